This is an optimization exercise on Yosys and OpenROAD, whose aim is small area, not a production implementation.
In this exercise RTL edits were held to simulation tests only and were not proved equivalent to the original.
Runs are listed by start time; runs that overlapped did not see each other's results, and the first one shown may already differ from the original design.
Some runs may be left out. An edit can pass the tests and still lose a function that they never use.

### design/flow/config.mk
export PLATFORM = sky130hd
export DESIGN_NAME = raster_core
export DESIGN_NICKNAME = raster_core
export VERILOG_FILES = /design/flow/design.v
export SDC_FILE = /design/flow/constraint.sdc
export NUM_CORES = 4
export LEC_CHECK = 0
export CAP_MARGIN = 20
export CORE_MARGIN = 2
export CORE_UTILIZATION = 40
export SLEW_MARGIN = 20
### design/flow/design.v
module raster_core #(
  parameter int XW = 7,
  parameter int YW = 6,
  parameter int CW = 6,
  parameter int DW = 3
) (
  input  logic            clk,
  input  logic            rst_n,
  input  logic            frame_start_in,
  input  logic            px_valid_in,
  input  logic [XW-1:0]   px_x_in,
  input  logic [YW-1:0]   px_y_in,
  input  logic [CW-1:0]   bg_color_in,
  input  logic [2*CW-1:0] poly_color_in,
  input  logic [2*XW-1:0] v0_x_in,
  input  logic [2*XW-1:0] v1_x_in,
  input  logic [2*XW-1:0] v2_x_in,
  input  logic [2*YW-1:0] v0_y_in,
  input  logic [2*YW-1:0] v1_y_in,
  input  logic [2*YW-1:0] v2_y_in,
  input  logic [2*DW-1:0] poly_depth_in,
  input  logic            en_screen_in,
  input  logic [1:0]      poly_enable_in,
  output logic [CW-1:0]   color_out,
  output logic            color_valid_out
);
  localparam int EW = XW + YW + 3;
  function automatic logic signed [EW-1:0] edge_fn(
    input logic [XW-1:0] ax, input logic [YW-1:0] ay,
    input logic [XW-1:0] bx, input logic [YW-1:0] by,
    input logic [XW-1:0] px, input logic [YW-1:0] py
  );
    logic signed [XW:0]   dpx, dbx;
    logic signed [YW:0]   dpy, dby;
    logic signed [EW-1:0] t0, t1;
    dpx = $signed({1'b0, px}) - $signed({1'b0, ax});
    dbx = $signed({1'b0, bx}) - $signed({1'b0, ax});
    dpy = $signed({1'b0, py}) - $signed({1'b0, ay});
    dby = $signed({1'b0, by}) - $signed({1'b0, ay});
    t0 = $signed({{(EW-XW-1){dpx[XW]}}, dpx}) * $signed({{(EW-YW-1){dby[YW]}}, dby});
    t1 = $signed({{(EW-YW-1){dpy[YW]}}, dpy}) * $signed({{(EW-XW-1){dbx[XW]}}, dbx});
    edge_fn = t0 - t1;
  endfunction
  logic [CW-1:0]   bg_q;
  logic [2*CW-1:0] pcol_q;
  logic [2*XW-1:0] v0x_q, v1x_q, v2x_q;
  logic [2*YW-1:0] v0y_q, v1y_q, v2y_q;
  logic [2*DW-1:0] dep_q;
  logic            en_q;
  logic [1:0]      pen_q;
  logic [1:0]      degen_q;
  logic            setup_q;
  logic            setup_busy;
  assign setup_busy = frame_start_in | setup_q;
  always_ff @(posedge clk or negedge rst_n) begin
    if (!rst_n) begin
      bg_q    <= '0;
      pcol_q  <= '0;
      v0x_q   <= '0;
      v1x_q   <= '0;
      v2x_q   <= '0;
      v0y_q   <= '0;
      v1y_q   <= '0;
      v2y_q   <= '0;
      dep_q   <= '0;
      en_q    <= 1'b0;
      pen_q   <= '0;
      setup_q <= 1'b0;
    end else begin
      setup_q <= frame_start_in;
      if (frame_start_in) begin
        bg_q   <= bg_color_in;
        pcol_q <= poly_color_in;
        v0x_q  <= v0_x_in;
        v1x_q  <= v1_x_in;
        v2x_q  <= v2_x_in;
        v0y_q  <= v0_y_in;
        v1y_q  <= v1_y_in;
        v2y_q  <= v2_y_in;
        dep_q  <= poly_depth_in;
        en_q   <= en_screen_in;
        pen_q  <= poly_enable_in;
      end
    end
  end
  always_ff @(posedge clk or negedge rst_n) begin
    if (!rst_n) begin
      degen_q <= 2'b11;
    end else if (setup_q) begin
      for (int i = 0; i < 2; i++) begin
        degen_q[i] <= (edge_fn(v0x_q[i*XW +: XW], v0y_q[i*YW +: YW],
                               v1x_q[i*XW +: XW], v1y_q[i*YW +: YW],
                               v2x_q[i*XW +: XW], v2y_q[i*YW +: YW]) == '0);
      end
    end
  end
  logic          s1_valid, s1_busy;
  logic [XW-1:0] s1_x;
  logic [YW-1:0] s1_y;
  always_ff @(posedge clk or negedge rst_n) begin
    if (!rst_n) begin
      s1_valid <= 1'b0;
      s1_busy  <= 1'b0;
      s1_x     <= '0;
      s1_y     <= '0;
    end else begin
      s1_valid <= px_valid_in;
      s1_busy  <= setup_busy;
      s1_x     <= px_x_in;
      s1_y     <= px_y_in;
    end
  end
  logic                 s2_valid, s2_busy;
  logic signed [EW-1:0] e_q [2][3];
  always_ff @(posedge clk or negedge rst_n) begin
    if (!rst_n) begin
      s2_valid <= 1'b0;
      s2_busy  <= 1'b0;
      for (int i = 0; i < 2; i++) begin
        for (int k = 0; k < 3; k++) e_q[i][k] <= '0;
      end
    end else begin
      s2_valid <= s1_valid;
      s2_busy  <= s1_busy;
      for (int i = 0; i < 2; i++) begin
        e_q[i][0] <= edge_fn(v0x_q[i*XW +: XW], v0y_q[i*YW +: YW],
                             v1x_q[i*XW +: XW], v1y_q[i*YW +: YW], s1_x, s1_y);
        e_q[i][1] <= edge_fn(v1x_q[i*XW +: XW], v1y_q[i*YW +: YW],
                             v2x_q[i*XW +: XW], v2y_q[i*YW +: YW], s1_x, s1_y);
        e_q[i][2] <= edge_fn(v2x_q[i*XW +: XW], v2y_q[i*YW +: YW],
                             v0x_q[i*XW +: XW], v0y_q[i*YW +: YW], s1_x, s1_y);
      end
    end
  end
  logic [1:0]    hit;
  logic [CW-1:0] color_next;
  always_comb begin
    hit = 2'b00;
    for (int i = 0; i < 2; i++) begin
      hit[i] = pen_q[i] & ~degen_q[i] &
               (((e_q[i][0] >= 0) & (e_q[i][1] >= 0) & (e_q[i][2] >= 0)) |
                ((e_q[i][0] <= 0) & (e_q[i][1] <= 0) & (e_q[i][2] <= 0)));
    end
  end
  always_comb begin
    color_next = bg_q;
    if (!en_q || s2_busy) begin
      color_next = '0;
    end else if (hit == 2'b11) begin
      color_next = (dep_q[DW +: DW] < dep_q[0 +: DW]) ? pcol_q[CW +: CW] : pcol_q[0 +: CW];
    end else if (hit[0]) begin
      color_next = pcol_q[0 +: CW];
    end else if (hit[1]) begin
      color_next = pcol_q[CW +: CW];
    end
  end
  always_ff @(posedge clk or negedge rst_n) begin
    if (!rst_n) begin
      color_valid_out <= 1'b0;
      color_out       <= '0;
    end else begin
      color_valid_out <= s2_valid;
      if (s2_valid) color_out <= color_next;
    end
  end
endmodule
### design/flow/constraint.sdc
create_clock -name core_clock -period 8.0 [get_ports {clk}]
set_input_delay 1.6000 -clock core_clock [delete_from_list [all_inputs] [get_ports {clk}]]
set_output_delay 1.6000 -clock core_clock [all_outputs]
set_load 0.01 [all_outputs]
### design/flow/run.sh
#!/bin/bash
# synth_recipe.tcl (not shown) runs the flow's synth.tcl, then flattens the netlist and writes it again
# the make line also repeats each setting of config.mk as NAME=value (left out here)
make -C /OpenROAD-flow-scripts/flow DESIGN_CONFIG=/design/flow/config.mk WORK_HOME=/design/flow/orfs CLKGATE_MAP_FILE= SYNTH_SCRIPT=/design/flow/synth_recipe.tcl finish
==> reports/results.txt, run 1 <==
layout cell share with drive strength beyond 1: 4.523%
Pre-Repair DR Iteration Count: 6
ys flop type: dfrtp_1
post-route cell area: 54,580 um^2
core box area: 123,300 um^2
sequential fraction of the synthesis area: 11.51%
nets: 7,070
Max clock buf depth: 3
Worst Path Max Fanout: 7
first-pass GRT wire length: 205,800 um
Yosys top cell area share: 38.98%
Setup violations, final: 0
die height: 356.2 um
TritonCTS Buffers: 36
placed cell area: 53,360 um^2
Synth cell types: 67
Cell Count, Final, Fillers Out: 7,011
Syn Inst Count: 5,162
worst-skew pair later-pin latency: 620 ps
top cells by area, synth: fa_1, ha_1, dfrtp_1
WP data required: 8490 ps
Setup CP Type: register to register
number of flops mapped to enable cells by yosys: 0
initial antenna violation count: 4
Die X-Extent: 356.2 um
Placed Cells: 6,945
CP arrival: 7950 ps
DR iter-0 viols: 2,108
hold path cells: 0
total number of vias: 34,590
Syn-to-layout area delta: 10.03%
synthesized area: 49,610 um^2
Fin. Hold Viols: 0
IO buf count: 128
Rows: 129
detailed-placement wirelength estimate: 108,900 um
CTS tree: done
most frequent CP cell: fa_1
RePlAce Congestion: 0.8936
post-route setup TNS: 0 ps
Period minus WS final: 7451 ps
synthesized flop and latch total: 228
Antenna Violating Nets Remaining: 0
starting density of the core: 40.23%
Setup crit end kind: register
Avg Cell Area, Syn: 9.610 um^2
Hold Buf Count CTS: 0
Avg Vias per Cell: 4.933
WP buf/inv: 6
Slew Limit Fails: 0
GRT Util Overall: 20.92%
Util after Layout: 44.26%
slew margin rel.: 28.23%
fraction of registers with async set/reset: 100.0%
CP delay by family, top: adder cells
I/O pin total: 129
Max-cap violations: 0
status: finished clean
Setup Skew: 45.04 ps
YS warnings: 2
CP max stage delay: 560 ps
crit path max-delay cell type: fa_1
Post-route DRC: 0
clk sinks: 228
clock slew at reported path FFs: 60 ps
total grt overflow: 0
WP depth: 30
RSZ-0062 raised after global routing: false
worst-margin pin slew: 1069 ps
fmax: 134.2 MHz
die area: 126,900 um^2
clk root buf: clkbuf_16
Hold Path Class: register to register
Post-Route WL: 127,000 um
maximum number of pins on one net before global-route repair: 155
startpoint type of the worst setup path: register
most area-hungry cell type in the Yosys netlist: fa_1
Worst R2R Path Depth: 30
drt wl/cell: 18.11 um
number of global-route vias before repair: 37,220
fin crit share: 93.14%
htree depth: 2
-- metal layers --
metal  vias to the layer above  track usage (%)  routed length, um  share of wire, %
met2                       854            33.71              58110                46
met3                       161            4.568               9395               7.4
met1                     17450            28.38              55740                44
met5                         -                0                 13             0.010
li1                      16120                -                  -                 -
met4                         2            5.932               3718               2.9
-- per-stage QoR --
step	hold slack (ps)	setup WS [ps]
after floorplan	331.2	1069
after global placement	336.3	453.2
after detailed placement	334.7	369.3
after CTS	348.6	342.4
after global routing	374.4	70.58
final	347.6	548.9
-- cell families (layout without fill, tap and decap cells) --
family | count (synthesis) | after routing | share of synthesized area [%]
simple gates | 1330 | 1330 | 12.56
mux | 42 | 42 | 0.9408
flops | 228 | 228 | 11.51
buf+inv | 1187 | 1398 | 8.997
fa+ha+maj | 1602 | 1602 | 55.03
compound gates | 495 | 495 | 6.048
other cells | 0 | 1 | 0
xor+xnor | 278 | 278 | 4.923
-- layout by cell type (no fill, tap or decap), drive strengths merged, types with 10 or more instances in the layout --
master,count
o21ai,164
dfrtp,226
fa,966
nor2,459
o21bai,18
and2,130
a21o,76
nand3,23
nor3,21
xor2,64
clkbuf,39
nand2b,83
o21a,20
o211ai,15
buf,92
clkinv,10
clkdlybuf4s50,126
or2,70
mux2,37
inv,1124
ha,636
a41oi,14
a21boi,10
nor4,20
xnor2,214
a21oi,142
nor2b,121
o22ai,15
nand2,370
-- cell usage after synthesis (5+ instances only) --
master and count:
nor4_1 20, inv_1 1097, o21ai_0 120, mux2i_1 5
a21boi_1 9, or2_2 30, clkbuf_1 64, or2_1 40
a21oi_1 141, xor2_1 64, a41oi_1 14, o211ai_1 15
nor2_1 459, o21ai_1 44, nand3_1 23, mux2_2 25
nor3_1 20, mux2_1 12, inv_2 17, nor2b_1 120
o22ai_1 15, o21bai_1 16, o21a_1 20, ha_1 636
fa_1 966, dfrtp_1 226, nand2b_1 83, a21o_1 76
and3_1 9, and2_1 130, or3_1 9, xnor2_1 213
nand2_1 370
-- repair_timing --
item	in CTS	in global routing
hold endpoints to repair	0	0
resized for setup	0	5
setup buffers	0	0
endpoints found under the setup margin	0	3
-- cell type report --
| class | instances | area (um^2) |
|---|---|---|
| clock buffers | 39 | 932.1 |
| clock inverters | 26 | 274.0 |
| fillers | 11960 | 68730 |
| inverters | 1115 | 4189 |
| repair buffers | 218 | 1988 |
| flip-flops and latches | 228 | 5708 |
| well taps | 1637 | 2048 |
| diodes | 1 | 2.502 |
| multi-input cells | 3747 | 39440 |
-- final timing paths --
path,start,end,slack (ps)
min,s1_valid,s2_valid,350
max,v2x_q[7],degen_q[1],550
min in group asynchronous,rst_n,e_q[2][15],1010
max in group asynchronous,rst_n,e_q[3][12],5690
max reg2reg,v2x_q[7],degen_q[1],550
min reg2reg,s1_valid,s2_valid,350
-- sequential cells by signal, indices dropped and copies added, names as in the netlist, 6 cells and up --
signal / flops
bg_q: 6
color_out: 6
dep_q: 6
e_q: 96
pcol_q: 12
s1_x: 7
s1_y: 6
v0x_q: 14
v0y_q: 12
v1x_q: 14
v1y_q: 12
v2x_q: 14
v2y_q: 12
Power of run 1 is left out: the tool's default activity adds up to more than one toggle a clock period on the data nets, which glitch-free logic cannot reach.
## Run 2: large edit since run 1, in outline
design/flow/design.v: 166 -> 1474 lines; modules unchanged: 0
  raster_core: edited, 166 -> 1474 lines, shown in part
==> module raster_core, changes in run 2, first 48 of 1568 lines <==
@@ -25,142 +25,1450 @@
   output logic            color_valid_out
 );
-  localparam int EW = XW + YW + 3;
-  function automatic logic signed [EW-1:0] edge_fn(
-    input logic [XW-1:0] ax, input logic [YW-1:0] ay,
-    input logic [XW-1:0] bx, input logic [YW-1:0] by,
-    input logic [XW-1:0] px, input logic [YW-1:0] py
-  );
-    logic signed [XW:0]   dpx, dbx;
-    logic signed [YW:0]   dpy, dby;
-    logic signed [EW-1:0] t0, t1;
-    dpx = $signed({1'b0, px}) - $signed({1'b0, ax});
-    dbx = $signed({1'b0, bx}) - $signed({1'b0, ax});
-    dpy = $signed({1'b0, py}) - $signed({1'b0, ay});
-    dby = $signed({1'b0, by}) - $signed({1'b0, ay});
-    t0 = $signed({{(EW-XW-1){dpx[XW]}}, dpx}) * $signed({{(EW-YW-1){dby[YW]}}, dby});
-    t1 = $signed({{(EW-YW-1){dpy[YW]}}, dpy}) * $signed({{(EW-XW-1){dbx[XW]}}, dbx});
-    edge_fn = t0 - t1;
-  endfunction
   logic [CW-1:0]   bg_q;
   logic [2*CW-1:0] pcol_q;
-  logic [2*XW-1:0] v0x_q, v1x_q, v2x_q;
-  logic [2*YW-1:0] v0y_q, v1y_q, v2y_q;
-  logic [2*DW-1:0] dep_q;
+  logic            p1_first_q;    
   logic            en_q;
   logic [1:0]      pen_q;
-  logic [1:0]      degen_q;
-  logic            setup_q;
-  logic            setup_busy;
-  assign setup_busy = frame_start_in | setup_q;
+  logic            setup_q;       
+  logic            s1_setup;      
+  logic            s1_blank, s2_blank;
+  logic            s1_valid, s2_valid;
+  logic [1:0]      hit, hit_q;
+  always_ff @(posedge clk) begin
+    if (frame_start_in) begin
+      bg_q       <= bg_color_in;
+      pcol_q     <= poly_color_in;
+      p1_first_q <= poly_depth_in[DW +: DW] < poly_depth_in[0 +: DW];
+    end
+  end
   always_ff @(posedge clk or negedge rst_n) begin
     if (!rst_n) begin
-      bg_q    <= '0;
-      pcol_q  <= '0;
==> reports/results.txt, run 2 <==
status: finished clean
Antenna Violating Nets Remaining: 0
Cell Count, Final, Fillers Out: 3,332
synthesized area: 23,710 um^2
clk root buf: clkbuf_16
total number of vias: 16,220
CP max stage delay: 540 ps
YS warnings: 1
Yosys top cell area share: 30.91%
Util after Layout: 45.53%
sequential fraction of the synthesis area: 21.05%
fraction of registers with async set/reset: 3.867%
drt wl/cell: 17.50 um
clock slew at reported path FFs: 80 ps
worst-margin pin slew: 1066 ps
Syn Inst Count: 2,399
Synth cell types: 59
Placed Cells: 3,294
number of flops mapped to enable cells by yosys: 133
hold path cells: 0
Max clock buf depth: 2
post-route cell area: 26,770 um^2
Setup CP Type: register to register
total grt overflow: 0
most frequent CP cell: fa_1
Hold Buf Count CTS: 0
highest-count cells in the layout ignoring fill and taps: inv_1, fa_1, and2_1, ha_1, nand2_1
most area-hungry cell type in the Yosys netlist: fa_1
IO buf count: 128
starting density of the core: 40.32%
min-delay src: s1_blank
Syn-to-layout area delta: 12.93%
fin crit share: 96.37%
CTS tree: done
most frequent cells after synthesis: inv_1, fa_1, and2_1, ha_1, nand2_1
Avg Cell Area, Syn: 9.882 um^2
Period minus WS final: 7709 ps
RSZ-0062 raised after global routing: true
startpoint type of the worst setup path: register
detailed-placement wirelength estimate: 49,120 um
initial antenna violation count: 1
layout cell share with drive strength beyond 1: 4.142%
first-pass GRT wire length: 94,040 um
top-count cell post-synth: inv_1
Avg Vias per Cell: 4.869
I/O pin total: 129
Worst R2R Path Depth: 29
Slew Limit Fails: 0
WP data required: 8430 ps
Fin. Hold Viols: 0
Pre-Repair DR Iteration Count: 5
Rows: 89
htree depth: 4
Setup violations, final: 0
n_diodes: 0
slew margin rel.: 28.91%
placed cell area: 26,090 um^2
die height: 247.4 um
reg2reg start: t0_dx2[6]
crit path max-delay cell type: fa_1
Setup Skew: 10.36 ps
Setup crit end kind: register
biggest regs: t0_a_q (14), t1_a_q (14), pcol_q (12)
Worst Path Max Fanout: 7
Post-Route WL: 58,300 um
CP arrival: 8140 ps
nets: 3,280
core box area: 58,800 um^2
DR iter-0 viols: 863
RePlAce Congestion: 0.8860
number of global-route vias before repair: 17,410
Die X-Extent: 247.4 um
Max-cap violations: 0
top cells by area, synth: fa_1, edfxtp_1, ha_1
maximum number of pins on one net before global-route repair: 57
synthesized flop and latch total: 181
ys flop type: edfxtp_1
TritonCTS Buffers: 17
clk sinks: 181
worst-skew pair later-pin latency: 500 ps
Post-route DRC: 0
worst setup path start: t0_dx2[6]
commonest non-fill, non-tap cell in the layout: inv_1
fmax: 129.7 MHz
Hold Path Class: register to register
GRT Util Overall: 20.13%
die area: 61,230 um^2
post-route setup TNS: 0 ps
==> run 2: cells by family after synthesis <==
family | synth area share (%)
flip-flops | 21.05
multiplexers | 0.5700
AO/OA/AOI/OAI | 7.046
adder cells (fa/ha/maj) | 43.89
buffers and inverters | 9.184
XOR/XNOR | 4.360
AND/OR/NAND/NOR | 13.90
==> run 2: worst paths after layout <==
check | to | slack (ps)
max | hit_q[0] | 290
min | s2_blank | 330
max reg2reg | hit_q[0] | 290
min reg2reg | s2_blank | 330
max in group asynchronous | setup_q | 6360
min in group asynchronous | s2_valid | 1370
==> run 2: final cells by class <==
cell class	instances	area, um^2
clock buffer	18	439.2
clock inverter	14	137.6
fill	5617	32020
inverter	532	1997
multi-input combinational	1638	16600
sequential	181	4994
tap	773	967.2
timing repair buffer	176	1639
==> run 2: layer usage <==
layer / vias to the layer above / routed length, um / global-route usage (%)
met4: 0 / 1185 / 5.953
met2: 357 / 27140 / 32.97
met5: - / 0 / 0
met1: 8063 / 26980 / 27.20
li1: 7747 / - / -
met3: 55 / 2999 / 3.698
==> run 2: timing repair <==
| action | in CTS | in global routing |
|---|---|---|
| setup endpoints to repair | 0 | 2 |
| hold endpoints to repair | 0 | 0 |
| resized for setup | 0 | 12 |
| setup buffers | 0 | 6 |
==> run 2: through the flow <==
| stage | hold WS (ps) | setup WS [ps] |
|---|---|---|
| floorplan | 309.6 | 432.1 |
| global placement | 311.6 | 160.8 |
| detailed placement | 316.5 | 102.3 |
| CTS | 333.8 | 35.68 |
| global route | 338.5 | -92.72 |
| finish | 332.2 | 290.5 |
==> run 2: critical path, delay by kind of cell, from the launching register on <==
kind / cells / cell delay, ps
fa+ha+maj: 10 / 4250
compound gates: 8 / 1630
simple gates: 3 / 760
flops: 1 / 480
buf+inv: 6 / 340
xor+xnor: 2 / 190
Power of run 2 is left out for the same reason.
## Run 3: large edit since run 2, in outline
design/flow/design.v: 1474 -> 1482 lines; modules unchanged: 0
  raster_core: edited, 1474 -> 1474 lines, shown in part
  rc_fa: new, 4 lines
  rc_ha: new, 4 lines
==> module raster_core as of run 3, first 59 of 1474 lines <==
module raster_core #(
  parameter int XW = 7,
  parameter int YW = 6,
  parameter int CW = 6,
  parameter int DW = 3
) (
  input  logic            clk,
  input  logic            rst_n,
  input  logic            frame_start_in,
  input  logic            px_valid_in,
  input  logic [XW-1:0]   px_x_in,
  input  logic [YW-1:0]   px_y_in,
  input  logic [CW-1:0]   bg_color_in,
  input  logic [2*CW-1:0] poly_color_in,
  input  logic [2*XW-1:0] v0_x_in,
  input  logic [2*XW-1:0] v1_x_in,
  input  logic [2*XW-1:0] v2_x_in,
  input  logic [2*YW-1:0] v0_y_in,
  input  logic [2*YW-1:0] v1_y_in,
  input  logic [2*YW-1:0] v2_y_in,
  input  logic [2*DW-1:0] poly_depth_in,
  input  logic            en_screen_in,
  input  logic [1:0]      poly_enable_in,
  output logic [CW-1:0]   color_out,
  output logic            color_valid_out
);
  logic [CW-1:0]   bg_q;
  logic [2*CW-1:0] pcol_q;
  logic            p1_first_q;    
  logic            en_q;
  logic [1:0]      pen_q;
  logic            setup_q;       
  logic            s1_setup;      
  logic            s1_blank, s2_blank;
  logic            s1_valid, s2_valid;
  logic [1:0]      hit, hit_q;
  always_ff @(posedge clk) begin
    if (frame_start_in) begin
      bg_q       <= bg_color_in;
      pcol_q     <= poly_color_in;
      p1_first_q <= poly_depth_in[DW +: DW] < poly_depth_in[0 +: DW];
    end
  end
  always_ff @(posedge clk or negedge rst_n) begin
    if (!rst_n) begin
      en_q    <= 1'b0;
      pen_q   <= '0;
      setup_q <= 1'b0;
      s1_valid <= 1'b0;
      s2_valid <= 1'b0;
      color_valid_out <= 1'b0;
    end else begin
      setup_q <= frame_start_in;
      if (frame_start_in) begin
        en_q  <= en_screen_in;
        pen_q <= poly_enable_in;
      end
      s1_valid <= px_valid_in;
      s2_valid <= s1_valid;
==> module rc_fa as of run 3 <==
module rc_fa (input logic a, b, c, output logic s, co);
  assign s  = a ^ b ^ c;
  assign co = (a & b) | (a & c) | (b & c);
endmodule
==> module rc_ha as of run 3 <==
module rc_ha (input logic a, b, output logic s, co);
  assign s  = a ^ b;
  assign co = a & b;
endmodule
removed: design/flow/run.sh
==> design/flow/flow/run.sh (new file) <==
#!/bin/bash
# Standard layout, except that synthesis places the design's rc_fa / rc_ha adder
# cells directly as library full / half adders (flow/premap.tcl, run right after
# the design is read), instead of flattening them and re-extracting adders.
set -euo pipefail
bash standard.sh SYNTH_CANONICALIZE_TCL="$PWD/flow/premap.tcl" finish > standard.log 2>&1
==> design/flow/flow/fa_map.v (new file) <==
// Map the design's adder cells straight onto the library's adder cells.
module rc_fa (input a, b, c, output s, co);
  sky130_fd_sc_hd__fa_1 _TECHMAP_REPLACE_ (.A(a), .B(b), .CIN(c), .SUM(s), .COUT(co));
endmodule

module rc_ha (input a, b, output s, co);
  sky130_fd_sc_hd__ha_1 _TECHMAP_REPLACE_ (.A(a), .B(b), .SUM(s), .COUT(co));
endmodule
==> design/flow/flow/premap.tcl (new file) <==
# Run after the design is read: place the design's rc_fa / rc_ha adder cells
# as library full / half adders, so the rest of synthesis keeps them as they are.
techmap -map [file join [file dirname [info script]] fa_map.v] t:rc_fa t:rc_ha
==> design/flow/standard.sh (new file) <==
#!/bin/bash
# synth_recipe.tcl (not shown) runs the flow's synth.tcl, then flattens the netlist and writes it again
# the make line also repeats each setting of config.mk as NAME=value (left out here)
make -C /OpenROAD-flow-scripts/flow DESIGN_CONFIG=/design/flow/config.mk WORK_HOME=/design/flow/orfs CLKGATE_MAP_FILE= SYNTH_SCRIPT=/design/flow/synth_recipe.tcl "${@:-finish}"
==> reports/results.txt, run 3 <==
first-pass GRT wire length: 89,820 um
Setup violations, final: 0
drt wl/cell: 18.92 um
number of flops mapped to enable cells by yosys: 133
starting density of the core: 40.61%
Antenna Violating Nets Remaining: 0
clk root buf: clkbuf_16
status: finished clean
top cells by area, synth: fa_1, edfxtp_1, ha_1
initial antenna violation count: 0
Avg Cell Area, Syn: 11.08 um^2
Synth cell types: 63
Hold Path Class: register to register
Max-cap violations: 0
YS warnings: 1
slew margin rel.: 36.35%
top-count cell post-synth: fa_1
maximum number of pins on one net before global-route repair: 72
Post-CTS Setup Bufs: 0
# fillers: 5,196
fmax: 133.1 MHz
sequential fraction of the synthesis area: 22.21%
Syn-to-layout area delta: 12.87%
most area-hungry cell type in the Yosys netlist: fa_1
Avg Vias per Cell: 5.065
Worst Path Max Fanout: 8
TritonCTS Buffers: 17
highest-count cells in the layout ignoring fill and taps: fa_1, nand2_1, and2_1, ha_1, inv_1
CTS tree: done
n_diodes: 0
WP data required: 8410 ps
DR iter-0 viols: 806
RSZ-0062 raised after global routing: false
Rows: 86
Post-Route WL: 55,590 um
number of global-route vias before repair: 16,560
GRT Util Overall: 20.36%
die height: 241.0 um
Syn Inst Count: 2,028
ys flop type: edfxtp_1
total number of vias: 14,890
synthesized area: 22,460 um^2
IO buf count: 128
startpoint type of the worst setup path: register
Slew Limit Fails: 0
RePlAce Congestion: 0.8957
Hold Buf Count CTS: 0
Setup Skew: 17.66 ps
R2R Setup Slk: 480 ps
detailed-placement wirelength estimate: 46,460 um
worst-margin pin slew: 954.7 ps
Fin. Hold Viols: 0
worst-skew pair later-pin latency: 490 ps
I/O pin total: 129
htree depth: 4
Max clock buf depth: 2
Setup CP Type: register to register
clk sinks: 181
commonest non-fill, non-tap cell in the layout: fa_1
most frequent cells after synthesis: fa_1, nand2_1, and2_1, ha_1, inv_1
biggest regs: t0_a_q (14), t1_a_q (14), pcol_q (12)
total grt overflow: 0
CP arrival: 7920 ps
Pre-Repair DR Iteration Count: 5
fin crit share: 93.94%
core box area: 55,310 um^2
nets: 2,924
Setup crit end kind: register
Post-route DRC: 0
synthesized flop and latch total: 181
post-route setup TNS: 0 ps
layout cell share with drive strength beyond 1: 3.514%
die area: 58,070 um^2
# resized after CTS: 0
clock slew at reported path FFs: 70 ps
Die X-Extent: 241.0 um
Period minus WS final: 7515 ps
Yosys top cell area share: 36.01%
fraction of registers with async set/reset: 3.867%
run 3: per-layer routing:
metal,vias to the layer above,wire length [um],track usage [%]
met5,-,0,0
met3,65,2413,3.134
li1,6942,-,-
met2,356,26440,33.78
met1,7522,25590,27.61
met4,0,1145,6.079
run 3: worst paths after layout:
check | start | endpoint | depth (start not counted)
setup / recovery | t1_dy0[5] | hit_q[1] | 24
hold / removal | s1_blank | s2_blank | 0
setup reg to reg | t1_dy0[5] | hit_q[1] | 24
hold reg to reg | s1_blank | s2_blank | 0
max in group asynchronous | rst_n | setup_q | 1
min in group asynchronous | rst_n | color_valid_out | 1
run 3: area by class of cell:
class	count	area [um^2]	area share [%]
Multi-Input combinational cell	1673	16820	66.34
Sequential cell	181	4991	19.69
Timing Repair Buffer	156	1489	5.872
Tap cell	748	935.9	3.691
Inverter	149	559.3	2.206
Clock buffer	19	432.9	1.707
Clock inverter	13	126.4	0.4984
run 3: stage by stage:
step | instances | cell area, um^2 | hold slack (ps) | util (%) | setup slack (ps)
2_1_floorplan | 2055 | 22560 | 309.6 | - | 984.0
3_3_place_gp | 2907 | 24800 | 311.1 | 44.83 | 718.4
3_5_place_dp | 2907 | 24800 | 314.4 | 44.83 | 463.0
4_1_cts | 2939 | 25350 | 330.7 | 45.84 | 450.7
5_1_grt | 2939 | 25350 | 341.0 | 45.84 | 77.80
6_report | 2939 | 25350 | 327.4 | 45.84 | 484.5
run 3: cell families (layout without fill, tap and decap cells):
logic type,Yosys count,count (layout),synth area share [%]
compound gates,257,257,7.252
buf+inv,201,337,3.359
other cells,1,28,0.01669
flops,181,181,22.21
mux,10,10,0.4734
xor+xnor,97,97,3.782
simple gates,657,657,14.64
fa+ha+maj,624,624,48.26
run 3: worst max-delay path: stages, from the launching register on:
cell and delay, ps:
edfxtp_1 490, and2_1 230, fa_1 500, fa_1 520, fa_1 520, fa_1 430, fa_1 550, fa_1 420
ha_1 220, nor2_1 110, nand2_1 90, o21bai_1 210, a311oi_1 360, o21bai_1 120, a21oi_1 180, xnor2_1 190
ha_1 300, fa_1 470, ha_1 220, a211oi_1 290, o211ai_1 130, o221ai_1 200, xnor2_1 110, or4_1 400
a21oi_1 180
Power of run 3 is left out for the same reason.
## Run 4: large edit since run 3, in outline
design/flow/design.v: 1482 -> 1634 lines; modules unchanged: 2
  raster_core: edited, 1474 -> 1626 lines, shown in part
==> module raster_core, changes in run 4, first 36 of 2833 lines <==
@@ -67,1402 +67,1554 @@
     hit_q    <= hit;
   end
-  logic [6:0] t0_x0;
-  logic [5:0] t0_y0;
+  logic [6:0] t0_x0n;    
+  logic [5:0] t0_y0n;    
   logic signed [7:0] t0_dx0, t0_dx2, t0_u;
   logic signed [6:0] t0_dy0, t0_dy2, t0_w;
   logic [13:0] t0_a_q;
+  wire [6:0] t0_x0n_in = ~v0_x_in[6:0];
+  wire [5:0] t0_y0n_in = ~v0_y_in[5:0];
+  wire [6:0] t0_v1x_in = v1_x_in[6:0], t0_v2x_in = v2_x_in[6:0];
+  wire [5:0] t0_v1y_in = v1_y_in[5:0], t0_v2y_in = v2_y_in[5:0];
+  wire t0_s1, t0_c2;
+  rc_fa t0_u3 (.a(t0_v1x_in[0]), .b(t0_x0n_in[0]), .c(1'b1), .s(t0_s1), .co(t0_c2));
+  wire t0_s4, t0_c5;
+  rc_fa t0_u6 (.a(t0_v1x_in[1]), .b(t0_x0n_in[1]), .c(t0_c2), .s(t0_s4), .co(t0_c5));
+  wire t0_s7, t0_c8;
+  rc_fa t0_u9 (.a(t0_v1x_in[2]), .b(t0_x0n_in[2]), .c(t0_c5), .s(t0_s7), .co(t0_c8));
+  wire t0_s10, t0_c11;
+  rc_fa t0_u12 (.a(t0_v1x_in[3]), .b(t0_x0n_in[3]), .c(t0_c8), .s(t0_s10), .co(t0_c11));
+  wire t0_s13, t0_c14;
+  rc_fa t0_u15 (.a(t0_v1x_in[4]), .b(t0_x0n_in[4]), .c(t0_c11), .s(t0_s13), .co(t0_c14));
+  wire t0_s16, t0_c17;
+  rc_fa t0_u18 (.a(t0_v1x_in[5]), .b(t0_x0n_in[5]), .c(t0_c14), .s(t0_s16), .co(t0_c17));
+  wire t0_s19, t0_c20;
+  rc_fa t0_u21 (.a(t0_v1x_in[6]), .b(t0_x0n_in[6]), .c(t0_c17), .s(t0_s19), .co(t0_c20));
+  wire [7:0] t0_dx0_in = {~t0_c20, t0_s19, t0_s16, t0_s13, t0_s10, t0_s7, t0_s4, t0_s1};
+  wire t0_s22, t0_c23;
+  rc_fa t0_u24 (.a(t0_v1y_in[0]), .b(t0_y0n_in[0]), .c(1'b1), .s(t0_s22), .co(t0_c23));
+  wire t0_s25, t0_c26;
+  rc_fa t0_u27 (.a(t0_v1y_in[1]), .b(t0_y0n_in[1]), .c(t0_c23), .s(t0_s25), .co(t0_c26));
+  wire t0_s28, t0_c29;
+  rc_fa t0_u30 (.a(t0_v1y_in[2]), .b(t0_y0n_in[2]), .c(t0_c26), .s(t0_s28), .co(t0_c29));
+  wire t0_s31, t0_c32;
==> reports/results.txt, run 4 <==
synthesized flop and latch total: 181
biggest regs: t0_a_q (14), t1_a_q (14), pcol_q (12)
core box area: 52,450 um^2
starting density of the core: 40.38%
XOR/XNOR Fraction of Synth Area: 2.357%
Period minus WS final: 7370 ps
ys flop type: edfxtp_1
# resized after CTS: 0
placed cell area: 23,380 um^2
RSZ-0062 raised after global routing: false
top-count cell post-synth: fa_1
top cells by area, synth: fa_1, edfxtp_1, ha_1
synthesized area: 21,180 um^2
TritonCTS Buffers: 17
detailed-placement wirelength estimate: 43,180 um
Setup Skew: 11.66 ps
worst-margin pin slew: 925.9 ps
slew margin rel.: 38.19%
htree depth: 4
fraction of registers with async set/reset: 3.867%
Post-route DRC: 0
worst slack at placement: 642.6 ps
Pre-Repair DR Iteration Count: 5
YS warnings: 1
I/O pin total: 129
number of global-route vias before repair: 15,030
IO buf count: 128
total number of vias: 13,120
most frequent CP cell: fa_1
Simple-Gate Fraction of Synth Area: 13.57%
Hold Path Class: register to register
CP max stage delay: 660 ps
drt wl/cell: 20.19 um
clock slew at reported path FFs: 80 ps
Rows: 84
die area: 54,800 um^2
nets: 2,590
Hold Buf Count CTS: 0
WP data required: 8380 ps
layout cell share with drive strength beyond 1: 4.966%
clk sinks: 181
most area-hungry cell type in the Yosys netlist: fa_1
Syn-to-layout area delta: 13.17%
post-synthesis adder-cell area fraction: 51.40%
Max-cap violations: 0
Avg Cell Area, Syn: 12.17 um^2
Slew Limit Fails: 0
Post-Route WL: 52,130 um
Worst Path Max Fanout: 14
Max clock buf depth: 2
Setup crit end kind: register
Setup violations, final: 0
largest family of logic cells by synthesized area: adder cells
Fin. Hold Viols: 0
most frequent cells after synthesis: fa_1, nand2_1, and2_1, edfxtp_1, ha_1
first-pass GRT wire length: 84,350 um
status: finished clean
number of flops mapped to enable cells by yosys: 133
highest-count cells in the layout ignoring fill and taps: fa_1, nand2_1, and2_1, edfxtp_1, clkdlybuf4s50_1
crit path max-delay cell type: dfxtp_1
startpoint type of the worst setup path: register
Synth cell types: 58
commonest non-fill, non-tap cell in the layout: fa_1
RePlAce Congestion: 0.8448
worst-skew pair later-pin latency: 460 ps
GRT Util Overall: 20.43%
Syn Inst Count: 1,740
total grt overflow: 0
Avg Vias per Cell: 5.081
initial antenna violation count: 4
Antenna Violating Nets Remaining: 0
post-route cell area: 23,970 um^2
fmax: 135.7 MHz
mux contribution to synthesized area: 1.832%
die height: 234.1 um
sequential fraction of the synthesis area: 23.56%
CTS tree: done
CP arrival: 7750 ps
Setup CP Type: register to register
post-route setup slack: 629.7 ps
maximum number of pins on one net before global-route repair: 59
Compound-Gate Fraction of Synth Area: 4.461%
clk root buf: clkbuf_16
Yosys top cell area share: 44.43%
post-route setup TNS: 0 ps
Post-CTS Setup Bufs: 0
critical path, cell by cell: nand2_1 > fa_1 > fa_1 > fa_1 > fa_1 > fa_1 > fa_1 > ha_1 > or4_1 > o221a_2 > o21ai_0 > nand2b_1 > a21o_1 > xor2_1 > ha_1 > fa_1 > ha_1 > a21o_1 > a21oi_1 > o21ai_0 > xnor2_1 > a211oi_2
Die X-Extent: 234.1 um
fin crit share: 92.13%
DR iter-0 viols: 843
[run 4: final cells by class]
| type | count | area [um^2] |
|---|---|---|
| sequential | 181 | 4990 |
| timing repair buffer | 153 | 1466 |
| fill | 4724 | 28480 |
| multi-input combinational | 1418 | 15650 |
| clock inverter | 13 | 132.6 |
| clock buffer | 19 | 454.2 |
| antenna | 1 | 2.502 |
| tap | 688 | 860.8 |
| inverter | 109 | 409.1 |
[run 4: cells by family (layout without fill, tap and decap cells)]
group	count (synthesis)	count (layout)
adder cells (fa/ha/maj)	588	588
AND/OR/NAND/NOR	577	577
flip-flops	181	181
buffers and inverters	156	294
AO/OA/AOI/OAI	145	145
XOR/XNOR	57	57
multiplexers	35	35
other	1	17
[run 4: stage by stage]
stage               hold WS [ps]  cells  util [%]
finish                     334.5   2582     45.70
floorplan                  309.6   1755         -
global placement           315.4   2549     44.57
CTS                        342.5   2581     45.69
detailed placement         318.0   2549     44.57
global route               356.0   2581     45.69
[run 4: worst paths after layout]
kind                           from        to  slack [ps]  cells past startpoint
max                         t0_u[0]  hit_q[0]         630                     22
min                        s1_blank  s2_blank         330                      0
max reg2reg                 t0_u[0]  hit_q[0]         630                     22
min reg2reg                s1_blank  s2_blank         330                      0
max in group asynchronous     rst_n  pen_q[1]        6120                      1
min in group asynchronous     rst_n  pen_q[0]        1500                      1
[run 4: worst max-delay path: cells and delay by family (launching register included)]
family | cells | cell delay [ps]
AO/OA/AOI/OAI | 7 | 1240
adder cells (fa/ha/maj) | 10 | 4330
AND/OR/NAND/NOR | 3 | 760
XOR/XNOR | 2 | 300
flip-flops | 1 | 660
[run 4: per-layer routing]
| layer | track usage, % | vias up | wire (um) |
|---|---|---|---|
| li1 | - | 5905 | - |
| met1 | 28.25 | 6772 | 23510 |
| met2 | 32.34 | 390 | 24090 |
| met3 | 4.852 | 48 | 3425 |
| met4 | 5.538 | 4 | 1079 |
| met5 | 0 | - | 30 |
Power of run 4 is left out for the same reason.
==> inputs of run 5 (changes only) <==
==> design/flow/flow/run.sh (replaced) <==
#!/bin/bash
# Standard layout, with these changes:
#  - synthesis places the design's rc_fa / rc_ha adder cells directly as library
#    full / half adders (flow/premap.tcl, run right after the design is read);
#  - synthesis keeps yosys's default Brent-Kung carry chains (SYNTH_OPERATIONS_ARGS
#    set, so the Kogge-Stone map is not added);
#  - every port still gets its buffer, a buf_1;
#  - clock tree options below.
set -euo pipefail
bash standard.sh SYNTH_CANONICALIZE_TCL="$PWD/flow/premap.tcl" \
  SYNTH_OPERATIONS_ARGS=-noshare \
  BUFFER_PORTS_ARGS="-buffer_cell sky130_fd_sc_hd__buf_1" \
  CTS_ARGS="-sink_clustering_enable -repair_clock_nets -buf_list sky130_fd_sc_hd__clkbuf_8 -dont_use_dummy_load" finish > standard.log 2>&1
==> reports/results.txt, run 5 <==
Setup violations, final: 0
Setup Skew: 44.47 ps
die area: 53,900 um^2
met1 usage: 28.93%
Setup CP Type: register to register
grt peak-use layer: met2
met2 Usage GRT: 32.48%
fmax: 132.3 MHz
number of global-route vias before repair: 14,500
sequential fraction of the synthesis area: 23.96%
critical path, cell by cell: and2_1 > fa_1 > fa_1 > fa_1 > fa_1 > fa_1 > fa_1 > ha_1 > o21a_1 > o21ai_0 > nand2b_1 > and3_1 > a221oi_1 > fa_1 > inv_1 > ha_1 > fa_1 > ha_1 > nor2_1 > nor2_1 > a221o_1 > a311oi_1 > xnor2_1 > a211oi_2
commonest non-fill, non-tap cell in the layout: fa_1
nets: 2,524
CP arrival: 8000 ps
total grt overflow: 0
RePlAce Congestion: 0.8811
Syn-to-layout area delta: 8.328%
post-route setup slack: 444.0 ps
Max clock buf depth: 2
met3 usage: 3.966%
Cell Count, Final, Fillers Out: 2,478
most frequent cells after synthesis: fa_1, nand2_1, and2_1, inv_1, edfxtp_1
most frequent CP cell: fa_1
Pre-Repair DR Iteration Count: 5
WP buf/inv: 1
Die X-Extent: 232.2 um
maximum number of pins on one net before global-route repair: 67
die height: 232.2 um
worst-margin pin slew: 916.0 ps
YS warnings: 1
total number of vias: 12,550
RSZ-0062 raised after global routing: false
clk root buf: clkbuf_8
first-pass GRT wire length: 82,380 um
highest-count cells in the layout ignoring fill and taps: fa_1, nand2_1, and2_1, inv_1, edfxtp_1
Post-route DRC: 0
CTS tree: done
CP max stage delay: 540 ps
Post-CTS Setup Bufs: 0
Syn Inst Count: 1,647
synthesized area: 20,820 um^2
biggest regs: t0_a_q (14), t1_a_q (14), pcol_q (12)
Slew Limit Fails: 0
status: finished clean
clk sinks: 181
core box area: 51,410 um^2
CP delay by family, top: adder cells
Fin. Hold Viols: 0
synthesized flop and latch total: 181
Avg Vias per Cell: 5.063
fraction of registers with async set/reset: 3.867%
clock slew at reported path FFs: 120 ps
startpoint type of the worst setup path: register
number of flops mapped to enable cells by yosys: 133
WP data required: 8440 ps
TritonCTS Buffers: 17
most area-hungry cell type in the Yosys netlist: fa_1
detailed-placement wirelength estimate: 43,150 um
post-route setup TNS: 0 ps
top cells by area, synth: fa_1, edfxtp_1, ha_1
Max-cap violations: 0
# fillers: 4,768
ys flop type: edfxtp_1
crit path max-delay cell type: fa_1
Post-Route WL: 51,330 um
worst-skew pair later-pin latency: 520 ps
Synth cell types: 46
fin crit share: 94.45%
layout cell share with drive strength beyond 1: 5.398%
DR iter-0 viols: 775
slew margin rel.: 38.93%
Antenna Violating Nets Remaining: 0
initial antenna violation count: 5
htree depth: 4
starting density of the core: 40.51%
R2R Setup Slk: 440 ps
Avg Cell Area, Syn: 12.64 um^2
GRT Util Overall: 20.49%
Period minus WS final: 7556 ps
Placed Cells: 2,460
Setup crit end kind: register
top-count cell post-synth: fa_1
drt wl/cell: 20.72 um
Yosys top cell area share: 47.49%
IO buf count: 128
Worst Path Max Fanout: 8
I/O pin total: 129
worst slack at placement: 265.0 ps
Hold Path Class: register to register
Rows: 83
-- run 5: per-layer routing --
metal | routed length [um] | up-vias
met2 | 23880 | 430
met3 | 3526 | 51
met1 | 22910 | 6581
li1 | - | 5478
met4 | 975 | 6
met5 | 41 | -
-- run 5: worst reg2reg max path, cell delays in order (launching register included) --
cell,delay [ps]
edfxtp_1,520
and2_1,200
fa_1,470
fa_1,530
fa_1,510
fa_1,430
fa_1,540
fa_1,420
ha_1,340
o21a_1,190
o21ai_0,160
nand2b_1,100
and3_1,180
a221oi_1,310
fa_1,490
inv_1,80
ha_1,240
fa_1,460
ha_1,320
nor2_1,110
nor2_1,60
a221o_1,290
a311oi_1,260
xnor2_1,130
a211oi_2,150
-- run 5: kinds of logic (layout without fill, tap and decap cells) --
family / Yosys count / in the layout / synth area share [%]
fa+ha+maj: 603 / 603 / 54.04
simple gates: 515 / 515 / 12.38
buf+inv: 191 / 326 / 3.479
flops: 181 / 181 / 23.96
compound gates: 87 / 87 / 2.836
xor+xnor: 35 / 35 / 1.472
mux: 34 / 34 / 1.815
other cells: 1 / 17 / 0.01801
-- run 5: area by class of cell --
type	count	area (um^2)	share of cell area (%)
Timing Repair Buffer	168	784.5	3.478
Multi-Input combinational cell	1290	15170	67.23
Inverter	141	529.3	2.346
Tap cell	680	850.8	3.772
Clock buffer	17	234.0	1.037
Sequential cell	181	4991	22.13
Antenna cell	1	2.502	0.01109
-- run 5: metrics by stage --
stage | hold WS [ps] | utilization, % | area (um^2)
after global placement | 317.2 | 43.42 | 22320
after floorplan | 309.6 | - | 20880
final | 319.6 | 43.88 | 22560
after CTS | 316.5 | 43.87 | 22550
after detailed placement | 322.9 | 43.42 | 22320
after global routing | 321.5 | 43.88 | 22560
-- run 5: path summary, 6_finish.rpt --
kind | start | endpoint | depth (start not counted)
worst max-delay path | t1_dy0[4] | hit_q[1] | 24
worst min-delay path | s1_blank | s2_blank | 0
worst max register to register | t1_dy0[4] | hit_q[1] | 24
worst min register to register | s1_blank | s2_blank | 0
max in group asynchronous | rst_n | pen_q[1] | 1
min in group asynchronous | rst_n | color_valid_out | 1
-- run 5: timing repair --
item | CTS | global route
endpoints found under the hold margin | 0 | 0
endpoints found under the setup margin | 0 | 1
resized for setup | 0 | 1
hold buffers | 0 | 0
Power of run 5 is left out for the same reason.
==> inputs of run 6 (changes only) <==
--- a/design/flow/config.mk
+++ b/design/flow/config.mk
@@ -9,3 +9,4 @@
 export CORE_MARGIN = 2
 export CORE_UTILIZATION = 40
+export GPL_TIMING_DRIVEN = 0
 export SLEW_MARGIN = 20
==> reports/results.txt, run 6 <==
status: finished clean
ys flop type: edfxtp_1
YS warnings: 1
Setup Skew: 39.30 ps
slew margin rel.: 43.94%
Max clock buf depth: 2
Util after Layout: 44.51%
Yosys top cell area share: 47.49%
RePlAce Congestion: 0.8640
critical path, cell by cell: clkbuf_8 > nand2_1 > fa_1 > fa_1 > fa_1 > fa_1 > fa_1 > fa_1 > ha_1 > a2111oi_4 > nor2_1 > fa_1 > xor2_2 > ha_1 > fa_1 > ha_1 > nand4_1 > nor2_1 > a221o_1 > a311oi_2 > xnor2_2 > a211oi_4
I/O pin total: 129
detailed-placement wirelength estimate: 42,070 um
clock slew at reported path FFs: 80 ps
initial antenna violation count: 6
Post-route DRC: 0
total grt overflow: 0
nets: 2,539
fin crit share: 97.11%
startpoint type of the worst setup path: register
Setup crit end kind: register
synthesized area: 20,820 um^2
Cell Count, Final, Fillers Out: 2,494
Avg Cell Area, Syn: 12.64 um^2
layout cell share with drive strength beyond 1: 6.898%
number of flops mapped to enable cells by yosys: 133
top-count cell post-synth: fa_1
htree depth: 4
# fillers: 4,736
number of global-route vias before repair: 14,090
Setup violations, final: 0
total number of vias: 12,530
most frequent CP cell: fa_1
highest-count cells in the layout ignoring fill and taps: fa_1, nand2_1, and2_1, inv_1, edfxtp_1
biggest regs: t0_a_q (14), t1_a_q (14), pcol_q (12)
TritonCTS Buffers: 17
most frequent cells after synthesis: fa_1, nand2_1, and2_1, inv_1, edfxtp_1
Worst Path Max Fanout: 10
most area-hungry cell type in the Yosys netlist: fa_1
Antenna Violating Nets Remaining: 0
Max-cap violations: 0
die height: 232.2 um
sequential fraction of the synthesis area: 23.96%
CTS tree: done
worst-skew pair later-pin latency: 510 ps
DR iter-0 viols: 879
maximum number of pins on one net before global-route repair: 33
Rows: 83
Synth cell types: 46
synthesized flop and latch total: 181
fmax: 128.7 MHz
Hold Buf Count CTS: 0
drt wl/cell: 19.85 um
crit path max-delay cell type: fa_1
Avg Vias per Cell: 5.023
core box area: 51,410 um^2
first-pass GRT wire length: 79,450 um
Setup CP Type: register to register
CP max stage delay: 540 ps
fraction of registers with async set/reset: 3.867%
Hold Path Class: register to register
Post-Route WL: 49,520 um
clk root buf: clkbuf_8
Fin. Hold Viols: 0
GRT Util Overall: 19.66%
WP data required: 8360 ps
die area: 53,900 um^2
top cells by area, synth: fa_1, edfxtp_1, ha_1
commonest non-fill, non-tap cell in the layout: fa_1
CP arrival: 8130 ps
Pre-Repair DR Iteration Count: 5
worst-margin pin slew: 841.0 ps
clk sinks: 181
starting density of the core: 40.51%
Slew Limit Fails: 0
Die X-Extent: 232.2 um
IO buf count: 128
Syn-to-layout area delta: 9.866%
Syn Inst Count: 1,647
Placed Cells: 2,474
Period minus WS final: 7769 ps
run 6: changes by cell type in the layout (fill, tap and decap cells not counted), sizes merged:
cell	previous run	this run
buf	167	146
clkbuf	18	54
diode	1	2
run 6: repair_timing:
action	4_1_cts	5_1_grt
resized for setup	55	43
pin swaps	10	13
endpoints found under the setup margin	2	2
setup buffers	3	2
run 6: critical path: cells and delay by family, from the launching register on:
family	cells	cell delay (ps)
simple gates	4	370
compound gates	4	1350
buf+inv	1	240
xor+xnor	2	370
flops	1	470
fa+ha+maj	11	4820
run 6: logic make-up after synthesis:
logic type               count (synthesis)  share of synthesized area, %
AO/OA/AOI/OAI                           87                         2.836
XOR/XNOR                                35                         1.472
adder cells (fa/ha/maj)                603                         54.04
buffers and inverters                  191                         3.479
flip-flops                             181                         23.96
multiplexers                            34                         1.815
other                                    1                       0.01801
AND/OR/NAND/NOR                        515                         12.38
run 6: final timing paths:
path | depth (start not counted) | slack, ps | start | to
worst max register to register | 22 | 230 | t1_w[0] | hit_q[1]
worst max-delay path | 22 | 230 | t1_w[0] | hit_q[1]
max in group asynchronous | 1 | 6390 | rst_n | s1_valid
worst min register to register | 0 | 330 | s2_valid | color_valid_out
min in group asynchronous | 1 | 1120 | rst_n | en_q
worst min-delay path | 0 | 330 | s2_valid | color_valid_out
run 6: metal layers:
metal / global-route usage [%] / wire length (um) / vias up
li1: - / - / 5513
met5: 0 / 44 / -
met2: 30.49 / 22820 / 358
met3: 3.671 / 2980 / 44
met4: 5.669 / 1120 / 6
met1: 28.24 / 22550 / 6607
run 6: final cells by class:
| type | instances | area, um^2 | share of cell area, % |
|---|---|---|---|
| sequential | 181 | 5014 | 21.91 |
| buffer | 46 | 279.0 | 1.220 |
| antenna | 2 | 5.005 | 0.02188 |
| inverter | 141 | 529.3 | 2.313 |
| timing repair buffer | 137 | 606.8 | 2.652 |
| multi-input combinational | 1290 | 15360 | 67.14 |
| clock buffer | 17 | 234.0 | 1.023 |
| tap | 680 | 850.8 | 3.719 |
run 6: stage by stage:
stage / cell area (um^2) / TNS (ps) / hold WS [ps] / setup WS [ps]
2_1_floorplan: 20880 / 0 / 309.6 / 713.5
3_3_place_gp: 22210 / -1456 / 315.1 / -742.7
3_5_place_dp: 22300 / -1493 / 321.2 / -763.6
4_1_cts: 22750 / 0 / 338.4 / 5.143
5_1_grt: 22880 / -2.201 / 343.0 / -2.201
6_report: 22880 / 0 / 331.9 / 231.3
Power of run 6 is left out for the same reason.
==> inputs of run 7 (changes only) <==
--- a/design/flow/config.mk
+++ b/design/flow/config.mk
@@ -6,7 +6,7 @@
 export NUM_CORES = 4
 export LEC_CHECK = 0
-export CAP_MARGIN = 20
+export CAP_MARGIN = 0
 export CORE_MARGIN = 2
 export CORE_UTILIZATION = 40
 export GPL_TIMING_DRIVEN = 0
-export SLEW_MARGIN = 20
+export SLEW_MARGIN = 0
==> reports/results.txt, run 7 <==
top-count cell post-synth: fa_1
die height: 232.2 um
WP buf/inv: 1
worst-margin pin slew: 846.7 ps
crit path max-delay cell type: fa_1
clk root buf: clkbuf_8
maximum number of pins on one net before global-route repair: 38
clk sinks: 181
CTS tree: done
CP arrival: 8130 ps
fmax: 128.8 MHz
Hold Path Class: register to register
Worst Path Max Fanout: 10
status: finished clean
CP delay by family, top: adder cells
Yosys top cell area share: 47.49%
hold path cells: 0
worst slack at placement: -745.7 ps
Post-Route WL: 49,780 um
sequential fraction of the synthesis area: 23.96%
Avg Vias per Cell: 5.014
# fillers: 4,731
htree depth: 4
Syn Inst Count: 1,647
first-pass GRT wire length: 79,590 um
number of flops mapped to enable cells by yosys: 133
fraction of registers with async set/reset: 3.867%
DR iter-0 viols: 738
drt wl/cell: 19.97 um
die area: 53,900 um^2
critical path, cell by cell: clkbuf_4 > nand2_1 > fa_1 > fa_1 > fa_1 > fa_1 > fa_1 > fa_1 > ha_1 > o21ai_0 > nand2b_1 > a21oi_2 > o31ai_1 > fa_1 > ha_1 > fa_1 > ha_1 > or3_1 > a211oi_2 > a31oi_1 > xnor2_1 > a211oi_4
WHS: 340.9 ps
Setup crit end kind: register
initial antenna violation count: 5
number of global-route vias before repair: 14,150
total grt overflow: 0
Max clock buf depth: 2
Synth cell types: 46
RePlAce Congestion: 0.8640
area occupied by registers: 5011 um^2
min-delay src: s1_blank
multi-input logic area: 15,350 um^2
worst-skew pair later-pin latency: 510 ps
slew margin rel.: 43.56%
Setup Skew: 26.50 ps
Die X-Extent: 232.2 um
Worst R2R Path Depth: 22
top cells by area, synth: fa_1, edfxtp_1, ha_1
total number of vias: 12,500
Period minus WS final: 7763 ps
I/O pin total: 129
clock slew at reported path FFs: 100 ps
synthesized area: 20,820 um^2
startpoint type of the worst setup path: register
Fin. Hold Viols: 0
IO buf count: 128
Setup violations, final: 0
Antenna Violating Nets Remaining: 0
biggest regs: t0_a_q (14), t1_a_q (14), pcol_q (12)
nets: 2,539
post-route setup slack: 236.6 ps
core box area: 51,410 um^2
most frequent cells after synthesis: fa_1, nand2_1, and2_1, inv_1, edfxtp_1
Syn-to-layout area delta: 9.722%
WP data required: 8370 ps
most area-hungry cell type in the Yosys netlist: fa_1
Rows: 83
ys flop type: edfxtp_1
Hold EP: s2_blank
Slew Limit Fails: 0
TritonCTS Buffers: 17
GRT Util Overall: 19.77%
highest-count cells in the layout ignoring fill and taps: fa_1, nand2_1, and2_1, inv_1, edfxtp_1
Post-route DRC: 0
reg2reg start: t0_w[0]
YS warnings: 1
Max-cap violations: 0
layout cell share with drive strength beyond 1: 6.843%
R2R Setup Slk: 240 ps
Avg Cell Area, Syn: 12.64 um^2
Pre-Repair DR Iteration Count: 5
Setup CP Type: register to register
commonest non-fill, non-tap cell in the layout: fa_1
detailed-placement wirelength estimate: 42,150 um
synthesized flop and latch total: 181
r2r endpoint: hit_q[0]
fin crit share: 97.04%
starting density of the core: 40.51%
CP max stage delay: 570 ps
most frequent CP cell: fa_1
run 7: how the worst max path moves through the flow:
stage	to	from	slack, ps	cells past startpoint
3_3_place_gp	hit_q[0]	t0_u[0]	-740	24
4_1_cts	hit_q[1]	t1_u[1]	10	25
6_report	hit_q[0]	t0_w[0]	240	22
5_1_grt	hit_q[0]	t0_w[2]	-5	24
3_5_place_dp	hit_q[1]	t1_u[0]	-750	25
2_1_floorplan	hit_q[1]	t1_u[0]	710	25
run 7: per-layer routing:
layer,GRT usage (%),vias up,wire [um]
met3,3.942,43,2852
met5,0,-,24
met2,31.18,360,23140
li1,-,5515,-
met1,27.89,6579,22780
met4,5.369,4,978
run 7: cells by family (layout without fill, tap and decap cells):
| family | Yosys count | in the layout | synth area share (%) |
|---|---|---|---|
| adders and majority gates | 603 | 603 | 54.04 |
| and+or+nand+nor | 515 | 515 | 12.38 |
| buffers and inverters | 191 | 341 | 3.479 |
| DFF | 181 | 181 | 23.96 |
| AOI/OAI and AO/OA | 87 | 87 | 2.836 |
| xor gates and xnor gates | 35 | 35 | 1.472 |
| muxes | 34 | 34 | 1.815 |
| other | 1 | 17 | 0.01801 |
run 7: cell type report:
| type | instances | area share [%] |
|---|---|---|
| Multi-Input combinational cell | 1290 | 67.19 |
| Timing Repair Buffer | 136 | 2.535 |
| Antenna cell | 1 | 0.01095 |
| Buffer | 47 | 1.265 |
| Sequential cell | 181 | 21.93 |
| Clock buffer | 17 | 1.024 |
| Tap cell | 680 | 3.724 |
| Inverter | 141 | 2.316 |
run 7: per-stage QoR:
step	setup TNS [ps]	utilization, %	instance area (um^2)	std cells
2_1_floorplan	0	-	20880	1662
3_3_place_gp	-1456	43.21	22210	2470
3_5_place_dp	-1475	43.33	22270	2473
4_1_cts	0	44.25	22750	2491
5_1_grt	-5.451	44.45	22850	2493
6_report	0	44.45	22850	2493
run 7: what timing repair did:
| item | CTS | global route |
|---|---|---|
| pin swaps | 11 | 16 |
| gates resized for setup | 56 | 41 |
| hold buffers | 0 | 0 |
| endpoints found under the hold margin | 0 | 0 |
| setup buffers | 3 | 2 |
| setup endpoints to repair | 2 | 2 |
Power of run 7 is left out for the same reason.
==> inputs of run 8 (changes only) <==
--- a/design/flow/config.mk
+++ b/design/flow/config.mk
@@ -6,7 +6,6 @@
 export NUM_CORES = 4
 export LEC_CHECK = 0
-export CAP_MARGIN = 0
+export CAP_MARGIN = 20
 export CORE_MARGIN = 2
-export CORE_UTILIZATION = 40
-export GPL_TIMING_DRIVEN = 0
-export SLEW_MARGIN = 0
+export CORE_UTILIZATION = 50
+export SLEW_MARGIN = 20
==> reports/results.txt, run 8 <==
status: finished clean
CP arrival: 7870 ps
Util after Layout: 54.53%
drt wl/cell: 21.52 um
Worst Path Max Fanout: 8
GRT Util Overall: 24.77%
Fin. Hold Viols: 0
highest-count cells in the layout ignoring fill and taps: fa_1, nand2_1, and2_1, inv_1, edfxtp_1
routed length on met3: 3339 um
CP max stage delay: 540 ps
Avg Cell Area, Syn: 12.64 um^2
clk root buf: clkbuf_8
slew margin rel.: 41.78%
most area-hungry cell type in the Yosys netlist: fa_1
most frequent cells after synthesis: fa_1, nand2_1, and2_1, inv_1, edfxtp_1
Metal-1 WL: 23,180 um
Post-CTS Setup Bufs: 0
number of global-route vias before repair: 14,350
Rows: 74
WP buf/inv: 1
clock slew at reported path FFs: 100 ps
Die X-Extent: 208.1 um
synthesized area: 20,820 um^2
die area: 43,300 um^2
Yosys top cell area share: 47.49%
Placed Cells: 2,305
initial antenna violation count: 2
# fillers: 3,542
post-route setup TNS: 0 ps
Syn Inst Count: 1,647
layout cell share with drive strength beyond 1: 4.972%
Antenna Violating Nets Remaining: 0
synthesized flop and latch total: 181
WL met2: 22,360 um
n_diodes: 0
min-delay src: s1_blank
sequential fraction of the synthesis area: 23.96%
critical path, cell by cell: and2_1 > fa_1 > fa_1 > fa_1 > fa_1 > fa_1 > fa_1 > ha_1 > o21a_1 > o21ai_0 > nand2b_1 > and3_1 > a221oi_1 > fa_1 > inv_1 > ha_1 > fa_1 > ha_1 > nor2_1 > nor2_1 > a221o_1 > a311oi_1 > xnor2_1 > a211oi_2
Hold Path Class: register to register
total number of vias: 12,510
worst-skew pair later-pin latency: 510 ps
ys flop type: edfxtp_1
detailed-placement wirelength estimate: 42,380 um
nets: 2,517
Post-route DRC: 0
YS warnings: 1
Hold Buf Count CTS: 0
Avg Vias per Cell: 5.388
top-count cell post-synth: fa_1
crit path max-delay cell type: fa_1
Pre-Repair DR Iteration Count: 7
core box area: 40,920 um^2
# resized after CTS: 0
Setup CP Type: register to register
Setup violations, final: 0
Period minus WS final: 7499 ps
Slew Limit Fails: 0
RSZ-0062 raised after global routing: false
TritonCTS Buffers: 17
Synth cell types: 46
reg2reg start: t1_dy0[5]
I/O pin total: 129
Max clock buf depth: 2
fin crit share: 93.74%
startpoint type of the worst setup path: register
most frequent CP cell: fa_1
commonest non-fill, non-tap cell in the layout: fa_1
fraction of registers with async set/reset: 3.867%
WP data required: 8370 ps
Max-cap violations: 0
worst setup path start: t1_dy0[5]
CTS tree: done
Syn-to-layout area delta: 7.168%
clk sinks: 181
htree depth: 4
die height: 208.1 um
Setup Skew: 27.41 ps
total grt overflow: 0
Max Used Layer: met5
RePlAce Congestion: 0.8743
Post-Route WL: 49,960 um
maximum number of pins on one net before global-route repair: 61
first-pass GRT wire length: 80,620 um
Cell Count, Final, Fillers Out: 2,322
starting density of the core: 50.88%
number of flops mapped to enable cells by yosys: 133
IO buf count: 128
Setup crit end kind: register
worst-margin pin slew: 873.2 ps
fmax: 133.4 MHz
biggest regs: t0_a_q (14), t1_a_q (14), pcol_q (12)
CP delay by family, top: adder cells
top cells by area, synth: fa_1, edfxtp_1, ha_1
DR iter-0 viols: 890
R2R Setup Slk: 500 ps
==> run 8: cell counts after synthesis <==
No cell type changed its count.
==> run 8: cell families (layout without fill, tap and decap cells) <==
logic type | Yosys count | after routing | synth area share [%]
adders and majority gates | 603 | 603 | 54.04
and+or+nand+nor | 515 | 515 | 12.38
buffers and inverters | 191 | 319 | 3.479
DFF | 181 | 181 | 23.96
AOI/OAI and AO/OA | 87 | 87 | 2.836
xor gates and xnor gates | 35 | 35 | 1.472
muxes | 34 | 34 | 1.815
other | 1 | 16 | 0.01801
==> run 8: path summary, 6_finish.rpt <==
check                      endpoint  cells after the start
max                        hit_q[1]                     24
min                        s2_blank                      0
max reg2reg                hit_q[1]                     24
min reg2reg                s2_blank                      0
max in group asynchronous  s2_valid                      1
min in group asynchronous   setup_q                      1
==> run 8: routing by layer <==
| layer | up-vias | GRT usage (%) |
|---|---|---|
| met5 | - | 0.1112 |
| li1 | 5464 | - |
| met2 | 404 | 37.28 |
| met4 | 2 | 6.872 |
| met3 | 49 | 5.177 |
| met1 | 6592 | 36.78 |
==> run 8: worst reg2reg max path, stage by stage (launching register included) <==
cell and delay [ps]:
edfxtp_1 490, and2_1 200, fa_1 490, fa_1 520, fa_1 520, fa_1 430, fa_1 540, fa_1 420
ha_1 340, o21a_1 190, o21ai_0 140, nand2b_1 90, and3_1 190, a221oi_1 300, fa_1 480, inv_1 80
ha_1 240, fa_1 460, ha_1 320, nor2_1 100, nor2_1 60, a221o_1 290, a311oi_1 250, xnor2_1 170
a211oi_2 50
==> run 8: final cells by class <==
class / count / area [um^2] / area share (%)
multi-input combinational: 1290 / 15170 / 67.96
clock buffer: 17 / 234.0 / 1.048
sequential: 181 / 4990 / 22.36
tap: 532 / 665.6 / 2.983
timing repair buffer: 161 / 732.0 / 3.280
inverter: 141 / 529.3 / 2.372
==> run 8: per-stage QoR <==
stage | area, um^2 | hold WS (ps) | setup WS, ps
floorplan | 20880 | 309.6 | 713.5
global placement | 22080 | 315.5 | 566.3
detailed placement | 22080 | 318.8 | 466.9
CTS | 22320 | 317.1 | 475.6
global route | 22320 | 334.7 | 141.5
finish | 22320 | 319.6 | 501.1
Power of run 8 is left out for the same reason.
==> inputs of run 9 (changes only) <==
--- a/design/flow/config.mk
+++ b/design/flow/config.mk
@@ -8,4 +8,5 @@
 export CAP_MARGIN = 20
 export CORE_MARGIN = 2
-export CORE_UTILIZATION = 50
+export CORE_UTILIZATION = 60
+export PLACE_DENSITY = 0.75
 export SLEW_MARGIN = 20
==> reports/results.txt, run 9 <==
Synth cell types: 46
Hold Path Class: register to register
Post-route DRC: 0
WP data required: 8410 ps
worst-skew pair later-pin latency: 510 ps
Setup CP Type: register to register
post-route setup TNS: 0 ps
most frequent cells after synthesis: fa_1, nand2_1, and2_1, inv_1, edfxtp_1
htree depth: 4
top cells by area, synth: fa_1, edfxtp_1, ha_1
slew margin rel.: 37.85%
number of global-route vias before repair: 14,490
Setup Skew: 38.26 ps
hold path cells: 0
total grt overflow: 0
Hold EP: s2_blank
Post-Route WL: 48,000 um
YS warnings: 1
Worst R2R Path Depth: 21
IO buf count: 128
starting density of the core: 60.58%
maximum number of pins on one net before global-route repair: 65
detailed-placement wirelength estimate: 40,380 um
Worst Path Max Fanout: 11
min-delay src: s1_blank
die height: 190.3 um
Syn Inst Count: 1,647
top-count cell post-synth: fa_1
most frequent CP cell: fa_1
fraction of registers with async set/reset: 3.867%
r2r endpoint: hit_q[1]
Die X-Extent: 190.3 um
biggest regs: t0_a_q (14), t1_a_q (14), pcol_q (12)
layout cell share with drive strength beyond 1: 4.975%
Yosys top cell area share: 47.49%
I/O pin total: 129
Hold Buf Count CTS: 0
clock slew at reported path FFs: 110 ps
initial antenna violation count: 4
first-pass GRT wire length: 77,200 um
crit path max-delay cell type: dfxtp_1
highest-count cells in the layout ignoring fill and taps: fa_1, nand2_1, and2_1, inv_1, edfxtp_1
routed length on met3: 4417 um
Fin. Hold Viols: 0
synthesized flop and latch total: 181
CP max stage delay: 610 ps
number of flops mapped to enable cells by yosys: 133
TritonCTS Buffers: 17
die area: 36,210 um^2
commonest non-fill, non-tap cell in the layout: fa_1
DR iter-0 viols: 884
Slew Limit Fails: 0
Max-cap violations: 0
clk root buf: clkbuf_8
Antenna Violating Nets Remaining: 0
CTS tree: done
synthesized area: 20,820 um^2
fmax: 133.2 MHz
ys flop type: edfxtp_1
Setup violations, final: 0
RePlAce Congestion: 0.8783
worst-margin pin slew: 932.2 ps
Avg Vias per Cell: 5.648
core box area: 34,370 um^2
reg2reg start: t1_w[0]
total number of vias: 12,680
Syn-to-layout area delta: 6.711%
Metal-1 WL: 19,630 um
fin crit share: 93.87%
clk sinks: 181
Max Used Layer: met5
Avg Cell Area, Syn: 12.64 um^2
sequential fraction of the synthesis area: 23.96%
Max clock buf depth: 2
nets: 2,516
Period minus WS final: 7510 ps
Pre-Repair DR Iteration Count: 5
most area-hungry cell type in the Yosys netlist: fa_1
R2R Setup Slk: 490 ps
RSZ-0062 raised after global routing: false
Rows: 68
status: finished clean
critical path, cell by cell: nand2_1 > fa_1 > fa_1 > fa_1 > fa_1 > fa_1 > fa_1 > ha_1 > a2111oi_1 > nor2_1 > fa_1 > xor2_1 > ha_1 > fa_1 > ha_1 > nand4_1 > nor2_1 > a221o_1 > a311oi_1 > xnor2_1 > a211oi_2
drt wl/cell: 21.38 um
CP arrival: 7910 ps
startpoint type of the worst setup path: register
GRT Util Overall: 28.67%
WL met2: 22,720 um
Setup crit end kind: register
[run 9: cell counts after synthesis]
No cell type changed its count.
[run 9: worst max-delay path by stage]
stage | startpoint | to | slack, ps | cells past startpoint
floorplan | t1_u[0] | hit_q[1] | 710 | 25
global route | t1_dy0[6] | hit_q[1] | 50 | 24
finish | t1_w[0] | hit_q[1] | 490 | 21
global placement | t1_dy0[5] | hit_q[1] | 560 | 24
detailed placement | t1_dy0[5] | hit_q[1] | 450 | 24
CTS | t1_dy0[5] | hit_q[1] | 430 | 24
[run 9: area by class of cell]
class / instances / area [um^2]
Sequential cell: 181 / 4990
Multi-Input combinational cell: 1290 / 15170
Timing Repair Buffer: 160 / 724.4
Tap cell: 455 / 569.3
Antenna cell: 1 / 2.502
Fill cell: 2607 / 12150
Clock buffer: 17 / 234.0
Inverter: 141 / 529.3
[run 9: metal layers]
| layer | global-route usage, % | vias to the layer above |
|---|---|---|
| met2 | 45.16 | 523 |
| met3 | 8.520 | 79 |
| li1 | - | 5471 |
| met5 | 0 | - |
| met4 | 8.974 | 6 |
| met1 | 38.92 | 6601 |
[run 9: worst max-delay path: cells and delay by family, from the launching register on]
kind	cells	cell delay (ps)
and+or+nand+nor	4	430
xor gates and xnor gates	2	410
DFF	1	610
adders and majority gates	11	4730
AOI/OAI and AO/OA	4	1230
[run 9: kinds of logic after synthesis]
family / after synthesis / share of synthesized area (%)
compound gates: 87 / 2.836
xor+xnor: 35 / 1.472
fa+ha+maj: 603 / 54.04
buf+inv: 191 / 3.479
flops: 181 / 23.96
mux: 34 / 1.815
other cells: 1 / 0.01801
simple gates: 515 / 12.38
[run 9: per-stage QoR]
| step | hold slack (ps) | instance area (um^2) | util (%) | instances | setup slack [ps] |
|---|---|---|---|---|---|
| 2_1_floorplan | 309.6 | 20880 | - | 1662 | 713.5 |
| 3_3_place_gp | 313.6 | 21970 | 63.92 | 2226 | 563.2 |
| 3_5_place_dp | 316.8 | 21970 | 63.92 | 2226 | 448.5 |
| 4_1_cts | 349.2 | 22210 | 64.60 | 2243 | 432.1 |
| 5_1_grt | 350.9 | 22220 | 64.64 | 2244 | 49.74 |
| 6_report | 349.1 | 22220 | 64.65 | 2245 | 490.5 |
[run 9: timing repair]
| action | CTS | global route |
|---|---|---|
| setup endpoints to repair | 0 | 1 |
| setup buffers | 0 | 1 |
| resized for setup | 0 | 1 |
Power of run 9 is left out for the same reason.
==> inputs of run 10 (changes only) <==
--- a/design/flow/flow/run.sh
+++ b/design/flow/flow/run.sh
@@ -11,3 +11,3 @@
   SYNTH_OPERATIONS_ARGS=-noshare \
   BUFFER_PORTS_ARGS="-buffer_cell sky130_fd_sc_hd__buf_1" \
-  CTS_ARGS="-sink_clustering_enable -repair_clock_nets -buf_list sky130_fd_sc_hd__clkbuf_8 -dont_use_dummy_load" finish > standard.log 2>&1
+  CTS_ARGS="-sink_clustering_enable -repair_clock_nets -buf_list sky130_fd_sc_hd__clkbuf_16 -sink_clustering_size 40 -sink_clustering_max_diameter 150 -dont_use_dummy_load" finish > standard.log 2>&1
==> reports/results.txt, run 10 <==
Setup CP Type: register to register
ys flop type: edfxtp_1
TritonCTS Buffers: 17
htree depth: 4
most area-hungry cell type in the Yosys netlist: fa_1
mux contribution to synthesized area: 1.815%
total number of vias: 12,690
clk root buf: clkbuf_16
Setup crit end kind: register
Antenna Violating Nets Remaining: 0
Max clock buf depth: 2
post-route setup TNS: 0 ps
WP buf/inv: 0
number of global-route vias before repair: 14,630
YS warnings: 1
I/O pin total: 129
RePlAce Congestion: 0.8783
nets: 2,516
Post-Route WL: 48,230 um
CP max stage delay: 610 ps
detailed-placement wirelength estimate: 40,380 um
layout cell share with drive strength beyond 1: 4.975%
post-synthesis adder-cell area fraction: 54.04%
drt wl/cell: 21.48 um
fin crit share: 94.47%
Post-route DRC: 0
top-count cell post-synth: fa_1
die height: 190.3 um
Fin. Hold Viols: 0
startpoint type of the worst setup path: register
Synth cell types: 46
Pre-Repair DR Iteration Count: 6
XOR/XNOR Fraction of Synth Area: 1.472%
status: finished clean
initial antenna violation count: 4
most frequent CP cell: fa_1
starting density of the core: 60.58%
largest family of logic cells by synthesized area: adder cells
slew margin rel.: 38.52%
CTS tree: done
first-pass GRT wire length: 77,740 um
maximum number of pins on one net before global-route repair: 65
worst-skew pair later-pin latency: 450 ps
clock slew at reported path FFs: 70 ps
IO buf count: 128
critical path, cell by cell: nand2_1 > fa_1 > fa_1 > fa_1 > fa_1 > fa_1 > fa_1 > ha_1 > a2111oi_1 > o31ai_1 > fa_1 > ha_1 > fa_1 > ha_1 > nor2_1 > nor2_1 > a221o_1 > a311oi_1 > xnor2_1 > a211oi_2
crit path max-delay cell type: dfxtp_1
post-route setup slack: 442.6 ps
Worst Path Max Fanout: 11
fmax: 132.3 MHz
Compound-Gate Fraction of Synth Area: 2.836%
sequential fraction of the synthesis area: 23.96%
Simple-Gate Fraction of Synth Area: 12.38%
CP arrival: 7910 ps
worst-margin pin slew: 922.2 ps
CP delay by family, top: adder cells
GRT Util Overall: 28.86%
Max-cap violations: 0
Yosys top cell area share: 47.49%
Avg Vias per Cell: 5.654
top cells by area, synth: fa_1, edfxtp_1, ha_1
die area: 36,210 um^2
total grt overflow: 0
DR iter-0 viols: 682
worst slack at placement: 448.5 ps
most frequent cells after synthesis: fa_1, nand2_1, and2_1, inv_1, edfxtp_1
commonest non-fill, non-tap cell in the layout: fa_1
core box area: 34,370 um^2
Slew Limit Fails: 0
number of flops mapped to enable cells by yosys: 133
synthesized flop and latch total: 181
Avg Cell Area, Syn: 12.64 um^2
Rows: 68
synthesized area: 20,820 um^2
clk sinks: 181
RSZ-0062 raised after global routing: false
Syn Inst Count: 1,647
fraction of registers with async set/reset: 3.867%
Setup Skew: 20.44 ps
highest-count cells in the layout ignoring fill and taps: fa_1, nand2_1, and2_1, inv_1, edfxtp_1
biggest regs: t0_a_q (14), t1_a_q (14), pcol_q (12)
Setup violations, final: 0
Period minus WS final: 7557 ps
Die X-Extent: 190.3 um
Syn-to-layout area delta: 7.631%
Hold Path Class: register to register
WP data required: 8350 ps
## run 10: cell counts after synthesis
Identical to the previous run, type by type.
## run 10: cell families (layout without fill, tap and decap cells)
| group | after synthesis | count (layout) |
|---|---|---|
| DFF | 181 | 181 |
| adders and majority gates | 603 | 603 |
| and+or+nand+nor | 515 | 515 |
| xor gates and xnor gates | 35 | 35 |
| AOI/OAI and AO/OA | 87 | 87 |
| other | 1 | 17 |
| muxes | 34 | 34 |
| buffers and inverters | 191 | 318 |
## run 10: path summary, 6_finish.rpt
kind	startpoint	slack, ps	cells past startpoint	endpoint
worst max register to register	t1_w[0]	440	20	hit_q[1]
max in group asynchronous	rst_n	6430	1	s2_valid
worst min register to register	s1_blank	340	0	s2_blank
worst min-delay path	s1_blank	340	0	s2_blank
min in group asynchronous	rst_n	1140	1	setup_q
worst max-delay path	t1_w[0]	440	20	hit_q[1]
## run 10: what timing repair did
action / CTS / global route
resized for setup: 0 / 1
setup buffers: 0 / 1
hold buffers: 0 / 0
endpoints found under the setup margin: 0 / 1
## run 10: final cells by class
| type | count | area, um^2 |
|---|---|---|
| Inverter | 141 | 529.3 |
| Sequential cell | 181 | 4990 |
| Clock buffer | 17 | 425.4 |
| Fill cell | 2573 | 11960 |
| Antenna cell | 1 | 2.502 |
| Timing Repair Buffer | 160 | 724.4 |
| Multi-Input combinational cell | 1290 | 15170 |
| Tap cell | 455 | 569.3 |
## run 10: metal layers
metal / global-route usage, % / up-vias / part of all wire [%]
met5: 0 / - / 0.083
met4: 10.47 / 6 / 3.0
met3: 8.704 / 85 / 9.0
met2: 45.08 / 504 / 47
met1: 38.80 / 6615 / 41
li1: - / 5483 / -
## run 10: through the flow
step	cell area [um^2]	utilization, %	hold slack [ps]	instances
2_1_floorplan	20880	-	309.6	1662
3_3_place_gp	21970	63.92	313.6	2226
3_5_place_dp	21970	63.92	316.8	2226
4_1_cts	22400	65.16	341.5	2243
5_1_grt	22410	65.20	343.2	2244
6_report	22410	65.20	340.8	2245
Power of run 10 is left out for the same reason.
==> inputs of run 11 (changes only) <==
--- a/design/flow/flow/run.sh
+++ b/design/flow/flow/run.sh
@@ -11,3 +11,3 @@
   SYNTH_OPERATIONS_ARGS=-noshare \
   BUFFER_PORTS_ARGS="-buffer_cell sky130_fd_sc_hd__buf_1" \
-  CTS_ARGS="-sink_clustering_enable -repair_clock_nets -buf_list sky130_fd_sc_hd__clkbuf_16 -sink_clustering_size 40 -sink_clustering_max_diameter 150 -dont_use_dummy_load" finish > standard.log 2>&1
+  CTS_ARGS="-sink_clustering_enable -repair_clock_nets -buf_list sky130_fd_sc_hd__clkbuf_8 -sink_clustering_size 30 -dont_use_dummy_load" finish > standard.log 2>&1
==> reports/results.txt, run 11 <==
Setup violations, final: 0
fraction of registers with async set/reset: 3.867%
most frequent cells after synthesis: fa_1, nand2_1, and2_1, inv_1, edfxtp_1
die height: 190.3 um
starting density of the core: 60.58%
slew margin rel.: 37.85%
ys flop type: edfxtp_1
WP data required: 8410 ps
Max clock buf depth: 2
Avg Vias per Cell: 5.648
R2R Setup Slk: 490 ps
number of global-route vias before repair: 14,490
Antenna Violating Nets Remaining: 0
startpoint type of the worst setup path: register
Synth cell types: 46
number of flops mapped to enable cells by yosys: 133
Rows: 68
sequential fraction of the synthesis area: 23.96%
worst-margin pin slew: 932.2 ps
commonest non-fill, non-tap cell in the layout: fa_1
fin crit share: 93.87%
Avg Cell Area, Syn: 12.64 um^2
Fin. Hold Viols: 0
RSZ-0062 raised after global routing: false
highest-count cells in the layout ignoring fill and taps: fa_1, nand2_1, and2_1, inv_1, edfxtp_1
worst-skew pair later-pin latency: 510 ps
Hold Buf Count CTS: 0
status: finished clean
Setup crit end kind: register
die area: 36,210 um^2
Post-route DRC: 0
Hold Path Class: register to register
Setup crit end: hit_q[1]
Setup Skew: 38.26 ps
RePlAce Congestion: 0.8783
biggest regs: t0_a_q (14), t1_a_q (14), pcol_q (12)
top-count cell post-synth: fa_1
CP arrival: 7910 ps
hold path cells: 0
total number of vias: 12,680
detailed-placement wirelength estimate: 40,380 um
Pre-Repair DR Iteration Count: 5
synthesized flop and latch total: 181
total grt overflow: 0
htree depth: 4
clock slew at reported path FFs: 110 ps
CTS tree: done
Die X-Extent: 190.3 um
I/O pin total: 129
drt wl/cell: 21.38 um
first-pass GRT wire length: 77,200 um
DR iter-0 viols: 884
clk sinks: 181
synthesized area: 20,820 um^2
YS warnings: 1
r2r endpoint: hit_q[1]
Max-cap violations: 0
maximum number of pins on one net before global-route repair: 65
initial antenna violation count: 4
nets: 2,516
Worst Path Max Fanout: 11
Yosys top cell area share: 47.49%
core box area: 34,370 um^2
Period minus WS final: 7510 ps
most area-hungry cell type in the Yosys netlist: fa_1
fmax: 133.2 MHz
Slew Limit Fails: 0
post-route setup TNS: 0 ps
Syn-to-layout area delta: 6.711%
Worst R2R Path Depth: 21
Syn Inst Count: 1,647
Post-Route WL: 48,000 um
layout cell share with drive strength beyond 1: 4.975%
IO buf count: 128
worst setup path start: t1_w[0]
TritonCTS Buffers: 17
GRT Util Overall: 28.67%
clk root buf: clkbuf_8
reg2reg start: t1_w[0]
top cells by area, synth: fa_1, edfxtp_1, ha_1
Setup CP Type: register to register
[run 11: cell counts after synthesis]
No cell type changed its count.
[run 11: logic make-up after synthesis]
family / share of synthesized area [%]
adders and majority gates: 54.04
and+or+nand+nor: 12.38
buffers and inverters: 3.479
DFF: 23.96
AOI/OAI and AO/OA: 2.836
xor gates and xnor gates: 1.472
muxes: 1.815
other: 0.01801
[run 11: worst min path at each step]
stage | startpoint | end | slack, ps
after floorplan | s1_blank | s2_blank | 310
after global placement | s1_blank | s2_blank | 310
after detailed placement | s1_blank | s2_blank | 320
after CTS | s1_blank | s2_blank | 350
after global routing | s1_blank | s2_blank | 350
final | s1_blank | s2_blank | 350
[run 11: layout make-up]
type | instances | area, um^2
antenna | 1 | 2.502
multi-input combinational | 1290 | 15170
fill | 2607 | 12150
sequential | 181 | 4990
timing repair buffer | 160 | 724.4
clock buffer | 17 | 234.0
tap | 455 | 569.3
inverter | 141 | 529.3
[run 11: worst max-delay path, cell delays in order, from the launching register on]
cell and delay, ps:
dfxtp_1 610, nand2_1 150, fa_1 520, fa_1 450, fa_1 520, fa_1 470, fa_1 550, fa_1 430
ha_1 330, a2111oi_1 520, nor2_1 120, fa_1 400, xor2_1 270, ha_1 300, fa_1 460, ha_1 300
nand4_1 100, nor2_1 60, a221o_1 290, a311oi_1 260, xnor2_1 140, a211oi_2 160
[run 11: metrics by stage]
| step | instance area [um^2] | worst slack, ps | hold WS (ps) | cells | utilization [%] |
|---|---|---|---|---|---|
| after floorplan | 20880 | 713.5 | 309.6 | 1662 | - |
| after global placement | 21970 | 563.2 | 313.6 | 2226 | 63.92 |
| after detailed placement | 21970 | 448.5 | 316.8 | 2226 | 63.92 |
| after CTS | 22210 | 432.1 | 349.2 | 2243 | 64.60 |
| after global routing | 22220 | 49.74 | 350.9 | 2244 | 64.64 |
| final | 22220 | 490.5 | 349.1 | 2245 | 64.65 |
[run 11: what timing repair did]
action,CTS,global route
gates resized for setup,0,1
endpoints found under the hold margin,0,0
endpoints found under the setup margin,0,1
setup buffers,0,1
[run 11: per-layer routing]
metal / part of all wire, % / wire length (um) / track usage, % / up-vias
li1: - / - / - / 5471
met5: 0.077 / 37 / 0 / -
met4: 2.5 / 1187 / 8.974 / 6
met2: 47 / 22720 / 45.16 / 523
met3: 9.2 / 4417 / 8.520 / 79
met1: 41 / 19630 / 38.92 / 6601
Power of run 11 is left out for the same reason.
==> run 12: too many edits to list; what changed since run 11 <==
design/flow/design.v: 1634 -> 1584 lines; modules unchanged: 2
  raster_core: edited, 1626 -> 1576 lines, shown in part
==> module raster_core, changes in run 12, first 34 of 2704 lines <==
@@ -31,5 +31,4 @@
   logic [1:0]      pen_q;
   logic            setup_q;       
-  logic            s1_setup;      
   logic            s1_blank, s2_blank;
   logic            s1_valid, s2_valid;
@@ -62,5 +61,4 @@
   end
   always_ff @(posedge clk) begin
-    s1_setup <= setup_q;
     s1_blank <= frame_start_in | setup_q;
     s2_blank <= s1_blank;
@@ -104,60 +102,36 @@
   rc_fa t0_u39 (.a(t0_v1y_in[5]), .b(t0_y0n_in[5]), .c(t0_c35), .s(t0_s37), .co(t0_c38));
   wire [6:0] t0_dy0_in = {~t0_c38, t0_s37, t0_s34, t0_s31, t0_s28, t0_s25, t0_s22};
+  wire [6:0] t0_sxa = frame_start_in ? t0_v2x_in : px_x_in;
+  wire [6:0] t0_sxb = frame_start_in ? t0_x0n_in : t0_x0n;
+  wire [5:0] t0_sya = frame_start_in ? t0_v2y_in : px_y_in;
+  wire [5:0] t0_syb = frame_start_in ? t0_y0n_in : t0_y0n;
   wire t0_s40, t0_c41;
-  rc_fa t0_u42 (.a(t0_v2x_in[0]), .b(t0_x0n_in[0]), .c(1'b1), .s(t0_s40), .co(t0_c41));
+  rc_fa t0_u42 (.a(t0_sxa[0]), .b(t0_sxb[0]), .c(1'b1), .s(t0_s40), .co(t0_c41));
   wire t0_s43, t0_c44;
-  rc_fa t0_u45 (.a(t0_v2x_in[1]), .b(t0_x0n_in[1]), .c(t0_c41), .s(t0_s43), .co(t0_c44));
+  rc_fa t0_u45 (.a(t0_sxa[1]), .b(t0_sxb[1]), .c(t0_c41), .s(t0_s43), .co(t0_c44));
   wire t0_s46, t0_c47;
-  rc_fa t0_u48 (.a(t0_v2x_in[2]), .b(t0_x0n_in[2]), .c(t0_c44), .s(t0_s46), .co(t0_c47));
+  rc_fa t0_u48 (.a(t0_sxa[2]), .b(t0_sxb[2]), .c(t0_c44), .s(t0_s46), .co(t0_c47));
   wire t0_s49, t0_c50;
-  rc_fa t0_u51 (.a(t0_v2x_in[3]), .b(t0_x0n_in[3]), .c(t0_c47), .s(t0_s49), .co(t0_c50));
+  rc_fa t0_u51 (.a(t0_sxa[3]), .b(t0_sxb[3]), .c(t0_c47), .s(t0_s49), .co(t0_c50));
   wire t0_s52, t0_c53;
-  rc_fa t0_u54 (.a(t0_v2x_in[4]), .b(t0_x0n_in[4]), .c(t0_c50), .s(t0_s52), .co(t0_c53));
+  rc_fa t0_u54 (.a(t0_sxa[4]), .b(t0_sxb[4]), .c(t0_c50), .s(t0_s52), .co(t0_c53));
--- a/design/flow/flow/run.sh
+++ b/design/flow/flow/run.sh
@@ -11,3 +11,3 @@
   SYNTH_OPERATIONS_ARGS=-noshare \
   BUFFER_PORTS_ARGS="-buffer_cell sky130_fd_sc_hd__buf_1" \
-  CTS_ARGS="-sink_clustering_enable -repair_clock_nets -buf_list sky130_fd_sc_hd__clkbuf_8 -sink_clustering_size 30 -dont_use_dummy_load" finish > standard.log 2>&1
+  CTS_ARGS="-sink_clustering_enable -repair_clock_nets -buf_list sky130_fd_sc_hd__clkbuf_8 -dont_use_dummy_load" finish > standard.log 2>&1
==> reports/results.txt, run 12 <==
status: finished clean
n_diodes: 0
Max-cap violations: 0
Slew Limit Fails: 0
clk sinks: 180
layout cell share with drive strength beyond 1: 3.094%
number of flops mapped to enable cells by yosys: 107
Syn-to-layout area delta: 6.578%
Pre-Repair DR Iteration Count: 5
Max clock buf depth: 2
Avg Cell Area, Syn: 12.06 um^2
DR iter-0 viols: 807
worst-margin pin slew: 676.2 ps
CTS tree: done
Hold Path Class: register to register
Hold Buf Count CTS: 0
synthesized flop and latch total: 180
RePlAce Congestion: 0.9183
synthesized area: 20,260 um^2
Yosys top cell area share: 46.25%
fin crit share: 94.31%
starting density of the core: 60.72%
total grt overflow: 0
clock slew at reported path FFs: 80 ps
I/O pin total: 129
clk root buf: clkbuf_8
Post-Route WL: 45,920 um
Die X-Extent: 187.8 um
Period minus WS final: 7545 ps
Rows: 67
top cells by area, synth: fa_1, edfxtp_1, ha_1
drt wl/cell: 20.34 um
sequential fraction of the synthesis area: 23.25%
fraction of registers with async set/reset: 3.889%
die height: 187.8 um
die area: 35,250 um^2
Setup Skew: 33.95 ps
initial antenna violation count: 0
Synth cell types: 47
WP data required: 8320 ps
Setup crit end kind: register
reg2reg start: t0_dy0[4]
Setup violations, final: 0
Antenna Violating Nets Remaining: 0
fmax: 132.5 MHz
RSZ-0062 raised after global routing: false
# fillers: 2,607
nets: 2,511
min-delay src: s1_blank
startpoint type of the worst setup path: register
Worst Path Max Fanout: 8
Fin. Hold Viols: 0
worst-skew pair later-pin latency: 480 ps
number of global-route vias before repair: 14,480
most frequent cells after synthesis: fa_1, nand2_1, and2_1, inv_1, ha_1
Post-route DRC: 0
GRT Util Overall: 28.25%
slew margin rel.: 54.86%
YS warnings: 1
biggest regs: t0_a_q (14), t1_a_q (14), pcol_q (12)
ys flop type: edfxtp_1
Setup CP Type: register to register
commonest non-fill, non-tap cell in the layout: fa_1
Post-CTS Setup Bufs: 0
Avg Vias per Cell: 5.613
# resized after CTS: 0
top-count cell post-synth: fa_1
highest-count cells in the layout ignoring fill and taps: fa_1, nand2_1, and2_1, inv_1, buf_1
CP arrival: 7870 ps
worst setup path start: t0_dy0[4]
most area-hungry cell type in the Yosys netlist: fa_1
Syn Inst Count: 1,680
first-pass GRT wire length: 75,710 um
post-route setup TNS: 0 ps
detailed-placement wirelength estimate: 38,470 um
core box area: 33,360 um^2
IO buf count: 128
htree depth: 4
Util after Layout: 64.72%
TritonCTS Buffers: 17
maximum number of pins on one net before global-route repair: 103
total number of vias: 12,670
## run 12: cell types whose count changed after synthesis, sizes merged
cell | previous run | this run
edfxtp | 133 | 107
mux2i | 4 | 0
dfxtp | 41 | 66
nand2b | 12 | 25
buf | 5 | 3
fa | 494 | 468
nand2 | 250 | 302
clkbuf | 45 | 50
inv | 141 | 137
## run 12: kinds of logic (layout without fill, tap and decap cells)
family	after synthesis	after routing	synth area share, %
other cells	1	12	0.01851
buf+inv	190	309	3.539
flops	180	180	23.25
xor+xnor	35	35	1.513
fa+ha+maj	577	577	52.98
compound gates	87	87	2.958
mux	30	30	1.667
simple gates	580	580	14.08
## run 12: layer usage
metal / track usage (%) / routed length (um) / vias up
met5: 0 / 0 / -
met4: 9.509 / 1397 / 0
met3: 4.511 / 3154 / 75
met2: 46.28 / 21900 / 560
met1: 39.09 / 19470 / 6523
li1: - / - / 5516
## run 12: worst paths after layout
path                            endpoint  slack (ps)  cells after the start
min in group asynchronous       s2_valid        1060                      1
worst max-delay path            hit_q[0]         450                     24
worst min-delay path            s2_blank         340                      0
worst min register to register  s2_blank         340                      0
max in group asynchronous        setup_q        6570                      1
worst max register to register  hit_q[0]         450                     24
## run 12: area by class of cell
cell class                 count  area [um^2]  area share (%)
tap                          448        560.5           2.596
clock buffer                  17        234.0           1.084
sequential                   180         4710           21.81
timing repair buffer         155        699.4           3.239
multi-input combinational   1321        14870           68.89
inverter                     137        514.2           2.382
## run 12: critical path, stage by stage, from the launching register on
cell and delay [ps]:
edfxtp_1 510, and2_1 200, fa_1 470, fa_1 530, fa_1 520, fa_1 440, fa_1 540, fa_1 430
ha_1 330, o21a_1 200, o21ai_1 120, nand2b_1 80, and3_1 180, a221oi_1 330, fa_1 540, inv_1 90
ha_1 240, fa_1 460, ha_1 320, nor2_1 100, nor2_1 70, a221o_1 300, a311oi_2 220, xnor2_1 160
a211oi_2 50
## run 12: per-stage QoR
| step | hold WS, ps | instance area, um^2 | setup WS (ps) | instances |
|---|---|---|---|---|
| after floorplan | 309.6 | 20300 | 762.1 | 1691 |
| after global placement | 317.4 | 21360 | 578.1 | 2241 |
| after detailed placement | 316.4 | 21360 | 464.6 | 2241 |
| after CTS | 341.3 | 21590 | 445.7 | 2258 |
| after global routing | 345.9 | 21590 | 93.18 | 2258 |
| final | 340.2 | 21590 | 454.8 | 2258 |
Power of run 12 is left out for the same reason.
==> inputs of run 13 (changes only) <==
--- a/design/flow/config.mk
+++ b/design/flow/config.mk
@@ -9,4 +9,5 @@
 export CORE_MARGIN = 2
 export CORE_UTILIZATION = 60
+export GPL_ROUTABILITY_DRIVEN = 0
 export PLACE_DENSITY = 0.75
 export SLEW_MARGIN = 20
==> reports/results.txt, run 13 <==
status: finished clean
top-count cell post-synth: fa_1
Syn-to-layout area delta: 6.528%
worst-skew pair later-pin latency: 480 ps
CTS tree: done
Avg Vias per Cell: 5.593
clock slew at reported path FFs: 90 ps
Worst Path Max Fanout: 8
TritonCTS Buffers: 17
most frequent CP cell: fa_1
number of global-route vias before repair: 14,620
Yosys top cell area share: 46.25%
die height: 187.8 um
htree depth: 4
Max clock buf depth: 2
Synth cell types: 47
core box area: 33,360 um^2
Fin. Hold Viols: 0
RSZ-0062 raised after global routing: false
Setup crit end kind: register
maximum number of pins on one net before global-route repair: 66
detailed-placement wirelength estimate: 38,000 um
die area: 35,250 um^2
CP arrival: 7850 ps
GRT Util Overall: 28.03%
IO buf count: 128
Setup CP Type: register to register
most frequent cells after synthesis: fa_1, nand2_1, and2_1, inv_1, ha_1
worst-margin pin slew: 731.1 ps
fin crit share: 94.04%
YS warnings: 1
Pre-Repair DR Iteration Count: 5
Die X-Extent: 187.8 um
most area-hungry cell type in the Yosys netlist: fa_1
ys flop type: edfxtp_1
Post-Route WL: 45,300 um
commonest non-fill, non-tap cell in the layout: fa_1
Setup Skew: 54.18 ps
WP data required: 8330 ps
clk sinks: 180
Period minus WS final: 7523 ps
DR iter-0 viols: 827
Util after Layout: 64.69%
Avg Cell Area, Syn: 12.06 um^2
total grt overflow: 0
crit path max-delay cell type: fa_1
CP delay by family, top: adder cells
fraction of registers with async set/reset: 3.889%
CP max stage delay: 540 ps
Slew Limit Fails: 0
Post-route DRC: 0
# resized after CTS: 0
top cells by area, synth: fa_1, edfxtp_1, ha_1
nets: 2,511
Placed Cells: 2,241
biggest regs: t0_a_q (14), t1_a_q (14), pcol_q (12)
Hold Buf Count CTS: 0
critical path, cell by cell: and2_1 > fa_1 > fa_1 > fa_1 > fa_1 > fa_1 > fa_1 > ha_1 > o21a_1 > o21ai_1 > nand2b_1 > and3_1 > a221oi_1 > fa_1 > inv_1 > ha_1 > fa_1 > ha_1 > nor2_1 > nor2_1 > a221o_1 > a311oi_2 > xnor2_1 > a211oi_2
startpoint type of the worst setup path: register
sequential fraction of the synthesis area: 23.25%
synthesized area: 20,260 um^2
total number of vias: 12,630
Hold Path Class: register to register
Cell Count, Final, Fillers Out: 2,259
starting density of the core: 60.72%
WP buf/inv: 1
Setup violations, final: 0
highest-count cells in the layout ignoring fill and taps: fa_1, nand2_1, and2_1, inv_1, buf_1
initial antenna violation count: 0
synthesized flop and latch total: 180
Syn Inst Count: 1,680
Post-CTS Setup Bufs: 0
slew margin rel.: 51.26%
drt wl/cell: 20.05 um
WHS: 339.4 ps
fmax: 132.9 MHz
Max-cap violations: 0
post-route setup TNS: 0 ps
I/O pin total: 129
number of flops mapped to enable cells by yosys: 107
first-pass GRT wire length: 75,990 um
Rows: 67
clk root buf: clkbuf_8
Antenna Violating Nets Remaining: 0
layout cell share with drive strength beyond 1: 3.094%
## run 13: cell count changes in the layout (fill, tap and decap cells not counted), sizes merged
cell   before  now
diode       0    1
## run 13: cell families (layout without fill, tap and decap cells)
logic type,count (synthesis),in the layout,share of synthesized area [%]
xor gates and xnor gates,35,35,1.513
AOI/OAI and AO/OA,87,87,2.958
adders and majority gates,577,577,52.98
other,1,13,0.01851
DFF,180,180,23.25
muxes,30,30,1.667
and+or+nand+nor,580,580,14.08
buffers and inverters,190,309,3.539
## run 13: worst reg2reg max path, delay by kind of cell, from the launching register on
| family | cells | cell delay (ps) |
|---|---|---|
| xor+xnor | 1 | 170 |
| fa+ha+maj | 11 | 4810 |
| flops | 1 | 510 |
| simple gates | 5 | 650 |
| buf+inv | 1 | 90 |
| compound gates | 6 | 1180 |
## run 13: final timing paths
check / from / endpoint / slack [ps] / depth (start not counted)
hold reg to reg: s1_blank / s2_blank / 340 / 0
setup / recovery: t0_dy0[5] / hit_q[0] / 480 / 24
min in group asynchronous: rst_n / s1_valid / 1050 / 1
hold / removal: s1_blank / s2_blank / 340 / 0
max in group asynchronous: rst_n / pen_q[1] / 6610 / 1
setup reg to reg: t0_dy0[5] / hit_q[0] / 480 / 24
## run 13: through the flow
step / worst slack [ps] / cell area [um^2]
6_report: 476.7 / 21580
5_1_grt: 42.77 / 21580
4_1_cts: 443.0 / 21580
3_5_place_dp: 451.6 / 21350
3_3_place_gp: 576.5 / 21350
2_1_floorplan: 762.1 / 20300
## run 13: layout make-up
class	count	area (um^2)
repair buffers	155	686.9
diodes	1	2.502
well taps	448	560.5
fillers	2604	11780
clock buffers	17	234.0
flip-flops and latches	180	4710
multi-input cells	1321	14870
inverters	137	514.2
## run 13: per-layer routing
layer / global-route usage, % / vias to the layer above / routed length, um
li1: - / 5516 / -
met1: 38.45 / 6503 / 19020
met2: 46.70 / 542 / 21960
met3: 4.529 / 73 / 3166
met4: 8.419 / 0 / 1157
met5: 0 / - / 0
Power of run 13 is left out for the same reason.
==> inputs of run 14 (changes only) <==
--- a/design/flow/config.mk
+++ b/design/flow/config.mk
@@ -8,6 +8,5 @@
 export CAP_MARGIN = 20
 export CORE_MARGIN = 2
-export CORE_UTILIZATION = 60
-export GPL_ROUTABILITY_DRIVEN = 0
-export PLACE_DENSITY = 0.75
+export CORE_UTILIZATION = 70
+export PLACE_DENSITY = 0.85
 export SLEW_MARGIN = 20
==> reports/results.txt, run 14 <==
sequential fraction of the synthesis area: 23.25%
Avg Vias per Cell: 5.967
Hold Path Class: register to register
Setup violations, final: 0
synthesized flop and latch total: 180
detailed-placement wirelength estimate: 39,220 um
commonest non-fill, non-tap cell in the layout: fa_1
Period minus WS final: 7558 ps
Synth cell types: 47
r2r endpoint: hit_q[0]
Syn Inst Count: 1,680
biggest regs: t0_a_q (14), t1_a_q (14), pcol_q (12)
Worst Path Max Fanout: 8
worst-margin pin slew: 765.9 ps
fraction of registers with async set/reset: 3.889%
Post-CTS Setup Bufs: 0
WP data required: 8380 ps
number of flops mapped to enable cells by yosys: 107
clk root buf: clkbuf_8
starting density of the core: 70.78%
top-count cell post-synth: fa_1
Max clock buf depth: 2
R2R Setup Slk: 440 ps
RSZ-0062 raised after global routing: false
total number of vias: 13,110
Yosys top cell area share: 46.25%
first-pass GRT wire length: 77,000 um
Max-cap violations: 0
hold path cells: 0
ys flop type: edfxtp_1
htree depth: 4
# fillers: 1,721
I/O pin total: 129
Pre-Repair DR Iteration Count: 7
clock slew at reported path FFs: 80 ps
Die X-Extent: 174.1 um
most area-hungry cell type in the Yosys netlist: fa_1
worst-skew pair later-pin latency: 490 ps
die height: 174.1 um
Setup CP Type: register to register
total grt overflow: 0
Placed Cells: 2,180
initial antenna violation count: 0
GRT Util Overall: 33.83%
Worst R2R Path Depth: 24
fin crit share: 94.48%
CP arrival: 7940 ps
post-route setup TNS: 0 ps
CTS tree: done
TritonCTS Buffers: 17
Hold Buf Count CTS: 0
number of global-route vias before repair: 14,780
RePlAce Congestion: 0.9422
Setup Skew: 44.39 ps
startpoint type of the worst setup path: register
Syn-to-layout area delta: 6.232%
Hold EP: s2_blank
maximum number of pins on one net before global-route repair: 65
synthesized area: 20,260 um^2
Post-Route WL: 47,390 um
min-delay src: s1_blank
# resized after CTS: 0
die area: 30,320 um^2
IO buf count: 128
nets: 2,514
fmax: 132.3 MHz
Slew Limit Fails: 0
status: finished clean
core box area: 28,630 um^2
DR iter-0 viols: 1,146
Cell Count, Final, Fillers Out: 2,197
multi-input logic area: 14,870 um^2
clk sinks: 180
slew margin rel.: 48.94%
Avg Cell Area, Syn: 12.06 um^2
YS warnings: 1
highest-count cells in the layout ignoring fill and taps: fa_1, nand2_1, and2_1, inv_1, buf_1
reg2reg start: t0_dy0[5]
n_diodes: 0
Fin. Hold Viols: 0
Setup crit end kind: register
area occupied by registers: 4710 um^2
Post-route DRC: 0
most frequent cells after synthesis: fa_1, nand2_1, and2_1, inv_1, ha_1
drt wl/cell: 21.57 um
layout cell share with drive strength beyond 1: 3.254%
Antenna Violating Nets Remaining: 0
Rows: 62
top cells by area, synth: fa_1, edfxtp_1, ha_1
==> run 14: cell type report <==
class	instances	share of cell area, %
multi-input combinational	1321	69.11
sequential	180	21.88
inverter	137	2.389
tap	384	2.232
timing repair buffer	158	3.296
clock buffer	17	1.087
==> run 14: critical path: stages, from the launching register on <==
cell      delay (ps)
edfxtp_1         490
and2_1           210
fa_1             500
fa_1             540
fa_1             470
fa_1             540
fa_1             440
fa_1             480
ha_1             340
o21a_1           200
o21ai_1          110
nand2b_1          80
and3_1           180
a221oi_1         330
fa_1             520
inv_1             90
ha_1             240
fa_1             460
ha_1             320
nor2_1           100
nor2_1            70
a221o_1          300
a311oi_2         220
xnor2_1          120
a211oi_2         150
==> run 14: cell families after synthesis <==
logic type                 synth area share [%]
AOI/OAI and AO/OA                         2.958
xor gates and xnor gates                  1.513
adders and majority gates                 52.98
buffers and inverters                     3.539
DFF                                       23.25
muxes                                     1.667
other                                   0.01851
and+or+nand+nor                           14.08
==> run 14: worst max-delay path by stage <==
| stage | start | to | slack, ps | cells past startpoint |
|---|---|---|---|---|
| 3_5_place_dp | t0_dy0[5] | hit_q[0] | 440 | 24 |
| 6_report | t0_dy0[5] | hit_q[0] | 440 | 24 |
| 5_1_grt | t0_dy0[5] | hit_q[0] | 140 | 24 |
| 2_1_floorplan | t0_u[0] | hit_q[0] | 760 | 25 |
| 4_1_cts | t0_dy0[5] | hit_q[0] | 420 | 24 |
| 3_3_place_gp | t0_dy0[5] | hit_q[0] | 610 | 24 |
==> run 14: metal layers <==
| layer | global-route usage [%] | routed length [um] |
|---|---|---|
| met5 | 0 | 0 |
| met4 | 12.08 | 1617 |
| met3 | 6.824 | 4396 |
| met2 | 54.93 | 22940 |
| met1 | 46.40 | 18430 |
==> run 14: stage by stage <==
step / hold WS (ps) / util, % / setup WS, ps / cell area [um^2]
detailed placement: 333.5 / 74.37 / 442.6 / 21290
finish: 351.5 / 75.19 / 441.8 / 21520
global route: 359.2 / 75.19 / 137.0 / 21520
floorplan: 309.6 / - / 762.1 / 20300
CTS: 354.0 / 75.19 / 416.0 / 21520
global placement: 314.2 / 74.37 / 613.6 / 21290
Power of run 14 is left out for the same reason.
==> run 15: too many edits to list; what changed since run 14 <==
design/flow/design.v: 1584 -> 1678 lines; modules unchanged: 2
  raster_core: edited, 1576 -> 1670 lines, shown in part
==> module raster_core, changes in run 15, first 31 of 1414 lines <==
@@ -451,367 +451,414 @@
   wire t0_s473, t0_c474;
   rc_fa t0_u475 (.a(t0_c422), .b(t0_s425), .c(t0_n472), .s(t0_s473), .co(t0_c474));
-  wire [13:0] t0_f0 = {t0_c470, t0_c467, t0_c464, t0_c461, t0_c458, t0_c455, t0_c452, t0_c449, t0_c446, t0_c443, t0_c440, t0_c436, t0_c431, t0_s430} + {t0_s473, t0_s469, t0_s466, t0_s463, t0_s460, t0_s457, t0_s454, t0_s451, t0_s448, t0_s445, t0_s442, t0_s439, t0_s435, ~t0_s};
-  wire t0_n476 = t0_w[0] & t0_dx2[6];
-  wire t0_n477 = t0_w[1] & t0_dx2[5];
-  wire t0_n478 = t0_w[2] & t0_dx2[4];
+  wire t0_s476, t0_c477;
+  rc_ha t0_u478 (.a(t0_s430), .b(~t0_s), .s(t0_s476), .co(t0_c477));
   wire t0_s479, t0_c480;
-  rc_fa t0_u481 (.a(t0_n476), .b(t0_n477), .c(t0_n478), .s(t0_s479), .co(t0_c480));
-  wire t0_n482 = ~(t0_w[0] & t0_dx2[7]);
-  wire t0_n483 = t0_w[1] & t0_dx2[6];
-  wire t0_n484 = t0_w[2] & t0_dx2[5];
+  rc_fa t0_u481 (.a(t0_c431), .b(t0_s435), .c(t0_c477), .s(t0_s479), .co(t0_c480));
+  wire t0_s482, t0_c483;
+  rc_fa t0_u484 (.a(t0_c436), .b(t0_s439), .c(t0_c480), .s(t0_s482), .co(t0_c483));
   wire t0_s485, t0_c486;
-  rc_fa t0_u487 (.a(t0_n482), .b(t0_n483), .c(t0_n484), .s(t0_s485), .co(t0_c486));
-  wire t0_n488 = t0_w[0] & t0_dx2[4];
-  wire t0_n489 = t0_w[1] & t0_dx2[3];
-  wire t0_n490 = t0_w[2] & t0_dx2[2];
+  rc_fa t0_u487 (.a(t0_c440), .b(t0_s442), .c(t0_c483), .s(t0_s485), .co(t0_c486));
+  wire t0_s488, t0_c489;
+  rc_fa t0_u490 (.a(t0_c443), .b(t0_s445), .c(t0_c486), .s(t0_s488), .co(t0_c489));
   wire t0_s491, t0_c492;
-  rc_fa t0_u493 (.a(t0_n488), .b(t0_n489), .c(t0_n490), .s(t0_s491), .co(t0_c492));
-  wire t0_n494 = t0_w[0] & t0_dx2[5];
-  wire t0_n495 = t0_w[1] & t0_dx2[4];
-  wire t0_n496 = t0_w[2] & t0_dx2[3];
+  rc_fa t0_u493 (.a(t0_c446), .b(t0_s448), .c(t0_c489), .s(t0_s491), .co(t0_c492));
--- a/design/flow/config.mk
+++ b/design/flow/config.mk
@@ -8,5 +8,5 @@
 export CAP_MARGIN = 20
 export CORE_MARGIN = 2
-export CORE_UTILIZATION = 70
-export PLACE_DENSITY = 0.85
+export CORE_UTILIZATION = 60
+export PLACE_DENSITY = 0.75
 export SLEW_MARGIN = 20
==> reports/results.txt, run 15 <==
Worst Path Max Fanout: 7
Post-Route WL: 45,280 um
worst slack at placement: 254.2 ps
Fin. Hold Viols: 0
GRT Util Overall: 28.76%
layout cell share with drive strength beyond 1: 4.371%
I/O pin total: 129
number of global-route vias before repair: 13,450
WP data required: 8330 ps
top-count cell post-synth: fa_1
Syn Inst Count: 1,571
CP arrival: 7990 ps
top cells by area, synth: fa_1, edfxtp_1, and2_1
CTS tree: done
Period minus WS final: 7663 ps
Slew Limit Fails: 0
post-route setup TNS: 0 ps
Setup Skew: 40.23 ps
Antenna Violating Nets Remaining: 0
IO buf count: 128
Avg Vias per Cell: 5.525
slew margin rel.: 51.54%
Util after Layout: 65.24%
Avg Cell Area, Syn: 12.56 um^2
fmax: 130.5 MHz
number of flops mapped to enable cells by yosys: 107
commonest non-fill, non-tap cell in the layout: fa_1
clk root buf: clkbuf_8
total grt overflow: 0
Setup CP Type: register to register
die area: 34,360 um^2
Max-cap violations: 0
starting density of the core: 60.81%
Synth cell types: 34
total number of vias: 11,920
Die X-Extent: 185.4 um
clock slew at reported path FFs: 100 ps
biggest regs: t0_a_q (14), t1_a_q (14), pcol_q (12)
Post-route DRC: 0
ys flop type: edfxtp_1
nets: 2,408
initial antenna violation count: 0
Pre-Repair DR Iteration Count: 5
RePlAce Congestion: 0.9899
status: finished clean
Yosys top cell area share: 50.52%
most area-hungry cell type in the Yosys netlist: fa_1
Max clock buf depth: 2
fin crit share: 95.79%
highest-count cells in the layout ignoring fill and taps: fa_1, nand2_1, and2_1, buf_1, inv_1
clk sinks: 180
Syn-to-layout area delta: 7.291%
first-pass GRT wire length: 72,680 um
Hold Buf Count CTS: 0
core box area: 32,450 um^2
CP max stage delay: 570 ps
RSZ-0062 raised after global routing: false
synthesized area: 19,730 um^2
Rows: 66
most frequent cells after synthesis: fa_1, nand2_1, and2_1, inv_1, edfxtp_1
fraction of registers with async set/reset: 3.889%
most frequent CP cell: fa_1
post-route setup slack: 337.1 ps
sequential fraction of the synthesis area: 23.87%
Setup crit end kind: register
htree depth: 4
crit path max-delay cell type: fa_1
maximum number of pins on one net before global-route repair: 57
YS warnings: 1
die height: 185.4 um
worst-skew pair later-pin latency: 480 ps
detailed-placement wirelength estimate: 38,440 um
worst-margin pin slew: 725.9 ps
Hold Path Class: register to register
DR iter-0 viols: 818
n_diodes: 0
drt wl/cell: 20.98 um
startpoint type of the worst setup path: register
Setup violations, final: 0
TritonCTS Buffers: 17
synthesized flop and latch total: 180
## run 15: area by class of cell
type | count | area, um^2
multi-input combinational | 1218 | 14390
fill | 2388 | 11280
sequential | 180 | 4710
timing repair buffer | 168 | 784.5
tap | 442 | 553.0
inverter | 133 | 499.2
clock buffer | 17 | 234.0
## run 15: worst max-delay path: cells and delay by family (launching register included)
| kind | cells | cell delay (ps) |
|---|---|---|
| AO/OA/AOI/OAI | 5 | 760 |
| XOR/XNOR | 5 | 960 |
| AND/OR/NAND/NOR | 1 | 230 |
| adder cells (fa/ha/maj) | 12 | 4930 |
| flip-flops | 1 | 500 |
| buffers and inverters | 2 | 130 |
## run 15: routing by layer
| metal | vias up | GRT usage [%] | wire length, um |
|---|---|---|---|
| li1 | 5071 | - | - |
| met1 | 6235 | 40.14 | 18840 |
| met2 | 562 | 45.60 | 21450 |
| met4 | 0 | 6.984 | 838 |
| met5 | - | 0 | 0 |
| met3 | 55 | 7.786 | 4156 |
## run 15: what timing repair did
action | CTS | global route
setup buffers | 0 | 2
endpoints found under the hold margin | 0 | 0
gates resized for setup | 0 | 5
endpoints found under the setup margin | 0 | 2
## run 15: worst paths after layout
path / from / to / slack (ps) / cells past startpoint
worst max-delay path: t1_dx2[4] / hit_q[1] / 340 / 25
worst min-delay path: s1_blank / s2_blank / 340 / 0
worst max register to register: t1_dx2[4] / hit_q[1] / 340 / 25
worst min register to register: s1_blank / s2_blank / 340 / 0
max in group asynchronous: rst_n / setup_q / 6540 / 1
min in group asynchronous: rst_n / s1_valid / 1090 / 1
## run 15: kinds of logic after synthesis
kind of cell	after synthesis	synth area share, %
multiplexers	30	1.712
XOR/XNOR	22	0.9764
adder cells (fa/ha/maj)	568	54.96
other	1	0.01900
AND/OR/NAND/NOR	542	13.46
AO/OA/AOI/OAI	44	1.490
flip-flops	180	23.87
buffers and inverters	184	3.519
## run 15: through the flow
stage | hold WS, ps | cell area [um^2] | instances
after detailed placement | 313.6 | 20900 | 2139
after CTS | 345.6 | 21140 | 2156
final | 342.9 | 21170 | 2158
after global placement | 320.8 | 20900 | 2139
after global routing | 344.0 | 21170 | 2158
after floorplan | 309.6 | 19780 | 1582
Power of run 15 is left out for the same reason.
==> inputs of run 16 (changes only) <==
--- a/design/flow/config.mk
+++ b/design/flow/config.mk
@@ -6,7 +6,7 @@
 export NUM_CORES = 4
 export LEC_CHECK = 0
-export CAP_MARGIN = 20
+export CAP_MARGIN = 0
 export CORE_MARGIN = 2
 export CORE_UTILIZATION = 60
 export PLACE_DENSITY = 0.75
-export SLEW_MARGIN = 20
+export SLEW_MARGIN = 0
==> reports/results.txt, run 16 <==
status: finished clean
WP data required: 8330 ps
Max clock buf depth: 2
synthesized area: 19,730 um^2
n_diodes: 0
Rows: 66
highest-count cells in the layout ignoring fill and taps: fa_1, nand2_1, and2_1, buf_1, inv_1
area occupied by registers: 4710 um^2
TritonCTS Buffers: 17
slew margin rel.: 51.54%
CP arrival: 7990 ps
Setup CP Type: register to register
most area-hungry cell type in the Yosys netlist: fa_1
RSZ-0062 raised after global routing: false
drt wl/cell: 20.98 um
synthesized flop and latch total: 180
Post-route DRC: 0
worst-margin pin slew: 725.9 ps
total number of vias: 11,920
Setup Skew: 40.23 ps
top-count cell post-synth: fa_1
die area: 34,360 um^2
Metal-1 WL: 18,840 um
Die X-Extent: 185.4 um
Synth cell types: 34
post-route cell area: 21,170 um^2
top cells by area, synth: fa_1, edfxtp_1, and2_1
hold path cells: 0
worst-skew pair later-pin latency: 480 ps
most frequent CP cell: fa_1
Hold Buf Count CTS: 0
Slew Limit Fails: 0
sequential fraction of the synthesis area: 23.87%
crit path max-delay cell type: fa_1
Util after Layout: 65.24%
htree depth: 4
Max-cap violations: 0
Fin. Hold Viols: 0
Setup violations, final: 0
Avg Vias per Cell: 5.525
min-delay src: s1_blank
clk root buf: clkbuf_8
WL met2: 21,450 um
Period minus WS final: 7663 ps
core box area: 32,450 um^2
fmax: 130.5 MHz
worst setup path start: t1_dx2[4]
commonest non-fill, non-tap cell in the layout: fa_1
CP max stage delay: 570 ps
clk sinks: 180
maximum number of pins on one net before global-route repair: 57
first-pass GRT wire length: 72,680 um
Yosys top cell area share: 50.52%
detailed-placement wirelength estimate: 38,440 um
number of global-route vias before repair: 13,450
Syn-to-layout area delta: 7.291%
Worst R2R Path Depth: 25
Antenna Violating Nets Remaining: 0
# fillers: 2,388
ys flop type: edfxtp_1
Avg Cell Area, Syn: 12.56 um^2
most frequent cells after synthesis: fa_1, nand2_1, and2_1, inv_1, edfxtp_1
RePlAce Congestion: 0.9899
GRT Util Overall: 28.76%
I/O pin total: 129
fraction of registers with async set/reset: 3.889%
Setup crit end kind: register
CTS tree: done
clock slew at reported path FFs: 100 ps
Hold Path Class: register to register
layout cell share with drive strength beyond 1: 4.371%
YS warnings: 1
routed length on met3: 4156 um
post-route setup TNS: 0 ps
startpoint type of the worst setup path: register
multi-input logic area: 14,390 um^2
fin crit share: 95.79%
Pre-Repair DR Iteration Count: 5
Max Used Layer: met4
placed cell area: 20,900 um^2
Worst Path Max Fanout: 7
number of flops mapped to enable cells by yosys: 107
R2R Setup Slk: 340 ps
biggest regs: t0_a_q (14), t1_a_q (14), pcol_q (12)
DR iter-0 viols: 818
nets: 2,408
Post-Route WL: 45,280 um
total grt overflow: 0
die height: 185.4 um
initial antenna violation count: 0
starting density of the core: 60.81%
Syn Inst Count: 1,571
reg2reg start: t1_dx2[4]
IO buf count: 128
[run 16: cell counts after synthesis]
Identical to the previous run, type by type.
[run 16: final timing paths]
path / to
setup / recovery: hit_q[1]
hold / removal: s2_blank
setup reg to reg: hit_q[1]
hold reg to reg: s2_blank
max in group asynchronous: setup_q
min in group asynchronous: s1_valid
[run 16: worst max-delay path, delay by kind of cell (launching register included)]
family | cells | cell delay (ps)
buffers and inverters | 2 | 130
adders and majority gates | 12 | 4930
AOI/OAI and AO/OA | 5 | 760
DFF | 1 | 500
xor gates and xnor gates | 5 | 960
and+or+nand+nor | 1 | 230
[run 16: per-stage QoR]
step / cells / worst slack [ps] / hold WS [ps]
after floorplan: 1582 / 733.0 / 309.6
after global placement: 2139 / 355.7 / 320.8
after detailed placement: 2139 / 254.2 / 313.6
after CTS: 2156 / 250.4 / 345.6
after global routing: 2158 / 2.239 / 344.0
final: 2158 / 337.1 / 342.9
[run 16: cell type report]
cell class	instances	area share (%)
tap	442	2.612
multi-input combinational	1218	67.98
inverter	133	2.358
sequential	180	22.24
timing repair buffer	168	3.705
clock buffer	17	1.105
[run 16: cells by family (layout without fill, tap and decap cells)]
kind of cell / count (synthesis) / count (layout) / synth area share (%)
xor gates and xnor gates: 22 / 22 / 0.9764
adders and majority gates: 568 / 568 / 54.96
and+or+nand+nor: 542 / 542 / 13.46
AOI/OAI and AO/OA: 44 / 44 / 1.490
muxes: 30 / 30 / 1.712
other: 1 / 12 / 0.01900
DFF: 180 / 180 / 23.87
buffers and inverters: 184 / 318 / 3.519
[run 16: routing by layer]
layer  vias up  GRT usage [%]
li1       5071              -
met3        55          7.786
met1      6235          40.14
met5         -              0
met2       562          45.60
met4         0          6.984
[run 16: what timing repair did]
item / in CTS / in global routing
setup buffers: 0 / 2
endpoints found under the setup margin: 0 / 2
gates resized for setup: 0 / 5
Power of run 16 is left out for the same reason.
==> inputs of run 17 (changes only) <==
--- a/design/flow/config.mk
+++ b/design/flow/config.mk
@@ -6,7 +6,8 @@
 export NUM_CORES = 4
 export LEC_CHECK = 0
-export CAP_MARGIN = 0
+export CAP_MARGIN = 20
 export CORE_MARGIN = 2
 export CORE_UTILIZATION = 60
+export GPL_TIMING_DRIVEN = 0
 export PLACE_DENSITY = 0.75
-export SLEW_MARGIN = 0
+export SLEW_MARGIN = 20
==> reports/results.txt, run 17 <==
Yosys top cell area share: 50.52%
Worst R2R Path Depth: 25
synthesized area: 19,730 um^2
YS warnings: 1
WP data required: 8330 ps
min-delay src: s1_blank
Max clock buf depth: 2
met3 usage: 7.668%
total grt overflow: 0
htree depth: 4
reg2reg start: t0_dy0[3]
starting density of the core: 60.81%
sequential fraction of the synthesis area: 23.87%
top cells by area, synth: fa_1, edfxtp_1, and2_1
IO buf count: 128
crit path max-delay cell type: fa_1
Pre-Repair DR Iteration Count: 5
Setup crit end kind: register
most frequent cells after synthesis: fa_1, nand2_1, and2_1, inv_1, edfxtp_1
die area: 34,360 um^2
met1 usage: 38.61%
worst setup path start: t0_dy0[3]
biggest regs: t0_a_q (14), t1_a_q (14), pcol_q (12)
WP buf/inv: 3
commonest non-fill, non-tap cell in the layout: fa_1
Setup Skew: 34.57 ps
Compound-Gate Fraction of Synth Area: 1.490%
clock slew at reported path FFs: 90 ps
Hold EP: s2_blank
CP delay by family, top: adder cells
WP depth: 25
CP arrival: 8180 ps
Syn-to-layout area delta: 9.143%
I/O pin total: 129
most area-hungry cell type in the Yosys netlist: fa_1
Synth cell types: 34
initial antenna violation count: 1
R2R Setup Slk: 150 ps
Period minus WS final: 7855 ps
RePlAce Congestion: 0.9656
fmax: 127.3 MHz
Placed Cells: 2,154
grt peak-use layer: met2
Post-Route WL: 45,840 um
Fin. Hold Viols: 0
startpoint type of the worst setup path: register
Post-route DRC: 0
Simple-Gate Fraction of Synth Area: 13.46%
Avg Vias per Cell: 5.555
fraction of registers with async set/reset: 3.889%
met2 Usage GRT: 46.42%
Hold Buf Count CTS: 0
Worst Path Max Fanout: 8
CTS tree: done
clk sinks: 180
synthesized flop and latch total: 180
layout cell share with drive strength beyond 1: 7.499%
status: finished clean
n_diodes: 0
Antenna Violating Nets Remaining: 0
placed cell area: 20,850 um^2
highest-count cells in the layout ignoring fill and taps: fa_1, nand2_1, and2_1, buf_1, inv_1
Setup CP Type: register to register
core box area: 32,450 um^2
nets: 2,439
XOR/XNOR Fraction of Synth Area: 0.9764%
Avg Cell Area, Syn: 12.56 um^2
detailed-placement wirelength estimate: 38,140 um
worst-margin pin slew: 815.8 ps
GRT Util Overall: 29.06%
Hold Path Class: register to register
mux contribution to synthesized area: 1.712%
top-count cell post-synth: fa_1
DR iter-0 viols: 794
worst-skew pair later-pin latency: 480 ps
Syn Inst Count: 1,571
hold path cells: 0
total number of vias: 12,160
TritonCTS Buffers: 17
r2r endpoint: hit_q[0]
fin crit share: 98.18%
Die X-Extent: 185.4 um
first-pass GRT wire length: 72,890 um
ys flop type: edfxtp_1
die height: 185.4 um
clk root buf: clkbuf_8
CP max stage delay: 610 ps
most frequent CP cell: fa_1
number of flops mapped to enable cells by yosys: 107
slew margin rel.: 45.61%
post-route cell area: 21,540 um^2
drt wl/cell: 20.94 um
largest family of logic cells by synthesized area: adder cells
Cell Count, Final, Fillers Out: 2,189
Setup violations, final: 0
maximum number of pins on one net before global-route repair: 32
Max-cap violations: 0
number of global-route vias before repair: 13,840
Slew Limit Fails: 0
Rows: 66
post-synthesis adder-cell area fraction: 54.96%
run 17: cell counts after synthesis:
No cell type changed its count.
run 17: cell type report:
| class | instances | area (um^2) |
|---|---|---|
| well taps | 442 | 553.0 |
| fillers | 2370 | 10920 |
| plain buffers | 49 | 251.5 |
| inverters | 133 | 499.2 |
| flip-flops and latches | 180 | 4722 |
| clock buffers | 17 | 234.0 |
| repair buffers | 150 | 671.9 |
| multi-input cells | 1218 | 14610 |
run 17: timing repair:
item | CTS | global route
setup endpoints to repair | 2 | 2
gates resized for setup | 30 | 80
setup buffers | 5 | 15
pin swaps | 1 | 57
run 17: per-stage QoR:
stage / util (%) / hold WS, ps / TNS (ps) / setup slack [ps]
finish: 66.37 / 319.3 / 0 / 145.3
global route: 66.37 / 329.2 / -141.3 / -78.44
CTS: 65.32 / 318.7 / -51.20 / -51.20
detailed placement: 64.25 / 312.1 / -999.2 / -541.4
global placement: 64.12 / 312.2 / -8638 / -798.8
floorplan: - / 309.6 / 0 / 733.0
run 17: worst reg2reg max path: cells and delay by family, from the launching register on:
family	cells	cell delay [ps]
adder cells (fa/ha/maj)	13	5380
AO/OA/AOI/OAI	7	1200
flip-flops	1	550
AND/OR/NAND/NOR	1	250
buffers and inverters	3	180
XOR/XNOR	1	150
run 17: metal layers:
layer	up-vias	wire length (um)
li1	5142	-
met1	6338	18100
met2	589	22230
met3	90	3937
met4	0	1568
met5	-	0
run 17: how the worst max path moves through the flow:
stage,to,slack (ps)
after floorplan,hit_q[0],730
after global placement,t1_dx2[6],-800
after detailed placement,hit_q[1],-540
after CTS,hit_q[1],-50
after global routing,hit_q[0],-80
final,hit_q[0],150
run 17: kinds of logic after synthesis:
logic type,Yosys count
fa+ha+maj,568
xor+xnor,22
mux,30
compound gates,44
flops,180
other cells,1
simple gates,542
buf+inv,184
Power of run 17 is left out for the same reason.
## Run 18: large edit since run 17, in outline
design/flow/design.v: 1678 -> 1658 lines; modules unchanged: 2
  raster_core: edited, 1670 -> 1650 lines, shown in part
==> module raster_core, changes in run 18, first 43 of 2774 lines <==
@@ -147,718 +147,708 @@
   end
   wire t0_s = ~t0_a_q[13] & ~setup_q;
-  wire t0_n79 = ~(t0_u[0] & t0_dy0[6]);
-  wire t0_n80 = t0_u[1] & t0_dy0[5];
-  wire t0_n81 = t0_u[2] & t0_dy0[4];
-  wire t0_s82, t0_c83;
-  rc_fa t0_u84 (.a(t0_n79), .b(t0_n80), .c(t0_n81), .s(t0_s82), .co(t0_c83));
-  wire t0_n85 = ~(t0_u[1] & t0_dy0[6]);
-  wire t0_n86 = t0_u[2] & t0_dy0[5];
-  wire t0_n87 = t0_u[3] & t0_dy0[4];
-  wire t0_s88, t0_c89;
-  rc_fa t0_u90 (.a(t0_n85), .b(t0_n86), .c(t0_n87), .s(t0_s88), .co(t0_c89));
-  wire t0_n91 = t0_u[0] & t0_dy0[4];
-  wire t0_n92 = t0_u[1] & t0_dy0[3];
-  wire t0_n93 = t0_u[2] & t0_dy0[2];
-  wire t0_s94, t0_c95;
-  rc_fa t0_u96 (.a(t0_n91), .b(t0_n92), .c(t0_n93), .s(t0_s94), .co(t0_c95));
-  wire t0_n97 = t0_u[0] & t0_dy0[5];
-  wire t0_n98 = t0_u[1] & t0_dy0[4];
-  wire t0_n99 = t0_u[2] & t0_dy0[3];
-  wire t0_s100, t0_c101;
-  rc_fa t0_u102 (.a(t0_n97), .b(t0_n98), .c(t0_n99), .s(t0_s100), .co(t0_c101));
-  wire t0_n103 = t0_u[3] & t0_dy0[2];
-  wire t0_n104 = t0_u[4] & t0_dy0[1];
-  wire t0_n105 = t0_u[5] & t0_dy0[0];
-  wire t0_s106, t0_c107;
-  rc_fa t0_u108 (.a(t0_n103), .b(t0_n104), .c(t0_n105), .s(t0_s106), .co(t0_c107));
-  wire t0_n109 = t0_u[3] & t0_dy0[3];
-  wire t0_n110 = t0_u[4] & t0_dy0[2];
+  wire t0_n79 = t0_u[0] & t0_dy0[0];
+  wire t0_n80 = ~(t0_w[0] & t0_dx0[0]);
+  wire t0_s81, t0_c82;
+  rc_fa t0_u83 (.a(t0_n79), .b(t0_n80), .c(~t0_s), .s(t0_s81), .co(t0_c82));
+  wire t0_n84 = t0_u[0] & t0_dy0[1];
+  wire t0_n85 = t0_u[1] & t0_dy0[0];
+  wire t0_n86 = ~(t0_w[0] & t0_dx0[1]);
+  wire t0_s87, t0_c88;
+  rc_fa t0_u89 (.a(t0_n84), .b(t0_n85), .c(t0_n86), .s(t0_s87), .co(t0_c88));
+  wire t0_n90 = t0_u[0] & t0_dy0[2];
+  wire t0_n91 = t0_u[1] & t0_dy0[1];
+  wire t0_n92 = t0_u[2] & t0_dy0[0];
+  wire t0_s93, t0_c94;
--- a/design/flow/config.mk
+++ b/design/flow/config.mk
@@ -9,5 +9,4 @@
 export CORE_MARGIN = 2
 export CORE_UTILIZATION = 60
-export GPL_TIMING_DRIVEN = 0
 export PLACE_DENSITY = 0.75
 export SLEW_MARGIN = 20
==> reports/results.txt, run 18 <==
status: finished clean
highest-count cells in the layout ignoring fill and taps: fa_1, nand2_1, and2_1, buf_1, edfxtp_1
Placed Cells: 2,102
Pre-Repair DR Iteration Count: 5
Rows: 66
Hold Path Class: register to register
CTS tree: done
slew margin rel.: 50.78%
commonest non-fill, non-tap cell in the layout: fa_1
startpoint type of the worst setup path: register
WL met2: 21,050 um
clk root buf: clkbuf_8
most frequent cells after synthesis: fa_1, nand2_1, and2_1, edfxtp_1, inv_1
Setup Skew: 44.24 ps
Antenna Violating Nets Remaining: 0
core box area: 32,290 um^2
fraction of registers with async set/reset: 3.889%
total number of vias: 11,710
Cell Count, Final, Fillers Out: 2,120
post-route setup TNS: 0 ps
WHS: 340.3 ps
Setup violations, final: 0
Slew Limit Fails: 0
detailed-placement wirelength estimate: 38,040 um
total grt overflow: 0
Max Used Layer: met4
Yosys top cell area share: 51.08%
clock slew at reported path FFs: 90 ps
Setup CP Type: register to register
worst slack at placement: 441.1 ps
RSZ-0062 raised after global routing: false
Avg Vias per Cell: 5.523
fmax: 132.1 MHz
number of global-route vias before repair: 13,410
WP data required: 8380 ps
biggest regs: t0_a_q (14), t1_a_q (14), pcol_q (12)
sequential fraction of the synthesis area: 24.13%
Post-route DRC: 0
Setup crit end kind: register
Synth cell types: 35
TritonCTS Buffers: 17
Die X-Extent: 184.4 um
clk sinks: 180
Fin. Hold Viols: 0
RePlAce Congestion: 0.9352
initial antenna violation count: 1
htree depth: 4
# resized after CTS: 0
Max-cap violations: 0
die area: 33,980 um^2
routed length on met3: 3905 um
Post-Route WL: 44,660 um
ys flop type: edfxtp_1
Syn-to-layout area delta: 7.174%
worst-skew pair later-pin latency: 480 ps
DR iter-0 viols: 893
maximum number of pins on one net before global-route repair: 52
worst-margin pin slew: 737.3 ps
layout cell share with drive strength beyond 1: 4.830%
top cells by area, synth: fa_1, edfxtp_1, and2_1
number of flops mapped to enable cells by yosys: 107
IO buf count: 128
drt wl/cell: 21.06 um
CP arrival: 7950 ps
synthesized flop and latch total: 180
nets: 2,363
Max clock buf depth: 2
# fillers: 2,462
Metal-1 WL: 18,290 um
Syn Inst Count: 1,530
synthesized area: 19,520 um^2
most area-hungry cell type in the Yosys netlist: fa_1
top-count cell post-synth: fa_1
YS warnings: 1
Worst Path Max Fanout: 10
Hold Buf Count CTS: 0
Post-CTS Setup Bufs: 0
die height: 184.4 um
GRT Util Overall: 28.90%
I/O pin total: 129
post-route setup slack: 428.6 ps
Avg Cell Area, Syn: 12.76 um^2
Period minus WS final: 7571 ps
fin crit share: 94.64%
starting density of the core: 60.44%
first-pass GRT wire length: 72,360 um
run 18: cell types whose count changed after synthesis, moves of 5 or more:
| cell | delta |
|---|---|
| inv_2 | -10 |
| and2_1 | +8 |
| xnor2_1 | -5 |
| inv_1 | -22 |
| ha_1 | -6 |
| nand2_1 | -9 |
| mux2_1 | -29 |
| a21o_1 | -6 |
| mux2_2 | +28 |
run 18: cells by family (layout without fill, tap and decap cells):
family,after synthesis,in the layout,share of synthesized area (%)
other,1,25,0.01921
muxes,30,30,1.725
buffers and inverters,154,278,2.968
DFF,180,180,24.13
AOI/OAI and AO/OA,41,41,1.308
and+or+nand+nor,541,541,13.72
xor gates and xnor gates,21,21,0.9424
adders and majority gates,562,562,55.19
run 18: per-layer routing:
layer | global-route usage, % | vias up
met5 | 0 | -
met4 | 9.920 | 0
met3 | 6.441 | 71
met2 | 45.34 | 569
met1 | 40.58 | 6100
li1 | - | 4969
run 18: worst paths after layout:
path / startpoint / to / slack, ps / depth (start not counted)
max in group asynchronous: rst_n / pen_q[1] / 6510 / 1
worst min register to register: s1_blank / s2_blank / 340 / 0
min in group asynchronous: rst_n / s2_valid / 1090 / 1
worst max-delay path: t0_w[4] / hit_q[0] / 430 / 21
worst min-delay path: s1_blank / s2_blank / 340 / 0
worst max register to register: t0_w[4] / hit_q[0] / 430 / 21
run 18: stage by stage:
| step | instance area [um^2] | util [%] |
|---|---|---|
| after global placement | 20680 | 64.05 |
| after CTS | 20910 | 64.77 |
| after floorplan | 19600 | - |
| after detailed placement | 20680 | 64.05 |
| final | 20920 | 64.78 |
| after global routing | 20910 | 64.77 |
run 18: cell type report:
type | count | area (um^2) | area share (%)
multi-input combinational | 1219 | 14310 | 68.43
sequential | 180 | 4710 | 22.52
timing repair buffer | 160 | 724.4 | 3.464
tap | 442 | 553.0 | 2.644
inverter | 101 | 379.1 | 1.813
clock buffer | 17 | 234.0 | 1.119
antenna | 1 | 2.502 | 0.01196
run 18: critical path, stage by stage (launching register included):
cell,delay (ps)
dfxtp_1,670
buf_4,250
and2_1,150
fa_1,450
fa_1,540
fa_1,440
fa_1,440
fa_1,460
fa_1,490
ha_1,220
fa_1,390
a31o_2,280
a21o_1,170
a21o_1,180
fa_1,370
xnor2_1,140
xnor2_1,440
fa_1,520
ha_1,300
xor2_1,170
xnor2_1,200
mux2i_1,220
Power of run 18 is left out for the same reason.
==> inputs of run 19 (changes only) <==
--- a/design/flow/flow/run.sh
+++ b/design/flow/flow/run.sh
@@ -11,3 +11,3 @@
   SYNTH_OPERATIONS_ARGS=-noshare \
   BUFFER_PORTS_ARGS="-buffer_cell sky130_fd_sc_hd__buf_1" \
-  CTS_ARGS="-sink_clustering_enable -repair_clock_nets -buf_list sky130_fd_sc_hd__clkbuf_8 -dont_use_dummy_load" finish > standard.log 2>&1
+  CTS_ARGS="-sink_clustering_enable -repair_clock_nets -buf_list sky130_fd_sc_hd__clkbuf_2 sky130_fd_sc_hd__clkbuf_4 sky130_fd_sc_hd__clkbuf_8 -dont_use_dummy_load" finish > standard.log 2>&1
==> reports/results.txt, run 19 <==
Placed Cells: 2,102
sequential fraction of the synthesis area: 24.13%
Stopped at: 4_1_cts
Yosys top cell area share: 51.08%
synthesized area: 19,520 um^2
top-count cell post-synth: fa_1
YS warnings: 1
ys flop type: edfxtp_1
top cells by area, synth: fa_1, edfxtp_1, and2_1
Synth cell types: 35
synthesized flop and latch total: 180
die height: 184.4 um
fraction of registers with async set/reset: 3.889%
Rows: 66
most area-hungry cell type in the Yosys netlist: fa_1
detailed-placement wirelength estimate: 38,040 um
IO buf count: 128
most frequent cells after synthesis: fa_1, nand2_1, and2_1, edfxtp_1, inv_1
status: aborted with a tool error
Syn Inst Count: 1,530
tool error: [ERROR STA-0564] clock_tree_synthesis positional arguments not supported.
RePlAce Congestion: 0.9352
Die X-Extent: 184.4 um
number of flops mapped to enable cells by yosys: 107
I/O pin total: 129
starting density of the core: 60.44%
Avg Cell Area, Syn: 12.76 um^2
[run 19: through the flow]
step	area (um^2)	setup slack [ps]
3_5_place_dp	20680	441.1
3_3_place_gp	20680	558.9
2_1_floorplan	19600	600.5
[run 19: cell families after synthesis]
| group | count (synthesis) | share of synthesized area (%) |
|---|---|---|
| fa+ha+maj | 562 | 55.19 |
| simple gates | 541 | 13.72 |
| flops | 180 | 24.13 |
| mux | 30 | 1.725 |
| other cells | 1 | 0.01921 |
| xor+xnor | 21 | 0.9424 |
| buf+inv | 154 | 2.968 |
| compound gates | 41 | 1.308 |
[run 19: how the worst max path moves through the flow]
stage                     startpoint  endpoint  slack (ps)  depth (start not counted)
after detailed placement     t0_w[4]  hit_q[0]         440                         21
after floorplan              setup_q  hit_q[1]         600                         20
after global placement       setup_q  hit_q[1]         560                         22
==> inputs of run 20 (changes only) <==
--- a/design/flow/design.v
+++ b/design/flow/design.v
@@ -146,17 +146,68 @@
     t0_w <= t0_pw;
   end
+  wire [7:0] t0_u_n;
+  rc_inv t0_u_i0 (.a(t0_u[0]), .y(t0_u_n[0]));
+  rc_inv t0_u_i1 (.a(t0_u[1]), .y(t0_u_n[1]));
+  rc_inv t0_u_i2 (.a(t0_u[2]), .y(t0_u_n[2]));
+  rc_inv t0_u_i3 (.a(t0_u[3]), .y(t0_u_n[3]));
+  rc_inv t0_u_i4 (.a(t0_u[4]), .y(t0_u_n[4]));
+  rc_inv t0_u_i5 (.a(t0_u[5]), .y(t0_u_n[5]));
+  rc_inv t0_u_i6 (.a(t0_u[6]), .y(t0_u_n[6]));
+  rc_inv t0_u_i7 (.a(t0_u[7]), .y(t0_u_n[7]));
+  wire [6:0] t0_w_n;
+  rc_inv t0_w_i0 (.a(t0_w[0]), .y(t0_w_n[0]));
+  rc_inv t0_w_i1 (.a(t0_w[1]), .y(t0_w_n[1]));
+  rc_inv t0_w_i2 (.a(t0_w[2]), .y(t0_w_n[2]));
+  rc_inv t0_w_i3 (.a(t0_w[3]), .y(t0_w_n[3]));
+  rc_inv t0_w_i4 (.a(t0_w[4]), .y(t0_w_n[4]));
+  rc_inv t0_w_i5 (.a(t0_w[5]), .y(t0_w_n[5]));
+  rc_inv t0_w_i6 (.a(t0_w[6]), .y(t0_w_n[6]));
+  wire [7:0] t0_dx0_n;
+  rc_inv t0_dx0_i0 (.a(t0_dx0[0]), .y(t0_dx0_n[0]));
+  rc_inv t0_dx0_i1 (.a(t0_dx0[1]), .y(t0_dx0_n[1]));
+  rc_inv t0_dx0_i2 (.a(t0_dx0[2]), .y(t0_dx0_n[2]));
+  rc_inv t0_dx0_i3 (.a(t0_dx0[3]), .y(t0_dx0_n[3]));
+  rc_inv t0_dx0_i4 (.a(t0_dx0[4]), .y(t0_dx0_n[4]));
+  rc_inv t0_dx0_i5 (.a(t0_dx0[5]), .y(t0_dx0_n[5]));
+  rc_inv t0_dx0_i6 (.a(t0_dx0[6]), .y(t0_dx0_n[6]));
+  rc_inv t0_dx0_i7 (.a(t0_dx0[7]), .y(t0_dx0_n[7]));
+  wire [6:0] t0_dy0_n;
+  rc_inv t0_dy0_i0 (.a(t0_dy0[0]), .y(t0_dy0_n[0]));
+  rc_inv t0_dy0_i1 (.a(t0_dy0[1]), .y(t0_dy0_n[1]));
+  rc_inv t0_dy0_i2 (.a(t0_dy0[2]), .y(t0_dy0_n[2]));
+  rc_inv t0_dy0_i3 (.a(t0_dy0[3]), .y(t0_dy0_n[3]));
+  rc_inv t0_dy0_i4 (.a(t0_dy0[4]), .y(t0_dy0_n[4]));
+  rc_inv t0_dy0_i5 (.a(t0_dy0[5]), .y(t0_dy0_n[5]));
+  rc_inv t0_dy0_i6 (.a(t0_dy0[6]), .y(t0_dy0_n[6]));
+  wire [7:0] t0_dx2_n;
+  rc_inv t0_dx2_i0 (.a(t0_dx2[0]), .y(t0_dx2_n[0]));
+  rc_inv t0_dx2_i1 (.a(t0_dx2[1]), .y(t0_dx2_n[1]));
+  rc_inv t0_dx2_i2 (.a(t0_dx2[2]), .y(t0_dx2_n[2]));
+  rc_inv t0_dx2_i3 (.a(t0_dx2[3]), .y(t0_dx2_n[3]));
+  rc_inv t0_dx2_i4 (.a(t0_dx2[4]), .y(t0_dx2_n[4]));
+  rc_inv t0_dx2_i5 (.a(t0_dx2[5]), .y(t0_dx2_n[5]));
+  rc_inv t0_dx2_i6 (.a(t0_dx2[6]), .y(t0_dx2_n[6]));
+  rc_inv t0_dx2_i7 (.a(t0_dx2[7]), .y(t0_dx2_n[7]));
+  wire [6:0] t0_dy2_n;
+  rc_inv t0_dy2_i0 (.a(t0_dy2[0]), .y(t0_dy2_n[0]));
+  rc_inv t0_dy2_i1 (.a(t0_dy2[1]), .y(t0_dy2_n[1]));
+  rc_inv t0_dy2_i2 (.a(t0_dy2[2]), .y(t0_dy2_n[2]));
+  rc_inv t0_dy2_i3 (.a(t0_dy2[3]), .y(t0_dy2_n[3]));
+  rc_inv t0_dy2_i4 (.a(t0_dy2[4]), .y(t0_dy2_n[4]));
+  rc_inv t0_dy2_i5 (.a(t0_dy2[5]), .y(t0_dy2_n[5]));
+  rc_inv t0_dy2_i6 (.a(t0_dy2[6]), .y(t0_dy2_n[6]));
   wire t0_s = ~t0_a_q[13] & ~setup_q;
-  wire t0_n79 = t0_u[0] & t0_dy0[0];
+  wire t0_n79 = ~(t0_u_n[0] | t0_dy0_n[0]);
   wire t0_n80 = ~(t0_w[0] & t0_dx0[0]);
   wire t0_s81, t0_c82;
   rc_fa t0_u83 (.a(t0_n79), .b(t0_n80), .c(~t0_s), .s(t0_s81), .co(t0_c82));
-  wire t0_n84 = t0_u[0] & t0_dy0[1];
-  wire t0_n85 = t0_u[1] & t0_dy0[0];
+  wire t0_n84 = ~(t0_u_n[0] | t0_dy0_n[1]);
+  wire t0_n85 = ~(t0_u_n[1] | t0_dy0_n[0]);
   wire t0_n86 = ~(t0_w[0] & t0_dx0[1]);
   wire t0_s87, t0_c88;
   rc_fa t0_u89 (.a(t0_n84), .b(t0_n85), .c(t0_n86), .s(t0_s87), .co(t0_c88));
-  wire t0_n90 = t0_u[0] & t0_dy0[2];
-  wire t0_n91 = t0_u[1] & t0_dy0[1];
-  wire t0_n92 = t0_u[2] & t0_dy0[0];
+  wire t0_n90 = ~(t0_u_n[0] | t0_dy0_n[2]);
+  wire t0_n91 = ~(t0_u_n[1] | t0_dy0_n[1]);
+  wire t0_n92 = ~(t0_u_n[2] | t0_dy0_n[0]);
   wire t0_s93, t0_c94;
   rc_fa t0_u95 (.a(t0_n90), .b(t0_n91), .c(t0_n92), .s(t0_s93), .co(t0_c94));
@@ -166,10 +217,10 @@
   wire t0_s99, t0_c100;
   rc_fa t0_u101 (.a(t0_n96), .b(t0_n97), .c(t0_n98), .s(t0_s99), .co(t0_c100));
-  wire t0_n102 = t0_u[0] & t0_dy0[3];
-  wire t0_n103 = t0_u[1] & t0_dy0[2];
-  wire t0_n104 = t0_u[2] & t0_dy0[1];
+  wire t0_n102 = ~(t0_u_n[0] | t0_dy0_n[3]);
+  wire t0_n103 = ~(t0_u_n[1] | t0_dy0_n[2]);
+  wire t0_n104 = ~(t0_u_n[2] | t0_dy0_n[1]);
   wire t0_s105, t0_c106;
   rc_fa t0_u107 (.a(t0_n102), .b(t0_n103), .c(t0_n104), .s(t0_s105), .co(t0_c106));
-  wire t0_n108 = t0_u[3] & t0_dy0[0];
+  wire t0_n108 = ~(t0_u_n[3] | t0_dy0_n[0]);
   wire t0_n109 = ~(t0_w[0] & t0_dx0[3]);
   wire t0_n110 = ~(t0_w[1] & t0_dx0[2]);
@@ -180,11 +231,11 @@
   wire t0_s116, t0_c117;
   rc_fa t0_u118 (.a(t0_n114), .b(t0_n115), .c(1'b1), .s(t0_s116), .co(t0_c117));
-  wire t0_n119 = t0_u[0] & t0_dy0[4];
-  wire t0_n120 = t0_u[1] & t0_dy0[3];
-  wire t0_n121 = t0_u[2] & t0_dy0[2];
+  wire t0_n119 = ~(t0_u_n[0] | t0_dy0_n[4]);
+  wire t0_n120 = ~(t0_u_n[1] | t0_dy0_n[3]);
+  wire t0_n121 = ~(t0_u_n[2] | t0_dy0_n[2]);
   wire t0_s122, t0_c123;
   rc_fa t0_u124 (.a(t0_n119), .b(t0_n120), .c(t0_n121), .s(t0_s122), .co(t0_c123));
-  wire t0_n125 = t0_u[3] & t0_dy0[1];
-  wire t0_n126 = t0_u[4] & t0_dy0[0];
+  wire t0_n125 = ~(t0_u_n[3] | t0_dy0_n[1]);
+  wire t0_n126 = ~(t0_u_n[4] | t0_dy0_n[0]);
   wire t0_n127 = ~(t0_w[0] & t0_dx0[4]);
   wire t0_s128, t0_c129;
@@ -195,12 +246,12 @@
   wire t0_s134, t0_c135;
   rc_fa t0_u136 (.a(t0_n131), .b(t0_n132), .c(t0_n133), .s(t0_s134), .co(t0_c135));
-  wire t0_n137 = t0_u[0] & t0_dy0[5];
-  wire t0_n138 = t0_u[1] & t0_dy0[4];
-  wire t0_n139 = t0_u[2] & t0_dy0[3];
+  wire t0_n137 = ~(t0_u_n[0] | t0_dy0_n[5]);
+  wire t0_n138 = ~(t0_u_n[1] | t0_dy0_n[4]);
+  wire t0_n139 = ~(t0_u_n[2] | t0_dy0_n[3]);
   wire t0_s140, t0_c141;
   rc_fa t0_u142 (.a(t0_n137), .b(t0_n138), .c(t0_n139), .s(t0_s140), .co(t0_c141));
-  wire t0_n143 = t0_u[3] & t0_dy0[2];
-  wire t0_n144 = t0_u[4] & t0_dy0[1];
-  wire t0_n145 = t0_u[5] & t0_dy0[0];
+  wire t0_n143 = ~(t0_u_n[3] | t0_dy0_n[2]);
+  wire t0_n144 = ~(t0_u_n[4] | t0_dy0_n[1]);
+  wire t0_n145 = ~(t0_u_n[5] | t0_dy0_n[0]);
   wire t0_s146, t0_c147;
   rc_fa t0_u148 (.a(t0_n143), .b(t0_n144), .c(t0_n145), .s(t0_s146), .co(t0_c147));
@@ -216,14 +267,14 @@
   rc_fa t0_u160 (.a(t0_n155), .b(t0_n156), .c(t0_n157), .s(t0_s158), .co(t0_c159));
   wire t0_n161 = ~(t0_u[0] & t0_dy0[6]);
-  wire t0_n162 = t0_u[1] & t0_dy0[5];
-  wire t0_n163 = t0_u[2] & t0_dy0[4];
+  wire t0_n162 = ~(t0_u_n[1] | t0_dy0_n[5]);
+  wire t0_n163 = ~(t0_u_n[2] | t0_dy0_n[4]);
   wire t0_s164, t0_c165;
   rc_fa t0_u166 (.a(t0_n161), .b(t0_n162), .c(t0_n163), .s(t0_s164), .co(t0_c165));
-  wire t0_n167 = t0_u[3] & t0_dy0[3];
-  wire t0_n168 = t0_u[4] & t0_dy0[2];
-  wire t0_n169 = t0_u[5] & t0_dy0[1];
+  wire t0_n167 = ~(t0_u_n[3] | t0_dy0_n[3]);
+  wire t0_n168 = ~(t0_u_n[4] | t0_dy0_n[2]);
+  wire t0_n169 = ~(t0_u_n[5] | t0_dy0_n[1]);
   wire t0_s170, t0_c171;
   rc_fa t0_u172 (.a(t0_n167), .b(t0_n168), .c(t0_n169), .s(t0_s170), .co(t0_c171));
-  wire t0_n173 = t0_u[6] & t0_dy0[0];
+  wire t0_n173 = ~(t0_u_n[6] | t0_dy0_n[0]);
   wire t0_n174 = ~(t0_w[0] & t0_dx0[6]);
   wire t0_n175 = ~(t0_w[1] & t0_dx0[5]);
@@ -236,19 +287,19 @@
   rc_fa t0_u184 (.a(t0_n179), .b(t0_n180), .c(t0_n181), .s(t0_s182), .co(t0_c183));
   wire t0_n185 = ~(t0_w[5] & t0_dx0[1]);
-  wire t0_n186 = t0_w[6] & t0_dx0[0];
+  wire t0_n186 = ~(t0_w_n[6] | t0_dx0_n[0]);
   wire t0_s187, t0_c188;
   rc_fa t0_u189 (.a(t0_n185), .b(t0_n186), .c(1'b1), .s(t0_s187), .co(t0_c188));
   wire t0_n190 = ~(t0_u[1] & t0_dy0[6]);
-  wire t0_n191 = t0_u[2] & t0_dy0[5];
-  wire t0_n192 = t0_u[3] & t0_dy0[4];
+  wire t0_n191 = ~(t0_u_n[2] | t0_dy0_n[5]);
+  wire t0_n192 = ~(t0_u_n[3] | t0_dy0_n[4]);
   wire t0_s193, t0_c194;
   rc_fa t0_u195 (.a(t0_n190), .b(t0_n191), .c(t0_n192), .s(t0_s193), .co(t0_c194));
-  wire t0_n196 = t0_u[4] & t0_dy0[3];
-  wire t0_n197 = t0_u[5] & t0_dy0[2];
-  wire t0_n198 = t0_u[6] & t0_dy0[1];
+  wire t0_n196 = ~(t0_u_n[4] | t0_dy0_n[3]);
+  wire t0_n197 = ~(t0_u_n[5] | t0_dy0_n[2]);
+  wire t0_n198 = ~(t0_u_n[6] | t0_dy0_n[1]);
   wire t0_s199, t0_c200;
   rc_fa t0_u201 (.a(t0_n196), .b(t0_n197), .c(t0_n198), .s(t0_s199), .co(t0_c200));
   wire t0_n202 = ~(t0_u[7] & t0_dy0[0]);
-  wire t0_n203 = t0_w[0] & t0_dx0[7];
+  wire t0_n203 = ~(t0_w_n[0] | t0_dx0_n[7]);
   wire t0_n204 = ~(t0_w[1] & t0_dx0[6]);
   wire t0_s205, t0_c206;
@@ -260,14 +311,14 @@
   rc_fa t0_u213 (.a(t0_n208), .b(t0_n209), .c(t0_n210), .s(t0_s211), .co(t0_c212));
   wire t0_n214 = ~(t0_u[2] & t0_dy0[6]);
-  wire t0_n215 = t0_u[3] & t0_dy0[5];
-  wire t0_n216 = t0_u[4] & t0_dy0[4];
+  wire t0_n215 = ~(t0_u_n[3] | t0_dy0_n[5]);
+  wire t0_n216 = ~(t0_u_n[4] | t0_dy0_n[4]);
   wire t0_s217, t0_c218;
   rc_fa t0_u219 (.a(t0_n214), .b(t0_n215), .c(t0_n216), .s(t0_s217), .co(t0_c218));
-  wire t0_n220 = t0_u[5] & t0_dy0[3];
-  wire t0_n221 = t0_u[6] & t0_dy0[2];
+  wire t0_n220 = ~(t0_u_n[5] | t0_dy0_n[3]);
+  wire t0_n221 = ~(t0_u_n[6] | t0_dy0_n[2]);
   wire t0_n222 = ~(t0_u[7] & t0_dy0[1]);
   wire t0_s223, t0_c224;
   rc_fa t0_u225 (.a(t0_n220), .b(t0_n221), .c(t0_n222), .s(t0_s223), .co(t0_c224));
-  wire t0_n226 = t0_w[1] & t0_dx0[7];
+  wire t0_n226 = ~(t0_w_n[1] | t0_dx0_n[7]);
   wire t0_n227 = ~(t0_w[2] & t0_dx0[6]);
   wire t0_n228 = ~(t0_w[3] & t0_dx0[5]);
@@ -276,15 +327,15 @@
   wire t0_n232 = ~(t0_w[4] & t0_dx0[4]);
   wire t0_n233 = ~(t0_w[5] & t0_dx0[3]);
-  wire t0_n234 = t0_w[6] & t0_dx0[2];
+  wire t0_n234 = ~(t0_w_n[6] | t0_dx0_n[2]);
   wire t0_s235, t0_c236;
   rc_fa t0_u237 (.a(t0_n232), .b(t0_n233), .c(t0_n234), .s(t0_s235), .co(t0_c236));
   wire t0_n238 = ~(t0_u[3] & t0_dy0[6]);
-  wire t0_n239 = t0_u[4] & t0_dy0[5];
-  wire t0_n240 = t0_u[5] & t0_dy0[4];
+  wire t0_n239 = ~(t0_u_n[4] | t0_dy0_n[5]);
+  wire t0_n240 = ~(t0_u_n[5] | t0_dy0_n[4]);
   wire t0_s241, t0_c242;
   rc_fa t0_u243 (.a(t0_n238), .b(t0_n239), .c(t0_n240), .s(t0_s241), .co(t0_c242));
-  wire t0_n244 = t0_u[6] & t0_dy0[3];
+  wire t0_n244 = ~(t0_u_n[6] | t0_dy0_n[3]);
   wire t0_n245 = ~(t0_u[7] & t0_dy0[2]);
-  wire t0_n246 = t0_w[2] & t0_dx0[7];
+  wire t0_n246 = ~(t0_w_n[2] | t0_dx0_n[7]);
   wire t0_s247, t0_c248;
   rc_fa t0_u249 (.a(t0_n244), .b(t0_n245), .c(t0_n246), .s(t0_s247), .co(t0_c248));
@@ -295,26 +346,26 @@
   rc_fa t0_u255 (.a(t0_n250), .b(t0_n251), .c(t0_n252), .s(t0_s253), .co(t0_c254));
   wire t0_n256 = ~(t0_u[4] & t0_dy0[6]);
-  wire t0_n257 = t0_u[5] & t0_dy0[5];
-  wire t0_n258 = t0_u[6] & t0_dy0[4];
+  wire t0_n257 = ~(t0_u_n[5] | t0_dy0_n[5]);
+  wire t0_n258 = ~(t0_u_n[6] | t0_dy0_n[4]);
   wire t0_s259, t0_c260;
   rc_fa t0_u261 (.a(t0_n256), .b(t0_n257), .c(t0_n258), .s(t0_s259), .co(t0_c260));
   wire t0_n262 = ~(t0_u[7] & t0_dy0[3]);
-  wire t0_n263 = t0_w[3] & t0_dx0[7];
+  wire t0_n263 = ~(t0_w_n[3] | t0_dx0_n[7]);
   wire t0_n264 = ~(t0_w[4] & t0_dx0[6]);
   wire t0_s265, t0_c266;
   rc_fa t0_u267 (.a(t0_n262), .b(t0_n263), .c(t0_n264), .s(t0_s265), .co(t0_c266));
   wire t0_n268 = ~(t0_u[5] & t0_dy0[6]);
-  wire t0_n269 = t0_u[6] & t0_dy0[5];
+  wire t0_n269 = ~(t0_u_n[6] | t0_dy0_n[5]);
   wire t0_n270 = ~(t0_u[7] & t0_dy0[4]);
   wire t0_s271, t0_c272;
   rc_fa t0_u273 (.a(t0_n268), .b(t0_n269), .c(t0_n270), .s(t0_s271), .co(t0_c272));
-  wire t0_n274 = t0_w[4] & t0_dx0[7];
+  wire t0_n274 = ~(t0_w_n[4] | t0_dx0_n[7]);
   wire t0_n275 = ~(t0_w[5] & t0_dx0[6]);
-  wire t0_n276 = t0_w[6] & t0_dx0[5];
+  wire t0_n276 = ~(t0_w_n[6] | t0_dx0_n[5]);
   wire t0_s277, t0_c278;
   rc_fa t0_u279 (.a(t0_n274), .b(t0_n275), .c(t0_n276), .s(t0_s277), .co(t0_c278));
   wire t0_n280 = ~(t0_u[6] & t0_dy0[6]);
   wire t0_n281 = ~(t0_u[7] & t0_dy0[5]);
-  wire t0_n282 = t0_w[5] & t0_dx0[7];
+  wire t0_n282 = ~(t0_w_n[5] | t0_dx0_n[7]);
   wire t0_s283, t0_c284;
   rc_fa t0_u285 (.a(t0_n280), .b(t0_n281), .c(t0_n282), .s(t0_s283), .co(t0_c284));
@@ -369,5 +420,5 @@
   wire t0_s356, t0_c357;
   rc_fa t0_u358 (.a(t0_c272), .b(t0_c278), .c(t0_s283), .s(t0_s356), .co(t0_c357));
-  wire t0_n359 = t0_u[7] & t0_dy0[6];
+  wire t0_n359 = ~(t0_u_n[7] | t0_dy0_n[6]);
   wire t0_n360 = ~(t0_w[6] & t0_dx0[7]);
   wire t0_s361, t0_c362;
@@ -401,5 +452,5 @@
   wire t0_s403, t0_c404;
   rc_fa t0_u405 (.a(t0_c347), .b(t0_c351), .c(t0_s353), .s(t0_s403), .co(t0_c404));
-  wire t0_n406 = t0_w[6] & t0_dx0[6];
+  wire t0_n406 = ~(t0_w_n[6] | t0_dx0_n[6]);
   wire t0_s407, t0_c408;
   rc_fa t0_u409 (.a(t0_c354), .b(t0_s356), .c(t0_n406), .s(t0_s407), .co(t0_c408));
@@ -416,5 +467,5 @@
   rc_fa t0_u425 (.a(t0_c377), .b(t0_c380), .c(t0_s382), .s(t0_s423), .co(t0_c424));
   wire t0_n426 = ~(t0_w[5] & t0_dx0[2]);
-  wire t0_n427 = t0_w[6] & t0_dx0[1];
+  wire t0_n427 = ~(t0_w_n[6] | t0_dx0_n[1]);
   wire t0_s428, t0_c429;
   rc_fa t0_u430 (.a(t0_s385), .b(t0_n426), .c(t0_n427), .s(t0_s428), .co(t0_c429));
@@ -445,8 +496,8 @@
   wire t0_s467, t0_c468;
   rc_fa t0_u469 (.a(t0_c450), .b(t0_s452), .c(t0_s391), .s(t0_s467), .co(t0_c468));
-  wire t0_n470 = t0_w[6] & t0_dx0[3];
+  wire t0_n470 = ~(t0_w_n[6] | t0_dx0_n[3]);
   wire t0_s471, t0_c472;
   rc_fa t0_u473 (.a(t0_c453), .b(t0_s455), .c(t0_n470), .s(t0_s471), .co(t0_c472));
-  wire t0_n474 = t0_w[6] & t0_dx0[4];
+  wire t0_n474 = ~(t0_w_n[6] | t0_dx0_n[4]);
   wire t0_s475, t0_c476;
   rc_fa t0_u477 (.a(t0_c456), .b(t0_s458), .c(t0_n474), .s(t0_s475), .co(t0_c476));
@@ -461,16 +512,16 @@
   wire [7:0] t0_f0_hi = {t0_c462, t0_c479, t0_c476, t0_c472, t0_c468, t0_s467, t0_c465, t0_s464} + {t0_s443, t0_s461, t0_s478, t0_s475, t0_s471, 1'b0, t0_s449, 1'b0} + t0_c488;
   wire [13:0] t0_f0 = {t0_f0_hi, t0_s487, t0_s484, t0_s481, t0_s364, t0_s287, t0_s81};
-  wire t0_n490 = t0_w[0] & t0_dx2[0];
+  wire t0_n490 = ~(t0_w_n[0] | t0_dx2_n[0]);
   wire t0_n491 = ~(t0_u[0] & t0_dy2[0]);
   wire t0_s492, t0_c493;
   rc_fa t0_u494 (.a(t0_n490), .b(t0_n491), .c(~t0_s), .s(t0_s492), .co(t0_c493));
-  wire t0_n495 = t0_w[0] & t0_dx2[1];
-  wire t0_n496 = t0_w[1] & t0_dx2[0];
+  wire t0_n495 = ~(t0_w_n[0] | t0_dx2_n[1]);
+  wire t0_n496 = ~(t0_w_n[1] | t0_dx2_n[0]);
   wire t0_n497 = ~(t0_u[0] & t0_dy2[1]);
   wire t0_s498, t0_c499;
   rc_fa t0_u500 (.a(t0_n495), .b(t0_n496), .c(t0_n497), .s(t0_s498), .co(t0_c499));
-  wire t0_n501 = t0_w[0] & t0_dx2[2];
-  wire t0_n502 = t0_w[1] & t0_dx2[1];
-  wire t0_n503 = t0_w[2] & t0_dx2[0];
+  wire t0_n501 = ~(t0_w_n[0] | t0_dx2_n[2]);
+  wire t0_n502 = ~(t0_w_n[1] | t0_dx2_n[1]);
+  wire t0_n503 = ~(t0_w_n[2] | t0_dx2_n[0]);
   wire t0_s504, t0_c505;
   rc_fa t0_u506 (.a(t0_n501), .b(t0_n502), .c(t0_n503), .s(t0_s504), .co(t0_c505));
@@ -480,10 +531,10 @@
   wire t0_s510, t0_c511;
   rc_fa t0_u512 (.a(t0_n507), .b(t0_n508), .c(t0_n509), .s(t0_s510), .co(t0_c511));
-  wire t0_n513 = t0_w[0] & t0_dx2[3];
-  wire t0_n514 = t0_w[1] & t0_dx2[2];
-  wire t0_n515 = t0_w[2] & t0_dx2[1];
+  wire t0_n513 = ~(t0_w_n[0] | t0_dx2_n[3]);
+  wire t0_n514 = ~(t0_w_n[1] | t0_dx2_n[2]);
+  wire t0_n515 = ~(t0_w_n[2] | t0_dx2_n[1]);
   wire t0_s516, t0_c517;
   rc_fa t0_u518 (.a(t0_n513), .b(t0_n514), .c(t0_n515), .s(t0_s516), .co(t0_c517));
-  wire t0_n519 = t0_w[3] & t0_dx2[0];
+  wire t0_n519 = ~(t0_w_n[3] | t0_dx2_n[0]);
   wire t0_n520 = ~(t0_u[0] & t0_dy2[3]);
   wire t0_n521 = ~(t0_u[1] & t0_dy2[2]);
@@ -494,11 +545,11 @@
   wire t0_s527, t0_c528;
   rc_fa t0_u529 (.a(t0_n525), .b(t0_n526), .c(1'b1), .s(t0_s527), .co(t0_c528));
-  wire t0_n530 = t0_w[0] & t0_dx2[4];
-  wire t0_n531 = t0_w[1] & t0_dx2[3];
-  wire t0_n532 = t0_w[2] & t0_dx2[2];
+  wire t0_n530 = ~(t0_w_n[0] | t0_dx2_n[4]);
+  wire t0_n531 = ~(t0_w_n[1] | t0_dx2_n[3]);
+  wire t0_n532 = ~(t0_w_n[2] | t0_dx2_n[2]);
   wire t0_s533, t0_c534;
   rc_fa t0_u535 (.a(t0_n530), .b(t0_n531), .c(t0_n532), .s(t0_s533), .co(t0_c534));
-  wire t0_n536 = t0_w[3] & t0_dx2[1];
-  wire t0_n537 = t0_w[4] & t0_dx2[0];
+  wire t0_n536 = ~(t0_w_n[3] | t0_dx2_n[1]);
+  wire t0_n537 = ~(t0_w_n[4] | t0_dx2_n[0]);
   wire t0_n538 = ~(t0_u[0] & t0_dy2[4]);
   wire t0_s539, t0_c540;
@@ -509,12 +560,12 @@
   wire t0_s545, t0_c546;
   rc_fa t0_u547 (.a(t0_n542), .b(t0_n543), .c(t0_n544), .s(t0_s545), .co(t0_c546));
-  wire t0_n548 = t0_w[0] & t0_dx2[5];
-  wire t0_n549 = t0_w[1] & t0_dx2[4];
-  wire t0_n550 = t0_w[2] & t0_dx2[3];
+  wire t0_n548 = ~(t0_w_n[0] | t0_dx2_n[5]);
+  wire t0_n549 = ~(t0_w_n[1] | t0_dx2_n[4]);
+  wire t0_n550 = ~(t0_w_n[2] | t0_dx2_n[3]);
   wire t0_s551, t0_c552;
   rc_fa t0_u553 (.a(t0_n548), .b(t0_n549), .c(t0_n550), .s(t0_s551), .co(t0_c552));
-  wire t0_n554 = t0_w[3] & t0_dx2[2];
-  wire t0_n555 = t0_w[4] & t0_dx2[1];
-  wire t0_n556 = t0_w[5] & t0_dx2[0];
+  wire t0_n554 = ~(t0_w_n[3] | t0_dx2_n[2]);
+  wire t0_n555 = ~(t0_w_n[4] | t0_dx2_n[1]);
+  wire t0_n556 = ~(t0_w_n[5] | t0_dx2_n[0]);
   wire t0_s557, t0_c558;
   rc_fa t0_u559 (.a(t0_n554), .b(t0_n555), .c(t0_n556), .s(t0_s557), .co(t0_c558));
@@ -529,16 +580,16 @@
   wire t0_s569, t0_c570;
   rc_fa t0_u571 (.a(t0_n566), .b(t0_n567), .c(t0_n568), .s(t0_s569), .co(t0_c570));
-  wire t0_n572 = t0_w[0] & t0_dx2[6];
-  wire t0_n573 = t0_w[1] & t0_dx2[5];
-  wire t0_n574 = t0_w[2] & t0_dx2[4];
+  wire t0_n572 = ~(t0_w_n[0] | t0_dx2_n[6]);
+  wire t0_n573 = ~(t0_w_n[1] | t0_dx2_n[5]);
+  wire t0_n574 = ~(t0_w_n[2] | t0_dx2_n[4]);
   wire t0_s575, t0_c576;
   rc_fa t0_u577 (.a(t0_n572), .b(t0_n573), .c(t0_n574), .s(t0_s575), .co(t0_c576));
-  wire t0_n578 = t0_w[3] & t0_dx2[3];
-  wire t0_n579 = t0_w[4] & t0_dx2[2];
-  wire t0_n580 = t0_w[5] & t0_dx2[1];
+  wire t0_n578 = ~(t0_w_n[3] | t0_dx2_n[3]);
+  wire t0_n579 = ~(t0_w_n[4] | t0_dx2_n[2]);
+  wire t0_n580 = ~(t0_w_n[5] | t0_dx2_n[1]);
   wire t0_s581, t0_c582;
   rc_fa t0_u583 (.a(t0_n578), .b(t0_n579), .c(t0_n580), .s(t0_s581), .co(t0_c582));
   wire t0_n584 = ~(t0_w[6] & t0_dx2[0]);
-  wire t0_n585 = t0_u[0] & t0_dy2[6];
+  wire t0_n585 = ~(t0_u_n[0] | t0_dy2_n[6]);
   wire t0_n586 = ~(t0_u[1] & t0_dy2[5]);
   wire t0_s587, t0_c588;
@@ -554,15 +605,15 @@
   rc_fa t0_u600 (.a(t0_n596), .b(t0_n597), .c(1'b1), .s(t0_s598), .co(t0_c599));
   wire t0_n601 = ~(t0_w[0] & t0_dx2[7]);
-  wire t0_n602 = t0_w[1] & t0_dx2[6];
-  wire t0_n603 = t0_w[2] & t0_dx2[5];
+  wire t0_n602 = ~(t0_w_n[1] | t0_dx2_n[6]);
+  wire t0_n603 = ~(t0_w_n[2] | t0_dx2_n[5]);
   wire t0_s604, t0_c605;
   rc_fa t0_u606 (.a(t0_n601), .b(t0_n602), .c(t0_n603), .s(t0_s604), .co(t0_c605));
-  wire t0_n607 = t0_w[3] & t0_dx2[4];
-  wire t0_n608 = t0_w[4] & t0_dx2[3];
-  wire t0_n609 = t0_w[5] & t0_dx2[2];
+  wire t0_n607 = ~(t0_w_n[3] | t0_dx2_n[4]);
+  wire t0_n608 = ~(t0_w_n[4] | t0_dx2_n[3]);
+  wire t0_n609 = ~(t0_w_n[5] | t0_dx2_n[2]);
   wire t0_s610, t0_c611;
   rc_fa t0_u612 (.a(t0_n607), .b(t0_n608), .c(t0_n609), .s(t0_s610), .co(t0_c611));
   wire t0_n613 = ~(t0_w[6] & t0_dx2[1]);
-  wire t0_n614 = t0_u[1] & t0_dy2[6];
+  wire t0_n614 = ~(t0_u_n[1] | t0_dy2_n[6]);
   wire t0_n615 = ~(t0_u[2] & t0_dy2[5]);
   wire t0_s616, t0_c617;
@@ -574,14 +625,14 @@
   rc_fa t0_u624 (.a(t0_n619), .b(t0_n620), .c(t0_n621), .s(t0_s622), .co(t0_c623));
   wire t0_n625 = ~(t0_w[1] & t0_dx2[7]);
-  wire t0_n626 = t0_w[2] & t0_dx2[6];
-  wire t0_n627 = t0_w[3] & t0_dx2[5];
+  wire t0_n626 = ~(t0_w_n[2] | t0_dx2_n[6]);
+  wire t0_n627 = ~(t0_w_n[3] | t0_dx2_n[5]);
   wire t0_s628, t0_c629;
   rc_fa t0_u630 (.a(t0_n625), .b(t0_n626), .c(t0_n627), .s(t0_s628), .co(t0_c629));
-  wire t0_n631 = t0_w[4] & t0_dx2[4];
-  wire t0_n632 = t0_w[5] & t0_dx2[3];
+  wire t0_n631 = ~(t0_w_n[4] | t0_dx2_n[4]);
+  wire t0_n632 = ~(t0_w_n[5] | t0_dx2_n[3]);
   wire t0_n633 = ~(t0_w[6] & t0_dx2[2]);
   wire t0_s634, t0_c635;
   rc_fa t0_u636 (.a(t0_n631), .b(t0_n632), .c(t0_n633), .s(t0_s634), .co(t0_c635));
-  wire t0_n637 = t0_u[2] & t0_dy2[6];
+  wire t0_n637 = ~(t0_u_n[2] | t0_dy2_n[6]);
   wire t0_n638 = ~(t0_u[3] & t0_dy2[5]);
   wire t0_n639 = ~(t0_u[4] & t0_dy2[4]);
@@ -590,15 +641,15 @@
   wire t0_n643 = ~(t0_u[5] & t0_dy2[3]);
   wire t0_n644 = ~(t0_u[6] & t0_dy2[2]);
-  wire t0_n645 = t0_u[7] & t0_dy2[1];
+  wire t0_n645 = ~(t0_u_n[7] | t0_dy2_n[1]);
   wire t0_s646, t0_c647;
   rc_fa t0_u648 (.a(t0_n643), .b(t0_n644), .c(t0_n645), .s(t0_s646), .co(t0_c647));
   wire t0_n649 = ~(t0_w[2] & t0_dx2[7]);
-  wire t0_n650 = t0_w[3] & t0_dx2[6];
-  wire t0_n651 = t0_w[4] & t0_dx2[5];
+  wire t0_n650 = ~(t0_w_n[3] | t0_dx2_n[6]);
+  wire t0_n651 = ~(t0_w_n[4] | t0_dx2_n[5]);
   wire t0_s652, t0_c653;
   rc_fa t0_u654 (.a(t0_n649), .b(t0_n650), .c(t0_n651), .s(t0_s652), .co(t0_c653));
-  wire t0_n655 = t0_w[5] & t0_dx2[4];
+  wire t0_n655 = ~(t0_w_n[5] | t0_dx2_n[4]);
   wire t0_n656 = ~(t0_w[6] & t0_dx2[3]);
-  wire t0_n657 = t0_u[3] & t0_dy2[6];
+  wire t0_n657 = ~(t0_u_n[3] | t0_dy2_n[6]);
   wire t0_s658, t0_c659;
   rc_fa t0_u660 (.a(t0_n655), .b(t0_n656), .c(t0_n657), .s(t0_s658), .co(t0_c659));
@@ -609,26 +660,26 @@
   rc_fa t0_u666 (.a(t0_n661), .b(t0_n662), .c(t0_n663), .s(t0_s664), .co(t0_c665));
   wire t0_n667 = ~(t0_w[3] & t0_dx2[7]);
-  wire t0_n668 = t0_w[4] & t0_dx2[6];
-  wire t0_n669 = t0_w[5] & t0_dx2[5];
+  wire t0_n668 = ~(t0_w_n[4] | t0_dx2_n[6]);
+  wire t0_n669 = ~(t0_w_n[5] | t0_dx2_n[5]);
   wire t0_s670, t0_c671;
   rc_fa t0_u672 (.a(t0_n667), .b(t0_n668), .c(t0_n669), .s(t0_s670), .co(t0_c671));
   wire t0_n673 = ~(t0_w[6] & t0_dx2[4]);
-  wire t0_n674 = t0_u[4] & t0_dy2[6];
+  wire t0_n674 = ~(t0_u_n[4] | t0_dy2_n[6]);
   wire t0_n675 = ~(t0_u[5] & t0_dy2[5]);
   wire t0_s676, t0_c677;
   rc_fa t0_u678 (.a(t0_n673), .b(t0_n674), .c(t0_n675), .s(t0_s676), .co(t0_c677));
   wire t0_n679 = ~(t0_w[4] & t0_dx2[7]);
-  wire t0_n680 = t0_w[5] & t0_dx2[6];
+  wire t0_n680 = ~(t0_w_n[5] | t0_dx2_n[6]);
   wire t0_n681 = ~(t0_w[6] & t0_dx2[5]);
   wire t0_s682, t0_c683;
   rc_fa t0_u684 (.a(t0_n679), .b(t0_n680), .c(t0_n681), .s(t0_s682), .co(t0_c683));
-  wire t0_n685 = t0_u[5] & t0_dy2[6];
+  wire t0_n685 = ~(t0_u_n[5] | t0_dy2_n[6]);
   wire t0_n686 = ~(t0_u[6] & t0_dy2[5]);
-  wire t0_n687 = t0_u[7] & t0_dy2[4];
+  wire t0_n687 = ~(t0_u_n[7] | t0_dy2_n[4]);
   wire t0_s688, t0_c689;
   rc_fa t0_u690 (.a(t0_n685), .b(t0_n686), .c(t0_n687), .s(t0_s688), .co(t0_c689));
   wire t0_n691 = ~(t0_w[5] & t0_dx2[7]);
   wire t0_n692 = ~(t0_w[6] & t0_dx2[6]);
-  wire t0_n693 = t0_u[6] & t0_dy2[6];
+  wire t0_n693 = ~(t0_u_n[6] | t0_dy2_n[6]);
   wire t0_s694, t0_c695;
   rc_fa t0_u696 (.a(t0_n691), .b(t0_n692), .c(t0_n693), .s(t0_s694), .co(t0_c695));
@@ -683,5 +734,5 @@
   wire t0_s767, t0_c768;
   rc_fa t0_u769 (.a(t0_c683), .b(t0_c689), .c(t0_s694), .s(t0_s767), .co(t0_c768));
-  wire t0_n770 = t0_w[6] & t0_dx2[7];
+  wire t0_n770 = ~(t0_w_n[6] | t0_dx2_n[7]);
   wire t0_n771 = ~(t0_u[7] & t0_dy2[6]);
   wire t0_s772, t0_c773;
@@ -715,5 +766,5 @@
   wire t0_s814, t0_c815;
   rc_fa t0_u816 (.a(t0_c758), .b(t0_c762), .c(t0_s764), .s(t0_s814), .co(t0_c815));
-  wire t0_n817 = t0_u[7] & t0_dy2[5];
+  wire t0_n817 = ~(t0_u_n[7] | t0_dy2_n[5]);
   wire t0_s818, t0_c819;
   rc_fa t0_u820 (.a(t0_c765), .b(t0_s767), .c(t0_n817), .s(t0_s818), .co(t0_c819));
@@ -730,5 +781,5 @@
   rc_fa t0_u836 (.a(t0_c788), .b(t0_c791), .c(t0_s793), .s(t0_s834), .co(t0_c835));
   wire t0_n837 = ~(t0_u[6] & t0_dy2[1]);
-  wire t0_n838 = t0_u[7] & t0_dy2[0];
+  wire t0_n838 = ~(t0_u_n[7] | t0_dy2_n[0]);
   wire t0_s839, t0_c840;
   rc_fa t0_u841 (.a(t0_s796), .b(t0_n837), .c(t0_n838), .s(t0_s839), .co(t0_c840));
@@ -759,8 +810,8 @@
   wire t0_s878, t0_c879;
   rc_fa t0_u880 (.a(t0_c861), .b(t0_s863), .c(t0_s802), .s(t0_s878), .co(t0_c879));
-  wire t0_n881 = t0_u[7] & t0_dy2[2];
+  wire t0_n881 = ~(t0_u_n[7] | t0_dy2_n[2]);
   wire t0_s882, t0_c883;
   rc_fa t0_u884 (.a(t0_c864), .b(t0_s866), .c(t0_n881), .s(t0_s882), .co(t0_c883));
-  wire t0_n885 = t0_u[7] & t0_dy2[3];
+  wire t0_n885 = ~(t0_u_n[7] | t0_dy2_n[3]);
   wire t0_s886, t0_c887;
   rc_fa t0_u888 (.a(t0_c867), .b(t0_s869), .c(t0_n885), .s(t0_s886), .co(t0_c887));
@@ -934,17 +985,68 @@
     t1_w <= t1_pw;
   end
+  wire [7:0] t1_u_n;
+  rc_inv t1_u_i0 (.a(t1_u[0]), .y(t1_u_n[0]));
+  rc_inv t1_u_i1 (.a(t1_u[1]), .y(t1_u_n[1]));
+  rc_inv t1_u_i2 (.a(t1_u[2]), .y(t1_u_n[2]));
+  rc_inv t1_u_i3 (.a(t1_u[3]), .y(t1_u_n[3]));
+  rc_inv t1_u_i4 (.a(t1_u[4]), .y(t1_u_n[4]));
+  rc_inv t1_u_i5 (.a(t1_u[5]), .y(t1_u_n[5]));
+  rc_inv t1_u_i6 (.a(t1_u[6]), .y(t1_u_n[6]));
+  rc_inv t1_u_i7 (.a(t1_u[7]), .y(t1_u_n[7]));
+  wire [6:0] t1_w_n;
+  rc_inv t1_w_i0 (.a(t1_w[0]), .y(t1_w_n[0]));
+  rc_inv t1_w_i1 (.a(t1_w[1]), .y(t1_w_n[1]));
+  rc_inv t1_w_i2 (.a(t1_w[2]), .y(t1_w_n[2]));
+  rc_inv t1_w_i3 (.a(t1_w[3]), .y(t1_w_n[3]));
+  rc_inv t1_w_i4 (.a(t1_w[4]), .y(t1_w_n[4]));
+  rc_inv t1_w_i5 (.a(t1_w[5]), .y(t1_w_n[5]));
+  rc_inv t1_w_i6 (.a(t1_w[6]), .y(t1_w_n[6]));
+  wire [7:0] t1_dx0_n;
+  rc_inv t1_dx0_i0 (.a(t1_dx0[0]), .y(t1_dx0_n[0]));
+  rc_inv t1_dx0_i1 (.a(t1_dx0[1]), .y(t1_dx0_n[1]));
+  rc_inv t1_dx0_i2 (.a(t1_dx0[2]), .y(t1_dx0_n[2]));
+  rc_inv t1_dx0_i3 (.a(t1_dx0[3]), .y(t1_dx0_n[3]));
+  rc_inv t1_dx0_i4 (.a(t1_dx0[4]), .y(t1_dx0_n[4]));
+  rc_inv t1_dx0_i5 (.a(t1_dx0[5]), .y(t1_dx0_n[5]));
+  rc_inv t1_dx0_i6 (.a(t1_dx0[6]), .y(t1_dx0_n[6]));
+  rc_inv t1_dx0_i7 (.a(t1_dx0[7]), .y(t1_dx0_n[7]));
+  wire [6:0] t1_dy0_n;
+  rc_inv t1_dy0_i0 (.a(t1_dy0[0]), .y(t1_dy0_n[0]));
+  rc_inv t1_dy0_i1 (.a(t1_dy0[1]), .y(t1_dy0_n[1]));
+  rc_inv t1_dy0_i2 (.a(t1_dy0[2]), .y(t1_dy0_n[2]));
+  rc_inv t1_dy0_i3 (.a(t1_dy0[3]), .y(t1_dy0_n[3]));
+  rc_inv t1_dy0_i4 (.a(t1_dy0[4]), .y(t1_dy0_n[4]));
+  rc_inv t1_dy0_i5 (.a(t1_dy0[5]), .y(t1_dy0_n[5]));
+  rc_inv t1_dy0_i6 (.a(t1_dy0[6]), .y(t1_dy0_n[6]));
+  wire [7:0] t1_dx2_n;
+  rc_inv t1_dx2_i0 (.a(t1_dx2[0]), .y(t1_dx2_n[0]));
+  rc_inv t1_dx2_i1 (.a(t1_dx2[1]), .y(t1_dx2_n[1]));
+  rc_inv t1_dx2_i2 (.a(t1_dx2[2]), .y(t1_dx2_n[2]));
+  rc_inv t1_dx2_i3 (.a(t1_dx2[3]), .y(t1_dx2_n[3]));
+  rc_inv t1_dx2_i4 (.a(t1_dx2[4]), .y(t1_dx2_n[4]));
+  rc_inv t1_dx2_i5 (.a(t1_dx2[5]), .y(t1_dx2_n[5]));
+  rc_inv t1_dx2_i6 (.a(t1_dx2[6]), .y(t1_dx2_n[6]));
+  rc_inv t1_dx2_i7 (.a(t1_dx2[7]), .y(t1_dx2_n[7]));
+  wire [6:0] t1_dy2_n;
+  rc_inv t1_dy2_i0 (.a(t1_dy2[0]), .y(t1_dy2_n[0]));
+  rc_inv t1_dy2_i1 (.a(t1_dy2[1]), .y(t1_dy2_n[1]));
+  rc_inv t1_dy2_i2 (.a(t1_dy2[2]), .y(t1_dy2_n[2]));
+  rc_inv t1_dy2_i3 (.a(t1_dy2[3]), .y(t1_dy2_n[3]));
+  rc_inv t1_dy2_i4 (.a(t1_dy2[4]), .y(t1_dy2_n[4]));
+  rc_inv t1_dy2_i5 (.a(t1_dy2[5]), .y(t1_dy2_n[5]));
+  rc_inv t1_dy2_i6 (.a(t1_dy2[6]), .y(t1_dy2_n[6]));
   wire t1_s = ~t1_a_q[13] & ~setup_q;
-  wire t1_n79 = t1_u[0] & t1_dy0[0];
+  wire t1_n79 = ~(t1_u_n[0] | t1_dy0_n[0]);
   wire t1_n80 = ~(t1_w[0] & t1_dx0[0]);
   wire t1_s81, t1_c82;
   rc_fa t1_u83 (.a(t1_n79), .b(t1_n80), .c(~t1_s), .s(t1_s81), .co(t1_c82));
-  wire t1_n84 = t1_u[0] & t1_dy0[1];
-  wire t1_n85 = t1_u[1] & t1_dy0[0];
+  wire t1_n84 = ~(t1_u_n[0] | t1_dy0_n[1]);
+  wire t1_n85 = ~(t1_u_n[1] | t1_dy0_n[0]);
   wire t1_n86 = ~(t1_w[0] & t1_dx0[1]);
   wire t1_s87, t1_c88;
   rc_fa t1_u89 (.a(t1_n84), .b(t1_n85), .c(t1_n86), .s(t1_s87), .co(t1_c88));
-  wire t1_n90 = t1_u[0] & t1_dy0[2];
-  wire t1_n91 = t1_u[1] & t1_dy0[1];
-  wire t1_n92 = t1_u[2] & t1_dy0[0];
+  wire t1_n90 = ~(t1_u_n[0] | t1_dy0_n[2]);
+  wire t1_n91 = ~(t1_u_n[1] | t1_dy0_n[1]);
+  wire t1_n92 = ~(t1_u_n[2] | t1_dy0_n[0]);
   wire t1_s93, t1_c94;
   rc_fa t1_u95 (.a(t1_n90), .b(t1_n91), .c(t1_n92), .s(t1_s93), .co(t1_c94));
@@ -954,10 +1056,10 @@
   wire t1_s99, t1_c100;
   rc_fa t1_u101 (.a(t1_n96), .b(t1_n97), .c(t1_n98), .s(t1_s99), .co(t1_c100));
-  wire t1_n102 = t1_u[0] & t1_dy0[3];
-  wire t1_n103 = t1_u[1] & t1_dy0[2];
-  wire t1_n104 = t1_u[2] & t1_dy0[1];
+  wire t1_n102 = ~(t1_u_n[0] | t1_dy0_n[3]);
+  wire t1_n103 = ~(t1_u_n[1] | t1_dy0_n[2]);
+  wire t1_n104 = ~(t1_u_n[2] | t1_dy0_n[1]);
   wire t1_s105, t1_c106;
   rc_fa t1_u107 (.a(t1_n102), .b(t1_n103), .c(t1_n104), .s(t1_s105), .co(t1_c106));
-  wire t1_n108 = t1_u[3] & t1_dy0[0];
+  wire t1_n108 = ~(t1_u_n[3] | t1_dy0_n[0]);
   wire t1_n109 = ~(t1_w[0] & t1_dx0[3]);
   wire t1_n110 = ~(t1_w[1] & t1_dx0[2]);
@@ -968,11 +1070,11 @@
   wire t1_s116, t1_c117;
   rc_fa t1_u118 (.a(t1_n114), .b(t1_n115), .c(1'b1), .s(t1_s116), .co(t1_c117));
-  wire t1_n119 = t1_u[0] & t1_dy0[4];
-  wire t1_n120 = t1_u[1] & t1_dy0[3];
-  wire t1_n121 = t1_u[2] & t1_dy0[2];
+  wire t1_n119 = ~(t1_u_n[0] | t1_dy0_n[4]);
+  wire t1_n120 = ~(t1_u_n[1] | t1_dy0_n[3]);
+  wire t1_n121 = ~(t1_u_n[2] | t1_dy0_n[2]);
   wire t1_s122, t1_c123;
   rc_fa t1_u124 (.a(t1_n119), .b(t1_n120), .c(t1_n121), .s(t1_s122), .co(t1_c123));
-  wire t1_n125 = t1_u[3] & t1_dy0[1];
-  wire t1_n126 = t1_u[4] & t1_dy0[0];
+  wire t1_n125 = ~(t1_u_n[3] | t1_dy0_n[1]);
+  wire t1_n126 = ~(t1_u_n[4] | t1_dy0_n[0]);
   wire t1_n127 = ~(t1_w[0] & t1_dx0[4]);
   wire t1_s128, t1_c129;
@@ -983,12 +1085,12 @@
   wire t1_s134, t1_c135;
   rc_fa t1_u136 (.a(t1_n131), .b(t1_n132), .c(t1_n133), .s(t1_s134), .co(t1_c135));
-  wire t1_n137 = t1_u[0] & t1_dy0[5];
-  wire t1_n138 = t1_u[1] & t1_dy0[4];
-  wire t1_n139 = t1_u[2] & t1_dy0[3];
+  wire t1_n137 = ~(t1_u_n[0] | t1_dy0_n[5]);
+  wire t1_n138 = ~(t1_u_n[1] | t1_dy0_n[4]);
+  wire t1_n139 = ~(t1_u_n[2] | t1_dy0_n[3]);
   wire t1_s140, t1_c141;
   rc_fa t1_u142 (.a(t1_n137), .b(t1_n138), .c(t1_n139), .s(t1_s140), .co(t1_c141));
-  wire t1_n143 = t1_u[3] & t1_dy0[2];
-  wire t1_n144 = t1_u[4] & t1_dy0[1];
-  wire t1_n145 = t1_u[5] & t1_dy0[0];
+  wire t1_n143 = ~(t1_u_n[3] | t1_dy0_n[2]);
+  wire t1_n144 = ~(t1_u_n[4] | t1_dy0_n[1]);
+  wire t1_n145 = ~(t1_u_n[5] | t1_dy0_n[0]);
   wire t1_s146, t1_c147;
   rc_fa t1_u148 (.a(t1_n143), .b(t1_n144), .c(t1_n145), .s(t1_s146), .co(t1_c147));
@@ -1004,14 +1106,14 @@
   rc_fa t1_u160 (.a(t1_n155), .b(t1_n156), .c(t1_n157), .s(t1_s158), .co(t1_c159));
   wire t1_n161 = ~(t1_u[0] & t1_dy0[6]);
-  wire t1_n162 = t1_u[1] & t1_dy0[5];
-  wire t1_n163 = t1_u[2] & t1_dy0[4];
+  wire t1_n162 = ~(t1_u_n[1] | t1_dy0_n[5]);
+  wire t1_n163 = ~(t1_u_n[2] | t1_dy0_n[4]);
   wire t1_s164, t1_c165;
   rc_fa t1_u166 (.a(t1_n161), .b(t1_n162), .c(t1_n163), .s(t1_s164), .co(t1_c165));
-  wire t1_n167 = t1_u[3] & t1_dy0[3];
-  wire t1_n168 = t1_u[4] & t1_dy0[2];
-  wire t1_n169 = t1_u[5] & t1_dy0[1];
+  wire t1_n167 = ~(t1_u_n[3] | t1_dy0_n[3]);
+  wire t1_n168 = ~(t1_u_n[4] | t1_dy0_n[2]);
+  wire t1_n169 = ~(t1_u_n[5] | t1_dy0_n[1]);
   wire t1_s170, t1_c171;
   rc_fa t1_u172 (.a(t1_n167), .b(t1_n168), .c(t1_n169), .s(t1_s170), .co(t1_c171));
-  wire t1_n173 = t1_u[6] & t1_dy0[0];
+  wire t1_n173 = ~(t1_u_n[6] | t1_dy0_n[0]);
   wire t1_n174 = ~(t1_w[0] & t1_dx0[6]);
   wire t1_n175 = ~(t1_w[1] & t1_dx0[5]);
@@ -1024,19 +1126,19 @@
   rc_fa t1_u184 (.a(t1_n179), .b(t1_n180), .c(t1_n181), .s(t1_s182), .co(t1_c183));
   wire t1_n185 = ~(t1_w[5] & t1_dx0[1]);
-  wire t1_n186 = t1_w[6] & t1_dx0[0];
+  wire t1_n186 = ~(t1_w_n[6] | t1_dx0_n[0]);
   wire t1_s187, t1_c188;
   rc_fa t1_u189 (.a(t1_n185), .b(t1_n186), .c(1'b1), .s(t1_s187), .co(t1_c188));
   wire t1_n190 = ~(t1_u[1] & t1_dy0[6]);
-  wire t1_n191 = t1_u[2] & t1_dy0[5];
-  wire t1_n192 = t1_u[3] & t1_dy0[4];
+  wire t1_n191 = ~(t1_u_n[2] | t1_dy0_n[5]);
+  wire t1_n192 = ~(t1_u_n[3] | t1_dy0_n[4]);
   wire t1_s193, t1_c194;
   rc_fa t1_u195 (.a(t1_n190), .b(t1_n191), .c(t1_n192), .s(t1_s193), .co(t1_c194));
-  wire t1_n196 = t1_u[4] & t1_dy0[3];
-  wire t1_n197 = t1_u[5] & t1_dy0[2];
-  wire t1_n198 = t1_u[6] & t1_dy0[1];
+  wire t1_n196 = ~(t1_u_n[4] | t1_dy0_n[3]);
+  wire t1_n197 = ~(t1_u_n[5] | t1_dy0_n[2]);
+  wire t1_n198 = ~(t1_u_n[6] | t1_dy0_n[1]);
   wire t1_s199, t1_c200;
   rc_fa t1_u201 (.a(t1_n196), .b(t1_n197), .c(t1_n198), .s(t1_s199), .co(t1_c200));
   wire t1_n202 = ~(t1_u[7] & t1_dy0[0]);
-  wire t1_n203 = t1_w[0] & t1_dx0[7];
+  wire t1_n203 = ~(t1_w_n[0] | t1_dx0_n[7]);
   wire t1_n204 = ~(t1_w[1] & t1_dx0[6]);
   wire t1_s205, t1_c206;
@@ -1048,14 +1150,14 @@
   rc_fa t1_u213 (.a(t1_n208), .b(t1_n209), .c(t1_n210), .s(t1_s211), .co(t1_c212));
   wire t1_n214 = ~(t1_u[2] & t1_dy0[6]);
-  wire t1_n215 = t1_u[3] & t1_dy0[5];
-  wire t1_n216 = t1_u[4] & t1_dy0[4];
+  wire t1_n215 = ~(t1_u_n[3] | t1_dy0_n[5]);
+  wire t1_n216 = ~(t1_u_n[4] | t1_dy0_n[4]);
   wire t1_s217, t1_c218;
   rc_fa t1_u219 (.a(t1_n214), .b(t1_n215), .c(t1_n216), .s(t1_s217), .co(t1_c218));
-  wire t1_n220 = t1_u[5] & t1_dy0[3];
-  wire t1_n221 = t1_u[6] & t1_dy0[2];
+  wire t1_n220 = ~(t1_u_n[5] | t1_dy0_n[3]);
+  wire t1_n221 = ~(t1_u_n[6] | t1_dy0_n[2]);
   wire t1_n222 = ~(t1_u[7] & t1_dy0[1]);
   wire t1_s223, t1_c224;
   rc_fa t1_u225 (.a(t1_n220), .b(t1_n221), .c(t1_n222), .s(t1_s223), .co(t1_c224));
-  wire t1_n226 = t1_w[1] & t1_dx0[7];
+  wire t1_n226 = ~(t1_w_n[1] | t1_dx0_n[7]);
   wire t1_n227 = ~(t1_w[2] & t1_dx0[6]);
   wire t1_n228 = ~(t1_w[3] & t1_dx0[5]);
@@ -1064,15 +1166,15 @@
   wire t1_n232 = ~(t1_w[4] & t1_dx0[4]);
   wire t1_n233 = ~(t1_w[5] & t1_dx0[3]);
-  wire t1_n234 = t1_w[6] & t1_dx0[2];
+  wire t1_n234 = ~(t1_w_n[6] | t1_dx0_n[2]);
   wire t1_s235, t1_c236;
   rc_fa t1_u237 (.a(t1_n232), .b(t1_n233), .c(t1_n234), .s(t1_s235), .co(t1_c236));
   wire t1_n238 = ~(t1_u[3] & t1_dy0[6]);
-  wire t1_n239 = t1_u[4] & t1_dy0[5];
-  wire t1_n240 = t1_u[5] & t1_dy0[4];
+  wire t1_n239 = ~(t1_u_n[4] | t1_dy0_n[5]);
+  wire t1_n240 = ~(t1_u_n[5] | t1_dy0_n[4]);
   wire t1_s241, t1_c242;
   rc_fa t1_u243 (.a(t1_n238), .b(t1_n239), .c(t1_n240), .s(t1_s241), .co(t1_c242));
-  wire t1_n244 = t1_u[6] & t1_dy0[3];
+  wire t1_n244 = ~(t1_u_n[6] | t1_dy0_n[3]);
   wire t1_n245 = ~(t1_u[7] & t1_dy0[2]);
-  wire t1_n246 = t1_w[2] & t1_dx0[7];
+  wire t1_n246 = ~(t1_w_n[2] | t1_dx0_n[7]);
   wire t1_s247, t1_c248;
   rc_fa t1_u249 (.a(t1_n244), .b(t1_n245), .c(t1_n246), .s(t1_s247), .co(t1_c248));
@@ -1083,26 +1185,26 @@
   rc_fa t1_u255 (.a(t1_n250), .b(t1_n251), .c(t1_n252), .s(t1_s253), .co(t1_c254));
   wire t1_n256 = ~(t1_u[4] & t1_dy0[6]);
-  wire t1_n257 = t1_u[5] & t1_dy0[5];
-  wire t1_n258 = t1_u[6] & t1_dy0[4];
+  wire t1_n257 = ~(t1_u_n[5] | t1_dy0_n[5]);
+  wire t1_n258 = ~(t1_u_n[6] | t1_dy0_n[4]);
   wire t1_s259, t1_c260;
   rc_fa t1_u261 (.a(t1_n256), .b(t1_n257), .c(t1_n258), .s(t1_s259), .co(t1_c260));
   wire t1_n262 = ~(t1_u[7] & t1_dy0[3]);
-  wire t1_n263 = t1_w[3] & t1_dx0[7];
+  wire t1_n263 = ~(t1_w_n[3] | t1_dx0_n[7]);
   wire t1_n264 = ~(t1_w[4] & t1_dx0[6]);
   wire t1_s265, t1_c266;
   rc_fa t1_u267 (.a(t1_n262), .b(t1_n263), .c(t1_n264), .s(t1_s265), .co(t1_c266));
   wire t1_n268 = ~(t1_u[5] & t1_dy0[6]);
-  wire t1_n269 = t1_u[6] & t1_dy0[5];
+  wire t1_n269 = ~(t1_u_n[6] | t1_dy0_n[5]);
   wire t1_n270 = ~(t1_u[7] & t1_dy0[4]);
   wire t1_s271, t1_c272;
   rc_fa t1_u273 (.a(t1_n268), .b(t1_n269), .c(t1_n270), .s(t1_s271), .co(t1_c272));
-  wire t1_n274 = t1_w[4] & t1_dx0[7];
+  wire t1_n274 = ~(t1_w_n[4] | t1_dx0_n[7]);
   wire t1_n275 = ~(t1_w[5] & t1_dx0[6]);
-  wire t1_n276 = t1_w[6] & t1_dx0[5];
+  wire t1_n276 = ~(t1_w_n[6] | t1_dx0_n[5]);
   wire t1_s277, t1_c278;
   rc_fa t1_u279 (.a(t1_n274), .b(t1_n275), .c(t1_n276), .s(t1_s277), .co(t1_c278));
   wire t1_n280 = ~(t1_u[6] & t1_dy0[6]);
   wire t1_n281 = ~(t1_u[7] & t1_dy0[5]);
-  wire t1_n282 = t1_w[5] & t1_dx0[7];
+  wire t1_n282 = ~(t1_w_n[5] | t1_dx0_n[7]);
   wire t1_s283, t1_c284;
   rc_fa t1_u285 (.a(t1_n280), .b(t1_n281), .c(t1_n282), .s(t1_s283), .co(t1_c284));
@@ -1157,5 +1259,5 @@
   wire t1_s356, t1_c357;
   rc_fa t1_u358 (.a(t1_c272), .b(t1_c278), .c(t1_s283), .s(t1_s356), .co(t1_c357));
-  wire t1_n359 = t1_u[7] & t1_dy0[6];
+  wire t1_n359 = ~(t1_u_n[7] | t1_dy0_n[6]);
   wire t1_n360 = ~(t1_w[6] & t1_dx0[7]);
   wire t1_s361, t1_c362;
@@ -1189,5 +1291,5 @@
   wire t1_s403, t1_c404;
   rc_fa t1_u405 (.a(t1_c347), .b(t1_c351), .c(t1_s353), .s(t1_s403), .co(t1_c404));
-  wire t1_n406 = t1_w[6] & t1_dx0[6];
+  wire t1_n406 = ~(t1_w_n[6] | t1_dx0_n[6]);
   wire t1_s407, t1_c408;
   rc_fa t1_u409 (.a(t1_c354), .b(t1_s356), .c(t1_n406), .s(t1_s407), .co(t1_c408));
@@ -1204,5 +1306,5 @@
   rc_fa t1_u425 (.a(t1_c377), .b(t1_c380), .c(t1_s382), .s(t1_s423), .co(t1_c424));
   wire t1_n426 = ~(t1_w[5] & t1_dx0[2]);
-  wire t1_n427 = t1_w[6] & t1_dx0[1];
+  wire t1_n427 = ~(t1_w_n[6] | t1_dx0_n[1]);
   wire t1_s428, t1_c429;
   rc_fa t1_u430 (.a(t1_s385), .b(t1_n426), .c(t1_n427), .s(t1_s428), .co(t1_c429));
@@ -1233,8 +1335,8 @@
   wire t1_s467, t1_c468;
   rc_fa t1_u469 (.a(t1_c450), .b(t1_s452), .c(t1_s391), .s(t1_s467), .co(t1_c468));
-  wire t1_n470 = t1_w[6] & t1_dx0[3];
+  wire t1_n470 = ~(t1_w_n[6] | t1_dx0_n[3]);
   wire t1_s471, t1_c472;
   rc_fa t1_u473 (.a(t1_c453), .b(t1_s455), .c(t1_n470), .s(t1_s471), .co(t1_c472));
-  wire t1_n474 = t1_w[6] & t1_dx0[4];
+  wire t1_n474 = ~(t1_w_n[6] | t1_dx0_n[4]);
   wire t1_s475, t1_c476;
   rc_fa t1_u477 (.a(t1_c456), .b(t1_s458), .c(t1_n474), .s(t1_s475), .co(t1_c476));
@@ -1249,16 +1351,16 @@
   wire [7:0] t1_f0_hi = {t1_c462, t1_c479, t1_c476, t1_c472, t1_c468, t1_s467, t1_c465, t1_s464} + {t1_s443, t1_s461, t1_s478, t1_s475, t1_s471, 1'b0, t1_s449, 1'b0} + t1_c488;
   wire [13:0] t1_f0 = {t1_f0_hi, t1_s487, t1_s484, t1_s481, t1_s364, t1_s287, t1_s81};
-  wire t1_n490 = t1_w[0] & t1_dx2[0];
+  wire t1_n490 = ~(t1_w_n[0] | t1_dx2_n[0]);
   wire t1_n491 = ~(t1_u[0] & t1_dy2[0]);
   wire t1_s492, t1_c493;
   rc_fa t1_u494 (.a(t1_n490), .b(t1_n491), .c(~t1_s), .s(t1_s492), .co(t1_c493));
-  wire t1_n495 = t1_w[0] & t1_dx2[1];
-  wire t1_n496 = t1_w[1] & t1_dx2[0];
+  wire t1_n495 = ~(t1_w_n[0] | t1_dx2_n[1]);
+  wire t1_n496 = ~(t1_w_n[1] | t1_dx2_n[0]);
   wire t1_n497 = ~(t1_u[0] & t1_dy2[1]);
   wire t1_s498, t1_c499;
   rc_fa t1_u500 (.a(t1_n495), .b(t1_n496), .c(t1_n497), .s(t1_s498), .co(t1_c499));
-  wire t1_n501 = t1_w[0] & t1_dx2[2];
-  wire t1_n502 = t1_w[1] & t1_dx2[1];
-  wire t1_n503 = t1_w[2] & t1_dx2[0];
+  wire t1_n501 = ~(t1_w_n[0] | t1_dx2_n[2]);
+  wire t1_n502 = ~(t1_w_n[1] | t1_dx2_n[1]);
+  wire t1_n503 = ~(t1_w_n[2] | t1_dx2_n[0]);
   wire t1_s504, t1_c505;
   rc_fa t1_u506 (.a(t1_n501), .b(t1_n502), .c(t1_n503), .s(t1_s504), .co(t1_c505));
@@ -1268,10 +1370,10 @@
   wire t1_s510, t1_c511;
   rc_fa t1_u512 (.a(t1_n507), .b(t1_n508), .c(t1_n509), .s(t1_s510), .co(t1_c511));
-  wire t1_n513 = t1_w[0] & t1_dx2[3];
-  wire t1_n514 = t1_w[1] & t1_dx2[2];
-  wire t1_n515 = t1_w[2] & t1_dx2[1];
+  wire t1_n513 = ~(t1_w_n[0] | t1_dx2_n[3]);
+  wire t1_n514 = ~(t1_w_n[1] | t1_dx2_n[2]);
+  wire t1_n515 = ~(t1_w_n[2] | t1_dx2_n[1]);
   wire t1_s516, t1_c517;
   rc_fa t1_u518 (.a(t1_n513), .b(t1_n514), .c(t1_n515), .s(t1_s516), .co(t1_c517));
-  wire t1_n519 = t1_w[3] & t1_dx2[0];
+  wire t1_n519 = ~(t1_w_n[3] | t1_dx2_n[0]);
   wire t1_n520 = ~(t1_u[0] & t1_dy2[3]);
   wire t1_n521 = ~(t1_u[1] & t1_dy2[2]);
@@ -1282,11 +1384,11 @@
   wire t1_s527, t1_c528;
   rc_fa t1_u529 (.a(t1_n525), .b(t1_n526), .c(1'b1), .s(t1_s527), .co(t1_c528));
-  wire t1_n530 = t1_w[0] & t1_dx2[4];
-  wire t1_n531 = t1_w[1] & t1_dx2[3];
-  wire t1_n532 = t1_w[2] & t1_dx2[2];
+  wire t1_n530 = ~(t1_w_n[0] | t1_dx2_n[4]);
+  wire t1_n531 = ~(t1_w_n[1] | t1_dx2_n[3]);
+  wire t1_n532 = ~(t1_w_n[2] | t1_dx2_n[2]);
   wire t1_s533, t1_c534;
   rc_fa t1_u535 (.a(t1_n530), .b(t1_n531), .c(t1_n532), .s(t1_s533), .co(t1_c534));
-  wire t1_n536 = t1_w[3] & t1_dx2[1];
-  wire t1_n537 = t1_w[4] & t1_dx2[0];
+  wire t1_n536 = ~(t1_w_n[3] | t1_dx2_n[1]);
+  wire t1_n537 = ~(t1_w_n[4] | t1_dx2_n[0]);
   wire t1_n538 = ~(t1_u[0] & t1_dy2[4]);
   wire t1_s539, t1_c540;
@@ -1297,12 +1399,12 @@
   wire t1_s545, t1_c546;
   rc_fa t1_u547 (.a(t1_n542), .b(t1_n543), .c(t1_n544), .s(t1_s545), .co(t1_c546));
-  wire t1_n548 = t1_w[0] & t1_dx2[5];
-  wire t1_n549 = t1_w[1] & t1_dx2[4];
-  wire t1_n550 = t1_w[2] & t1_dx2[3];
+  wire t1_n548 = ~(t1_w_n[0] | t1_dx2_n[5]);
+  wire t1_n549 = ~(t1_w_n[1] | t1_dx2_n[4]);
+  wire t1_n550 = ~(t1_w_n[2] | t1_dx2_n[3]);
   wire t1_s551, t1_c552;
   rc_fa t1_u553 (.a(t1_n548), .b(t1_n549), .c(t1_n550), .s(t1_s551), .co(t1_c552));
-  wire t1_n554 = t1_w[3] & t1_dx2[2];
-  wire t1_n555 = t1_w[4] & t1_dx2[1];
-  wire t1_n556 = t1_w[5] & t1_dx2[0];
+  wire t1_n554 = ~(t1_w_n[3] | t1_dx2_n[2]);
+  wire t1_n555 = ~(t1_w_n[4] | t1_dx2_n[1]);
+  wire t1_n556 = ~(t1_w_n[5] | t1_dx2_n[0]);
   wire t1_s557, t1_c558;
   rc_fa t1_u559 (.a(t1_n554), .b(t1_n555), .c(t1_n556), .s(t1_s557), .co(t1_c558));
@@ -1317,16 +1419,16 @@
   wire t1_s569, t1_c570;
   rc_fa t1_u571 (.a(t1_n566), .b(t1_n567), .c(t1_n568), .s(t1_s569), .co(t1_c570));
-  wire t1_n572 = t1_w[0] & t1_dx2[6];
-  wire t1_n573 = t1_w[1] & t1_dx2[5];
-  wire t1_n574 = t1_w[2] & t1_dx2[4];
+  wire t1_n572 = ~(t1_w_n[0] | t1_dx2_n[6]);
+  wire t1_n573 = ~(t1_w_n[1] | t1_dx2_n[5]);
+  wire t1_n574 = ~(t1_w_n[2] | t1_dx2_n[4]);
   wire t1_s575, t1_c576;
   rc_fa t1_u577 (.a(t1_n572), .b(t1_n573), .c(t1_n574), .s(t1_s575), .co(t1_c576));
-  wire t1_n578 = t1_w[3] & t1_dx2[3];
-  wire t1_n579 = t1_w[4] & t1_dx2[2];
-  wire t1_n580 = t1_w[5] & t1_dx2[1];
+  wire t1_n578 = ~(t1_w_n[3] | t1_dx2_n[3]);
+  wire t1_n579 = ~(t1_w_n[4] | t1_dx2_n[2]);
+  wire t1_n580 = ~(t1_w_n[5] | t1_dx2_n[1]);
   wire t1_s581, t1_c582;
   rc_fa t1_u583 (.a(t1_n578), .b(t1_n579), .c(t1_n580), .s(t1_s581), .co(t1_c582));
   wire t1_n584 = ~(t1_w[6] & t1_dx2[0]);
-  wire t1_n585 = t1_u[0] & t1_dy2[6];
+  wire t1_n585 = ~(t1_u_n[0] | t1_dy2_n[6]);
   wire t1_n586 = ~(t1_u[1] & t1_dy2[5]);
   wire t1_s587, t1_c588;
@@ -1342,15 +1444,15 @@
   rc_fa t1_u600 (.a(t1_n596), .b(t1_n597), .c(1'b1), .s(t1_s598), .co(t1_c599));
   wire t1_n601 = ~(t1_w[0] & t1_dx2[7]);
-  wire t1_n602 = t1_w[1] & t1_dx2[6];
-  wire t1_n603 = t1_w[2] & t1_dx2[5];
+  wire t1_n602 = ~(t1_w_n[1] | t1_dx2_n[6]);
+  wire t1_n603 = ~(t1_w_n[2] | t1_dx2_n[5]);
   wire t1_s604, t1_c605;
   rc_fa t1_u606 (.a(t1_n601), .b(t1_n602), .c(t1_n603), .s(t1_s604), .co(t1_c605));
-  wire t1_n607 = t1_w[3] & t1_dx2[4];
-  wire t1_n608 = t1_w[4] & t1_dx2[3];
-  wire t1_n609 = t1_w[5] & t1_dx2[2];
+  wire t1_n607 = ~(t1_w_n[3] | t1_dx2_n[4]);
+  wire t1_n608 = ~(t1_w_n[4] | t1_dx2_n[3]);
+  wire t1_n609 = ~(t1_w_n[5] | t1_dx2_n[2]);
   wire t1_s610, t1_c611;
   rc_fa t1_u612 (.a(t1_n607), .b(t1_n608), .c(t1_n609), .s(t1_s610), .co(t1_c611));
   wire t1_n613 = ~(t1_w[6] & t1_dx2[1]);
-  wire t1_n614 = t1_u[1] & t1_dy2[6];
+  wire t1_n614 = ~(t1_u_n[1] | t1_dy2_n[6]);
   wire t1_n615 = ~(t1_u[2] & t1_dy2[5]);
   wire t1_s616, t1_c617;
@@ -1362,14 +1464,14 @@
   rc_fa t1_u624 (.a(t1_n619), .b(t1_n620), .c(t1_n621), .s(t1_s622), .co(t1_c623));
   wire t1_n625 = ~(t1_w[1] & t1_dx2[7]);
-  wire t1_n626 = t1_w[2] & t1_dx2[6];
-  wire t1_n627 = t1_w[3] & t1_dx2[5];
+  wire t1_n626 = ~(t1_w_n[2] | t1_dx2_n[6]);
+  wire t1_n627 = ~(t1_w_n[3] | t1_dx2_n[5]);
   wire t1_s628, t1_c629;
   rc_fa t1_u630 (.a(t1_n625), .b(t1_n626), .c(t1_n627), .s(t1_s628), .co(t1_c629));
-  wire t1_n631 = t1_w[4] & t1_dx2[4];
-  wire t1_n632 = t1_w[5] & t1_dx2[3];
+  wire t1_n631 = ~(t1_w_n[4] | t1_dx2_n[4]);
+  wire t1_n632 = ~(t1_w_n[5] | t1_dx2_n[3]);
   wire t1_n633 = ~(t1_w[6] & t1_dx2[2]);
   wire t1_s634, t1_c635;
   rc_fa t1_u636 (.a(t1_n631), .b(t1_n632), .c(t1_n633), .s(t1_s634), .co(t1_c635));
-  wire t1_n637 = t1_u[2] & t1_dy2[6];
+  wire t1_n637 = ~(t1_u_n[2] | t1_dy2_n[6]);
   wire t1_n638 = ~(t1_u[3] & t1_dy2[5]);
   wire t1_n639 = ~(t1_u[4] & t1_dy2[4]);
@@ -1378,15 +1480,15 @@
   wire t1_n643 = ~(t1_u[5] & t1_dy2[3]);
   wire t1_n644 = ~(t1_u[6] & t1_dy2[2]);
-  wire t1_n645 = t1_u[7] & t1_dy2[1];
+  wire t1_n645 = ~(t1_u_n[7] | t1_dy2_n[1]);
   wire t1_s646, t1_c647;
   rc_fa t1_u648 (.a(t1_n643), .b(t1_n644), .c(t1_n645), .s(t1_s646), .co(t1_c647));
   wire t1_n649 = ~(t1_w[2] & t1_dx2[7]);
-  wire t1_n650 = t1_w[3] & t1_dx2[6];
-  wire t1_n651 = t1_w[4] & t1_dx2[5];
+  wire t1_n650 = ~(t1_w_n[3] | t1_dx2_n[6]);
+  wire t1_n651 = ~(t1_w_n[4] | t1_dx2_n[5]);
   wire t1_s652, t1_c653;
   rc_fa t1_u654 (.a(t1_n649), .b(t1_n650), .c(t1_n651), .s(t1_s652), .co(t1_c653));
-  wire t1_n655 = t1_w[5] & t1_dx2[4];
+  wire t1_n655 = ~(t1_w_n[5] | t1_dx2_n[4]);
   wire t1_n656 = ~(t1_w[6] & t1_dx2[3]);
-  wire t1_n657 = t1_u[3] & t1_dy2[6];
+  wire t1_n657 = ~(t1_u_n[3] | t1_dy2_n[6]);
   wire t1_s658, t1_c659;
   rc_fa t1_u660 (.a(t1_n655), .b(t1_n656), .c(t1_n657), .s(t1_s658), .co(t1_c659));
@@ -1397,26 +1499,26 @@
   rc_fa t1_u666 (.a(t1_n661), .b(t1_n662), .c(t1_n663), .s(t1_s664), .co(t1_c665));
   wire t1_n667 = ~(t1_w[3] & t1_dx2[7]);
-  wire t1_n668 = t1_w[4] & t1_dx2[6];
-  wire t1_n669 = t1_w[5] & t1_dx2[5];
+  wire t1_n668 = ~(t1_w_n[4] | t1_dx2_n[6]);
+  wire t1_n669 = ~(t1_w_n[5] | t1_dx2_n[5]);
   wire t1_s670, t1_c671;
   rc_fa t1_u672 (.a(t1_n667), .b(t1_n668), .c(t1_n669), .s(t1_s670), .co(t1_c671));
   wire t1_n673 = ~(t1_w[6] & t1_dx2[4]);
-  wire t1_n674 = t1_u[4] & t1_dy2[6];
+  wire t1_n674 = ~(t1_u_n[4] | t1_dy2_n[6]);
   wire t1_n675 = ~(t1_u[5] & t1_dy2[5]);
   wire t1_s676, t1_c677;
   rc_fa t1_u678 (.a(t1_n673), .b(t1_n674), .c(t1_n675), .s(t1_s676), .co(t1_c677));
   wire t1_n679 = ~(t1_w[4] & t1_dx2[7]);
-  wire t1_n680 = t1_w[5] & t1_dx2[6];
+  wire t1_n680 = ~(t1_w_n[5] | t1_dx2_n[6]);
   wire t1_n681 = ~(t1_w[6] & t1_dx2[5]);
   wire t1_s682, t1_c683;
   rc_fa t1_u684 (.a(t1_n679), .b(t1_n680), .c(t1_n681), .s(t1_s682), .co(t1_c683));
-  wire t1_n685 = t1_u[5] & t1_dy2[6];
+  wire t1_n685 = ~(t1_u_n[5] | t1_dy2_n[6]);
   wire t1_n686 = ~(t1_u[6] & t1_dy2[5]);
-  wire t1_n687 = t1_u[7] & t1_dy2[4];
+  wire t1_n687 = ~(t1_u_n[7] | t1_dy2_n[4]);
   wire t1_s688, t1_c689;
   rc_fa t1_u690 (.a(t1_n685), .b(t1_n686), .c(t1_n687), .s(t1_s688), .co(t1_c689));
   wire t1_n691 = ~(t1_w[5] & t1_dx2[7]);
   wire t1_n692 = ~(t1_w[6] & t1_dx2[6]);
-  wire t1_n693 = t1_u[6] & t1_dy2[6];
+  wire t1_n693 = ~(t1_u_n[6] | t1_dy2_n[6]);
   wire t1_s694, t1_c695;
   rc_fa t1_u696 (.a(t1_n691), .b(t1_n692), .c(t1_n693), .s(t1_s694), .co(t1_c695));
@@ -1471,5 +1573,5 @@
   wire t1_s767, t1_c768;
   rc_fa t1_u769 (.a(t1_c683), .b(t1_c689), .c(t1_s694), .s(t1_s767), .co(t1_c768));
-  wire t1_n770 = t1_w[6] & t1_dx2[7];
+  wire t1_n770 = ~(t1_w_n[6] | t1_dx2_n[7]);
   wire t1_n771 = ~(t1_u[7] & t1_dy2[6]);
   wire t1_s772, t1_c773;
@@ -1503,5 +1605,5 @@
   wire t1_s814, t1_c815;
   rc_fa t1_u816 (.a(t1_c758), .b(t1_c762), .c(t1_s764), .s(t1_s814), .co(t1_c815));
-  wire t1_n817 = t1_u[7] & t1_dy2[5];
+  wire t1_n817 = ~(t1_u_n[7] | t1_dy2_n[5]);
   wire t1_s818, t1_c819;
   rc_fa t1_u820 (.a(t1_c765), .b(t1_s767), .c(t1_n817), .s(t1_s818), .co(t1_c819));
@@ -1518,5 +1620,5 @@
   rc_fa t1_u836 (.a(t1_c788), .b(t1_c791), .c(t1_s793), .s(t1_s834), .co(t1_c835));
   wire t1_n837 = ~(t1_u[6] & t1_dy2[1]);
-  wire t1_n838 = t1_u[7] & t1_dy2[0];
+  wire t1_n838 = ~(t1_u_n[7] | t1_dy2_n[0]);
   wire t1_s839, t1_c840;
   rc_fa t1_u841 (.a(t1_s796), .b(t1_n837), .c(t1_n838), .s(t1_s839), .co(t1_c840));
@@ -1547,8 +1649,8 @@
   wire t1_s878, t1_c879;
   rc_fa t1_u880 (.a(t1_c861), .b(t1_s863), .c(t1_s802), .s(t1_s878), .co(t1_c879));
-  wire t1_n881 = t1_u[7] & t1_dy2[2];
+  wire t1_n881 = ~(t1_u_n[7] | t1_dy2_n[2]);
   wire t1_s882, t1_c883;
   rc_fa t1_u884 (.a(t1_c864), .b(t1_s866), .c(t1_n881), .s(t1_s882), .co(t1_c883));
-  wire t1_n885 = t1_u[7] & t1_dy2[3];
+  wire t1_n885 = ~(t1_u_n[7] | t1_dy2_n[3]);
   wire t1_s886, t1_c887;
   rc_fa t1_u888 (.a(t1_c867), .b(t1_s869), .c(t1_n885), .s(t1_s886), .co(t1_c887));
@@ -1657,2 +1759,5 @@
   assign co = a & b;
 endmodule
+module rc_inv (input logic a, output logic y);
+  assign y = ~a;
+endmodule
==> design/flow/flow/run.sh (replaced) <==
#!/bin/bash
# Standard layout, with these changes:
#  - synthesis places the design's rc_fa / rc_ha adder cells directly as library
#    full / half adders and its rc_inv cells as inverters (flow/premap.tcl, run
#    right after the design is read);
#  - synthesis keeps yosys's default Brent-Kung carry chains (SYNTH_OPERATIONS_ARGS
#    set, so the Kogge-Stone map is not added);
#  - every port still gets its buffer, a buf_1;
#  - clock tree options below.
set -euo pipefail
bash standard.sh SYNTH_CANONICALIZE_TCL="$PWD/flow/premap.tcl" \
  SYNTH_OPERATIONS_ARGS=-noshare \
  BUFFER_PORTS_ARGS="-buffer_cell sky130_fd_sc_hd__buf_1" \
  CTS_ARGS="-sink_clustering_enable -repair_clock_nets -buf_list sky130_fd_sc_hd__clkbuf_8 -dont_use_dummy_load" finish > standard.log 2>&1
--- a/design/flow/flow/fa_map.v
+++ b/design/flow/flow/fa_map.v
@@ -7,2 +7,6 @@
   sky130_fd_sc_hd__ha_1 _TECHMAP_REPLACE_ (.A(a), .B(b), .SUM(s), .COUT(co));
 endmodule
+
+module rc_inv (input a, output y);
+  sky130_fd_sc_hd__inv_1 _TECHMAP_REPLACE_ (.A(a), .Y(y));
+endmodule
==> design/flow/flow/premap.tcl (replaced) <==
# Run after the design is read: place the design's rc_fa / rc_ha adder cells
# as library full / half adders, so the rest of synthesis keeps them as they are.
techmap -map [file join [file dirname [info script]] fa_map.v] t:rc_fa t:rc_ha t:rc_inv
==> reports/results.txt, run 20 <==
status: finished clean
post-route setup TNS: 0 ps
initial antenna violation count: 0
Setup violations, final: 0
Setup Skew: 34.85 ps
number of global-route vias before repair: 13,950
Syn-to-layout area delta: 7.475%
highest-count cells in the layout ignoring fill and taps: fa_1, nand2_1, nor2_1, inv_1, buf_1
ys flop type: edfxtp_1
IO buf count: 128
startpoint type of the worst setup path: register
total number of vias: 12,140
grt peak-use layer: met2
I/O pin total: 129
Rows: 65
Post-CTS Setup Bufs: 0
slew margin rel.: 48.50%
detailed-placement wirelength estimate: 41,210 um
R2R Setup Slk: 330 ps
biggest regs: t0_a_q (14), t1_a_q (14), pcol_q (12)
WP data required: 8390 ps
Worst Path Max Fanout: 9
Avg Cell Area, Syn: 11.99 um^2
YS warnings: 1
Syn Inst Count: 1,604
r2r endpoint: hit_q[0]
worst-skew pair later-pin latency: 490 ps
top cells by area, synth: fa_1, edfxtp_1, dfxtp_1
nets: 2,456
Fin. Hold Viols: 0
min-delay src: s1_valid
layout cell share with drive strength beyond 1: 4.802%
clk root buf: clkbuf_8
Max clock buf depth: 2
Max-cap violations: 0
synthesized area: 19,230 um^2
Hold Path Class: register to register
top-count cell post-synth: fa_1
Post-route DRC: 0
clk sinks: 180
synthesized flop and latch total: 180
Avg Vias per Cell: 5.590
maximum number of pins on one net before global-route repair: 49
RePlAce Congestion: 0.9768
Antenna Violating Nets Remaining: 0
Die X-Extent: 183.0 um
starting density of the core: 60.95%
met2 Usage GRT: 47.62%
die area: 33,500 um^2
GRT Util Overall: 30.98%
fmax: 130.4 MHz
Slew Limit Fails: 0
hold path cells: 0
met1 usage: 43.06%
fin crit share: 95.88%
most frequent cells after synthesis: fa_1, nand2_1, nor2_1, inv_1, edfxtp_1
Yosys top cell area share: 51.83%
commonest non-fill, non-tap cell in the layout: fa_1
Period minus WS final: 7670 ps
Worst R2R Path Depth: 21
die height: 183.0 um
fraction of registers with async set/reset: 3.889%
Hold EP: s2_valid
total grt overflow: 0
Setup crit end kind: register
Pre-Repair DR Iteration Count: 5
sequential fraction of the synthesis area: 24.49%
drt wl/cell: 21.75 um
n_diodes: 0
met3 usage: 9.452%
number of flops mapped to enable cells by yosys: 107
core box area: 31,560 um^2
Util after Layout: 65.51%
CP arrival: 8060 ps
first-pass GRT wire length: 76,010 um
most area-hungry cell type in the Yosys netlist: fa_1
htree depth: 4
RSZ-0062 raised after global routing: false
CTS tree: done
clock slew at reported path FFs: 100 ps
Synth cell types: 34
reg2reg start: t0_w[4]
worst-margin pin slew: 772.5 ps
DR iter-0 viols: 909
Setup CP Type: register to register
Post-Route WL: 47,250 um
TritonCTS Buffers: 17
==> run 20: layer usage <==
layer	vias up	part of all wire, %
met1	6204	40
met4	0	3.1
met5	-	0
met3	85	11
li1	5147	-
met2	706	45
==> run 20: kinds of logic (layout without fill, tap and decap cells) <==
group,Yosys count,in the layout,share of synthesized area [%]
simple gates,541,541,11.01
xor+xnor,21,21,0.9563
flops,180,180,24.49
other cells,1,24,0.01950
compound gates,41,41,1.327
mux,30,30,1.750
buf+inv,228,371,4.456
fa+ha+maj,562,562,56.00
==> run 20: area by class of cell <==
type	instances	area (um^2)
flip-flops and latches	180	4710
well taps	402	503.0
inverters	191	716.9
multi-input cells	1219	13760
clock buffers	17	234.0
repair buffers	163	747.0
fillers	2455	10880
==> run 20: critical path: stages (launching register included) <==
cell and delay (ps):
dfxtp_1 620, inv_1 320, nor2_1 220, fa_1 460, fa_1 540, fa_1 430
fa_1 430, fa_1 470, fa_1 490, ha_1 220, fa_1 420, a31o_2 300
a21o_1 190, a21o_1 200, fa_1 590, fa_1 450, ha_1 290, ha_1 290
a21oi_1 160, o21ai_0 130, xnor2_1 180, mux2i_1 200
==> run 20: what timing repair did <==
item,CTS,global route
resized for setup,0,1
hold buffers,0,0
endpoints found under the setup margin,0,1
==> run 20: how the worst max path moves through the flow <==
| stage | startpoint | endpoint | slack [ps] | cells after the start |
|---|---|---|---|---|
| final | t0_w[4] | hit_q[0] | 330 | 21 |
| after global routing | t0_w[4] | hit_q[0] | 70 | 21 |
| after detailed placement | t0_w[4] | hit_q[0] | 280 | 21 |
| after global placement | t0_w[4] | hit_q[0] | 390 | 21 |
| after floorplan | setup_q | hit_q[1] | 600 | 20 |
| after CTS | t0_w[4] | hit_q[0] | 290 | 21 |
==> run 20: stage by stage <==
step	hold WS, ps	instance area (um^2)	setup slack [ps]	std cells
6_report	320.9	20670	330.0	2172
3_5_place_dp	332.9	20430	281.1	2155
5_1_grt	332.7	20670	66.83	2172
3_3_place_gp	317.7	20430	393.2	2155
4_1_cts	326.0	20660	289.1	2172
2_1_floorplan	309.6	19320	600.5	1627
Power of run 20 is left out for the same reason.

==> re-timing with driven ports <==
The results above use ideal ports. As a check the final layouts listed here were re-extracted and re-timed, cells and wires unchanged.
Step 1 assumes that a clkbuf_16 drives the clock port and a buf_2 every other input.
Step 2, shift: input delay + t, output delay - t, t = (earliest + latest rising clock arrival at the registers) / 2. This alone moves slack from input paths to output paths.
a / b / c = ideal / step 1 / step 2; a / b = the first two.
| run | shift t [ns] | slack for setup (ns) | worst setup path at the end |
|---|---|---|---|
| run 1 | 0.669 | 0.549 / 0.549 / 0.549 | register to register |
| run 2 | 0.543 | 0.291 / 0.291 / 0.291 | register to register |
| run 3 | 0.534 | 0.485 / 0.485 / 0.485 | register to register |
| run 4 | 0.504 | 0.630 / 0.630 / 0.630 | register to register |
| run 5 | 0.546 | 0.444 / 0.444 / 0.444 | register to register |
| run 6 | 0.540 | 0.231 / 0.231 / 0.231 | register to register |
| run 7 | 0.546 | 0.237 / 0.237 / 0.237 | register to register |
| run 8 | 0.551 | 0.501 / 0.501 / 0.501 | register to register |
| run 9 | 0.537 | 0.490 / 0.490 / 0.490 | register to register |
| run 10 | 0.491 | 0.443 / 0.443 / 0.443 | register to register |
| run 11 | 0.537 | 0.490 / 0.490 / 0.490 | register to register |
| run 12 | 0.504 | 0.455 / 0.455 / 0.455 | register to register |
| run 13 | 0.503 | 0.477 / 0.477 / 0.477 | register to register |
| run 14 | 0.518 | 0.442 / 0.442 / 0.442 | register to register |
| run 15 | 0.504 | 0.337 / 0.337 / 0.337 | register to register |
| run 16 | 0.504 | 0.337 / 0.337 / 0.337 | register to register |
| run 17 | 0.508 | 0.145 / 0.145 / 0.145 | register to register |
| run 18 | 0.504 | 0.429 / 0.429 / 0.429 | register to register |
| run 20 | 0.516 | 0.330 / 0.330 / 0.330 | register to register |
After both steps setup and hold are still met in every run listed.
